From an optimization exercise on the open Yosys and OpenROAD flow, aimed at small area, a short achievable clock period and few clock cycles per item; shortcuts taken in it are not production practice. Where RTL was checked, it was by simulation tests only, not by an equivalence proof against the original. The runs stand in the order in which they began. Some may have run side by side, so a run need not build on the results above it, and the first need not be the original design. Not every run is shown, and edits may drop behaviour that the tests do not exercise. For runs 1 to 3, 10 to 16 and 24, only the layout was checked, not whether the RTL still works.

### design/flow/config.mk
export PLATFORM = sky130hd
export DESIGN_NAME = multdiv_fast
export DESIGN_NICKNAME = multdiv_fast
export VERILOG_FILES = /design/flow/design.v
export SDC_FILE = /design/flow/constraint.sdc
export NUM_CORES = 4
export LEC_CHECK = 0
export CAP_MARGIN = 20
export CORE_MARGIN = 5
export CORE_UTILIZATION = 35
export PLACE_DENSITY = 0.55
export SLEW_MARGIN = 20
### design/flow/constraint.sdc
create_clock -name core_clock -period 12.0 [get_ports {clk_i}]
set_input_delay 2.4000 -clock core_clock [delete_from_list [all_inputs] [get_ports {clk_i}]]
set_output_delay 2.4000 -clock core_clock [all_outputs]
set_load 0.01 [all_outputs]
### design/flow/design.v
package multdiv_pkg;
	typedef enum logic [1:0] {
		MD_OP_MULL = 2'd0,
		MD_OP_MULH = 2'd1,
		MD_OP_DIV  = 2'd2,
		MD_OP_REM  = 2'd3
	} md_op_e;
	typedef struct packed {
		md_op_e               op;
		logic [1:0]           signed_mode;  
		logic [32-1:0]  op_a;
		logic [32-1:0]  op_b;
	} md_req_t;
endpackage
`timescale 1ns/1ps
module mult_mac16 (
	input  logic                  clk_i,
	input  logic                  rst_ni,
	input  logic                  en_i,
	input  multdiv_pkg::md_req_t  req_i,
	output logic [32-1:0]   result_o,
	output logic                  valid_o
);
	logic        pass_q;
	logic [49:0] acc_q;
	logic [32:0] ext_a;
	logic [32:0] ext_b;
	logic        fits_a;
	logic        fits_b;
	logic        one_pass;
	logic        swap;
	logic [32:0] mul_x;
	logic [32:0] mul_y;
	logic [16:0] mul_y_part;
	logic [33:0] addend;
	logic signed [49:0] mac_res;
	logic        is_mull;
	assign is_mull = (req_i.op == multdiv_pkg::MD_OP_MULL);
	assign ext_a   = {req_i.signed_mode[0] & req_i.op_a[31], req_i.op_a};
	assign ext_b   = {req_i.signed_mode[1] & req_i.op_b[31], req_i.op_b};
	assign fits_a   = (ext_a[32:16] == '0) | (ext_a[32:16] == '1);
	assign fits_b   = (ext_b[32:16] == '0) | (ext_b[32:16] == '1);
	assign one_pass = fits_a | fits_b;
	assign swap     = ~fits_b & fits_a;
	assign mul_x = swap ? ext_b : ext_a;
	assign mul_y = swap ? ext_a : ext_b;
	assign mul_y_part = pass_q ? mul_y[32:16] : {one_pass & mul_y[16], mul_y[15:0]};
	assign addend     = pass_q ? acc_q[49:16] : '0;
	assign mac_res = $signed(mul_x) * $signed(mul_y_part) + $signed(addend);
	always_comb begin
		if (pass_q) begin
			result_o = is_mull ? {mac_res[15:0], acc_q[15:0]} : mac_res[47:16];
		end else begin
			result_o = is_mull ? mac_res[31:0] : {{14{mac_res[49]}}, mac_res[49:32]};
		end
	end
	assign valid_o = en_i & (one_pass | pass_q);
	always_ff @(posedge clk_i or negedge rst_ni) begin
		if (!rst_ni) begin
			pass_q <= 1'b0;
		end else if (en_i) begin
			pass_q <= ~(one_pass | pass_q);
		end
	end
	always_ff @(posedge clk_i) begin
		if (en_i & ~pass_q) begin
			acc_q <= mac_res;
		end
	end
endmodule
`timescale 1ns/1ps
module div_serial (
	input  logic                  clk_i,
	input  logic                  rst_ni,
	input  logic                  en_i,
	input  multdiv_pkg::md_req_t  req_i,
	output logic [32-1:0]   result_o,
	output logic                  valid_o
);
	localparam int STEPS = 4;
	localparam int DW    = 32 + STEPS - 1;
	logic                busy_q;
	logic [2:0]          cnt_q;
	logic [31:0]         rem_q;
	logic [DW-1:0]       den_q;
	logic [31:0]         quo_q;
	logic                sign_a;
	logic                sign_b;
	logic                is_div;
	logic [31:0]         abs_a;
	logic [31:0]         abs_b;
	logic [5:0]          len_a;
	logic [5:0]          len_b;
	logic [4:0]          diff;
	logic [4:0]          shamt;
	logic                div_by_zero;
	logic                a_shorter;
	logic [31:0]         rem_n;
	logic [31:0]         quo_n;
	logic [DW-1:0]       den_j;
	logic                ge;
	logic [31:0]         res_mag;
	logic                res_neg;
	assign is_div      = (req_i.op == multdiv_pkg::MD_OP_DIV);
	assign sign_a      = req_i.signed_mode[0] & req_i.op_a[31];
	assign sign_b      = req_i.signed_mode[1] & req_i.op_b[31];
	assign abs_a       = sign_a ? -req_i.op_a : req_i.op_a;
	assign abs_b       = sign_b ? -req_i.op_b : req_i.op_b;
	assign div_by_zero = (req_i.op_b == '0);
	always_comb begin
		len_a = '0;
		len_b = '0;
		for (int i = 0; i < 32; i++) begin
			if (abs_a[i]) len_a = 6'(i + 1);
			if (abs_b[i]) len_b = 6'(i + 1);
		end
	end
	assign a_shorter = (len_a < len_b);
	assign diff      = 5'(len_a - len_b);
	assign shamt     = diff | 5'(STEPS - 1);
	always_comb begin
		rem_n = rem_q;
		quo_n = quo_q;
		for (int j = 0; j < STEPS; j++) begin
			den_j = den_q >> j;
			ge    = (den_j[DW-1:32] == '0) && (rem_n >= den_j[31:0]);
			if (ge) rem_n = rem_n - den_j[31:0];
			quo_n = {quo_n[30:0], ge};
		end
	end
	assign res_neg = is_div ? (sign_a ^ sign_b) : sign_a;
	assign res_mag = is_div ? quo_n : rem_n;
	always_comb begin
		if (busy_q) begin
			result_o = res_neg ? -res_mag : res_mag;
		end else if (div_by_zero) begin
			result_o = is_div ? '1 : req_i.op_a;
		end else begin
			result_o = is_div ? '0 : req_i.op_a;
		end
	end
	assign valid_o = en_i & (busy_q ? (cnt_q == '0) : (div_by_zero | a_shorter));
	always_ff @(posedge clk_i or negedge rst_ni) begin
		if (!rst_ni) begin
			busy_q <= 1'b0;
		end else if (en_i) begin
			if (busy_q) begin
				busy_q <= (cnt_q != '0);
			end else begin
				busy_q <= ~(div_by_zero | a_shorter);
			end
		end
	end
	always_ff @(posedge clk_i) begin
		if (en_i) begin
			if (busy_q) begin
				cnt_q <= cnt_q - 3'd1;
				rem_q <= rem_n;
				quo_q <= quo_n;
				den_q <= den_q >> STEPS;
			end else begin
				cnt_q <= diff[4:2];
				rem_q <= abs_a;
				quo_q <= '0;
				den_q <= DW'(abs_b) << shamt;
			end
		end
	end
endmodule
`timescale 1ns/1ps
module multdiv_fast (
	input  logic                  clk_i,
	input  logic                  rst_ni,
	input  logic                  mult_en_i,
	input  logic                  div_en_i,
	input  logic [1:0]            op_i,
	input  logic [1:0]            signed_mode_i,
	input  logic [32-1:0]   op_a_i,
	input  logic [32-1:0]   op_b_i,
	output logic [32-1:0]   result_o,
	output logic                  valid_o
);
	multdiv_pkg::md_req_t req_i;
	assign req_i.op          = multdiv_pkg::md_op_e'(op_i);
	assign req_i.signed_mode = signed_mode_i;
	assign req_i.op_a        = op_a_i;
	assign req_i.op_b        = op_b_i;
	logic [32-1:0] mult_result;
	logic [32-1:0] div_result;
	logic                mult_valid;
	logic                div_valid;
	mult_mac16 u_mult (
		.clk_i    (clk_i),
		.rst_ni   (rst_ni),
		.en_i     (mult_en_i),
		.req_i    (req_i),
		.result_o (mult_result),
		.valid_o  (mult_valid)
	);
	div_serial u_div (
		.clk_i    (clk_i),
		.rst_ni   (rst_ni),
		.en_i     (div_en_i),
		.req_i    (req_i),
		.result_o (div_result),
		.valid_o  (div_valid)
	);
	assign result_o = div_en_i ? div_result : mult_result;
	assign valid_o  = mult_valid | div_valid;
endmodule
### design/flow/run.sh
#!/bin/bash
# synth_recipe.tcl (not shown) runs the flow's synth.tcl, then flattens the netlist and writes it again
# the make line also repeats each setting of config.mk as NAME=value (left out here)
make -C /OpenROAD-flow-scripts/flow DESIGN_CONFIG=/design/flow/config.mk WORK_HOME=/design/flow/orfs CLKGATE_MAP_FILE= SYNTH_SCRIPT=/design/flow/synth_recipe.tcl finish
==> results_dict.tcl, run 1 <==
set metrics [dict create \
    critPathMaxStageDelay_ps 650 \
    dr.pass1.iters 6 \
    drc 0 \
    htree_levels 4 \
    clockRootBuffer "clkbuf_16" \
    drt-total-wl_mm 203.9 \
    cp-endpoint "result_o[25]" \
    post-route-util 0.5245 \
    path_clk_slew_ps 60 \
    ys_types 117 \
    period_needed_ps 14290 \
    status "complete, but fails checks" \
    criticalPathCategory "primary input to primary output" \
    cts_sinks 150 \
    crit_path_start "op_b_i[27]" \
    core_area_um2 121900 \
    synth-edff-count 148 \
    routed-via-count 46302 \
    fmaxAchievable_mhz 69.99 \
    r2r_start "u_div.rem_q[24]" \
    cp_data_arrival_time_ps 11890 \
    viasPerCell 5.451 \
    fillers 11445 \
    antenna_found_initial 4 \
    hold_viol_final 0 \
    io_buffers 104 \
    hpwl_mm 170.8 \
    drt-initial-drc-count 3696 \
    drt-wirelength-per-cell_um 24.00 \
    tightest_slew_ps 1034 \
    setup_viol 32 \
    grt_pass1_wl_mm 298.3 \
    reg2reg_depth 49 \
    setup_ws_ps -2287 \
    max_slew_margin 0.3107 \
    stdcell_area_um2 63930 \
    violations "negative setup slack" \
    ios 105 \
    regToRegSetupSlack_ps 1900 \
    ys_seq_area_frac 0.1047 \
    die_x_um 360.2 \
    finalCritPeriodShare 1.191 \
    cts_max_path_buffers 2 \
    grt_max_degree 87 \
    crit_path_frequent_cell "fa_2" \
    final_nets 7761 \
    final_common_cell "buf_4" \
    fp-row-count 128 \
    netlist_instances 5334 \
    synth_area_leaders "fa_1 (27%), edfxtp_1 (10%), ha_1 (7.6%), nand2_1 (7.4%), inv_1 (5.9%)" \
    min_path_type "flip-flop to flip-flop" \
    start_util 0.3521 \
    ys_warn_count 2 \
    clock_latency_ps 510 \
    worstSetupStartpointType "primary input" \
    rr_endpoint "u_div.rem_q[31]" \
    mostFrequentLayoutCells "buf_4 (1515), nand2_1 (803), inv_1 (632)" \
    grt_overflow 0 \
    postPlaceCellArea_um2 57680 \
    fin_cells 8495 \
    cp.depth 33 \
    dp.cells 8225 \
    rsz0062_at_grt "true" \
    ys.flop_type "edfxtp_1" \
    cts_made_buffers 17 \
    cp_num_buf_inv 9 \
    maxCapViolations 0 \
    holdBufCountCts 0 \
    crit_path_top_delay_cell "mux4_2" \
    cp_max_fo 7 \
    gr-usage-all-layers 0.3047 \
    endpoint_kind "primary output" \
    worstPathRequired_ps 9600 \
    drive_gt1_frac 0.3669 \
    avgSynthCellArea_um2 8.045 \
    synthArstFlopShare 0.01333 \
    tritoncts "built" \
    synth.top_cell.area_share 0.2673 \
    gp_congestion 1.002 \
    dieArea_um2 129700 \
    grt_pass1_vias 47002 \
    syn_area_um2 42910 \
    die_h_um 360.2 \
    ys_ff_latch 150 \
    yosysTopAreaCell "fa_1" \
    fin_skew_ps 14.73 \
    dp_slack_ps -3419 \
    ant_nets 0 \
    syn2layout_area_growth_pct 48.97 \
    maxSlewViolCount 0 \
    cpLargestDelayFamily "adder cells" \
]
-- stage by stage --
step           hold slack [ps]  TNS, ps
6_report                 563.1   -64840
5_1_grt                  589.8   -73020
4_1_cts                  567.0   -68110
3_5_place_dp             548.0  -100880
3_3_place_gp             540.2   -99280
2_1_floorplan            516.7   -28030
-- flip-flops by register name (all words and copies together), names as in the netlist --
register and cells:
u_mult.pass_q 1, u_mult.acc_q 50, u_div.cnt_q 3, u_div.busy_q 1, u_div.rem_q 32, u_div.quo_q 28, u_div.den_q 35
-- worst register-to-register path: cells and delay by family, from the launching register on --
kind,cells,cell delay [ps]
simple gates,11,2140
fa+ha+maj,4,1160
flops,1,500
compound gates,19,3680
buf+inv,15,2340
-- worst min-delay path by stage --
stage / startpoint / endpoint / slack, ps / depth (start not counted)
after CTS: u_div.quo_q[5] / u_div.quo_q[9] / 570 / 1
final: u_div.quo_q[5] / u_div.quo_q[9] / 560 / 1
after global placement: u_div.quo_q[20] / u_div.quo_q[24] / 540 / 1
after floorplan: u_div.quo_q[12] / u_div.quo_q[16] / 520 / 2
after global routing: u_div.den_q[23] / u_div.den_q[19] / 590 / 2
after detailed placement: u_div.quo_q[5] / u_div.quo_q[9] / 550 / 1
-- cells by family after synthesis --
| group | synth area share |
|---|---|
| xor gates and xnor gates | 0.04446 |
| AOI/OAI and AO/OA | 0.1865 |
| and+or+nand+nor | 0.1980 |
| buffers and inverters | 0.08645 |
| muxes | 0.03642 |
| adders and majority gates | 0.3434 |
| DFF | 0.1047 |
-- area by class of cell --
cell class / instances / area [um2] / area share
Antenna cell: 2 / 5.005 / 0.00007829
Clock buffer: 17 / 425.4 / 0.006655
Clock inverter: 15 / 168.9 / 0.002642
Inverter: 671 / 2521 / 0.03944
Multi-Input combinational cell: 4215 / 39060 / 0.6110
Sequential cell: 150 / 4499 / 0.07038
Tap cell: 1625 / 2033 / 0.03181
Timing Repair Buffer: 1800 / 15210 / 0.2380
-- synthesized netlist by cell type (all sizes together) (18+ instances only) --
master / n
xnor2: 138
a21o: 84
a31o: 18
buf: 53
a31oi: 62
nor4: 34
nor2: 421
o211ai: 47
and2: 104
or3: 35
edfxtp: 148
and3: 29
ha: 261
o41ai: 27
a21oi: 266
nor2b: 35
clkbuf: 245
o21bai: 23
a211o: 20
xor2: 76
mux2i: 104
a211oi: 64
o311ai: 18
o21ai: 222
fa: 573
mux2: 22
nor3: 99
o21a: 47
inv: 670
nand3: 77
o31ai: 50
or2: 34
nand2b: 37
nand4: 47
nand2: 847
-- repair_timing --
action / 4_1_cts / 5_1_grt
gates resized for setup: 585 / 388
setup buffers: 145 / 98
pin swaps: 194 / 235
endpoints found under the setup margin: 32 / 32
cloned: 5 / 4
-- metal layers --
| layer | track usage | routed length [um] | vias up |
|---|---|---|---|
| met4 | 0.1729 | 15600 | 0 |
| met1 | 0.3804 | 80290 | 22767 |
| met2 | 0.4952 | 92810 | 1868 |
| li1 | - | - | 21176 |
| met5 | 0 | 0 | - |
| met3 | 0.05822 | 15180 | 491 |
Power of run 1 is left out: the tool's default activity adds up to more than one toggle a clock period on the data nets, which glitch-free logic cannot reach.
==> run 2: changes to the inputs <==
--- a/design/flow/design.v
+++ b/design/flow/design.v
@@ -23,16 +23,16 @@
 );
-	logic        pass_q;
-	logic [49:0] acc_q;
-	logic [32:0] ext_a;
-	logic [32:0] ext_b;
-	logic        fits_a;
-	logic        fits_b;
-	logic        one_pass;
-	logic        swap;
-	logic [32:0] mul_x;
-	logic [32:0] mul_y;
-	logic [16:0] mul_y_part;
-	logic [33:0] addend;
-	logic signed [49:0] mac_res;
-	logic        is_mull;
+	localparam int ROWS = 9;
+	localparam int W    = 51;
+	logic          pass_q;
+	logic [W-1:0]  acc_q;
+	logic [32:0]   ext_a;
+	logic [32:0]   ext_b;
+	logic          fits_b;
+	logic [18:0]   win;      
+	logic [W-1:0]  rows [ROWS];
+	logic [W-1:0]  negs;
+	logic [W-1:0]  addend;
+	logic [W-1:0]  mac_res;
+	logic          is_mull;
+	localparam logic [W-1:0] SIGN_CONST = W'(0) - (W'(87381) << 33) - (W'(1) << 32);
 	assign is_mull = (req_i.op == multdiv_pkg::MD_OP_MULL);
@@ -40,19 +40,32 @@
 	assign ext_b   = {req_i.signed_mode[1] & req_i.op_b[31], req_i.op_b};
-	assign fits_a   = (ext_a[32:16] == '0) | (ext_a[32:16] == '1);
-	assign fits_b   = (ext_b[32:16] == '0) | (ext_b[32:16] == '1);
-	assign one_pass = fits_a | fits_b;
-	assign swap     = ~fits_b & fits_a;
-	assign mul_x = swap ? ext_b : ext_a;
-	assign mul_y = swap ? ext_a : ext_b;
-	assign mul_y_part = pass_q ? mul_y[32:16] : {one_pass & mul_y[16], mul_y[15:0]};
-	assign addend     = pass_q ? acc_q[49:16] : '0;
-	assign mac_res = $signed(mul_x) * $signed(mul_y_part) + $signed(addend);
+	assign fits_b = (ext_b[32:17] == '0) | (ext_b[32:17] == '1);
+	assign win = pass_q ? {{3{ext_b[32]}}, ext_b[32:17]} : {ext_b[17:0], 1'b0};
+	always_comb begin
+		negs = '0;
+		for (int j = 0; j < ROWS; j++) begin
+			logic one, two, neg;
+			logic [33:0] mag;
+			logic [33:0] pp;
+			one = win[2*j+1] ^ win[2*j];
+			two = (win[2*j+2] & ~win[2*j+1] & ~win[2*j]) | (~win[2*j+2] & win[2*j+1] & win[2*j]);
+			neg = win[2*j+2];
+			mag = ({34{one}} & {ext_a[32], ext_a}) | ({34{two}} & {ext_a, 1'b0});
+			pp  = mag ^ {34{neg}};
+			rows[j] = W'({~pp[33], pp[32:0]}) << (2 * j);
+			negs[2*j] = neg;
+		end
+	end
+	assign addend = pass_q ? W'({~acc_q[W-1], acc_q[W-2:18]}) : (W'(1) << 32);
+	always_comb begin
+		mac_res = SIGN_CONST + negs + addend;
+		for (int j = 0; j < ROWS; j++) mac_res = mac_res + rows[j];
+	end
 	always_comb begin
 		if (pass_q) begin
-			result_o = is_mull ? {mac_res[15:0], acc_q[15:0]} : mac_res[47:16];
+			result_o = is_mull ? {mac_res[13:0], acc_q[17:0]} : mac_res[45:14];
 		end else begin
-			result_o = is_mull ? mac_res[31:0] : {{14{mac_res[49]}}, mac_res[49:32]};
-		end
-	end
-	assign valid_o = en_i & (one_pass | pass_q);
+			result_o = is_mull ? mac_res[31:0] : {{13{mac_res[W-1]}}, mac_res[W-1:32]};
+		end
+	end
+	assign valid_o = en_i & (fits_b | pass_q);
 	always_ff @(posedge clk_i or negedge rst_ni) begin
@@ -61,3 +74,3 @@
 		end else if (en_i) begin
-			pass_q <= ~(one_pass | pass_q);
+			pass_q <= ~(fits_b | pass_q);
 		end
@@ -82,3 +95,3 @@
 	logic                busy_q;
-	logic [2:0]          cnt_q;
+	logic [3:0]          cnt_q;
 	logic [31:0]         rem_q;
@@ -94,3 +107,4 @@
 	logic [4:0]          diff;
-	logic [4:0]          shamt;
+	logic [5:0]          shamt;
+	logic [3:0]          cnt_init;
 	logic                div_by_zero;
@@ -99,4 +113,7 @@
 	logic [31:0]         quo_n;
+	logic [31:0]         rem_l;
+	logic [31:0]         quo_l;
 	logic [DW-1:0]       den_j;
 	logic                ge;
+	logic [32:0]         sub;
 	logic [31:0]         res_mag;
@@ -119,3 +136,4 @@
 	assign diff      = 5'(len_a - len_b);
-	assign shamt     = diff | 5'(STEPS - 1);
+	assign cnt_init  = 4'((6'(diff) + 6'd1) >> 2);
+	assign shamt     = {cnt_init, 2'b10};
 	always_comb begin
@@ -125,5 +143,10 @@
 			den_j = den_q >> j;
-			ge    = (den_j[DW-1:32] == '0) && (rem_n >= den_j[31:0]);
-			if (ge) rem_n = rem_n - den_j[31:0];
+			sub   = {1'b0, rem_n} - {1'b0, den_j[31:0]};
+			ge    = (den_j[DW-1:32] == '0) && !sub[32];
+			if (ge) rem_n = sub[31:0];
 			quo_n = {quo_n[30:0], ge};
+			if (j == STEPS - 2) begin
+				rem_l = rem_n;
+				quo_l = quo_n;
+			end
 		end
@@ -131,3 +154,3 @@
 	assign res_neg = is_div ? (sign_a ^ sign_b) : sign_a;
-	assign res_mag = is_div ? quo_n : rem_n;
+	assign res_mag = is_div ? quo_l : rem_l;
 	always_comb begin
@@ -156,3 +179,3 @@
 			if (busy_q) begin
-				cnt_q <= cnt_q - 3'd1;
+				cnt_q <= cnt_q - 4'd1;
 				rem_q <= rem_n;
@@ -161,3 +184,3 @@
 			end else begin
-				cnt_q <= diff[4:2];
+				cnt_q <= cnt_init;
 				rem_q <= abs_a;
==> run 2 against run 1 <==
  * Still fails the layout checks on negative setup slack
  * Clock skew is 2.0 ps higher
  * Final cell count is 6.5% lower
  * Sequential share of layout area is 0.88 points higher
  * Via count is 0.49% higher
  * Hold slack better by 16 ps
  * Highest routed layer unchanged
==> results_dict.tcl, run 2 <==
set metrics [dict create \
    regToRegSetupSlack_ps 490 \
    avgSynthCellArea_um2 7.486 \
    fin_skew_ps 16.74 \
    min_path_type "flip-flop to flip-flop" \
    fp-row-count 122 \
    top_regs "u_mult.acc_q: 51 flops, u_div.den_q: 35 flops, u_div.rem_q: 32 flops" \
    grt_pass1_wl_mm 288.5 \
    synthArstFlopShare 0.01307 \
    dp_slack_ps -1441 \
    dr.pass1.iters 7 \
    gr-usage-all-layers 0.3272 \
    violations "negative setup slack" \
    crit_path_frequent_cell "fa_1" \
    crit_path_top_delay_cell "fa_1" \
    drc 0 \
    worstPathRequired_ps 9600 \
    hpwl_mm 161.4 \
    largest_reg_flops 51 \
    clockRootBuffer "clkbuf_16" \
    ys_warn_count 3 \
    ant_nets 0 \
    dr_wl_met3_mm 12.52 \
    postPlaceCellArea_um2 51360 \
    ys_seq_area_frac 0.1183 \
    die_x_um 342.7 \
    start_util 0.3511 \
    setup_viol 3 \
    cts_sinks 153 \
    path_clk_slew_ps 70 \
    hold_viol_final 0 \
    endpoint_kind "primary output" \
    viasPerCell 5.860 \
    syn_area_um2 38750 \
    cp_data_arrival_time_ps 9680 \
    drt-initial-drc-count 4117 \
    tritoncts "built" \
    cp_max_fo 7 \
    clock_latency_ps 470 \
    drt-total-wl_mm 201.8 \
    antenna_found_initial 9 \
    synth.top_cell.area_share 0.1323 \
    ys_ff_latch 153 \
    cts_made_buffers 17 \
    cts_max_path_buffers 2 \
    drt-wirelength-per-cell_um 25.41 \
    setup_ws_ps -78.26 \
    final_common_cell "buf_4" \
    syn2layout_area_growth_pct 49.75 \
    grt_pass1_vias 45121 \
    tightest_slew_ps 994.8 \
    stdcell_area_um2 58020 \
    routed-via-count 46528 \
    synth-edff-count 151 \
    final_nets 7045 \
    netlist_instances 5176 \
    maxCapViolations 0 \
    critPathMaxStageDelay_ps 570 \
    mostFrequentLayoutCells "buf_4 (1362), nor2_1 (624), nand2_1 (343)" \
    core_area_um2 110400 \
    yosysMostFrequentCell "nor2_1" \
    gp_congestion 1.041 \
    io_buffers 104 \
    dieArea_um2 117500 \
    htree_levels 4 \
    die_h_um 342.7 \
    grt_overflow 0 \
    worstSetupStartpointType "primary input" \
    ys.flop_type "edfxtp_1" \
    top_register "u_mult.acc_q" \
    finalCritPeriodShare 1.007 \
    criticalPathCategory "primary input to primary output" \
    maxSlewViolCount 0 \
    ys_types 108 \
    synth_common_cells "nor2_1 (670), clkbuf_1 (387), a21oi_1 (368)" \
    max_slew_margin 0.3298 \
    ios 105 \
    rsz0062_at_grt "true" \
    status "complete, but fails checks" \
    fmaxAchievable_mhz 82.79 \
    yosysTopAreaCell "fa_1" \
    dr_wl_met2_mm 93.90 \
    drt-met1-wl_mm 76.46 \
    synth_area_leaders "fa_1 (13%), edfxtp_1 (12%), ha_1 (9.1%), nor2_1 (6.5%), a21oi_1 (4.8%)" \
    routed.top_layer "met4" \
    drive_gt1_frac 0.3651 \
    period_needed_ps 12080 \
    grt_max_degree 62 \
]
==> run 2: cell types whose count changed in the layout (fill, tap and decap cells not counted), moves of 130 or more <==
cell	delta
nand2_1	-460
fa_1	-321
a22oi_1	+132
o21ai_0	+130
nor2_1	+235
inv_1	-344
buf_4	-153
==> run 2: worst max-delay path: cells and delay by family <==
family	cells	cell delay [ps]
AO/OA/AOI/OAI	13	2430
XOR/XNOR	1	160
AND/OR/NAND/NOR	2	140
adder cells (fa/ha/maj)	6	2800
multiplexers	1	290
buffers and inverters	10	1430
==> run 2: what timing repair did <==
action / 4_1_cts / 5_1_grt
setup endpoints to repair: 65 / 55
pin swaps: 297 / 216
setup buffers: 127 / 75
cloned: 11 / 4
hold buffers: 0 / 0
resized for setup: 779 / 404
==> run 2: final timing paths <==
path                                 start               to  cells after the start
min reg2reg                u_div.quo_q[11]  u_div.quo_q[15]                      1
max reg2reg                 u_div.rem_q[0]  u_div.rem_q[11]                     50
min in group asynchronous           rst_ni    u_mult.pass_q                      1
max                              op_b_i[0]     result_o[23]                     33
min                        u_div.quo_q[11]  u_div.quo_q[15]                      1
max in group asynchronous           rst_ni     u_div.busy_q                      1
==> run 2: cell families (layout without fill, tap and decap cells) <==
family          count (synthesis)  in the layout  synth area share
compound gates               1680           1680            0.2892
xor+xnor                      274            274           0.06194
fa+ha+maj                     538            538            0.2233
buf+inv                       776           2047           0.07666
flops                         153            153            0.1183
mux                           142            142           0.04108
other cells                     0              4                 0
simple gates                 1613           1614            0.1895
==> run 2: stage by stage <==
stage / std cells / TNS [ps] / hold slack, ps / utilization
3_5_place_dp: 7715 / -42510 / 547.8 / 0.4654
4_1_cts: 7870 / -397.7 / 566.4 / 0.5059
5_1_grt: 7937 / -3583 / 600.1 / 0.5257
3_3_place_gp: 7715 / -39140 / 553.7 / 0.4653
2_1_floorplan: 5176 / 0 / 515.0 / -
6_report: 7940 / -169.4 / 579.5 / 0.5257
==> run 2: cell type report <==
type	instances	area, um2
inverter	331	1257
clock inverter	15	115.1
tap	1488	1862
antenna	4	10.01
timing repair buffer	1684	14700
fill	10503	52340
sequential	153	4592
multi-input combinational	4248	35060
clock buffer	17	425.4
==> run 2: layer usage <==
layer	up-vias	global-route usage
met2	2174	0.5474
li1	21176	-
met4	0	0.2421
met3	606	0.03400
met1	22572	0.3898
met5	-	0
Power of run 2 is left out for the same reason.
==> run 3: changes to the inputs <==
--- a/design/flow/config.mk
+++ b/design/flow/config.mk
@@ -9,4 +9,4 @@
 export CORE_MARGIN = 5
-export CORE_UTILIZATION = 35
-export PLACE_DENSITY = 0.55
+export CORE_UTILIZATION = 55
+export PLACE_DENSITY = 0.7
 export SLEW_MARGIN = 20
==> run 3 against run 2 <==
  * The layout still fails its checks (negative setup slack)
  * Synthesized cell count is the same
  * Hold slack lost 4.3 ps
  * Area after synthesis is the same
  * Routed wire length shrank 2.8%
  * Final area shrank 5.6%
  * First-iteration DRC count grew 78%
  * Count of clock-buffer cells in the layout is the same
==> results_dict.tcl, run 3 <==
set metrics [dict create \
    final_nets 6905 \
    dp.cells 7034 \
    top_regs "u_mult.acc_q: 51 flops, u_div.den_q: 35 flops, u_div.rem_q: 32 flops" \
    tritoncts "built" \
    synth.top_cell.area_share 0.1323 \
    hpwl_mm 144.7 \
    yosysTopAreaCell "fa_1" \
    netlist_instances 5176 \
    min_path_type "flip-flop to flip-flop" \
    setup-tns-final_ps -3265 \
    path_clk_slew_ps 80 \
    synth_area_leaders "fa_1 (13%), edfxtp_1 (12%), ha_1 (9.1%), nor2_1 (6.5%), a21oi_1 (4.8%)" \
    regToRegSetupSlack_ps 890 \
    ys_ff_latch 153 \
    criticalPathCategory "primary input to primary output" \
    syn_area_um2 38750 \
    cts_sinks 153 \
    fp-row-count 97 \
    drt-wirelength-per-cell_um 27.03 \
    grt_pass1_vias 45584 \
    fin_cells 7254 \
    mostFrequentLayoutCells "buf_4 (1307), nor2_1 (635), nand2_1 (348)" \
    tightest_slew_ps 1179 \
    drt-initial-drc-count 7339 \
    grt_max_degree 75 \
    top_register "u_mult.acc_q" \
    maxSlewViolCount 0 \
    clockRootBuffer "clkbuf_16" \
    syn2layout_area_growth_pct 41.43 \
    cpLargestDelayFamily "compound AO/OA/AOI/OAI gates" \
    die_h_um 275.4 \
    ys_warn_count 3 \
    clock_latency_ps 490 \
    drive_gt1_frac 0.3366 \
    ys_types 108 \
    holdPathStages 1 \
    dieArea_um2 75860 \
    rsz0062_at_grt "true" \
    critPathMaxStageDelay_ps 560 \
    dp_slack_ps -1333 \
    finalCritPeriodShare 1.023 \
    worstHoldStart "u_div.quo_q[11]" \
    max_slew_margin 0.2087 \
    fin_skew_ps 26.34 \
    yosysMostFrequentCell "nor2_1" \
    io_buffers 104 \
    drt-total-wl_mm 196.1 \
    gr-usage-all-layers 0.4801 \
    reg2reg_depth 47 \
    rr_endpoint "u_div.rem_q[0]" \
    holdBufCountCts 0 \
    routed-via-count 48938 \
    ios 105 \
    largest_reg_flops 51 \
    cts_max_path_buffers 2 \
    cp_num_buf_inv 9 \
    maxCapViolations 0 \
    setup_ws_ps -275.7 \
    ant_nets 0 \
    hold_viol_final 0 \
    die_x_um 275.4 \
    crit_path_frequent_cell "buf_4" \
    core_area_um2 69910 \
    drc 0 \
    gp_congestion 1.120 \
    synthArstFlopShare 0.01307 \
    synth-edff-count 151 \
    cts_made_buffers 17 \
    synth_common_cells "nor2_1 (670), clkbuf_1 (387), a21oi_1 (368)" \
    start_util 0.5542 \
    endpoint_kind "primary output" \
    period_needed_ps 12280 \
    crit_path_top_delay_cell "fa_1" \
    worstPathRequired_ps 9600 \
    cp_data_arrival_time_ps 9880 \
    min_to "u_div.quo_q[15]" \
    ys_seq_area_frac 0.1183 \
    dr.pass1.iters 7 \
    fmaxAchievable_mhz 81.46 \
    setup_viol 25 \
    ys.flop_type "edfxtp_1" \
    r2r_start "u_div.rem_q[4]" \
    antenna_found_initial 12 \
    violations "negative setup slack" \
    grt_overflow 0 \
    avgSynthCellArea_um2 7.486 \
    grt_pass1_wl_mm 276.9 \
    fillers 4944 \
    final_common_cell "buf_4" \
    cp_max_fo 7 \
    timing.hold.ws_ps 575.1 \
    status "complete, but fails checks" \
    worstSetupStartpointType "primary input" \
    viasPerCell 6.746 \
    htree_levels 4 \
]
==> run 3: changes by cell type in the layout (fill, tap and decap cells not counted), sizes merged, moves of 3 or more <==
cell / change
clkbuf: +10
bufbuf: -3
buf: -154
dlygate4sd2: -3
clkdlybuf4s50: +15
clkdlybuf4s15: -9
==> run 3: per-layer routing <==
metal | global-route usage | share of wire
met5 | 0.01605 | 0.00071
met4 | 0.4376 | 0.12
met3 | 0.1363 | 0.12
met2 | 0.7278 | 0.42
met1 | 0.5455 | 0.33
==> run 3: worst max-delay path by stage <==
stage	from	end	slack (ps)	depth (start not counted)
floorplan	op_b_i[19]	result_o[16]	10	29
global placement	op_b_i[6]	result_o[24]	-1020	29
detailed placement	op_b_i[6]	result_o[26]	-1330	31
CTS	op_b_i[27]	result_o[16]	5	32
global route	op_b_i[29]	result_o[26]	-400	34
finish	op_b_i[29]	result_o[26]	-280	34
==> run 3: worst register-to-register path, delay by kind of cell (launching register included) <==
| family | cells | cell delay [ps] |
|---|---|---|
| compound gates | 20 | 4740 |
| simple gates | 12 | 2540 |
| flops | 1 | 530 |
| buf+inv | 9 | 1180 |
| fa+ha+maj | 6 | 1830 |
==> run 3: repair_timing <==
| item | CTS | global route |
|---|---|---|
| setup buffers | 110 | 79 |
| setup endpoints to repair | 32 | 32 |
| gates resized for setup | 505 | 461 |
| gates cloned | 7 | 1 |
| pin swaps | 172 | 237 |
==> run 3: cell type report <==
| cell class | instances | area [um2] | share of cell area |
|---|---|---|---|
| timing repair buffer | 1542 | 12650 | 0.2309 |
| sequential | 153 | 4592 | 0.08380 |
| antenna | 6 | 15.01 | 0.0002740 |
| clock buffer | 17 | 425.4 | 0.007763 |
| clock inverter | 15 | 177.7 | 0.003242 |
| tap | 940 | 1176 | 0.02146 |
| multi-input combinational | 4250 | 34500 | 0.6296 |
| inverter | 331 | 1256 | 0.02292 |
==> run 3: stage by stage <==
| step | util | instance area (um2) |
|---|---|---|
| 2_1_floorplan | - | 38750 |
| 5_1_grt | 0.7837 | 54790 |
| 6_report | 0.7839 | 54800 |
| 3_3_place_gp | 0.7077 | 49470 |
| 3_5_place_dp | 0.7077 | 49470 |
| 4_1_cts | 0.7546 | 52750 |
==> run 3: cells by family after synthesis <==
group                    count (synthesis)  share of synthesized area
XOR/XNOR                               274                    0.06194
buffers and inverters                  776                    0.07666
adder cells (fa/ha/maj)                538                     0.2233
flip-flops                             153                     0.1183
multiplexers                           142                    0.04108
AO/OA/AOI/OAI                         1680                     0.2892
AND/OR/NAND/NOR                       1613                     0.1895
Power of run 3 is left out for the same reason.
==> run 4: changes to the inputs <==
--- a/design/flow/design.v
+++ b/design/flow/design.v
@@ -20,2 +20,5 @@
 	input  multdiv_pkg::md_req_t  req_i,
+	input  logic [50:0]           acc_q,     
+	output logic [50:0]           acc_d,
+	output logic                  acc_we,
 	output logic [32-1:0]   result_o,
@@ -26,3 +29,2 @@
 	logic          pass_q;
-	logic [W-1:0]  acc_q;
 	logic [32:0]   ext_a;
@@ -31,8 +33,6 @@
 	logic [18:0]   win;      
-	logic [W-1:0]  rows [ROWS];
-	logic [W-1:0]  negs;
-	logic [W-1:0]  addend;
+	logic [33:0]   pp0, pp1, pp2, pp3, pp4, pp5, pp6, pp7, pp8;
+	logic [ROWS-1:0] neg;
 	logic [W-1:0]  mac_res;
 	logic          is_mull;
-	localparam logic [W-1:0] SIGN_CONST = W'(0) - (W'(87381) << 33) - (W'(1) << 32);
 	assign is_mull = (req_i.op == multdiv_pkg::MD_OP_MULL);
@@ -42,29 +42,1290 @@
 	assign win = pass_q ? {{3{ext_b[32]}}, ext_b[32:17]} : {ext_b[17:0], 1'b0};
+	logic [33:0] pps [ROWS];
 	always_comb begin
-		negs = '0;
 		for (int j = 0; j < ROWS; j++) begin
-			logic one, two, neg;
-			logic [33:0] mag;
-			logic [33:0] pp;
-			one = win[2*j+1] ^ win[2*j];
-			two = (win[2*j+2] & ~win[2*j+1] & ~win[2*j]) | (~win[2*j+2] & win[2*j+1] & win[2*j]);
-			neg = win[2*j+2];
-			mag = ({34{one}} & {ext_a[32], ext_a}) | ({34{two}} & {ext_a, 1'b0});
-			pp  = mag ^ {34{neg}};
-			rows[j] = W'({~pp[33], pp[32:0]}) << (2 * j);
-			negs[2*j] = neg;
+			logic one, two, pos1, neg1, pos2, neg2;
+			logic [33:0] x1, x2;
+			one    = win[2*j+1] ^ win[2*j];
+			two    = (win[2*j+2] & ~win[2*j+1] & ~win[2*j]) | (~win[2*j+2] & win[2*j+1] & win[2*j]);
+			pos1   = one & ~win[2*j+2];
+			neg1   = one &  win[2*j+2];
+			pos2   = two & ~win[2*j+2];
+			neg2   = two &  win[2*j+2];
+			neg[j] = neg1 | neg2;
+			x1     = {ext_a[32], ext_a};
+			x2     = {ext_a, 1'b0};
+			pps[j] = ({34{pos1}} & x1) | ({34{neg1}} & ~x1) | ({34{pos2}} & x2) | ({34{neg2}} & ~x2);
 		end
 	end
-	assign addend = pass_q ? W'({~acc_q[W-1], acc_q[W-2:18]}) : (W'(1) << 32);
+	assign pp0 = pps[0];
+	assign pp1 = pps[1];
+	assign pp2 = pps[2];
+	assign pp3 = pps[3];
+	assign pp4 = pps[4];
+	assign pp5 = pps[5];
+	assign pp6 = pps[6];
+	assign pp7 = pps[7];
+	assign pp8 = pps[8];
+	logic s1;
+	logic c2;
+	logic s3;
+	logic c4;
+	logic s5;
+	logic c6;
+	logic s7;
+	logic c8;
+	logic s9;
+	logic c10;
+	logic s11;
+	logic c12;
+	logic s13;
+	logic c14;
+	logic s15;
+	logic c16;
+	logic s17;
+	logic c18;
+	logic s19;
+	logic c20;
+	logic s21;
+	logic c22;
+	logic s23;
+	logic c24;
+	logic s25;
+	logic c26;
+	logic s27;
+	logic c28;
+	logic s29;
+	logic c30;
+	logic s31;
+	logic c32;
+	logic s33;
+	logic c34;
+	logic s35;
+	logic c36;
+	logic s37;
+	logic c38;
+	logic s39;
+	logic c40;
+	logic s41;
+	logic c42;
+	logic s43;
+	logic c44;
+	logic s45;
+	logic c46;
+	logic s47;
+	logic c48;
+	logic s49;
+	logic c50;
+	logic s51;
+	logic c52;
+	logic s53;
+	logic c54;
+	logic s55;
+	logic c56;
+	logic s57;
+	logic c58;
+	logic s59;
+	logic c60;
+	logic s61;
+	logic c62;
+	logic s63;
+	logic c64;
+	logic s65;
+	logic c66;
+	logic s67;
+	logic c68;
+	logic s69;
+	logic c70;
+	logic s71;
+	logic c72;
+	logic s73;
+	logic c74;
+	logic s75;
+	logic c76;
+	logic s77;
+	logic c78;
+	logic s79;
+	logic c80;
+	logic s81;
+	logic c82;
+	logic s83;
+	logic c84;
+	logic s85;
+	logic c86;
+	logic s87;
+	logic c88;
+	logic s89;
+	logic c90;
+	logic s91;
+	logic c92;
+	logic s93;
+	logic c94;
+	logic s95;
+	logic c96;
+	logic s97;
+	logic c98;
+	logic s99;
+	logic c100;
+	logic s101;
+	logic c102;
+	logic s103;
+	logic c104;
+	logic s105;
+	logic c106;
+	logic s107;
+	logic c108;
+	logic s109;
+	logic c110;
+	logic s111;
+	logic c112;
+	logic s113;
+	logic c114;
+	logic s115;
+	logic c116;
+	logic s117;
+	logic c118;
+	logic s119;
+	logic c120;
+	logic s121;
+	logic c122;
+	logic s123;
+	logic c124;
+	logic s125;
+	logic c126;
+	logic s127;
+	logic c128;
+	logic s129;
+	logic c130;
+	logic s131;
+	logic c132;
+	logic s133;
+	logic c134;
+	logic s135;
+	logic c136;
+	logic s137;
+	logic c138;
+	logic s139;
+	logic c140;
+	logic s141;
+	logic c142;
+	logic s143;
+	logic c144;
+	logic s145;
+	logic c146;
+	logic s147;
+	logic c148;
+	logic s149;
+	logic c150;
+	logic s151;
+	logic c152;
+	logic s153;
+	logic c154;
+	logic s155;
+	logic c156;
+	logic s157;
+	logic c158;
+	logic s159;
+	logic c160;
+	logic s161;
+	logic c162;
+	logic s163;
+	logic c164;
+	logic s165;
+	logic c166;
+	logic s167;
+	logic c168;
+	logic s169;
+	logic c170;
+	logic s171;
+	logic c172;
+	logic s173;
+	logic c174;
+	logic s175;
+	logic c176;
+	logic s177;
+	logic c178;
+	logic s179;
+	logic c180;
+	logic s181;
+	logic c182;
+	logic s183;
+	logic c184;
+	logic s185;
+	logic c186;
+	logic s187;
+	logic c188;
+	logic s189;
+	logic c190;
+	logic s191;
+	logic c192;
+	logic s193;
+	logic c194;
+	logic s195;
+	logic c196;
+	logic s197;
+	logic c198;
+	logic s199;
+	logic c200;
+	logic s201;
+	logic c202;
+	logic s203;
+	logic c204;
+	logic s205;
+	logic c206;
+	logic s207;
+	logic c208;
+	logic s209;
+	logic c210;
+	logic s211;
+	logic c212;
+	logic s213;
+	logic c214;
+	logic s215;
+	logic c216;
+	logic s217;
+	logic c218;
+	logic s219;
+	logic c220;
+	logic s221;
+	logic c222;
+	logic s223;
+	logic c224;
+	logic s225;
+	logic c226;
+	logic s227;
+	logic c228;
+	logic s229;
+	logic c230;
+	logic s231;
+	logic c232;
+	logic s233;
+	logic c234;
+	logic s235;
+	logic c236;
+	logic s237;
+	logic c238;
+	logic s239;
+	logic c240;
+	logic s241;
+	logic c242;
+	logic s243;
+	logic c244;
+	logic s245;
+	logic c246;
+	logic s247;
+	logic c248;
+	logic s249;
+	logic c250;
+	logic s251;
+	logic c252;
+	logic s253;
+	logic c254;
+	logic s255;
+	logic c256;
+	logic s257;
+	logic c258;
+	logic s259;
+	logic c260;
+	logic s261;
+	logic c262;
+	logic s263;
+	logic c264;
+	logic s265;
+	logic c266;
+	logic s267;
+	logic c268;
+	logic s269;
+	logic c270;
+	logic s271;
+	logic c272;
+	logic s273;
+	logic c274;
+	logic s275;
+	logic c276;
+	logic s277;
+	logic c278;
+	logic s279;
+	logic c280;
+	logic s281;
+	logic c282;
+	logic s283;
+	logic c284;
+	logic s285;
+	logic c286;
+	logic s287;
+	logic c288;
+	logic s289;
+	logic c290;
+	logic s291;
+	logic c292;
+	logic s293;
+	logic c294;
+	logic s295;
+	logic c296;
+	logic s297;
+	logic c298;
+	logic s299;
+	logic c300;
+	logic s301;
+	logic c302;
+	logic s303;
+	logic c304;
+	logic s305;
+	logic c306;
+	logic s307;
+	logic c308;
+	logic s309;
+	logic c310;
+	logic s311;
+	logic c312;
+	logic s313;
+	logic c314;
+	logic s315;
+	logic c316;
+	logic s317;
+	logic c318;
+	logic s319;
+	logic c320;
+	logic s321;
+	logic c322;
+	logic s323;
+	logic c324;
+	logic s325;
+	logic c326;
+	logic s327;
+	logic c328;
+	logic s329;
+	logic c330;
+	logic s331;
+	logic c332;
+	logic s333;
+	logic c334;
+	logic s335;
+	logic c336;
+	logic s337;
+	logic c338;
+	logic s339;
+	logic c340;
+	logic s341;
+	logic c342;
+	logic s343;
+	logic c344;
+	logic s345;
+	logic c346;
+	logic s347;
+	logic c348;
+	logic s349;
+	logic c350;
+	logic s351;
+	logic c352;
+	logic s353;
+	logic c354;
+	logic s355;
+	logic c356;
+	logic s357;
+	logic c358;
+	logic s359;
+	logic c360;
+	logic s361;
+	logic c362;
+	logic s363;
+	logic c364;
+	logic s365;
+	logic c366;
+	logic s367;
+	logic c368;
+	logic s369;
+	logic c370;
+	logic s371;
+	logic c372;
+	logic s373;
+	logic c374;
+	logic s375;
+	logic c376;
+	logic s377;
+	logic c378;
+	logic s379;
+	logic c380;
+	logic s381;
+	logic c382;
+	logic s383;
+	logic c384;
+	logic s385;
+	logic c386;
+	logic s387;
+	logic c388;
+	logic s389;
+	logic c390;
+	logic s391;
+	logic c392;
+	logic s393;
+	logic c394;
+	logic s395;
+	logic c396;
+	logic s397;
+	logic c398;
+	logic s399;
+	logic c400;
+	logic s401;
+	logic c402;
+	logic s403;
+	logic c404;
+	logic s405;
+	logic c406;
+	logic s407;
+	logic c408;
+	logic s409;
+	logic c410;
+	logic s411;
+	logic c412;
+	logic s413;
+	logic c414;
+	logic s415;
+	logic c416;
+	logic s417;
+	logic c418;
+	logic s419;
+	logic c420;
+	logic s421;
+	logic c422;
+	logic s423;
+	logic c424;
+	logic s425;
+	logic c426;
+	logic s427;
+	logic c428;
+	logic s429;
+	logic c430;
+	logic s431;
+	logic c432;
+	logic s433;
+	logic c434;
+	logic s435;
+	logic c436;
+	logic s437;
+	logic c438;
+	logic s439;
+	logic c440;
+	logic s441;
+	logic c442;
+	logic s443;
+	logic c444;
+	logic s445;
+	logic c446;
+	logic s447;
+	logic c448;
+	logic s449;
+	logic c450;
+	logic s451;
+	logic c452;
+	logic s453;
+	logic c454;
+	logic s455;
+	logic c456;
+	logic s457;
+	logic c458;
+	logic s459;
+	logic c460;
+	logic s461;
+	logic c462;
+	logic s463;
+	logic c464;
+	logic s465;
+	logic c466;
+	logic s467;
+	logic c468;
+	logic s469;
+	logic c470;
+	logic s471;
+	logic c472;
+	logic s473;
+	logic c474;
+	logic s475;
+	logic c476;
+	logic s477;
+	logic c478;
+	logic s479;
+	logic c480;
+	logic s481;
+	logic c482;
+	logic s483;
+	logic c484;
+	logic s485;
+	logic c486;
+	logic s487;
+	logic c488;
+	logic s489;
+	logic c490;
+	logic s491;
+	logic c492;
+	logic s493;
+	logic c494;
+	logic s495;
+	logic c496;
+	logic s497;
+	logic c498;
+	logic s499;
+	logic c500;
+	logic s501;
+	logic c502;
+	logic s503;
+	logic c504;
+	logic s505;
+	logic c506;
+	logic s507;
+	logic c508;
+	logic s509;
+	logic c510;
+	logic s511;
+	logic c512;
+	logic s513;
+	logic c514;
+	logic s515;
+	logic c516;
+	logic s517;
+	logic c518;
+	logic s519;
+	logic c520;
+	logic s521;
+	logic c522;
+	logic s523;
+	logic c524;
+	logic s525;
+	logic c526;
+	logic s527;
+	logic c528;
+	logic s529;
+	logic c530;
+	logic s531;
+	logic c532;
+	logic s533;
+	logic c534;
+	logic s535;
+	logic c536;
+	logic s537;
+	logic c538;
+	logic s539;
+	logic c540;
+	logic s541;
+	logic c542;
+	logic s543;
+	logic c544;
+	logic s545;
+	logic c546;
+	logic s547;
+	logic c548;
+	logic s549;
+	logic c550;
+	logic s551;
+	logic c552;
+	logic s553;
+	logic c554;
+	logic s555;
+	logic c556;
+	logic s557;
+	logic c558;
+	logic s559;
+	logic c560;
+	logic s561;
+	logic c562;
+	logic s563;
+	logic c564;
+	logic s565;
+	logic c566;
+	assign s1 = (pass_q & acc_q[32]) ^ (neg[7]);
+	assign c2 = (pass_q & acc_q[32]) & (neg[7]);
+	assign s3 = (pass_q & acc_q[33]) ^ (pp0[15]);
+	assign c4 = (pass_q & acc_q[33]) & (pp0[15]);
+	assign s5 = (~pass_q & neg[8]) ^ (pp0[16]) ^ (pp1[14]);
+	assign c6 = ((~pass_q & neg[8]) & (pp0[16])) | ((~pass_q & neg[8]) & (pp1[14])) | ((pp0[16]) & (pp1[14]));
+	assign s7 = (pp0[17]) ^ (pp1[15]);
+	assign c8 = (pp0[17]) & (pp1[15]);
+	assign s9 = (pp0[18]) ^ (pp1[16]);
+	assign c10 = (pp0[18]) & (pp1[16]);
+	assign s11 = (pp0[19]) ^ (pp1[17]);
+	assign c12 = (pp0[19]) & (pp1[17]);
+	assign s13 = (pp0[20]) ^ (pp1[18]);
+	assign c14 = (pp0[20]) & (pp1[18]);
+	assign s15 = (pp0[21]) ^ (pp1[19]);
+	assign c16 = (pp0[21]) & (pp1[19]);
+	assign s17 = (pp0[22]) ^ (pp1[20]);
+	assign c18 = (pp0[22]) & (pp1[20]);
+	assign s19 = (pp0[23]) ^ (pp1[21]);
+	assign c20 = (pp0[23]) & (pp1[21]);
+	assign s21 = (pp0[24]) ^ (pp1[22]);
+	assign c22 = (pp0[24]) & (pp1[22]);
+	assign s23 = (pp0[25]) ^ (pp1[23]);
+	assign c24 = (pp0[25]) & (pp1[23]);
+	assign s25 = (pp0[26]) ^ (pp1[24]);
+	assign c26 = (pp0[26]) & (pp1[24]);
+	assign s27 = (pp0[27]) ^ (pp1[25]);
+	assign c28 = (pp0[27]) & (pp1[25]);
+	assign s29 = (pp0[28]) ^ (pp1[26]);
+	assign c30 = (pp0[28]) & (pp1[26]);
+	assign s31 = (pp0[29]) ^ (pp1[27]);
+	assign c32 = (pp0[29]) & (pp1[27]);
+	assign s33 = (pp0[30]) ^ (pp1[28]);
+	assign c34 = (pp0[30]) & (pp1[28]);
+	assign s35 = (pp0[31]) ^ (pp1[29]);
+	assign c36 = (pp0[31]) & (pp1[29]);
+	assign s37 = (1'b1) ^ (~pass_q) ^ (pp0[32]);
+	assign c38 = ((1'b1) & (~pass_q)) | ((1'b1) & (pp0[32])) | ((~pass_q) & (pp0[32]));
+	assign s39 = (pp1[30]) ^ (pp2[28]);
+	assign c40 = (pp1[30]) & (pp2[28]);
+	assign s41 = (~pp0[33]) ^ (pp1[31]) ^ (pp2[29]);
+	assign c42 = ((~pp0[33]) & (pp1[31])) | ((~pp0[33]) & (pp2[29])) | ((pp1[31]) & (pp2[29]));
+	assign s43 = (1'b1) ^ (pp1[32]);
+	assign c44 = (1'b1) & (pp1[32]);
+	assign s45 = (pass_q & acc_q[26]) ^ (neg[4]);
+	assign c46 = (pass_q & acc_q[26]) & (neg[4]);
+	assign s47 = (pass_q & acc_q[27]) ^ (pp0[9]);
+	assign c48 = (pass_q & acc_q[27]) & (pp0[9]);
+	assign s49 = (pass_q & acc_q[28]) ^ (neg[5]) ^ (pp0[10]);
+	assign c50 = ((pass_q & acc_q[28]) & (neg[5])) | ((pass_q & acc_q[28]) & (pp0[10])) | ((neg[5]) & (pp0[10]));
+	assign s51 = (pp1[8]) ^ (pp2[6]);
+	assign c52 = (pp1[8]) & (pp2[6]);
+	assign s53 = (pass_q & acc_q[29]) ^ (pp0[11]) ^ (pp1[9]);
+	assign c54 = ((pass_q & acc_q[29]) & (pp0[11])) | ((pass_q & acc_q[29]) & (pp1[9])) | ((pp0[11]) & (pp1[9]));
+	assign s55 = (pp2[7]) ^ (pp3[5]);
+	assign c56 = (pp2[7]) & (pp3[5]);
+	assign s57 = (pass_q & acc_q[30]) ^ (neg[6]) ^ (pp0[12]);
+	assign c58 = ((pass_q & acc_q[30]) & (neg[6])) | ((pass_q & acc_q[30]) & (pp0[12])) | ((neg[6]) & (pp0[12]));
+	assign s59 = (pp1[10]) ^ (pp2[8]) ^ (pp3[6]);
+	assign c60 = ((pp1[10]) & (pp2[8])) | ((pp1[10]) & (pp3[6])) | ((pp2[8]) & (pp3[6]));
+	assign s61 = (pp4[4]) ^ (pp5[2]);
+	assign c62 = (pp4[4]) & (pp5[2]);
+	assign s63 = (pass_q & acc_q[31]) ^ (pp0[13]) ^ (pp1[11]);
+	assign c64 = ((pass_q & acc_q[31]) & (pp0[13])) | ((pass_q & acc_q[31]) & (pp1[11])) | ((pp0[13]) & (pp1[11]));
+	assign s65 = (pp2[9]) ^ (pp3[7]) ^ (pp4[5]);
+	assign c66 = ((pp2[9]) & (pp3[7])) | ((pp2[9]) & (pp4[5])) | ((pp3[7]) & (pp4[5]));
+	assign s67 = (pp5[3]) ^ (pp6[1]);
+	assign c68 = (pp5[3]) & (pp6[1]);
+	assign s69 = s1 ^ (pp0[14]) ^ (pp1[12]);
+	assign c70 = (s1 & (pp0[14])) | (s1 & (pp1[12])) | ((pp0[14]) & (pp1[12]));
+	assign s71 = (pp2[10]) ^ (pp3[8]) ^ (pp4[6]);
+	assign c72 = ((pp2[10]) & (pp3[8])) | ((pp2[10]) & (pp4[6])) | ((pp3[8]) & (pp4[6]));
+	assign s73 = (pp5[4]) ^ (pp6[2]) ^ (pp7[0]);
+	assign c74 = ((pp5[4]) & (pp6[2])) | ((pp5[4]) & (pp7[0])) | ((pp6[2]) & (pp7[0]));
+	assign s75 = c2 ^ (pp1[13]) ^ (pp2[11]);
+	assign c76 = (c2 & (pp1[13])) | (c2 & (pp2[11])) | ((pp1[13]) & (pp2[11]));
+	assign s77 = (pp3[9]) ^ (pp4[7]) ^ (pp5[5]);
+	assign c78 = ((pp3[9]) & (pp4[7])) | ((pp3[9]) & (pp5[5])) | ((pp4[7]) & (pp5[5]));
+	assign s79 = (pp6[3]) ^ (pp7[1]) ^ s3;
+	assign c80 = ((pp6[3]) & (pp7[1])) | ((pp6[3]) & s3) | ((pp7[1]) & s3);
+	assign s81 = (pp2[12]) ^ (pp3[10]) ^ (pp4[8]);
+	assign c82 = ((pp2[12]) & (pp3[10])) | ((pp2[12]) & (pp4[8])) | ((pp3[10]) & (pp4[8]));
+	assign s83 = (pp5[6]) ^ (pp6[4]) ^ (pp7[2]);
+	assign c84 = ((pp5[6]) & (pp6[4])) | ((pp5[6]) & (pp7[2])) | ((pp6[4]) & (pp7[2]));
+	assign s85 = c4 ^ ((pass_q & acc_q[34]) | (~pass_q & pp8[0])) ^ s5;
+	assign c86 = (c4 & ((pass_q & acc_q[34]) | (~pass_q & pp8[0]))) | (c4 & s5) | (((pass_q & acc_q[34]) | (~pass_q & pp8[0])) & s5);
+	assign s87 = (pp2[13]) ^ (pp3[11]) ^ (pp4[9]);
+	assign c88 = ((pp2[13]) & (pp3[11])) | ((pp2[13]) & (pp4[9])) | ((pp3[11]) & (pp4[9]));
+	assign s89 = (pp5[7]) ^ (pp6[5]) ^ (pp7[3]);
+	assign c90 = ((pp5[7]) & (pp6[5])) | ((pp5[7]) & (pp7[3])) | ((pp6[5]) & (pp7[3]));
+	assign s91 = ((pass_q & acc_q[35]) | (~pass_q & pp8[1])) ^ s7 ^ c6;
+	assign c92 = (((pass_q & acc_q[35]) | (~pass_q & pp8[1])) & s7) | (((pass_q & acc_q[35]) | (~pass_q & pp8[1])) & c6) | (s7 & c6);
+	assign s93 = (pp2[14]) ^ (pp3[12]) ^ (pp4[10]);
+	assign c94 = ((pp2[14]) & (pp3[12])) | ((pp2[14]) & (pp4[10])) | ((pp3[12]) & (pp4[10]));
+	assign s95 = (pp5[8]) ^ (pp6[6]) ^ (pp7[4]);
+	assign c96 = ((pp5[8]) & (pp6[6])) | ((pp5[8]) & (pp7[4])) | ((pp6[6]) & (pp7[4]));
+	assign s97 = c8 ^ ((pass_q & acc_q[36]) | (~pass_q & pp8[2])) ^ s9;
+	assign c98 = (c8 & ((pass_q & acc_q[36]) | (~pass_q & pp8[2]))) | (c8 & s9) | (((pass_q & acc_q[36]) | (~pass_q & pp8[2])) & s9);
+	assign s99 = (pp2[15]) ^ (pp3[13]) ^ (pp4[11]);
+	assign c100 = ((pp2[15]) & (pp3[13])) | ((pp2[15]) & (pp4[11])) | ((pp3[13]) & (pp4[11]));
+	assign s101 = (pp5[9]) ^ (pp6[7]) ^ (pp7[5]);
+	assign c102 = ((pp5[9]) & (pp6[7])) | ((pp5[9]) & (pp7[5])) | ((pp6[7]) & (pp7[5]));
+	assign s103 = c10 ^ ((pass_q & acc_q[37]) | (~pass_q & pp8[3])) ^ s11;
+	assign c104 = (c10 & ((pass_q & acc_q[37]) | (~pass_q & pp8[3]))) | (c10 & s11) | (((pass_q & acc_q[37]) | (~pass_q & pp8[3])) & s11);
+	assign s105 = (pp2[16]) ^ (pp3[14]) ^ (pp4[12]);
+	assign c106 = ((pp2[16]) & (pp3[14])) | ((pp2[16]) & (pp4[12])) | ((pp3[14]) & (pp4[12]));
+	assign s107 = (pp5[10]) ^ (pp6[8]) ^ (pp7[6]);
+	assign c108 = ((pp5[10]) & (pp6[8])) | ((pp5[10]) & (pp7[6])) | ((pp6[8]) & (pp7[6]));
+	assign s109 = c12 ^ ((pass_q & acc_q[38]) | (~pass_q & pp8[4])) ^ s13;
+	assign c110 = (c12 & ((pass_q & acc_q[38]) | (~pass_q & pp8[4]))) | (c12 & s13) | (((pass_q & acc_q[38]) | (~pass_q & pp8[4])) & s13);
+	assign s111 = (pp2[17]) ^ (pp3[15]) ^ (pp4[13]);
+	assign c112 = ((pp2[17]) & (pp3[15])) | ((pp2[17]) & (pp4[13])) | ((pp3[15]) & (pp4[13]));
+	assign s113 = (pp5[11]) ^ (pp6[9]) ^ (pp7[7]);
+	assign c114 = ((pp5[11]) & (pp6[9])) | ((pp5[11]) & (pp7[7])) | ((pp6[9]) & (pp7[7]));
+	assign s115 = c14 ^ ((pass_q & acc_q[39]) | (~pass_q & pp8[5])) ^ s15;
+	assign c116 = (c14 & ((pass_q & acc_q[39]) | (~pass_q & pp8[5]))) | (c14 & s15) | (((pass_q & acc_q[39]) | (~pass_q & pp8[5])) & s15);
+	assign s117 = (pp2[18]) ^ (pp3[16]) ^ (pp4[14]);
+	assign c118 = ((pp2[18]) & (pp3[16])) | ((pp2[18]) & (pp4[14])) | ((pp3[16]) & (pp4[14]));
+	assign s119 = (pp5[12]) ^ (pp6[10]) ^ (pp7[8]);
+	assign c120 = ((pp5[12]) & (pp6[10])) | ((pp5[12]) & (pp7[8])) | ((pp6[10]) & (pp7[8]));
+	assign s121 = c16 ^ ((pass_q & acc_q[40]) | (~pass_q & pp8[6])) ^ s17;
+	assign c122 = (c16 & ((pass_q & acc_q[40]) | (~pass_q & pp8[6]))) | (c16 & s17) | (((pass_q & acc_q[40]) | (~pass_q & pp8[6])) & s17);
+	assign s123 = (pp2[19]) ^ (pp3[17]) ^ (pp4[15]);
+	assign c124 = ((pp2[19]) & (pp3[17])) | ((pp2[19]) & (pp4[15])) | ((pp3[17]) & (pp4[15]));
+	assign s125 = (pp5[13]) ^ (pp6[11]) ^ (pp7[9]);
+	assign c126 = ((pp5[13]) & (pp6[11])) | ((pp5[13]) & (pp7[9])) | ((pp6[11]) & (pp7[9]));
+	assign s127 = c18 ^ ((pass_q & acc_q[41]) | (~pass_q & pp8[7])) ^ s19;
+	assign c128 = (c18 & ((pass_q & acc_q[41]) | (~pass_q & pp8[7]))) | (c18 & s19) | (((pass_q & acc_q[41]) | (~pass_q & pp8[7])) & s19);
+	assign s129 = (pp2[20]) ^ (pp3[18]) ^ (pp4[16]);
+	assign c130 = ((pp2[20]) & (pp3[18])) | ((pp2[20]) & (pp4[16])) | ((pp3[18]) & (pp4[16]));
+	assign s131 = (pp5[14]) ^ (pp6[12]) ^ (pp7[10]);
+	assign c132 = ((pp5[14]) & (pp6[12])) | ((pp5[14]) & (pp7[10])) | ((pp6[12]) & (pp7[10]));
+	assign s133 = c20 ^ ((pass_q & acc_q[42]) | (~pass_q & pp8[8])) ^ s21;
+	assign c134 = (c20 & ((pass_q & acc_q[42]) | (~pass_q & pp8[8]))) | (c20 & s21) | (((pass_q & acc_q[42]) | (~pass_q & pp8[8])) & s21);
+	assign s135 = (pp2[21]) ^ (pp3[19]) ^ (pp4[17]);
+	assign c136 = ((pp2[21]) & (pp3[19])) | ((pp2[21]) & (pp4[17])) | ((pp3[19]) & (pp4[17]));
+	assign s137 = (pp5[15]) ^ (pp6[13]) ^ (pp7[11]);
+	assign c138 = ((pp5[15]) & (pp6[13])) | ((pp5[15]) & (pp7[11])) | ((pp6[13]) & (pp7[11]));
+	assign s139 = c22 ^ ((pass_q & acc_q[43]) | (~pass_q & pp8[9])) ^ s23;
+	assign c140 = (c22 & ((pass_q & acc_q[43]) | (~pass_q & pp8[9]))) | (c22 & s23) | (((pass_q & acc_q[43]) | (~pass_q & pp8[9])) & s23);
+	assign s141 = (pp2[22]) ^ (pp3[20]) ^ (pp4[18]);
+	assign c142 = ((pp2[22]) & (pp3[20])) | ((pp2[22]) & (pp4[18])) | ((pp3[20]) & (pp4[18]));
+	assign s143 = (pp5[16]) ^ (pp6[14]) ^ (pp7[12]);
+	assign c144 = ((pp5[16]) & (pp6[14])) | ((pp5[16]) & (pp7[12])) | ((pp6[14]) & (pp7[12]));
+	assign s145 = c24 ^ ((pass_q & acc_q[44]) | (~pass_q & pp8[10])) ^ s25;
+	assign c146 = (c24 & ((pass_q & acc_q[44]) | (~pass_q & pp8[10]))) | (c24 & s25) | (((pass_q & acc_q[44]) | (~pass_q & pp8[10])) & s25);
+	assign s147 = (pp2[23]) ^ (pp3[21]) ^ (pp4[19]);
+	assign c148 = ((pp2[23]) & (pp3[21])) | ((pp2[23]) & (pp4[19])) | ((pp3[21]) & (pp4[19]));
+	assign s149 = (pp5[17]) ^ (pp6[15]) ^ (pp7[13]);
+	assign c150 = ((pp5[17]) & (pp6[15])) | ((pp5[17]) & (pp7[13])) | ((pp6[15]) & (pp7[13]));
+	assign s151 = c26 ^ ((pass_q & acc_q[45]) | (~pass_q & pp8[11])) ^ s27;
+	assign c152 = (c26 & ((pass_q & acc_q[45]) | (~pass_q & pp8[11]))) | (c26 & s27) | (((pass_q & acc_q[45]) | (~pass_q & pp8[11])) & s27);
+	assign s153 = (pp2[24]) ^ (pp3[22]) ^ (pp4[20]);
+	assign c154 = ((pp2[24]) & (pp3[22])) | ((pp2[24]) & (pp4[20])) | ((pp3[22]) & (pp4[20]));
+	assign s155 = (pp5[18]) ^ (pp6[16]) ^ (pp7[14]);
+	assign c156 = ((pp5[18]) & (pp6[16])) | ((pp5[18]) & (pp7[14])) | ((pp6[16]) & (pp7[14]));
+	assign s157 = c28 ^ ((pass_q & acc_q[46]) | (~pass_q & pp8[12])) ^ s29;
+	assign c158 = (c28 & ((pass_q & acc_q[46]) | (~pass_q & pp8[12]))) | (c28 & s29) | (((pass_q & acc_q[46]) | (~pass_q & pp8[12])) & s29);
+	assign s159 = (pp2[25]) ^ (pp3[23]) ^ (pp4[21]);
+	assign c160 = ((pp2[25]) & (pp3[23])) | ((pp2[25]) & (pp4[21])) | ((pp3[23]) & (pp4[21]));
+	assign s161 = (pp5[19]) ^ (pp6[17]) ^ (pp7[15]);
+	assign c162 = ((pp5[19]) & (pp6[17])) | ((pp5[19]) & (pp7[15])) | ((pp6[17]) & (pp7[15]));
+	assign s163 = c30 ^ ((pass_q & acc_q[47]) | (~pass_q & pp8[13])) ^ s31;
+	assign c164 = (c30 & ((pass_q & acc_q[47]) | (~pass_q & pp8[13]))) | (c30 & s31) | (((pass_q & acc_q[47]) | (~pass_q & pp8[13])) & s31);
+	assign s165 = (pp2[26]) ^ (pp3[24]) ^ (pp4[22]);
+	assign c166 = ((pp2[26]) & (pp3[24])) | ((pp2[26]) & (pp4[22])) | ((pp3[24]) & (pp4[22]));
+	assign s167 = (pp5[20]) ^ (pp6[18]) ^ (pp7[16]);
+	assign c168 = ((pp5[20]) & (pp6[18])) | ((pp5[20]) & (pp7[16])) | ((pp6[18]) & (pp7[16]));
+	assign s169 = c32 ^ ((pass_q & acc_q[48]) | (~pass_q & pp8[14])) ^ s33;
+	assign c170 = (c32 & ((pass_q & acc_q[48]) | (~pass_q & pp8[14]))) | (c32 & s33) | (((pass_q & acc_q[48]) | (~pass_q & pp8[14])) & s33);
+	assign s171 = (pp2[27]) ^ (pp3[25]) ^ (pp4[23]);
+	assign c172 = ((pp2[27]) & (pp3[25])) | ((pp2[27]) & (pp4[23])) | ((pp3[25]) & (pp4[23]));
+	assign s173 = (pp5[21]) ^ (pp6[19]) ^ (pp7[17]);
+	assign c174 = ((pp5[21]) & (pp6[19])) | ((pp5[21]) & (pp7[17])) | ((pp6[19]) & (pp7[17]));
+	assign s175 = c34 ^ ((pass_q & acc_q[49]) | (~pass_q & pp8[15])) ^ s35;
+	assign c176 = (c34 & ((pass_q & acc_q[49]) | (~pass_q & pp8[15]))) | (c34 & s35) | (((pass_q & acc_q[49]) | (~pass_q & pp8[15])) & s35);
+	assign s177 = (pp3[26]) ^ (pp4[24]) ^ (pp5[22]);
+	assign c178 = ((pp3[26]) & (pp4[24])) | ((pp3[26]) & (pp5[22])) | ((pp4[24]) & (pp5[22]));
+	assign s179 = (pp6[20]) ^ (pp7[18]) ^ c36;
+	assign c180 = ((pp6[20]) & (pp7[18])) | ((pp6[20]) & c36) | ((pp7[18]) & c36);
+	assign s181 = ((pass_q & ~acc_q[50]) | (~pass_q & pp8[16])) ^ s39 ^ s37;
+	assign c182 = (((pass_q & ~acc_q[50]) | (~pass_q & pp8[16])) & s39) | (((pass_q & ~acc_q[50]) | (~pass_q & pp8[16])) & s37) | (s39 & s37);
+	assign s183 = (pp3[27]) ^ (pp4[25]) ^ (pp5[23]);
+	assign c184 = ((pp3[27]) & (pp4[25])) | ((pp3[27]) & (pp5[23])) | ((pp4[25]) & (pp5[23]));
+	assign s185 = (pp6[21]) ^ (pp7[19]) ^ (~pass_q & pp8[17]);
+	assign c186 = ((pp6[21]) & (pp7[19])) | ((pp6[21]) & (~pass_q & pp8[17])) | ((pp7[19]) & (~pass_q & pp8[17]));
+	assign s187 = c40 ^ c38 ^ s41;
+	assign c188 = (c40 & c38) | (c40 & s41) | (c38 & s41);
+	assign s189 = (pp2[30]) ^ (pp3[28]) ^ (pp4[26]);
+	assign c190 = ((pp2[30]) & (pp3[28])) | ((pp2[30]) & (pp4[26])) | ((pp3[28]) & (pp4[26]));
+	assign s191 = (pp5[24]) ^ (pp6[22]) ^ (pp7[20]);
+	assign c192 = ((pp5[24]) & (pp6[22])) | ((pp5[24]) & (pp7[20])) | ((pp6[22]) & (pp7[20]));
+	assign s193 = (~pass_q & pp8[18]) ^ s43 ^ c42;
+	assign c194 = ((~pass_q & pp8[18]) & s43) | ((~pass_q & pp8[18]) & c42) | (s43 & c42);
+	assign s195 = (~pp1[33]) ^ (pp2[31]) ^ (pp3[29]);
+	assign c196 = ((~pp1[33]) & (pp2[31])) | ((~pp1[33]) & (pp3[29])) | ((pp2[31]) & (pp3[29]));
+	assign s197 = (pp4[27]) ^ (pp5[25]) ^ (pp6[23]);
+	assign c198 = ((pp4[27]) & (pp5[25])) | ((pp4[27]) & (pp6[23])) | ((pp5[25]) & (pp6[23]));
+	assign s199 = (pp7[21]) ^ (~pass_q & pp8[19]) ^ c44;
+	assign c200 = ((pp7[21]) & (~pass_q & pp8[19])) | ((pp7[21]) & c44) | ((~pass_q & pp8[19]) & c44);
+	assign s201 = (1'b1) ^ (pp2[32]) ^ (pp3[30]);
+	assign c202 = ((1'b1) & (pp2[32])) | ((1'b1) & (pp3[30])) | ((pp2[32]) & (pp3[30]));
+	assign s203 = (pp4[28]) ^ (pp5[26]) ^ (pp6[24]);
+	assign c204 = ((pp4[28]) & (pp5[26])) | ((pp4[28]) & (pp6[24])) | ((pp5[26]) & (pp6[24]));
+	assign s205 = (pp7[22]) ^ (~pass_q & pp8[20]);
+	assign c206 = (pp7[22]) & (~pass_q & pp8[20]);
+	assign s207 = (~pp2[33]) ^ (pp3[31]) ^ (pp4[29]);
+	assign c208 = ((~pp2[33]) & (pp3[31])) | ((~pp2[33]) & (pp4[29])) | ((pp3[31]) & (pp4[29]));
+	assign s209 = (pp5[27]) ^ (pp6[25]) ^ (pp7[23]);
+	assign c210 = ((pp5[27]) & (pp6[25])) | ((pp5[27]) & (pp7[23])) | ((pp6[25]) & (pp7[23]));
+	assign s211 = (1'b1) ^ (pp3[32]) ^ (pp4[30]);
+	assign c212 = ((1'b1) & (pp3[32])) | ((1'b1) & (pp4[30])) | ((pp3[32]) & (pp4[30]));
+	assign s213 = (pp5[28]) ^ (pp6[26]);
+	assign c214 = (pp5[28]) & (pp6[26]);
+	assign s215 = (~pp3[33]) ^ (pp4[31]) ^ (pp5[29]);
+	assign c216 = ((~pp3[33]) & (pp4[31])) | ((~pp3[33]) & (pp5[29])) | ((pp4[31]) & (pp5[29]));
+	assign s217 = (1'b1) ^ (pp4[32]);
+	assign c218 = (1'b1) & (pp4[32]);
+	assign s219 = (pass_q & acc_q[22]) ^ (neg[2]);
+	assign c220 = (pass_q & acc_q[22]) & (neg[2]);
+	assign s221 = (pass_q & acc_q[23]) ^ (pp0[5]);
+	assign c222 = (pass_q & acc_q[23]) & (pp0[5]);
+	assign s223 = (pass_q & acc_q[24]) ^ (neg[3]) ^ (pp0[6]);
+	assign c224 = ((pass_q & acc_q[24]) & (neg[3])) | ((pass_q & acc_q[24]) & (pp0[6])) | ((neg[3]) & (pp0[6]));
+	assign s225 = (pp1[4]) ^ (pp2[2]);
+	assign c226 = (pp1[4]) & (pp2[2]);
+	assign s227 = (pass_q & acc_q[25]) ^ (pp0[7]) ^ (pp1[5]);
+	assign c228 = ((pass_q & acc_q[25]) & (pp0[7])) | ((pass_q & acc_q[25]) & (pp1[5])) | ((pp0[7]) & (pp1[5]));
+	assign s229 = (pp2[3]) ^ (pp3[1]);
+	assign c230 = (pp2[3]) & (pp3[1]);
+	assign s231 = s45 ^ (pp0[8]) ^ (pp1[6]);
+	assign c232 = (s45 & (pp0[8])) | (s45 & (pp1[6])) | ((pp0[8]) & (pp1[6]));
+	assign s233 = (pp2[4]) ^ (pp3[2]) ^ (pp4[0]);
+	assign c234 = ((pp2[4]) & (pp3[2])) | ((pp2[4]) & (pp4[0])) | ((pp3[2]) & (pp4[0]));
+	assign s235 = c46 ^ (pp1[7]) ^ (pp2[5]);
+	assign c236 = (c46 & (pp1[7])) | (c46 & (pp2[5])) | ((pp1[7]) & (pp2[5]));
+	assign s237 = (pp3[3]) ^ (pp4[1]) ^ s47;
+	assign c238 = ((pp3[3]) & (pp4[1])) | ((pp3[3]) & s47) | ((pp4[1]) & s47);
+	assign s239 = (pp3[4]) ^ (pp4[2]) ^ (pp5[0]);
+	assign c240 = ((pp3[4]) & (pp4[2])) | ((pp3[4]) & (pp5[0])) | ((pp4[2]) & (pp5[0]));
+	assign s241 = c48 ^ s51 ^ s49;
+	assign c242 = (c48 & s51) | (c48 & s49) | (s51 & s49);
+	assign s243 = (pp4[3]) ^ (pp5[1]) ^ c52;
+	assign c244 = ((pp4[3]) & (pp5[1])) | ((pp4[3]) & c52) | ((pp5[1]) & c52);
+	assign s245 = s55 ^ c50 ^ s53;
+	assign c246 = (s55 & c50) | (s55 & s53) | (c50 & s53);
+	assign s247 = (pp6[0]) ^ c56 ^ s61;
+	assign c248 = ((pp6[0]) & c56) | ((pp6[0]) & s61) | (c56 & s61);
+	assign s249 = c54 ^ s57 ^ s59;
+	assign c250 = (c54 & s57) | (c54 & s59) | (s57 & s59);
+	assign s251 = c62 ^ s67 ^ c58;
+	assign c252 = (c62 & s67) | (c62 & c58) | (s67 & c58);
+	assign s253 = c60 ^ s63 ^ s65;
+	assign c254 = (c60 & s63) | (c60 & s65) | (s63 & s65);
+	assign s255 = c68 ^ c64 ^ c66;
+	assign c256 = (c68 & c64) | (c68 & c66) | (c64 & c66);
+	assign s257 = s69 ^ s71 ^ s73;
+	assign c258 = (s69 & s71) | (s69 & s73) | (s71 & s73);
+	assign s259 = c70 ^ c72 ^ c74;
+	assign c260 = (c70 & c72) | (c70 & c74) | (c72 & c74);
+	assign s261 = s75 ^ s77 ^ s79;
+	assign c262 = (s75 & s77) | (s75 & s79) | (s77 & s79);
+	assign s263 = c76 ^ c78 ^ s81;
+	assign c264 = (c76 & c78) | (c76 & s81) | (c78 & s81);
+	assign s265 = s83 ^ c80 ^ s85;
+	assign c266 = (s83 & c80) | (s83 & s85) | (c80 & s85);
+	assign s267 = c82 ^ c84 ^ s87;
+	assign c268 = (c82 & c84) | (c82 & s87) | (c84 & s87);
+	assign s269 = s89 ^ s91 ^ c86;
+	assign c270 = (s89 & s91) | (s89 & c86) | (s91 & c86);
+	assign s271 = c88 ^ c90 ^ s93;
+	assign c272 = (c88 & c90) | (c88 & s93) | (c90 & s93);
+	assign s273 = s95 ^ s97 ^ c92;
+	assign c274 = (s95 & s97) | (s95 & c92) | (s97 & c92);
+	assign s275 = c94 ^ c96 ^ s99;
+	assign c276 = (c94 & c96) | (c94 & s99) | (c96 & s99);
+	assign s277 = s101 ^ c98 ^ s103;
+	assign c278 = (s101 & c98) | (s101 & s103) | (c98 & s103);
+	assign s279 = c100 ^ c102 ^ s105;
+	assign c280 = (c100 & c102) | (c100 & s105) | (c102 & s105);
+	assign s281 = s107 ^ c104 ^ s109;
+	assign c282 = (s107 & c104) | (s107 & s109) | (c104 & s109);
+	assign s283 = c106 ^ c108 ^ s111;
+	assign c284 = (c106 & c108) | (c106 & s111) | (c108 & s111);
+	assign s285 = s113 ^ c110 ^ s115;
+	assign c286 = (s113 & c110) | (s113 & s115) | (c110 & s115);
+	assign s287 = c112 ^ c114 ^ s117;
+	assign c288 = (c112 & c114) | (c112 & s117) | (c114 & s117);
+	assign s289 = s119 ^ c116 ^ s121;
+	assign c290 = (s119 & c116) | (s119 & s121) | (c116 & s121);
+	assign s291 = c118 ^ c120 ^ s123;
+	assign c292 = (c118 & c120) | (c118 & s123) | (c120 & s123);
+	assign s293 = s125 ^ c122 ^ s127;
+	assign c294 = (s125 & c122) | (s125 & s127) | (c122 & s127);
+	assign s295 = c124 ^ c126 ^ s129;
+	assign c296 = (c124 & c126) | (c124 & s129) | (c126 & s129);
+	assign s297 = s131 ^ c128 ^ s133;
+	assign c298 = (s131 & c128) | (s131 & s133) | (c128 & s133);
+	assign s299 = c130 ^ c132 ^ s135;
+	assign c300 = (c130 & c132) | (c130 & s135) | (c132 & s135);
+	assign s301 = s137 ^ c134 ^ s139;
+	assign c302 = (s137 & c134) | (s137 & s139) | (c134 & s139);
+	assign s303 = c136 ^ c138 ^ s141;
+	assign c304 = (c136 & c138) | (c136 & s141) | (c138 & s141);
+	assign s305 = s143 ^ c140 ^ s145;
+	assign c306 = (s143 & c140) | (s143 & s145) | (c140 & s145);
+	assign s307 = c142 ^ c144 ^ s147;
+	assign c308 = (c142 & c144) | (c142 & s147) | (c144 & s147);
+	assign s309 = s149 ^ c146 ^ s151;
+	assign c310 = (s149 & c146) | (s149 & s151) | (c146 & s151);
+	assign s311 = c148 ^ c150 ^ s153;
+	assign c312 = (c148 & c150) | (c148 & s153) | (c150 & s153);
+	assign s313 = s155 ^ c152 ^ s157;
+	assign c314 = (s155 & c152) | (s155 & s157) | (c152 & s157);
+	assign s315 = c154 ^ c156 ^ s159;
+	assign c316 = (c154 & c156) | (c154 & s159) | (c156 & s159);
+	assign s317 = s161 ^ c158 ^ s163;
+	assign c318 = (s161 & c158) | (s161 & s163) | (c158 & s163);
+	assign s319 = c160 ^ c162 ^ s165;
+	assign c320 = (c160 & c162) | (c160 & s165) | (c162 & s165);
+	assign s321 = s167 ^ c164 ^ s169;
+	assign c322 = (s167 & c164) | (s167 & s169) | (c164 & s169);
+	assign s323 = c166 ^ c168 ^ s171;
+	assign c324 = (c166 & c168) | (c166 & s171) | (c168 & s171);
+	assign s325 = s173 ^ c170 ^ s175;
+	assign c326 = (s173 & c170) | (s173 & s175) | (c170 & s175);
+	assign s327 = c172 ^ c174 ^ s177;
+	assign c328 = (c172 & c174) | (c172 & s177) | (c174 & s177);
+	assign s329 = c176 ^ s179 ^ s181;
+	assign c330 = (c176 & s179) | (c176 & s181) | (s179 & s181);
+	assign s331 = c178 ^ s183 ^ s185;
+	assign c332 = (c178 & s183) | (c178 & s185) | (s183 & s185);
+	assign s333 = c180 ^ c182 ^ s187;
+	assign c334 = (c180 & c182) | (c180 & s187) | (c182 & s187);
+	assign s335 = c184 ^ s189 ^ s191;
+	assign c336 = (c184 & s189) | (c184 & s191) | (s189 & s191);
+	assign s337 = c186 ^ s193 ^ c188;
+	assign c338 = (c186 & s193) | (c186 & c188) | (s193 & c188);
+	assign s339 = c190 ^ c192 ^ s195;
+	assign c340 = (c190 & c192) | (c190 & s195) | (c192 & s195);
+	assign s341 = s197 ^ s199 ^ c194;
+	assign c342 = (s197 & s199) | (s197 & c194) | (s199 & c194);
+	assign s343 = s205 ^ c196 ^ c198;
+	assign c344 = (s205 & c196) | (s205 & c198) | (c196 & c198);
+	assign s345 = s201 ^ s203 ^ c200;
+	assign c346 = (s201 & s203) | (s201 & c200) | (s203 & c200);
+	assign s347 = (~pass_q & pp8[21]) ^ c206 ^ c202;
+	assign c348 = ((~pass_q & pp8[21]) & c206) | ((~pass_q & pp8[21]) & c202) | (c206 & c202);
+	assign s349 = c204 ^ s207 ^ s209;
+	assign c350 = (c204 & s207) | (c204 & s209) | (s207 & s209);
+	assign s351 = (pp7[24]) ^ (~pass_q & pp8[22]) ^ s213;
+	assign c352 = ((pp7[24]) & (~pass_q & pp8[22])) | ((pp7[24]) & s213) | ((~pass_q & pp8[22]) & s213);
+	assign s353 = c208 ^ c210 ^ s211;
+	assign c354 = (c208 & c210) | (c208 & s211) | (c210 & s211);
+	assign s355 = (pp6[27]) ^ (pp7[25]) ^ (~pass_q & pp8[23]);
+	assign c356 = ((pp6[27]) & (pp7[25])) | ((pp6[27]) & (~pass_q & pp8[23])) | ((pp7[25]) & (~pass_q & pp8[23]));
+	assign s357 = c214 ^ c212 ^ s215;
+	assign c358 = (c214 & c212) | (c214 & s215) | (c212 & s215);
+	assign s359 = (pp5[30]) ^ (pp6[28]) ^ (pp7[26]);
+	assign c360 = ((pp5[30]) & (pp6[28])) | ((pp5[30]) & (pp7[26])) | ((pp6[28]) & (pp7[26]));
+	assign s361 = (~pass_q & pp8[24]) ^ s217 ^ c216;
+	assign c362 = ((~pass_q & pp8[24]) & s217) | ((~pass_q & pp8[24]) & c216) | (s217 & c216);
+	assign s363 = (~pp4[33]) ^ (pp5[31]) ^ (pp6[29]);
+	assign c364 = ((~pp4[33]) & (pp5[31])) | ((~pp4[33]) & (pp6[29])) | ((pp5[31]) & (pp6[29]));
+	assign s365 = (pp7[27]) ^ (~pass_q & pp8[25]) ^ c218;
+	assign c366 = ((pp7[27]) & (~pass_q & pp8[25])) | ((pp7[27]) & c218) | ((~pass_q & pp8[25]) & c218);
+	assign s367 = (1'b1) ^ (pp5[32]) ^ (pp6[30]);
+	assign c368 = ((1'b1) & (pp5[32])) | ((1'b1) & (pp6[30])) | ((pp5[32]) & (pp6[30]));
+	assign s369 = (pp7[28]) ^ (~pass_q & pp8[26]);
+	assign c370 = (pp7[28]) & (~pass_q & pp8[26]);
+	assign s371 = (~pp5[33]) ^ (pp6[31]) ^ (pp7[29]);
+	assign c372 = ((~pp5[33]) & (pp6[31])) | ((~pp5[33]) & (pp7[29])) | ((pp6[31]) & (pp7[29]));
+	assign s373 = (1'b1) ^ (pp6[32]);
+	assign c374 = (1'b1) & (pp6[32]);
+	assign s375 = (pass_q & acc_q[20]) ^ (neg[1]);
+	assign c376 = (pass_q & acc_q[20]) & (neg[1]);
+	assign s377 = (pass_q & acc_q[21]) ^ (pp0[3]);
+	assign c378 = (pass_q & acc_q[21]) & (pp0[3]);
+	assign s379 = s219 ^ (pp0[4]) ^ (pp1[2]);
+	assign c380 = (s219 & (pp0[4])) | (s219 & (pp1[2])) | ((pp0[4]) & (pp1[2]));
+	assign s381 = c220 ^ (pp1[3]) ^ (pp2[1]);
+	assign c382 = (c220 & (pp1[3])) | (c220 & (pp2[1])) | ((pp1[3]) & (pp2[1]));
+	assign s383 = (pp3[0]) ^ c222 ^ s225;
+	assign c384 = ((pp3[0]) & c222) | ((pp3[0]) & s225) | (c222 & s225);
+	assign s385 = c226 ^ s229 ^ c224;
+	assign c386 = (c226 & s229) | (c226 & c224) | (s229 & c224);
+	assign s387 = c230 ^ c228 ^ s231;
+	assign c388 = (c230 & c228) | (c230 & s231) | (c228 & s231);
+	assign s389 = c232 ^ c234 ^ s235;
+	assign c390 = (c232 & c234) | (c232 & s235) | (c234 & s235);
+	assign s391 = c236 ^ s239 ^ c238;
+	assign c392 = (c236 & s239) | (c236 & c238) | (s239 & c238);
+	assign s393 = c240 ^ s243 ^ c242;
+	assign c394 = (c240 & s243) | (c240 & c242) | (s243 & c242);
+	assign s395 = c244 ^ s247 ^ c246;
+	assign c396 = (c244 & s247) | (c244 & c246) | (s247 & c246);
+	assign s397 = c248 ^ s251 ^ c250;
+	assign c398 = (c248 & s251) | (c248 & c250) | (s251 & c250);
+	assign s399 = c252 ^ s255 ^ c254;
+	assign c400 = (c252 & s255) | (c252 & c254) | (s255 & c254);
+	assign s401 = c256 ^ s259 ^ c258;
+	assign c402 = (c256 & s259) | (c256 & c258) | (s259 & c258);
+	assign s403 = c260 ^ s263 ^ c262;
+	assign c404 = (c260 & s263) | (c260 & c262) | (s263 & c262);
+	assign s405 = c264 ^ s267 ^ c266;
+	assign c406 = (c264 & s267) | (c264 & c266) | (s267 & c266);
+	assign s407 = c268 ^ s271 ^ c270;
+	assign c408 = (c268 & s271) | (c268 & c270) | (s271 & c270);
+	assign s409 = c272 ^ s275 ^ s277;
+	assign c410 = (c272 & s275) | (c272 & s277) | (s275 & s277);
+	assign s411 = c276 ^ s279 ^ c278;
+	assign c412 = (c276 & s279) | (c276 & c278) | (s279 & c278);
+	assign s413 = c280 ^ s283 ^ c282;
+	assign c414 = (c280 & s283) | (c280 & c282) | (s283 & c282);
+	assign s415 = c284 ^ s287 ^ c286;
+	assign c416 = (c284 & s287) | (c284 & c286) | (s287 & c286);
+	assign s417 = c288 ^ s291 ^ c290;
+	assign c418 = (c288 & s291) | (c288 & c290) | (s291 & c290);
+	assign s419 = c292 ^ s295 ^ c294;
+	assign c420 = (c292 & s295) | (c292 & c294) | (s295 & c294);
+	assign s421 = c296 ^ s299 ^ c298;
+	assign c422 = (c296 & s299) | (c296 & c298) | (s299 & c298);
+	assign s423 = c300 ^ s303 ^ c302;
+	assign c424 = (c300 & s303) | (c300 & c302) | (s303 & c302);
+	assign s425 = c304 ^ s307 ^ c306;
+	assign c426 = (c304 & s307) | (c304 & c306) | (s307 & c306);
+	assign s427 = c308 ^ s311 ^ c310;
+	assign c428 = (c308 & s311) | (c308 & c310) | (s311 & c310);
+	assign s429 = c312 ^ s315 ^ c314;
+	assign c430 = (c312 & s315) | (c312 & c314) | (s315 & c314);
+	assign s431 = c316 ^ s319 ^ c318;
+	assign c432 = (c316 & s319) | (c316 & c318) | (s319 & c318);
+	assign s433 = c320 ^ s323 ^ c322;
+	assign c434 = (c320 & s323) | (c320 & c322) | (s323 & c322);
+	assign s435 = c324 ^ s327 ^ c326;
+	assign c436 = (c324 & s327) | (c324 & c326) | (s327 & c326);
+	assign s437 = c328 ^ s331 ^ c330;
+	assign c438 = (c328 & s331) | (c328 & c330) | (s331 & c330);
+	assign s439 = s335 ^ c332 ^ c334;
+	assign c440 = (s335 & c332) | (s335 & c334) | (c332 & c334);
+	assign s441 = c336 ^ s339 ^ c338;
+	assign c442 = (c336 & s339) | (c336 & c338) | (s339 & c338);
+	assign s443 = s343 ^ c340 ^ s345;
+	assign c444 = (s343 & c340) | (s343 & s345) | (c340 & s345);
+	assign s445 = c344 ^ s347 ^ s349;
+	assign c446 = (c344 & s347) | (c344 & s349) | (s347 & s349);
+	assign s447 = s351 ^ c348 ^ c350;
+	assign c448 = (s351 & c348) | (s351 & c350) | (c348 & c350);
+	assign s449 = s355 ^ c352 ^ c354;
+	assign c450 = (s355 & c352) | (s355 & c354) | (c352 & c354);
+	assign s451 = s359 ^ c356 ^ s361;
+	assign c452 = (s359 & c356) | (s359 & s361) | (c356 & s361);
+	assign s453 = c360 ^ s363 ^ s365;
+	assign c454 = (c360 & s363) | (c360 & s365) | (s363 & s365);
+	assign s455 = s369 ^ c364 ^ s367;
+	assign c456 = (s369 & c364) | (s369 & s367) | (c364 & s367);
+	assign s457 = (~pass_q & pp8[27]) ^ c370 ^ c368;
+	assign c458 = ((~pass_q & pp8[27]) & c370) | ((~pass_q & pp8[27]) & c368) | (c370 & c368);
+	assign s459 = (pp7[30]) ^ (~pass_q & pp8[28]) ^ s373;
+	assign c460 = ((pp7[30]) & (~pass_q & pp8[28])) | ((pp7[30]) & s373) | ((~pass_q & pp8[28]) & s373);
+	assign s461 = (~pp6[33]) ^ (pp7[31]) ^ (~pass_q & pp8[29]);
+	assign c462 = ((~pp6[33]) & (pp7[31])) | ((~pp6[33]) & (~pass_q & pp8[29])) | ((pp7[31]) & (~pass_q & pp8[29]));
+	assign s463 = (1'b1) ^ (pp7[32]);
+	assign c464 = (1'b1) & (pp7[32]);
+	assign s465 = (pass_q & acc_q[18]) ^ (neg[0]);
+	assign c466 = (pass_q & acc_q[18]) & (neg[0]);
+	assign s467 = (pass_q & acc_q[19]) ^ (pp0[1]);
+	assign c468 = (pass_q & acc_q[19]) & (pp0[1]);
+	assign s469 = s375 ^ (pp0[2]) ^ (pp1[0]);
+	assign c470 = (s375 & (pp0[2])) | (s375 & (pp1[0])) | ((pp0[2]) & (pp1[0]));
+	assign s471 = c376 ^ (pp1[1]) ^ s377;
+	assign c472 = (c376 & (pp1[1])) | (c376 & s377) | ((pp1[1]) & s377);
+	assign s473 = (pp2[0]) ^ c378 ^ s379;
+	assign c474 = ((pp2[0]) & c378) | ((pp2[0]) & s379) | (c378 & s379);
+	assign s475 = s221 ^ c380 ^ s381;
+	assign c476 = (s221 & c380) | (s221 & s381) | (c380 & s381);
+	assign s477 = c382 ^ s223 ^ s383;
+	assign c478 = (c382 & s223) | (c382 & s383) | (s223 & s383);
+	assign s479 = s227 ^ c384 ^ s385;
+	assign c480 = (s227 & c384) | (s227 & s385) | (c384 & s385);
+	assign s481 = s233 ^ c386 ^ s387;
+	assign c482 = (s233 & c386) | (s233 & s387) | (c386 & s387);
+	assign s483 = s237 ^ c388 ^ s389;
+	assign c484 = (s237 & c388) | (s237 & s389) | (c388 & s389);
+	assign s485 = c390 ^ s241 ^ s391;
+	assign c486 = (c390 & s241) | (c390 & s391) | (s241 & s391);
+	assign s487 = s245 ^ c392 ^ s393;
+	assign c488 = (s245 & c392) | (s245 & s393) | (c392 & s393);
+	assign s489 = s249 ^ c394 ^ s395;
+	assign c490 = (s249 & c394) | (s249 & s395) | (c394 & s395);
+	assign s491 = s253 ^ c396 ^ s397;
+	assign c492 = (s253 & c396) | (s253 & s397) | (c396 & s397);
+	assign s493 = s257 ^ c398 ^ s399;
+	assign c494 = (s257 & c398) | (s257 & s399) | (c398 & s399);
+	assign s495 = s261 ^ c400 ^ s401;
+	assign c496 = (s261 & c400) | (s261 & s401) | (c400 & s401);
+	assign s497 = c402 ^ s265 ^ s403;
+	assign c498 = (c402 & s265) | (c402 & s403) | (s265 & s403);
+	assign s499 = s269 ^ c404 ^ s405;
+	assign c500 = (s269 & c404) | (s269 & s405) | (c404 & s405);
+	assign s501 = s273 ^ c406 ^ s407;
+	assign c502 = (s273 & c406) | (s273 & s407) | (c406 & s407);
+	assign s503 = c274 ^ s409 ^ c408;
+	assign c504 = (c274 & s409) | (c274 & c408) | (s409 & c408);
+	assign s505 = s281 ^ c410 ^ s411;
+	assign c506 = (s281 & c410) | (s281 & s411) | (c410 & s411);
+	assign s507 = s285 ^ c412 ^ s413;
+	assign c508 = (s285 & c412) | (s285 & s413) | (c412 & s413);
+	assign s509 = s289 ^ c414 ^ s415;
+	assign c510 = (s289 & c414) | (s289 & s415) | (c414 & s415);
+	assign s511 = s293 ^ c416 ^ s417;
+	assign c512 = (s293 & c416) | (s293 & s417) | (c416 & s417);
+	assign s513 = s297 ^ c418 ^ s419;
+	assign c514 = (s297 & c418) | (s297 & s419) | (c418 & s419);
+	assign s515 = s301 ^ c420 ^ s421;
+	assign c516 = (s301 & c420) | (s301 & s421) | (c420 & s421);
+	assign s517 = s305 ^ c422 ^ s423;
+	assign c518 = (s305 & c422) | (s305 & s423) | (c422 & s423);
+	assign s519 = s309 ^ c424 ^ s425;
+	assign c520 = (s309 & c424) | (s309 & s425) | (c424 & s425);
+	assign s521 = s313 ^ c426 ^ s427;
+	assign c522 = (s313 & c426) | (s313 & s427) | (c426 & s427);
+	assign s523 = s317 ^ c428 ^ s429;
+	assign c524 = (s317 & c428) | (s317 & s429) | (c428 & s429);
+	assign s525 = s321 ^ c430 ^ s431;
+	assign c526 = (s321 & c430) | (s321 & s431) | (c430 & s431);
+	assign s527 = s325 ^ c432 ^ s433;
+	assign c528 = (s325 & c432) | (s325 & s433) | (c432 & s433);
+	assign s529 = s329 ^ c434 ^ s435;
+	assign c530 = (s329 & c434) | (s329 & s435) | (c434 & s435);
+	assign s531 = s333 ^ c436 ^ s437;
+	assign c532 = (s333 & c436) | (s333 & s437) | (c436 & s437);
+	assign s533 = s337 ^ c438 ^ s439;
+	assign c534 = (s337 & c438) | (s337 & s439) | (c438 & s439);
+	assign s535 = s341 ^ c440 ^ s441;
+	assign c536 = (s341 & c440) | (s341 & s441) | (c440 & s441);
+	assign s537 = c342 ^ s443 ^ c442;
+	assign c538 = (c342 & s443) | (c342 & c442) | (s443 & c442);
+	assign s539 = c346 ^ s445 ^ c444;
+	assign c540 = (c346 & s445) | (c346 & c444) | (s445 & c444);
+	assign s541 = s353 ^ c446 ^ s447;
+	assign c542 = (s353 & c446) | (s353 & s447) | (c446 & s447);
+	assign s543 = s357 ^ c448 ^ s449;
+	assign c544 = (s357 & c448) | (s357 & s449) | (c448 & s449);
+	assign s545 = c358 ^ c450 ^ s451;
+	assign c546 = (c358 & c450) | (c358 & s451) | (c450 & s451);
+	assign s547 = c362 ^ s453 ^ c452;
+	assign c548 = (c362 & s453) | (c362 & c452) | (s453 & c452);
+	assign s549 = c366 ^ s455 ^ c454;
+	assign c550 = (c366 & s455) | (c366 & c454) | (s455 & c454);
+	assign s551 = s371 ^ s457 ^ c456;
+	assign c552 = (s371 & s457) | (s371 & c456) | (s457 & c456);
+	assign s553 = c372 ^ s459 ^ c458;
+	assign c554 = (c372 & s459) | (c372 & c458) | (s459 & c458);
+	assign s555 = c374 ^ s461 ^ c460;
+	assign c556 = (c374 & s461) | (c374 & c460) | (s461 & c460);
+	assign s557 = (~pass_q & pp8[30]) ^ s463 ^ c462;
+	assign c558 = ((~pass_q & pp8[30]) & s463) | ((~pass_q & pp8[30]) & c462) | (s463 & c462);
+	assign s559 = (~pp7[33]) ^ (~pass_q & pp8[31]) ^ c464;
+	assign c560 = ((~pp7[33]) & (~pass_q & pp8[31])) | ((~pp7[33]) & c464) | ((~pass_q & pp8[31]) & c464);
+	assign s561 = (1'b1) ^ (~pass_q & pp8[32]);
+	assign c562 = (1'b1) & (~pass_q & pp8[32]);
+	assign s563 = (1'b1) ^ (~pass_q) ^ (~pass_q & ~pp8[33]);
+	assign c564 = ((1'b1) & (~pass_q)) | ((1'b1) & (~pass_q & ~pp8[33])) | ((~pass_q) & (~pass_q & ~pp8[33]));
+	assign s565 = (1'b1) ^ (~pass_q);
+	assign c566 = (1'b1) & (~pass_q);
+	logic [50:0] sum_a, sum_b;
+	assign sum_a[0] = s465;
+	assign sum_b[0] = (pp0[0]);
+	assign sum_a[1] = c466;
+	assign sum_b[1] = s467;
+	assign sum_a[2] = c468;
+	assign sum_b[2] = s469;
+	assign sum_a[3] = c470;
+	assign sum_b[3] = s471;
+	assign sum_a[4] = c472;
+	assign sum_b[4] = s473;
+	assign sum_a[5] = c474;
+	assign sum_b[5] = s475;
+	assign sum_a[6] = c476;
+	assign sum_b[6] = s477;
+	assign sum_a[7] = c478;
+	assign sum_b[7] = s479;
+	assign sum_a[8] = c480;
+	assign sum_b[8] = s481;
+	assign sum_a[9] = c482;
+	assign sum_b[9] = s483;
+	assign sum_a[10] = c484;
+	assign sum_b[10] = s485;
+	assign sum_a[11] = c486;
+	assign sum_b[11] = s487;
+	assign sum_a[12] = c488;
+	assign sum_b[12] = s489;
+	assign sum_a[13] = c490;
+	assign sum_b[13] = s491;
+	assign sum_a[14] = c492;
+	assign sum_b[14] = s493;
+	assign sum_a[15] = c494;
+	assign sum_b[15] = s495;
+	assign sum_a[16] = c496;
+	assign sum_b[16] = s497;
+	assign sum_a[17] = c498;
+	assign sum_b[17] = s499;
+	assign sum_a[18] = c500;
+	assign sum_b[18] = s501;
+	assign sum_a[19] = c502;
+	assign sum_b[19] = s503;
+	assign sum_a[20] = c504;
+	assign sum_b[20] = s505;
+	assign sum_a[21] = c506;
+	assign sum_b[21] = s507;
+	assign sum_a[22] = c508;
+	assign sum_b[22] = s509;
+	assign sum_a[23] = c510;
+	assign sum_b[23] = s511;
+	assign sum_a[24] = c512;
+	assign sum_b[24] = s513;
+	assign sum_a[25] = c514;
+	assign sum_b[25] = s515;
+	assign sum_a[26] = c516;
+	assign sum_b[26] = s517;
+	assign sum_a[27] = c518;
+	assign sum_b[27] = s519;
+	assign sum_a[28] = c520;
+	assign sum_b[28] = s521;
+	assign sum_a[29] = c522;
+	assign sum_b[29] = s523;
+	assign sum_a[30] = c524;
+	assign sum_b[30] = s525;
+	assign sum_a[31] = c526;
+	assign sum_b[31] = s527;
+	assign sum_a[32] = c528;
+	assign sum_b[32] = s529;
+	assign sum_a[33] = c530;
+	assign sum_b[33] = s531;
+	assign sum_a[34] = c532;
+	assign sum_b[34] = s533;
+	assign sum_a[35] = c534;
+	assign sum_b[35] = s535;
+	assign sum_a[36] = c536;
+	assign sum_b[36] = s537;
+	assign sum_a[37] = c538;
+	assign sum_b[37] = s539;
+	assign sum_a[38] = c540;
+	assign sum_b[38] = s541;
+	assign sum_a[39] = c542;
+	assign sum_b[39] = s543;
+	assign sum_a[40] = c544;
+	assign sum_b[40] = s545;
+	assign sum_a[41] = c546;
+	assign sum_b[41] = s547;
+	assign sum_a[42] = c548;
+	assign sum_b[42] = s549;
+	assign sum_a[43] = c550;
+	assign sum_b[43] = s551;
+	assign sum_a[44] = c552;
+	assign sum_b[44] = s553;
+	assign sum_a[45] = c554;
+	assign sum_b[45] = s555;
+	assign sum_a[46] = c556;
+	assign sum_b[46] = s557;
+	assign sum_a[47] = c558;
+	assign sum_b[47] = s559;
+	assign sum_a[48] = c560;
+	assign sum_b[48] = s561;
+	assign sum_a[49] = c562;
+	assign sum_b[49] = s563;
+	assign sum_a[50] = c564;
+	assign sum_b[50] = s565;
+	logic [W-1:0] kg [7];
+	logic [W-1:0] kp [7];
 	always_comb begin
-		mac_res = SIGN_CONST + negs + addend;
-		for (int j = 0; j < ROWS; j++) mac_res = mac_res + rows[j];
-	end
-	always_comb begin
-		if (pass_q) begin
-			result_o = is_mull ? {mac_res[13:0], acc_q[17:0]} : mac_res[45:14];
-		end else begin
-			result_o = is_mull ? mac_res[31:0] : {{13{mac_res[W-1]}}, mac_res[W-1:32]};
+		kg[0] = sum_a & sum_b;
+		kp[0] = sum_a ^ sum_b;
+		for (int l = 0; l < 6; l++) begin
+			for (int i = 0; i < W; i++) begin
+				if (i >= (1 << l)) begin
+					kg[l+1][i] = kg[l][i] | (kp[l][i] & kg[l][i - (1 << l)]);
+					kp[l+1][i] = kp[l][i] & kp[l][i - (1 << l)];
+				end else begin
+					kg[l+1][i] = kg[l][i];
+					kp[l+1][i] = kp[l][i];
+				end
+			end
 		end
 	end
+	assign mac_res = kp[0] ^ {kg[6][W-2:0], 1'b0};
+	logic sel_p0l, sel_p0h, sel_p1l, sel_p1h;
+	assign sel_p0l = ~pass_q &  is_mull;
+	assign sel_p0h = ~pass_q & ~is_mull;
+	assign sel_p1l =  pass_q &  is_mull;
+	assign sel_p1h =  pass_q & ~is_mull;
+	assign result_o = ({32{sel_p0l}} & mac_res[31:0])
+		| ({32{sel_p0h}} & {{13{mac_res[W-1]}}, mac_res[W-1:32]})
+		| ({32{sel_p1l}} & {mac_res[13:0], acc_q[17:0]})
+		| ({32{sel_p1h}} & mac_res[45:14]);
 	assign valid_o = en_i & (fits_b | pass_q);
@@ -77,7 +1338,4 @@
 	end
-	always_ff @(posedge clk_i) begin
-		if (en_i & ~pass_q) begin
-			acc_q <= mac_res;
-		end
-	end
+	assign acc_d  = mac_res;
+	assign acc_we = en_i & ~pass_q;
 endmodule
@@ -89,2 +1347,5 @@
 	input  multdiv_pkg::md_req_t  req_i,
+	input  logic [63:0]           shr_q,     
+	output logic [63:0]           shr_d,
+	output logic                  shr_we,
 	output logic [32-1:0]   result_o,
@@ -99,2 +1360,4 @@
 	logic [31:0]         quo_q;
+	assign rem_q = shr_q[31:0];
+	assign quo_q = shr_q[63:32];
 	logic                sign_a;
@@ -115,5 +1378,2 @@
 	logic [31:0]         quo_l;
-	logic [DW-1:0]       den_j;
-	logic                ge;
-	logic [32:0]         sub;
 	logic [31:0]         res_mag;
@@ -136,19 +1396,19 @@
 	assign diff      = 5'(len_a - len_b);
-	assign cnt_init  = 4'((6'(diff) + 6'd1) >> 2);
-	assign shamt     = {cnt_init, 2'b10};
-	always_comb begin
-		rem_n = rem_q;
-		quo_n = quo_q;
-		for (int j = 0; j < STEPS; j++) begin
-			den_j = den_q >> j;
-			sub   = {1'b0, rem_n} - {1'b0, den_j[31:0]};
-			ge    = (den_j[DW-1:32] == '0) && !sub[32];
-			if (ge) rem_n = sub[31:0];
-			quo_n = {quo_n[30:0], ge};
-			if (j == STEPS - 2) begin
-				rem_l = rem_n;
-				quo_l = quo_n;
-			end
-		end
+	assign cnt_init  = 4'((6'(diff) + 6'd2) >> 2);
+	assign shamt     = {cnt_init, 2'b01};
+	logic [31:0] rem_s [STEPS+1];
+	logic [STEPS-1:0] ge_s;
+	assign rem_s[0] = rem_q;
+	for (genvar j = 0; j < STEPS; j++) begin : g_step
+		div_step #(.DW(DW)) u_step (
+			.rem_i (rem_s[j]),
+			.den_i (den_q >> j),
+			.rem_o (rem_s[j+1]),
+			.ge_o  (ge_s[STEPS-1-j])
+		);
 	end
+	assign rem_n = rem_s[STEPS];
+	assign quo_n = {quo_q[31-STEPS:0], ge_s};
+	assign rem_l = rem_s[2];
+	assign quo_l = {quo_q[29:0], ge_s[STEPS-1:STEPS-2]};
 	assign res_neg = is_div ? (sign_a ^ sign_b) : sign_a;
@@ -180,4 +1440,2 @@
 				cnt_q <= cnt_q - 4'd1;
-				rem_q <= rem_n;
-				quo_q <= quo_n;
 				den_q <= den_q >> STEPS;
@@ -185,4 +1443,2 @@
 				cnt_q <= cnt_init;
-				rem_q <= abs_a;
-				quo_q <= '0;
 				den_q <= DW'(abs_b) << shamt;
@@ -191,2 +1447,17 @@
 	end
+	assign shr_we = en_i;
+	assign shr_d  = busy_q ? {quo_n, rem_n} : {32'd0, abs_a};
+endmodule
+module div_step #(
+	parameter int DW = 35
+) (
+	input  logic [31:0]   rem_i,
+	input  logic [DW-1:0] den_i,
+	output logic [31:0]   rem_o,
+	output logic          ge_o
+);
+	logic [32:0] sub;
+	assign sub   = {1'b0, rem_i} - {1'b0, den_i[31:0]};
+	assign ge_o  = (den_i[DW-1:32] == '0) && !sub[32];
+	assign rem_o = ge_o ? sub[31:0] : rem_i;
 endmodule
@@ -214,2 +1485,14 @@
 	logic                div_valid;
+	logic [63:0]         shr_q;
+	logic [50:0]         acc_d;
+	logic                acc_we;
+	logic [63:0]         div_shr_d;
+	logic                div_shr_we;
+	always_ff @(posedge clk_i) begin
+		if (div_en_i) begin
+			if (div_shr_we) shr_q <= div_shr_d;
+		end else if (acc_we) begin
+			shr_q[50:0] <= acc_d;
+		end
+	end
 	mult_mac16 u_mult (
@@ -219,2 +1502,5 @@
 		.req_i    (req_i),
+		.acc_q    (shr_q[50:0]),
+		.acc_d    (acc_d),
+		.acc_we   (acc_we),
 		.result_o (mult_result),
@@ -227,2 +1513,5 @@
 		.req_i    (req_i),
+		.shr_q    (shr_q),
+		.shr_d    (div_shr_d),
+		.shr_we   (div_shr_we),
 		.result_o (div_result),
@@ -230,3 +1519,3 @@
 	);
-	assign result_o = div_en_i ? div_result : mult_result;
+	assign result_o = ({32{div_en_i}} & div_result) | ({32{mult_en_i}} & mult_result);
 	assign valid_o  = mult_valid | div_valid;
--- a/design/flow/config.mk
+++ b/design/flow/config.mk
@@ -9,4 +9,5 @@
 export CORE_MARGIN = 5
-export CORE_UTILIZATION = 55
-export PLACE_DENSITY = 0.7
+export CORE_UTILIZATION = 35
+export PLACE_DENSITY = 0.55
 export SLEW_MARGIN = 20
+export SYNTH_HIERARCHICAL = 1
==> run 4 against run 3 <==
  * Now clean on timing, DRC and antenna
  * Via count fell by 14%
  * Critical path depth fell by 7
  * Sequential cell count fell by 50
==> results_dict.tcl, run 4 <==
set metrics [dict create \
    cp_max_fo 5 \
    final_nets 6365 \
    die_x_um 345.6 \
    finalCritPeriodShare 0.9893 \
    top_regs "shr_q: 62 flops, u_div.den_q: 35 flops, u_div.cnt_q: 4 flops" \
    regArea_um2 3090 \
    min_to "shr_q[56]" \
    grt_overflow 0 \
    top_register "shr_q" \
    fp-row-count 123 \
    tightest_slew_ps 1132 \
    worstSetupStartpointType "primary input" \
    maxCapViolations 0 \
    syn_area_um2 39410 \
    setup_viol 0 \
    holdPathStages 1 \
    grt_pass1_vias 40551 \
    ant_nets 0 \
    ios 105 \
    maxSlewViolCount 0 \
    setup-tns-final_ps 0 \
    cts_max_path_buffers 2 \
    drt-wirelength-per-cell_um 24.30 \
    fillers 11298 \
    cts_sinks 103 \
    period_needed_ps 11870 \
    cp_data_arrival_time_ps 9470 \
    grt_max_degree 154 \
    viasPerCell 5.751 \
    avgSynthCellArea_um2 7.728 \
    drt-total-wl_mm 178.1 \
    start_util 0.3513 \
    largest_reg_flops 62 \
    holdBufCountCts 0 \
    dr.pass1.iters 8 \
    grt_pass1_wl_mm 262.4 \
    fmaxAchievable_mhz 84.24 \
    hpwl_mm 148.3 \
    die_h_um 345.6 \
    syn2layout_area_growth_pct 27.23 \
    core_area_um2 112200 \
    endpoint_kind "primary output" \
    rsz0062_at_grt "true" \
    clock_latency_ps 390 \
    drt-initial-drc-count 4172 \
    cts_made_buffers 9 \
    clockRootBuffer "clkbuf_16" \
    worstHoldStart "shr_q[52]" \
    mostFrequentLayoutCells "buf_4 (942), inv_1 (521), nor2_1 (454)" \
    multiInputGateArea_um2 33640 \
    criticalPathCategory "primary input to primary output" \
    reg2reg_depth 51 \
    antenna_found_initial 5 \
    regToRegSetupSlack_ps 340 \
    io_buffers 104 \
    r2r_start "shr_q[0]" \
    tritoncts "built" \
    final_common_cell "buf_4" \
    hold_viol_final 0 \
    fin_skew_ps 19.30 \
    ys_warn_count 14 \
    htree_levels 3 \
    max_slew_margin 0.2398 \
    status "no timing/DRC/antenna violations" \
    crit_path_start "op_b_i[2]" \
    netlist_instances 5100 \
    drc 0 \
    dieArea_um2 119400 \
    worstPathRequired_ps 9600 \
    min_path_type "flip-flop to flip-flop" \
    routed-via-count 42151 \
    gp_congestion 1.008 \
    gr-usage-all-layers 0.2840 \
    rr_endpoint "shr_q[7]" \
    drive_gt1_frac 0.2504 \
    path_clk_slew_ps 60 \
]
==> run 4: layout make-up <==
| type | count | share of cell area |
|---|---|---|
| well taps | 1500 | 0.03743 |
| clock inverters | 4 | 0.001048 |
| flip-flops and latches | 103 | 0.06163 |
| diodes | 3 | 0.0001497 |
| inverters | 527 | 0.04005 |
| repair buffers | 1106 | 0.1836 |
| multi-input cells | 4074 | 0.6710 |
| clock buffers | 12 | 0.005115 |
==> run 4: what timing repair did <==
item / in CTS / in global routing
cloned: 1 / 0
gates resized for setup: 98 / 130
pin swaps: 13 / 42
setup endpoints to repair: 60 / 65
setup buffers: 4 / 17
==> run 4: worst max path at each step <==
stage                   endpoint  slack (ps)  cells after the start
finish              result_o[29]         130                     27
global route         result_o[4]         -80                     24
CTS                 result_o[15]        -120                     25
detailed placement  result_o[15]        -590                     25
global placement    result_o[15]        -550                     25
floorplan           result_o[21]         880                     22
==> run 4: routing by layer <==
layer  part of all wire  wire, um  global-route usage  vias up
li1                   -         -                   -    19551
met1               0.43     76600              0.3859    20485
met2               0.45     79510              0.4567     1784
met3              0.067     11920             0.02645      325
met4              0.056      9987              0.1321        6
met5            0.00026        46                   0        -
==> run 4: worst max-delay path: stages <==
cell,delay (ps)
clkdlybuf4s50_1,530
mux2i_2,130
buf_12,190
xor2_2,140
a221o_1,360
fa_1,600
inv_1,100
fa_1,540
inv_1,60
fa_1,440
fa_1,560
fa_1,460
ha_4,320
nand2_2,90
nor3_2,190
o41ai_2,90
buf_4,150
o22a_1,210
o21a_2,250
nand2_1,130
buf_4,140
a21o_1,140
mux2i_2,330
a31oi_1,170
buf_4,210
a22o_1,220
dlygate4sd2_1,300
==> run 4: stage by stage <==
stage / area (um2) / utilization / std cells / worst slack (ps) / hold WS, ps
after global routing: 50130 / 0.4469 / 7326 / -80.54 / 593.0
after CTS: 49430 / 0.4406 / 7309 / -117.7 / 576.5
after detailed placement: 48660 / 0.4337 / 7288 / -587.5 / 549.5
final: 50140 / 0.4469 / 7329 / 128.6 / 577.2
after floorplan: 39430 / - / 5105 / 880.3 / 529.0
after global placement: 48660 / 0.4337 / 7288 / -554.7 / 547.2
Testbench counts for the RTL of run 4, summed over its fixed seeds: cycles 6,276, items 3,200.
Power of run 4 is left out for the same reason.
==> run 5: changes to the inputs <==
--- a/design/flow/design.v
+++ b/design/flow/design.v
@@ -20,5 +20,2 @@
 	input  multdiv_pkg::md_req_t  req_i,
-	input  logic [50:0]           acc_q,     
-	output logic [50:0]           acc_d,
-	output logic                  acc_we,
 	output logic [32-1:0]   result_o,
@@ -29,2 +26,3 @@
 	logic          pass_q;
+	logic [W-1:0]  acc_q;
 	logic [32:0]   ext_a;
@@ -45,14 +43,9 @@
 		for (int j = 0; j < ROWS; j++) begin
-			logic one, two, pos1, neg1, pos2, neg2;
-			logic [33:0] x1, x2;
+			logic one, two;
+			logic [33:0] mag;
 			one    = win[2*j+1] ^ win[2*j];
 			two    = (win[2*j+2] & ~win[2*j+1] & ~win[2*j]) | (~win[2*j+2] & win[2*j+1] & win[2*j]);
-			pos1   = one & ~win[2*j+2];
-			neg1   = one &  win[2*j+2];
-			pos2   = two & ~win[2*j+2];
-			neg2   = two &  win[2*j+2];
-			neg[j] = neg1 | neg2;
-			x1     = {ext_a[32], ext_a};
-			x2     = {ext_a, 1'b0};
-			pps[j] = ({34{pos1}} & x1) | ({34{neg1}} & ~x1) | ({34{pos2}} & x2) | ({34{neg2}} & ~x2);
+			neg[j] = win[2*j+2];
+			mag    = ({34{one}} & {ext_a[32], ext_a}) | ({34{two}} & {ext_a, 1'b0});
+			pps[j] = mag ^ {34{neg[j]}};
 		end
@@ -1338,4 +1331,7 @@
 	end
-	assign acc_d  = mac_res;
-	assign acc_we = en_i & ~pass_q;
+	always_ff @(posedge clk_i) begin
+		if (en_i & ~pass_q) begin
+			acc_q <= mac_res;
+		end
+	end
 endmodule
@@ -1347,5 +1343,2 @@
 	input  multdiv_pkg::md_req_t  req_i,
-	input  logic [63:0]           shr_q,     
-	output logic [63:0]           shr_d,
-	output logic                  shr_we,
 	output logic [32-1:0]   result_o,
@@ -1360,4 +1353,2 @@
 	logic [31:0]         quo_q;
-	assign rem_q = shr_q[31:0];
-	assign quo_q = shr_q[63:32];
 	logic                sign_a;
@@ -1440,2 +1431,4 @@
 				cnt_q <= cnt_q - 4'd1;
+				rem_q <= rem_n;
+				quo_q <= quo_n;
 				den_q <= den_q >> STEPS;
@@ -1443,2 +1436,4 @@
 				cnt_q <= cnt_init;
+				rem_q <= abs_a;
+				quo_q <= '0;
 				den_q <= DW'(abs_b) << shamt;
@@ -1447,4 +1442,2 @@
 	end
-	assign shr_we = en_i;
-	assign shr_d  = busy_q ? {quo_n, rem_n} : {32'd0, abs_a};
 endmodule
@@ -1485,14 +1478,2 @@
 	logic                div_valid;
-	logic [63:0]         shr_q;
-	logic [50:0]         acc_d;
-	logic                acc_we;
-	logic [63:0]         div_shr_d;
-	logic                div_shr_we;
-	always_ff @(posedge clk_i) begin
-		if (div_en_i) begin
-			if (div_shr_we) shr_q <= div_shr_d;
-		end else if (acc_we) begin
-			shr_q[50:0] <= acc_d;
-		end
-	end
 	mult_mac16 u_mult (
@@ -1502,5 +1483,2 @@
 		.req_i    (req_i),
-		.acc_q    (shr_q[50:0]),
-		.acc_d    (acc_d),
-		.acc_we   (acc_we),
 		.result_o (mult_result),
@@ -1513,5 +1491,2 @@
 		.req_i    (req_i),
-		.shr_q    (shr_q),
-		.shr_d    (div_shr_d),
-		.shr_we   (div_shr_we),
 		.result_o (div_result),
==> run 5 against run 4 <==
  * Fmax up 0.62%
  * Critical endpoint is now result_o[10]
  * Critical path type unchanged
  * Worst setup slack better by 73 ps
  * Area after synthesis up 4.0%
==> results_dict.tcl, run 5 <==
set metrics [dict create \
    status "no timing/DRC/antenna violations" \
    synth_area_leaders "fa_1 (12%), edfxtp_1 (11%), ha_1 (7.0%), a21oi_1 (5.5%), nor2_1 (5.0%)" \
    criticalPathCategory "primary input to primary output" \
    synth.top_cell.area_share 0.1187 \
    setup-tns-final_ps 0 \
    io_buffers 104 \
    worstPathRequired_ps 9600 \
    rsz0062_at_grt "true" \
    endpoint_kind "primary output" \
    synth_common_cells "nor2_1 (542), inv_1 (535), nand2_1 (475)" \
    crit_path_frequent_cell "buf_4" \
    synthArstFlopShare 0.01299 \
    maxCapViolations 0 \
    cts_made_buffers 17 \
    mostFrequentLayoutCells "buf_4 (828), inv_1 (530), nor2_1 (522)" \
    ys_seq_area_frac 0.1126 \
    reg2reg_depth 48 \
    period_needed_ps 11800 \
    cp_num_buf_inv 10 \
    stdcell_area_um2 51250 \
    ys_warn_count 13 \
    yosysTopAreaCell "fa_1" \
    top_regs "u_mult.acc_q: 51 flops, u_div.den_q: 35 flops, u_div.rem_q: 32 flops" \
    holdBufCountCts 0 \
    dp.cells 7528 \
    postPlaceCellArea_um2 49200 \
    maxSlewViolCount 0 \
    cpLargestDelayFamily "adder cells" \
    synth-edff-count 152 \
    finalCritPeriodShare 0.9832 \
    fillers 11891 \
    ios 105 \
    dr.pass1.iters 6 \
    ant_nets 0 \
    fp-row-count 125 \
    grt_pass1_wl_mm 271.1 \
    fin_skew_ps 23.11 \
    ys_types 116 \
    drt-wirelength-per-cell_um 24.13 \
    drc 0 \
    final_common_cell "buf_4" \
    yosysMostFrequentCell "nor2_1" \
    antenna_found_initial 6 \
    die_h_um 352.2 \
    cts_max_path_buffers 2 \
    cts_sinks 154 \
    path_clk_slew_ps 90 \
    grt_max_degree 103 \
    largest_reg_flops 51 \
    die_x_um 352.2 \
    top_register "u_mult.acc_q" \
    ys.flop_type "edfxtp_1" \
    final_nets 6595 \
    viasPerCell 5.864 \
    fmaxAchievable_mhz 84.76 \
    setup_ws_ps 201.9 \
    gr-usage-all-layers 0.2819 \
    hpwl_mm 148.4 \
    max_slew_margin 0.3370 \
    gp_congestion 0.9491 \
    core_area_um2 116200 \
    tritoncts "built" \
    start_util 0.3527 \
    dp_slack_ps -597.8 \
    ys_ff_latch 154 \
    routed-via-count 44511 \
    netlist_instances 5475 \
    cp_data_arrival_time_ps 9400 \
    cp.depth 28 \
    hold_viol_final 0 \
    syn_area_um2 40990 \
    drt-initial-drc-count 4645 \
    cp_max_fo 11 \
    grt_overflow 0 \
    min_path_type "flip-flop to flip-flop" \
    clock_latency_ps 500 \
    setup_viol 0 \
    worstSetupStartpointType "primary input" \
    tightest_slew_ps 987.4 \
    drt-total-wl_mm 183.1 \
    grt_pass1_vias 42443 \
    clockRootBuffer "clkbuf_16" \
    holdPathStages 1 \
    syn2layout_area_growth_pct 25.03 \
    dieArea_um2 124100 \
    crit_path_top_delay_cell "fa_1" \
    avgSynthCellArea_um2 7.487 \
    htree_levels 4 \
    critPathMaxStageDelay_ps 540 \
    drive_gt1_frac 0.2318 \
    fin_cells 7591 \
]
run 5: cell families (layout without fill, tap and decap cells):
kind of cell / after synthesis / count (layout) / share of synthesized area
AOI/OAI and AO/OA: 1743 / 1743 / 0.2846
and+or+nand+nor: 1559 / 1559 / 0.1735
buffers and inverters: 1006 / 1591 / 0.09939
adders and majority gates: 475 / 475 / 0.1893
xor gates and xnor gates: 291 / 291 / 0.06364
muxes: 246 / 246 / 0.07698
DFF: 154 / 154 / 0.1126
other: 1 / 8 / 0.00009149
run 5: what timing repair did:
action,CTS,global route
resized for setup,149,190
endpoints found under the setup margin,31,47
hold endpoints to repair,0,0
setup buffers,17,11
pin swaps,37,84
gates cloned,0,1
run 5: path summary, 6_finish.rpt:
kind                              endpoint             from  slack, ps
hold / removal             u_div.quo_q[27]  u_div.quo_q[23]        560
hold reg to reg            u_div.quo_q[27]  u_div.quo_q[23]        560
setup reg to reg            u_div.rem_q[8]   u_div.rem_q[0]        540
min in group asynchronous     u_div.busy_q           rst_ni       2270
setup / recovery              result_o[10]        op_b_i[3]        200
max in group asynchronous     u_div.busy_q           rst_ni       9350
run 5: metrics by stage:
| stage | hold slack [ps] | util |
|---|---|---|
| 2_1_floorplan | 529.0 | - |
| 3_3_place_gp | 554.6 | 0.4234 |
| 3_5_place_dp | 548.5 | 0.4234 |
| 4_1_cts | 571.6 | 0.4335 |
| 5_1_grt | 591.9 | 0.4410 |
| 6_report | 558.9 | 0.4410 |
run 5: final cells by class:
| type | count | area, um2 | area share |
|---|---|---|---|
| multi-input combinational | 4320 | 33480 | 0.6533 |
| sequential | 154 | 4622 | 0.09019 |
| timing repair buffer | 1011 | 8554 | 0.1669 |
| inverter | 548 | 2105 | 0.04106 |
| clock inverter | 15 | 150.1 | 0.002930 |
| tap | 1524 | 1907 | 0.03721 |
| clock buffer | 17 | 425.4 | 0.008301 |
| antenna | 2 | 5.005 | 0.00009766 |
run 5: per-layer routing:
layer | share of wire | wire [um] | vias to the layer above | global-route usage
li1 | - | - | 20612 | -
met1 | 0.40 | 73620 | 21537 | 0.3537
met2 | 0.47 | 85170 | 1931 | 0.4733
met3 | 0.063 | 11480 | 429 | 0.02886
met4 | 0.070 | 12860 | 2 | 0.1604
met5 | 0.000071 | 13 | - | 0
run 5: worst reg2reg max path: cells and delay by family (launching register included):
kind / cells / cell delay, ps
AOI/OAI and AO/OA: 22 / 5060
adders and majority gates: 6 / 2000
muxes: 5 / 1700
buffers and inverters: 9 / 1290
and+or+nand+nor: 6 / 860
DFF: 1 / 320
run 5: Yosys stat by module, one instance, submodules excluded, a selection:
module	copies in the design	cells	area (um2)
div_serial	1	1134	9928
mult_mac16	1	3018	21180
multdiv_fast	1	39	356.6
Testbench counts for the RTL of run 5, summed over its fixed seeds: cycles 6,276, items 3,200.
Power of run 5 is left out for the same reason.
==> run 6: changes to the inputs <==
==> design/flow/design.v: back to that of run 4 <==
--- a/design/flow/config.mk
+++ b/design/flow/config.mk
@@ -10,2 +10,3 @@
 export CORE_UTILIZATION = 35
+export GPL_TIMING_DRIVEN = 0
 export PLACE_DENSITY = 0.55
==> run 6 against run 5 <==
  * The layout now fails its checks (negative setup slack)
  * Register-to-register slack lost 320 ps
  * First-iteration DRC count grew 27%
  * Global-route usage up 5.4 points
  * Die area shrank 3.7%
  * Via count is 2.8% lower
  * Final area fell by 9.5%
  * Sequential share of layout area decreased by 2.4 points
  * Synthesized cell count shrank 6.8%
  * Utilization decreased by 2.7 points
  * Count of clock-buffer cells in the layout decreased by 8
==> results_dict.tcl, run 6 <==
set metrics [dict create \
    cp_max_fo 11 \
    drt-wirelength-per-cell_um 31.13 \
    crit_path_frequent_cell "fa_1" \
    ant_nets 0 \
    worstHoldStart "shr_q[56]" \
    grt_overflow 0 \
    die_x_um 345.6 \
    tritoncts "built" \
    netlist_instances 5100 \
    grt_max_degree 52 \
    regArea_um2 3083 \
    gp_congestion 1.136 \
    grt_pass1_wl_mm 295.1 \
    die_h_um 345.6 \
    fin_skew_ps 23.42 \
    syn_area_um2 39410 \
    largest_reg_flops 62 \
    max_slew_margin 0.1140 \
    mostFrequentLayoutCells "inv_1 (518), nor2_1 (446), xnor2_1 (361)" \
    period_needed_ps 12140 \
    multiInputGateArea_um2 34700 \
    syn2layout_area_growth_pct 17.74 \
    setup-tns-final_ps -328.4 \
    gr-usage-all-layers 0.3359 \
    dieArea_um2 119400 \
    cts_made_buffers 9 \
    htree_levels 3 \
    final_nets 5862 \
    fillers 11758 \
    setup_viol 5 \
    antenna_found_initial 23 \
    cts_sinks 103 \
    top_regs "shr_q: 62 flops, u_div.den_q: 35 flops, u_div.cnt_q: 4 flops" \
    final_common_cell "inv_1" \
    top_register "shr_q" \
    crit_chain "clkdlybuf4s15_2 > nor2_1 > nand2_1 > clkbuf_1 > o21ai_0 > o21ai_1 > fa_1 > fa_1 > inv_1 > fa_1 > fa_1 > ha_4 > a21oi_1 > o21ai_0 > nor2_1 > o221ai_1 > a211o_2 > buf_4 > o21ai_4 > a21oi_1 > nor3_4 > a22o_4 > clkdlybuf4s50_1" \
    core_area_um2 112200 \
    hpwl_mm 171.5 \
    drive_gt1_frac 0.1773 \
    maxSlewViolCount 0 \
    tightest_slew_ps 1315 \
    worstPathRequired_ps 9600 \
    maxCapViolations 0 \
    status "complete, but fails checks" \
    start_util 0.3513 \
    fmaxAchievable_mhz 82.37 \
    setup_ws_ps -140.4 \
    holdBufCountCts 0 \
    endpoint_kind "primary output" \
    rsz0062_at_grt "true" \
    clock_latency_ps 400 \
    grt_pass1_vias 40338 \
    clockRootBuffer "clkbuf_16" \
    finalCritPeriodShare 1.012 \
    drt-initial-drc-count 5904 \
    io_buffers 86 \
    criticalPathCategory "primary input to primary output" \
    r2r_start "shr_q[0]" \
    hold_viol_final 0 \
    violations "negative setup slack" \
    dr.pass1.iters 6 \
    viasPerCell 6.313 \
    fp-row-count 123 \
    cp_data_arrival_time_ps 9740 \
    critPathMaxStageDelay_ps 660 \
    drc 0 \
    cts_max_path_buffers 2 \
    ios 105 \
    ys_warn_count 14 \
    path_clk_slew_ps 70 \
    drt-total-wl_mm 213.3 \
    worstSetupStartpointType "primary input" \
    routed-via-count 43267 \
    avgSynthCellArea_um2 7.728 \
    min_path_type "flip-flop to flip-flop" \
    crit_path_top_delay_cell "fa_1" \
    crit_path_start "op_b_i[16]" \
]
[run 6: final timing paths]
check	to	slack (ps)	cells after the start
setup / recovery	result_o[23]	-140	23
min in group asynchronous	u_mult.pass_q	2160	1
hold reg to reg	shr_q[60]	580	1
max in group asynchronous	u_div.busy_q	9720	1
hold / removal	shr_q[60]	580	1
setup reg to reg	shr_q[24]	220	53
[run 6: repair_timing]
action                                  4_1_cts  5_1_grt
setup buffers                                76       55
hold endpoints to repair                      0        0
pin swaps                                    70       74
gates cloned                                  2        1
endpoints found under the setup margin       65       65
resized for setup                           676      256
[run 6: through the flow]
stage | instances | cell area [um2] | util | setup slack, ps | hold slack, ps
4_1_cts | 6767 | 45120 | 0.4022 | -39.02 | 570.1
3_5_place_dp | 6692 | 42190 | 0.3761 | -2941 | 553.6
2_1_floorplan | 5105 | 39430 | - | 880.3 | 529.0
6_report | 6854 | 46400 | 0.4136 | -140.4 | 578.1
5_1_grt | 6832 | 46350 | 0.4131 | -53.66 | 588.6
3_3_place_gp | 6691 | 42170 | 0.3759 | -2984 | 545.2
[run 6: final cells by class]
class,count,area share
Clock inverter,7,0.001537
Inverter,527,0.04349
Multi-Input combinational cell,4075,0.7479
Tap cell,1500,0.04045
Sequential cell,103,0.06644
Timing Repair Buffer,220,0.04128
Buffer,382,0.05236
Antenna cell,31,0.001672
Clock buffer,9,0.004854
[run 6: per-layer routing]
layer	routed length, um	global-route usage	vias to the layer above
met3	21700	0.07041	773
met1	79210	0.4103	21037
met5	61	0	-
met4	22240	0.2738	10
met2	90130	0.5101	2844
li1	-	-	18603
[run 6: worst max-delay path, delay by kind of cell]
kind	cells	cell delay, ps
simple gates	4	800
fa+ha+maj	5	2460
buf+inv	5	1750
compound gates	9	2290
Testbench counts for the RTL of run 6, summed over its fixed seeds: cycles 6,276, items 3,200.
Power of run 6 is left out for the same reason.
==> run 7: changes to the inputs <==
--- a/design/flow/config.mk
+++ b/design/flow/config.mk
@@ -9,5 +9,4 @@
 export CORE_MARGIN = 5
-export CORE_UTILIZATION = 35
-export GPL_TIMING_DRIVEN = 0
-export PLACE_DENSITY = 0.55
+export CORE_UTILIZATION = 50
+export PLACE_DENSITY = 0.65
 export SLEW_MARGIN = 20
==> run 7 against run 6 <==
  * Now clean on timing, DRC and antenna
  * Hold slack better by 7.6 ps
  * Critical path depth rose by 6
  * Final area rose by 6.7%
  * Clock skew fell by 5.7 ps
  * Register-to-register slack gained 70 ps
  * Critical endpoint is now result_o[5]
==> results_dict.tcl, run 7 <==
set metrics [dict create \
    status "no timing/DRC/antenna violations" \
    top_regs "shr_q: 62 flops, u_div.den_q: 35 flops, u_div.cnt_q: 4 flops" \
    largest_reg_flops 62 \
    cts_max_path_buffers 2 \
    start_util 0.5013 \
    final_nets 6369 \
    maxSlewViolCount 0 \
    min_path_type "flip-flop to flip-flop" \
    max_slew_margin 0.2093 \
    endpoint_kind "primary output" \
    drc 0 \
    rr_endpoint "shr_q[25]" \
    core_area_um2 78610 \
    maxCapViolations 0 \
    antenna_found_initial 4 \
    gp_congestion 1.034 \
    holdBufCountCts 0 \
    ys_warn_count 14 \
    drt-initial-drc-count 4620 \
    drt-met1-wl_mm 69.68 \
    routed.top_layer "met5" \
    worstSetupStartpointType "primary input" \
    reg2reg_depth 50 \
    cp.depth 29 \
    cp-endpoint "result_o[5]" \
    fp-row-count 103 \
    htree_levels 3 \
    viasPerCell 6.232 \
    grt_overflow 0 \
    dieArea_um2 84540 \
    syn_area_um2 39410 \
    mostFrequentLayoutCells "buf_4 (947), inv_1 (522), nor2_1 (453)" \
    crit_path_start "op_b_i[8]" \
    fillers 7161 \
    hold_viol_final 0 \
    fin_skew_ps 17.70 \
    routed-via-count 42894 \
    drive_gt1_frac 0.2492 \
    criticalPathCategory "primary input to primary output" \
    syn2layout_area_growth_pct 25.58 \
    drt-wirelength-per-cell_um 25.77 \
    cp_num_buf_inv 12 \
    io_buffers 104 \
    dr_wl_met3_mm 13.51 \
    regToRegSetupSlack_ps 290 \
    dr.pass1.iters 6 \
    drt-total-wl_mm 177.4 \
    top_register "shr_q" \
    worstPathRequired_ps 9600 \
    regArea_um2 3090 \
    multiInputGateArea_um2 33680 \
    ios 105 \
    cp_max_fo 17 \
    die_h_um 290.8 \
    critPathMaxStageDelay_ps 560 \
    gr-usage-all-layers 0.3977 \
    hpwl_mm 146.2 \
    die_x_um 290.8 \
    cts_made_buffers 9 \
    grt_max_degree 82 \
    grt_pass1_wl_mm 260.5 \
    tightest_slew_ps 1178 \
    rsz0062_at_grt "true" \
    r2r_start "shr_q[0]" \
    ant_nets 0 \
    finalCritPeriodShare 0.9925 \
    period_needed_ps 11910 \
    tritoncts "built" \
    fmaxAchievable_mhz 83.97 \
    clock_latency_ps 380 \
    grt_pass1_vias 41023 \
    path_clk_slew_ps 80 \
    final_common_cell "buf_4" \
    netlist_instances 5100 \
    crit_path_frequent_cell "buf_4" \
    avgSynthCellArea_um2 7.728 \
    post-route-util 0.6296 \
    crit_path_top_delay_cell "fa_1" \
    setup_viol 0 \
    clockRootBuffer "clkbuf_16" \
    dr_wl_met2_mm 78.91 \
    cpLargestDelayFamily "buffers and inverters" \
    cp_data_arrival_time_ps 9510 \
    cts_sinks 103 \
]
==> run 7: per-stage QoR <==
step / setup slack (ps) / instance area (um2) / setup TNS, ps / hold WS [ps] / std cells
final: 90.46 / 49490 / 0 / 585.7 / 6883
after global routing: -61.30 / 49490 / -249.6 / 582.1 / 6880
after CTS: -25.08 / 48670 / -34.47 / 591.0 / 6860
after detailed placement: -849.7 / 47820 / -19280 / 572.9 / 6826
after global placement: -823.9 / 47820 / -11700 / 545.0 / 6826
after floorplan: 880.3 / 39430 / 0 / 529.0 / 5105
==> run 7: layout make-up <==
class | instances | area share
Sequential cell | 103 | 0.06244
Clock buffer | 12 | 0.004778
Antenna cell | 3 | 0.0001517
Timing Repair Buffer | 1109 | 0.1836
Timing Repair inverter | 1 | 0.0001770
Multi-Input combinational cell | 4074 | 0.6805
Tap cell | 1050 | 0.02654
Inverter | 527 | 0.04068
Clock inverter | 4 | 0.001112
==> run 7: repair_timing <==
item                                    4_1_cts  5_1_grt
resized for setup                           110      141
setup buffers                                19       19
cloned                                        0        1
endpoints found under the setup margin       65       65
pin swaps                                    29       44
==> run 7: layer usage <==
metal  vias up  track usage
li1      19547            -
met4         4       0.2606
met2      2128       0.6392
met3       492      0.04027
met5         -            0
met1     20723       0.5099
==> run 7: worst min-delay path by stage <==
stage / depth (start not counted) / start / slack, ps / to
after global placement: 1 / shr_q[52] / 540 / shr_q[56]
after global routing: 1 / shr_q[57] / 580 / shr_q[61]
after floorplan: 1 / shr_q[51] / 530 / shr_q[55]
after detailed placement: 1 / shr_q[53] / 570 / shr_q[57]
final: 1 / shr_q[52] / 590 / shr_q[56]
after CTS: 1 / shr_q[57] / 590 / shr_q[61]
Power of run 7 is left out for the same reason.
==> run 8: changes to the inputs <==
==> design/flow/flow/run.sh (new file) <==
#!/bin/bash
# The standard layout (standard.sh), with one change: the port buffers
# that buffer_ports inserts are buf_4 cells rather than its default pick, a
# slow delay buffer. Each tool's output goes to standard.log here.
set -euo pipefail
cd "$(dirname "$0")/.."
export BUFFER_PORTS_ARGS="-buffer_cell sky130_fd_sc_hd__buf_4"
bash standard.sh > standard.log 2>&1
==> design/flow/standard.sh (new file) <==
#!/bin/bash
# synth_recipe.tcl (not shown) runs the flow's synth.tcl, then flattens the netlist and writes it again
# the make line also repeats each setting of config.mk as NAME=value (left out here)
make -C /OpenROAD-flow-scripts/flow DESIGN_CONFIG=/design/flow/config.mk WORK_HOME=/design/flow/orfs CLKGATE_MAP_FILE= SYNTH_SCRIPT=/design/flow/synth_recipe.tcl "${@:-finish}"
--- a/design/flow/config.mk
+++ b/design/flow/config.mk
@@ -9,4 +9,4 @@
 export CORE_MARGIN = 5
-export CORE_UTILIZATION = 50
-export PLACE_DENSITY = 0.65
+export CORE_UTILIZATION = 35
+export PLACE_DENSITY = 0.55
 export SLEW_MARGIN = 20
removed: design/flow/run.sh
==> run 8 against run 7 <==
  * Die area up 41%
  * Clock skew up 2.9 ps
  * Final cell count down 2.4%
  * Utilization down 24 points
  * Hold slack worse by 12 ps
  * Non-clock buffer count down 615
  * Routed wire length up 1.1%
  * First-iteration DRC count up 0.82%
  * Count of clock-buffer cells in the layout down 3
==> results_dict.tcl, run 8 <==
set metrics [dict create \
    cp-endpoint "result_o[15]" \
    dieArea_um2 119400 \
    drt-total-wl_mm 179.4 \
    maxSlewViolCount 0 \
    fin_skew_ps 20.61 \
    fillers 11617 \
    critPathMaxStageDelay_ps 560 \
    io_buffers 104 \
    dr.pass1.iters 6 \
    crit_path_top_delay_cell "fa_1" \
    rsz0062_at_grt "false" \
    cts_max_path_buffers 2 \
    multiInputGateArea_um2 32900 \
    fmaxAchievable_mhz 84.75 \
    syn_area_um2 39410 \
    dp.cells 6696 \
    gp_congestion 1.040 \
    htree_levels 3 \
    grt_max_degree 79 \
    maxCapViolations 0 \
    period_needed_ps 11800 \
    core_area_um2 112200 \
    ios 105 \
    grt_overflow 0 \
    final_nets 5754 \
    clockRootBuffer "clkbuf_16" \
    tritoncts "built" \
    worstPathRequired_ps 9600 \
    top_register "shr_q" \
    cts_made_buffers 9 \
    cp_max_fo 8 \
    ant_nets 0 \
    criticalPathCategory "primary input to primary output" \
    reg2reg_depth 46 \
    setup_viol 0 \
    clock_latency_ps 390 \
    start_util 0.3513 \
    path_clk_slew_ps 80 \
    endpoint_kind "primary output" \
    top_regs "shr_q: 62 flops, u_div.den_q: 35 flops, u_div.cnt_q: 4 flops" \
    antenna_found_initial 6 \
    drt-wirelength-per-cell_um 26.71 \
    regToRegSetupSlack_ps 370 \
    final_common_cell "inv_1" \
    ys_warn_count 14 \
    crit_path_start "op_b_i[19]" \
    rr_endpoint "shr_q[13]" \
    timing.hold.ws_ps 573.4 \
    drive_gt1_frac 0.1552 \
    avgSynthCellArea_um2 7.728 \
    tightest_slew_ps 1124 \
    drt-initial-drc-count 4658 \
    gr-usage-all-layers 0.2848 \
    regArea_um2 3090 \
    grt_pass1_wl_mm 260.5 \
    cp_data_arrival_time_ps 9400 \
    routed-via-count 40431 \
    syn2layout_area_growth_pct 12.19 \
    status "no timing/DRC/antenna violations" \
    min_path_type "flip-flop to flip-flop" \
    die_x_um 345.6 \
    hold_viol_final 0 \
    netlist_instances 5100 \
    grt_pass1_vias 38354 \
    r2r_start "shr_q[0]" \
    fin_cells 6717 \
    worstSetupStartpointType "primary input" \
    finalCritPeriodShare 0.9833 \
    viasPerCell 6.019 \
    drc 0 \
    hpwl_mm 144.6 \
    fp-row-count 123 \
    die_h_um 345.6 \
    largest_reg_flops 62 \
    setup-tns-final_ps 0 \
    cts_sinks 103 \
    max_slew_margin 0.2290 \
    mostFrequentLayoutCells "inv_1 (522), buf_4 (466), nor2_1 (456)" \
    crit_path_frequent_cell "fa_1" \
]
## run 8: metrics by stage
step                instance area [um2]  utilization  worst slack (ps)
floorplan                         39430            -             880.3
global placement                  43770       0.3901            -365.9
detailed placement                43770       0.3901            -418.4
CTS                               44050       0.3927             29.06
global route                      44210       0.3941             6.994
finish                            44220       0.3941             200.9
## run 8: final cells by class
type / count / share of cell area
Antenna cell: 3 / 0.0001698
Clock buffer: 9 / 0.005093
Clock inverter: 6 / 0.001188
Inverter: 527 / 0.04553
Multi-Input combinational cell: 4074 / 0.7441
Sequential cell: 103 / 0.06989
Tap cell: 1500 / 0.04244
Timing Repair Buffer: 494 / 0.09140
Timing Repair inverter: 1 / 0.0001981
## run 8: repair_timing
action	4_1_cts	5_1_grt
pin swaps	1	7
gates cloned	0	1
setup buffers	0	2
hold buffers	0	0
resized for setup	5	27
endpoints found under the setup margin	33	61
## run 8: per-layer routing
| metal | part of all wire | routed length [um] | up-vias | global-route usage |
|---|---|---|---|---|
| met5 | 0.00011 | 20 | - | 0 |
| met4 | 0.056 | 10030 | 2 | 0.1340 |
| met3 | 0.085 | 15250 | 323 | 0.03343 |
| met2 | 0.44 | 78400 | 2056 | 0.4434 |
| met1 | 0.42 | 75710 | 19726 | 0.3939 |
| li1 | - | - | 18324 | - |
## run 8: worst min path at each step
stage,from,to,slack (ps),cells after the start
floorplan,shr_q[51],shr_q[55],530,1
global placement,shr_q[52],shr_q[56],540,1
detailed placement,shr_q[52],shr_q[56],550,1
CTS,shr_q[52],shr_q[56],570,1
global route,shr_q[53],shr_q[57],580,1
finish,shr_q[52],shr_q[56],570,1
## run 8: critical path, delay by kind of cell
| kind | cells | cell delay [ps] |
|---|---|---|
| XOR/XNOR | 1 | 510 |
| multiplexers | 1 | 400 |
| AND/OR/NAND/NOR | 4 | 500 |
| AO/OA/AOI/OAI | 8 | 1840 |
| buffers and inverters | 6 | 920 |
| adder cells (fa/ha/maj) | 6 | 2820 |
Power of run 8 is left out for the same reason.
==> run 9: changes to the inputs <==
--- a/design/flow/config.mk
+++ b/design/flow/config.mk
@@ -10,2 +10,3 @@
 export CORE_UTILIZATION = 35
+export GPL_TIMING_DRIVEN = 0
 export PLACE_DENSITY = 0.55
==> run 9 against run 8 <==
  * Hold slack better by 1.1 ps
  * Area after synthesis stayed put
  * Sequential share of layout area hardly changed
  * Fmax is 2.4% lower
  * Routed wire length is 16% higher
  * The layout now fails its checks (negative setup slack)
  * Die area stayed put
  * Sequential cell count stayed put
  * Worst setup slack worse by 290 ps
  * Global-route usage is 4.2 points higher
  * Critical path depth is 1 higher
  * Final area is 0.10% lower
  * Non-clock buffer count is 29 higher
==> results_dict.tcl, run 9 <==
set metrics [dict create \
    status "complete, but fails checks" \
    violations "negative setup slack" \
    top_register "shr_q" \
    tritoncts "built" \
    r2r_start "u_div.den_q[13]" \
    clockRootBuffer "clkbuf_16" \
    cp-endpoint "result_o[15]" \
    gp_congestion 1.079 \
    rr_endpoint "shr_q[27]" \
    drc 0 \
    largest_reg_flops 62 \
    crit_path_top_delay_cell "fa_1" \
    drt-initial-drc-count 5575 \
    drt-wirelength-per-cell_um 30.64 \
    start_util 0.3513 \
    cp_num_buf_inv 8 \
    cts_made_buffers 9 \
    holdBufCountCts 0 \
    reg2reg_depth 51 \
    io_buffers 86 \
    drive_gt1_frac 0.1421 \
    dp.cells 6691 \
    fillers 11782 \
    syn_area_um2 39410 \
    crit_path_start "signed_mode_i[0]" \
    fp-row-count 123 \
    critPathMaxStageDelay_ps 500 \
    criticalPathCategory "primary input to primary output" \
    worstSetupStartpointType "primary input" \
    grt_overflow 0 \
    syn2layout_area_growth_pct 12.08 \
    core_area_um2 112200 \
    antenna_found_initial 17 \
    fin_cells 6769 \
    ant_nets 0 \
    grt_pass1_wl_mm 287.8 \
    routed-via-count 42584 \
    setup_viol 6 \
    grt_pass1_vias 39755 \
    final_common_cell "inv_1" \
    ys_warn_count 14 \
    cp_data_arrival_time_ps 9690 \
    clock_latency_ps 390 \
    die_x_um 345.6 \
    period_needed_ps 12090 \
    final_nets 5783 \
    setup-tns-final_ps -189.7 \
    cpLargestDelayFamily "adder cells" \
    top_regs "shr_q: 62 flops, u_div.den_q: 35 flops, u_div.cnt_q: 4 flops" \
    viasPerCell 6.291 \
    gr-usage-all-layers 0.3270 \
    endpoint_kind "primary output" \
    maxCapViolations 0 \
    tightest_slew_ps 1200 \
    ios 105 \
    cp_max_fo 11 \
    hpwl_mm 167.9 \
    multiInputGateArea_um2 33660 \
    path_clk_slew_ps 80 \
    die_h_um 345.6 \
    mostFrequentLayoutCells "inv_1 (521), nor2_1 (454), xnor2_1 (363)" \
    hold_viol_final 0 \
    grt_max_degree 52 \
    finalCritPeriodShare 1.007 \
    fin_skew_ps 11.04 \
    regArea_um2 3083 \
    dp_slack_ps -2050 \
    dr.pass1.iters 6 \
    rsz0062_at_grt "true" \
    setup_ws_ps -89.63 \
    regToRegSetupSlack_ps 320 \
    drt-total-wl_mm 207.4 \
    netlist_instances 5100 \
    maxSlewViolCount 0 \
    avgSynthCellArea_um2 7.728 \
    cts_sinks 103 \
    dieArea_um2 119400 \
    cp.depth 27 \
    timing.hold.ws_ps 574.5 \
    cts_max_path_buffers 2 \
    fmaxAchievable_mhz 82.72 \
    max_slew_margin 0.1942 \
    htree_levels 3 \
    worstPathRequired_ps 9600 \
    min_path_type "flip-flop to flip-flop" \
]
[run 9: cell types whose count changed in the layout (fill, tap and decap cells not counted), sizes merged]
cell	previous run	this run
buf	494	269
clkbuf	9	260
clkdlybuf4s15	0	3
clkinv	2	3
clkinvlp	2	1
diode	3	25
o21ai	300	301
[run 9: cell type report]
cell class                 count  share of cell area
clock buffer                   9            0.005099
inverter                     527             0.04558
clock inverter                 7            0.001416
multi-input combinational   4075              0.7621
tap                         1500             0.04249
buffer                       369             0.04374
timing repair buffer         154             0.02838
antenna                       25            0.001416
sequential                   103             0.06980
[run 9: worst min-delay path by stage]
stage	to	slack [ps]	from	cells past startpoint
3_5_place_dp	shr_q[61]	550	shr_q[57]	1
5_1_grt	shr_q[61]	600	shr_q[57]	1
3_3_place_gp	shr_q[61]	550	shr_q[57]	1
2_1_floorplan	shr_q[55]	530	shr_q[51]	1
6_report	shr_q[61]	570	shr_q[57]	1
4_1_cts	shr_q[61]	570	shr_q[57]	1
[run 9: per-stage QoR]
stage,cell area (um2),utilization
detailed placement,41970,0.3741
floorplan,39430,-
finish,44170,0.3937
global placement,41950,0.3739
CTS,43240,0.3854
global route,44130,0.3933
[run 9: metal layers]
layer | GRT usage | part of all wire | vias to the layer above
li1 | - | - | 18451
met1 | 0.4035 | 0.38 | 20423
met2 | 0.4904 | 0.42 | 2926
met3 | 0.07052 | 0.10 | 774
met4 | 0.2654 | 0.10 | 10
met5 | 0 | 0.00034 | -
[run 9: worst reg2reg max path: cells and delay by family, from the launching register on]
kind	cells	cell delay [ps]
flops	1	670
mux	5	1550
fa+ha+maj	5	1670
compound gates	25	5450
buf+inv	11	1500
simple gates	5	610
[run 9: repair_timing]
item | CTS | global route
endpoints found under the hold margin | 0 | 0
resized for setup | 256 | 166
setup endpoints to repair | 65 | 65
cloned | 0 | 3
pin swaps | 18 | 40
setup buffers | 25 | 41
Power of run 9 is left out for the same reason.
==> run 10: changes to the inputs <==
--- a/design/flow/design.v
+++ b/design/flow/design.v
@@ -1322,6 +1322,6 @@
 	logic sel_p0l, sel_p0h, sel_p1l, sel_p1h;
-	assign sel_p0l = ~pass_q &  is_mull;
-	assign sel_p0h = ~pass_q & ~is_mull;
-	assign sel_p1l =  pass_q &  is_mull;
-	assign sel_p1h =  pass_q & ~is_mull;
+	assign sel_p0l = en_i & ~pass_q &  is_mull;
+	assign sel_p0h = en_i & ~pass_q & ~is_mull;
+	assign sel_p1l = en_i &  pass_q &  is_mull;
+	assign sel_p1h = en_i &  pass_q & ~is_mull;
 	assign result_o = ({32{sel_p0l}} & mac_res[31:0])
@@ -1348,4 +1348,5 @@
 	input  logic [63:0]           shr_q,     
-	output logic [63:0]           shr_d,
-	output logic                  shr_we,
+	output logic [63:0]           step_d,    
+	output logic [31:0]           init_d,    
+	output logic                  busy_o,
 	output logic [32-1:0]   result_o,
@@ -1416,3 +1417,5 @@
 	always_comb begin
-		if (busy_q) begin
+		if (!en_i) begin
+			result_o = '0;
+		end else if (busy_q) begin
 			result_o = res_neg ? -res_mag : res_mag;
@@ -1447,4 +1450,5 @@
 	end
-	assign shr_we = en_i;
-	assign shr_d  = busy_q ? {quo_n, rem_n} : {32'd0, abs_a};
+	assign busy_o = busy_q;
+	assign step_d = {quo_n, rem_n};
+	assign init_d = abs_a;
 endmodule
@@ -1488,9 +1492,16 @@
 	logic                acc_we;
-	logic [63:0]         div_shr_d;
-	logic                div_shr_we;
+	logic [63:0]         div_step_d;
+	logic [31:0]         div_init_d;
+	logic                div_busy;
+	logic                sel_mult;
+	logic                sel_init;
+	logic                sel_step;
+	assign sel_mult = ~div_en_i;
+	assign sel_init = div_en_i & ~div_busy;
+	assign sel_step = div_en_i &  div_busy;
 	always_ff @(posedge clk_i) begin
-		if (div_en_i) begin
-			if (div_shr_we) shr_q <= div_shr_d;
-		end else if (acc_we) begin
-			shr_q[50:0] <= acc_d;
+		if (div_en_i | acc_we) begin
+			shr_q <= ({64{sel_mult}} & {13'd0, acc_d})
+				| ({64{sel_init}} & {32'd0, div_init_d})
+				| ({64{sel_step}} & div_step_d);
 		end
@@ -1514,4 +1525,5 @@
 		.shr_q    (shr_q),
-		.shr_d    (div_shr_d),
-		.shr_we   (div_shr_we),
+		.step_d   (div_step_d),
+		.init_d   (div_init_d),
+		.busy_o   (div_busy),
 		.result_o (div_result),
@@ -1519,3 +1531,3 @@
 	);
-	assign result_o = ({32{div_en_i}} & div_result) | ({32{mult_en_i}} & mult_result);
+	assign result_o = div_result | mult_result;
 	assign valid_o  = mult_valid | div_valid;
--- a/design/flow/config.mk
+++ b/design/flow/config.mk
@@ -10,3 +10,2 @@
 export CORE_UTILIZATION = 35
-export GPL_TIMING_DRIVEN = 0
 export PLACE_DENSITY = 0.55
==> run 10 against run 9 <==
  * The run now finishes clean
  * Critical path depth increased by 14
  * Register-to-register slack improved by 60 ps
  * Count of clock-buffer cells in the layout unchanged
  * Die area decreased by 2.2%
  * Via count decreased by 5.7%
  * Final cell count decreased by 1.2%
  * Global-route usage decreased by 4.6 points
  * Non-clock buffer count increased by 82
  * Area after synthesis decreased by 2.3%
  * Clock skew increased by 2.4 ps
  * Sequential cell count unchanged
==> results_dict.tcl, run 10 <==
set metrics [dict create \
    status "no timing/DRC/antenna violations" \
    avgSynthCellArea_um2 7.715 \
    crit_path_start "shr_q[0]" \
    start_util 0.3529 \
    holdBufCountCts 0 \
    gp_congestion 1.066 \
    die_x_um 341.7 \
    hpwl_mm 139.3 \
    tritoncts "built" \
    cp_max_fo 18 \
    cts_sinks 103 \
    final_common_cell "buf_4" \
    path_clk_slew_ps 90 \
    cts_made_buffers 9 \
    syn2layout_area_growth_pct 14.09 \
    grt_pass1_vias 36869 \
    viasPerCell 6.004 \
    regArea_um2 3090 \
    drt-total-wl_mm 172.6 \
    drt-wirelength-per-cell_um 25.80 \
    maxCapViolations 0 \
    netlist_instances 4992 \
    worstHoldStart "u_div.busy_q" \
    setup_viol 0 \
    fillers 11358 \
    worstPathRequired_ps 9600 \
    top_register "shr_q" \
    ios 105 \
    fmaxAchievable_mhz 84.87 \
    dieArea_um2 116800 \
    ant_nets 0 \
    die_h_um 341.7 \
    syn_area_um2 38520 \
    dp.cells 6660 \
    routed-via-count 40167 \
    crit_path_top_delay_cell "a221oi_1" \
    cts_max_path_buffers 2 \
    grt_overflow 0 \
    final_nets 5750 \
    multiInputGateArea_um2 32000 \
    dr.pass1.iters 7 \
    drc 0 \
    r2r_start "shr_q[0]" \
    criticalPathCategory "flip-flop to primary output" \
    htree_levels 3 \
    maxSlewViolCount 0 \
    period_needed_ps 11780 \
    cp_data_arrival_time_ps 9380 \
    worstSetupStartpointType "flip-flop" \
    top_regs "shr_q: 62 flops, u_div.den_q: 35 flops, u_div.cnt_q: 4 flops" \
    ys_warn_count 14 \
    io_buffers 104 \
    clock_latency_ps 400 \
    fin_cells 6690 \
    drt-initial-drc-count 5326 \
    grt_pass1_wl_mm 249.2 \
    endpoint_kind "primary output" \
    grt_max_degree 74 \
    core_area_um2 109200 \
    mostFrequentLayoutCells "buf_4 (591), inv_1 (514), nor2_1 (503)" \
    gr-usage-all-layers 0.2811 \
    critPathMaxStageDelay_ps 630 \
    min_path_type "flip-flop to flip-flop" \
    fin_skew_ps 13.44 \
    hold_viol_final 0 \
    finalCritPeriodShare 0.9820 \
    crit_path_frequent_cell "buf_4" \
    largest_reg_flops 62 \
    tightest_slew_ps 1172 \
    clockRootBuffer "clkbuf_16" \
    drive_gt1_frac 0.1670 \
    max_slew_margin 0.2190 \
    fp-row-count 121 \
    antenna_found_initial 14 \
]
==> run 10: final cells by class <==
class                   instances  share of cell area
diodes                          3           0.0001708
multi-input cells            3968              0.7282
repair inverters                1           0.0001993
flip-flops and latches        103             0.07033
repair buffers                605              0.1071
clock inverters                 7            0.001651
inverters                     518             0.04516
clock buffers                   9            0.005125
well taps                    1476             0.04203
==> run 10: metrics by stage <==
step | TNS (ps) | worst slack (ps) | utilization | cell area (um2) | hold slack (ps)
finish | 0 | 216.6 | 0.4026 | 43940 | 615.1
floorplan | 0 | 750.2 | - | 38530 | 578.7
CTS | 0 | 1.945 | 0.4001 | 43670 | 608.6
global route | -81.12 | -24.62 | 0.4025 | 43940 | 623.7
global placement | -78.32 | -41.84 | 0.3969 | 43320 | 570.0
detailed placement | -24.29 | -14.69 | 0.3969 | 43320 | 591.1
==> run 10: layer usage <==
| metal | routed length (um) | up-vias | track usage |
|---|---|---|---|
| met5 | 230 | - | 0.009583 |
| met4 | 6312 | 12 | 0.08443 |
| met3 | 19420 | 288 | 0.06340 |
| met2 | 71530 | 2327 | 0.4131 |
| met1 | 75110 | 19444 | 0.4081 |
| li1 | - | 18096 | - |
==> run 10: worst paths after layout <==
path                       slack, ps            end  cells past startpoint
setup / recovery                 220   result_o[23]                     41
hold / removal                   620   u_div.busy_q                      2
setup reg to reg                 380      shr_q[29]                     49
hold reg to reg                  620   u_div.busy_q                      2
max in group asynchronous      10110   u_div.busy_q                      1
min in group asynchronous       1780  u_mult.pass_q                      1
==> run 10: what timing repair did <==
item / 4_1_cts / 5_1_grt
hold endpoints to repair: 0 / 0
setup buffers: 2 / 7
pin swaps: 1 / 14
endpoints found under the setup margin: 9 / 59
gates resized for setup: 7 / 41
cloned: 0 / 2
==> run 10: worst max-delay path: cells and delay by family (launching register included) <==
family          cells  cell delay (ps)
flops               1              350
mux                 2              510
compound gates     16             3900
xor+xnor            1               70
fa+ha+maj           4             1220
buf+inv             9             1260
simple gates        9             1630
Power of run 10 is left out for the same reason.
==> run 11: changes to the inputs <==
--- a/design/flow/design.v
+++ b/design/flow/design.v
@@ -1303,20 +1303,7 @@
 	assign sum_b[50] = s565;
-	logic [W-1:0] kg [7];
-	logic [W-1:0] kp [7];
-	always_comb begin
-		kg[0] = sum_a & sum_b;
-		kp[0] = sum_a ^ sum_b;
-		for (int l = 0; l < 6; l++) begin
-			for (int i = 0; i < W; i++) begin
-				if (i >= (1 << l)) begin
-					kg[l+1][i] = kg[l][i] | (kp[l][i] & kg[l][i - (1 << l)]);
-					kp[l+1][i] = kp[l][i] & kp[l][i - (1 << l)];
-				end else begin
-					kg[l+1][i] = kg[l][i];
-					kp[l+1][i] = kp[l][i];
-				end
-			end
-		end
-	end
-	assign mac_res = kp[0] ^ {kg[6][W-2:0], 1'b0};
+	md_add51 u_add (
+		.a_i (sum_a),
+		.b_i (sum_b),
+		.s_o (mac_res)
+	);
 	logic sel_p0l, sel_p0h, sel_p1l, sel_p1h;
@@ -1341,2 +1328,27 @@
 endmodule
+module md_add51 (
+	input  logic [50:0] a_i,
+	input  logic [50:0] b_i,
+	output logic [50:0] s_o
+);
+	localparam int W = 51;
+	logic [W-1:0] kg [7];
+	logic [W-1:0] kp [7];
+	always_comb begin
+		kg[0] = a_i & b_i;
+		kp[0] = a_i ^ b_i;
+		for (int l = 0; l < 6; l++) begin
+			for (int i = 0; i < W; i++) begin
+				if (i >= (1 << l)) begin
+					kg[l+1][i] = kg[l][i] | (kp[l][i] & kg[l][i - (1 << l)]);
+					kp[l+1][i] = kp[l][i] & kp[l][i - (1 << l)];
+				end else begin
+					kg[l+1][i] = kg[l][i];
+					kp[l+1][i] = kp[l][i];
+				end
+			end
+		end
+	end
+	assign s_o = kp[0] ^ {kg[6][W-2:0], 1'b0};
+endmodule
 `timescale 1ns/1ps
==> run 11 against run 10 <==
  * Still clean on timing, DRC and antenna
  * Global-route usage down 0.13 points
  * Area after synthesis increased by 0.95%
  * Hold slack improved by 8.4 ps
  * Final cell count fell by 0.81%
  * Sequential share of layout area is essentially flat
  * Sequential cell count is the same
  * Utilization down 0.31 points
  * Fmax hardly changed
  * Highest routed layer unchanged
==> results_dict.tcl, run 11 <==
set metrics [dict create \
    reg2reg_depth 51 \
    clock_latency_ps 390 \
    top_regs "shr_q: 62 flops, u_div.den_q: 35 flops, u_div.cnt_q: 4 flops" \
    final_common_cell "buf_4" \
    criticalPathCategory "primary input to primary output" \
    grt_overflow 0 \
    grt_pass1_wl_mm 249.9 \
    fin_skew_ps 14.27 \
    path_clk_slew_ps 90 \
    cts_made_buffers 9 \
    drt-total-wl_mm 172.5 \
    cp_data_arrival_time_ps 9380 \
    drc 0 \
    drt-initial-drc-count 4489 \
    gp_congestion 0.9962 \
    routed-via-count 39342 \
    holdBufCountCts 0 \
    clockRootBuffer "clkbuf_16" \
    r2r_start "shr_q[0]" \
    tritoncts "built" \
    cts_max_path_buffers 2 \
    io_buffers 104 \
    worstPathRequired_ps 9600 \
    maxCapViolations 0 \
    viasPerCell 5.929 \
    worstHoldStart "u_div.cnt_q[0]" \
    htree_levels 3 \
    syn2layout_area_growth_pct 13.55 \
    max_slew_margin 0.2562 \
    syn_area_um2 38880 \
    cp-endpoint "result_o[12]" \
    worstSetupStartpointType "primary input" \
    critPathMaxStageDelay_ps 600 \
    top_register "shr_q" \
    grt_pass1_vias 36939 \
    largest_reg_flops 62 \
    regToRegSetupSlack_ps 430 \
    fmaxAchievable_mhz 84.87 \
    drt-wirelength-per-cell_um 25.99 \
    hold_viol_final 0 \
    cp_max_fo 24 \
    crit_path_start "op_b_i[5]" \
    drive_gt1_frac 0.1811 \
    netlist_instances 4919 \
    setup-tns-final_ps 0 \
    fp-row-count 122 \
    tightest_slew_ps 1105 \
    maxSlewViolCount 0 \
    core_area_um2 110500 \
    min_path_type "flip-flop to flip-flop" \
    ys_warn_count 15 \
    die_x_um 343.3 \
    dieArea_um2 117900 \
    grt_max_degree 85 \
    finalCritPeriodShare 0.9819 \
    dr.pass1.iters 6 \
    start_util 0.3518 \
    die_h_um 343.3 \
    crit_path_top_delay_cell "fa_1" \
    endpoint_kind "primary output" \
    dp.cells 6595 \
    rr_endpoint "shr_q[30]" \
    mostFrequentLayoutCells "buf_4 (572), inv_1 (479), nand2_1 (392)" \
    ant_nets 0 \
    hpwl_mm 140.7 \
    gr-usage-all-layers 0.2798 \
    timing.hold.ws_ps 623.4 \
    period_needed_ps 11780 \
    fin_cells 6636 \
    avgSynthCellArea_um2 7.905 \
    antenna_found_initial 7 \
    post-route-util 0.3995 \
    cts_sinks 103 \
    status "no timing/DRC/antenna violations" \
    ios 105 \
    final_nets 5679 \
    setup_viol 0 \
]
## run 11: repair_timing
action                     CTS  global route
cloned                       0             2
setup buffers                0            15
gates resized for setup      5            32
pin swaps                    0             7
setup endpoints to repair   30            52
## run 11: worst min path at each step
stage,endpoint,slack (ps),cells after the start
6_report,u_div.cnt_q[0],620,1
5_1_grt,u_div.cnt_q[0],690,1
4_1_cts,u_div.cnt_q[0],620,1
3_5_place_dp,u_div.cnt_q[0],610,1
3_3_place_gp,u_div.cnt_q[0],600,1
2_1_floorplan,u_div.cnt_q[0],580,1
## run 11: per-stage QoR
step / worst slack, ps / cell area (um2)
after floorplan: 1076 / 38900
after global placement: -182.8 / 43450
after detailed placement: -224.5 / 43460
after CTS: 63.34 / 43780
after global routing: -21.87 / 44130
final: 216.8 / 44150
## run 11: critical path: cells and delay by family
family	cells	cell delay [ps]
AOI/OAI and AO/OA	9	1960
and+or+nand+nor	5	990
buffers and inverters	8	1260
adders and majority gates	5	2370
muxes	1	340
## run 11: routing by layer
layer / share of wire / wire length, um / up-vias / track usage
li1: - / - / 17960 / -
met1: 0.43 / 73830 / 19091 / 0.3953
met2: 0.43 / 74700 / 1997 / 0.4353
met3: 0.091 / 15630 / 290 / 0.03667
met4: 0.048 / 8272 / 4 / 0.1059
met5: 0.00016 / 27 / - / 0
## run 11: area by class of cell
cell class,instances,area (um2)
Fill cell,11516,66370
Multi-Input combinational cell,3937,32190
Timing Repair Buffer,600,4847
Sequential cell,103,3090
Tap cell,1488,1862
Inverter,484,1837
Clock buffer,9,225.2
Clock inverter,7,77.57
Antenna cell,8,20.02
Power of run 11 is left out for the same reason.
==> run 12: changes to the inputs <==
--- a/design/flow/config.mk
+++ b/design/flow/config.mk
@@ -11,2 +11,3 @@
 export PLACE_DENSITY = 0.55
+export SETUP_SLACK_MARGIN = 0.5
 export SLEW_MARGIN = 20
==> run 12 against run 11 <==
  * Still clean
  * Area after synthesis unchanged
  * Die area is the same
  * Non-clock buffer count rose by 57
  * Fmax up 3.5%
  * Via count rose by 1.1%
  * Sequential share of layout area decreased by 0.24 points
  * Largest cell class unchanged
  * Global-route usage rose by 0.28 points
  * Highest routed layer unchanged
  * First-iteration DRC count increased by 2.0%
==> results_dict.tcl, run 12 <==
set metrics [dict create \
    drc 0 \
    htree_levels 3 \
    netlist_instances 4919 \
    crit_path_frequent_cell "buf_4" \
    syn_area_um2 38880 \
    viasPerCell 5.942 \
    avgSynthCellArea_um2 7.905 \
    mostFrequentLayoutCells "buf_4 (598), inv_1 (476), nand2_1 (391)" \
    largest_reg_flops 62 \
    drt-total-wl_mm 176.7 \
    start_util 0.3518 \
    maxSlewViolCount 0 \
    fin_cells 6695 \
    fmaxAchievable_mhz 87.81 \
    fp-row-count 122 \
    tightest_slew_ps 1194 \
    tritoncts "built" \
    fillers 11394 \
    routed-via-count 39784 \
    period_needed_ps 11390 \
    drt-wirelength-per-cell_um 26.39 \
    io_buffers 104 \
    final_nets 5739 \
    fin_skew_ps 14.51 \
    worstSetupStartpointType "primary input" \
    crit_path_top_delay_cell "fa_1" \
    cp_max_fo 12 \
    ios 105 \
    worstPathRequired_ps 9600 \
    cts_max_path_buffers 2 \
    cts_sinks 103 \
    rsz0062_at_grt "true" \
    maxCapViolations 0 \
    drive_gt1_frac 0.2110 \
    dr.pass1.iters 6 \
    dp_slack_ps -224.5 \
    status "no timing/DRC/antenna violations" \
    die_x_um 343.3 \
    grt_pass1_wl_mm 252.1 \
    cp_data_arrival_time_ps 8990 \
    critPathMaxStageDelay_ps 540 \
    setup_viol 0 \
    ant_nets 0 \
    path_clk_slew_ps 90 \
    setup_ws_ps 611.9 \
    hold_viol_final 0 \
    grt_overflow 0 \
    grt_pass1_vias 37180 \
    final_common_cell "buf_4" \
    top_regs "shr_q: 62 flops, u_div.den_q: 35 flops, u_div.cnt_q: 4 flops" \
    hpwl_mm 140.7 \
    max_slew_margin 0.1964 \
    core_area_um2 110500 \
    syn2layout_area_growth_pct 17.57 \
    ys_warn_count 15 \
    die_h_um 343.3 \
    antenna_found_initial 7 \
    holdBufCountCts 0 \
    clockRootBuffer "clkbuf_16" \
    cts_made_buffers 9 \
    dieArea_um2 117900 \
    clock_latency_ps 400 \
    grt_max_degree 85 \
    endpoint_kind "primary output" \
    drt-initial-drc-count 4577 \
    gr-usage-all-layers 0.2826 \
    post-route-util 0.4137 \
    finalCritPeriodShare 0.9490 \
    dp.cells 6595 \
    gp_congestion 0.9962 \
    criticalPathCategory "primary input to primary output" \
    top_register "shr_q" \
    min_path_type "flip-flop to flip-flop" \
]
==> run 12: cell count changes in the layout (fill, tap and decap cells not counted), moves of 7 or more <==
cell     change
buf_4       +26
ha_1        -22
buf_6       +16
ha_4        +16
a21oi_1     -12
a21oi_2     +12
o21ai_0     -12
or2_1        -8
or2_4        +8
fa_1         -7
fa_2         +7
==> run 12: final cells by class <==
| cell class | instances | area, um2 | area share |
|---|---|---|---|
| diodes | 7 | 17.52 | 0.0003832 |
| clock buffers | 9 | 225.2 | 0.004927 |
| flip-flops and latches | 103 | 3090 | 0.06760 |
| multi-input cells | 3940 | 33020 | 0.7223 |
| inverters | 484 | 1847 | 0.04040 |
| repair buffers | 657 | 5578 | 0.1220 |
| clock inverters | 7 | 77.57 | 0.001697 |
| well taps | 1488 | 1862 | 0.04073 |
==> run 12: critical path, delay by kind of cell <==
kind                       cells  cell delay (ps)
xor gates and xnor gates       1              160
and+or+nand+nor                3              930
buffers and inverters          6              910
muxes                          1              100
adders and majority gates      5             2220
AOI/OAI and AO/OA             10             2260
==> run 12: through the flow <==
| stage | setup TNS [ps] | hold WS [ps] | cell area, um2 |
|---|---|---|---|
| after floorplan | 0 | 578.7 | 38900 |
| after global placement | -1275 | 604.5 | 43450 |
| after detailed placement | -1908 | 605.2 | 43460 |
| after CTS | 0 | 618.7 | 44350 |
| after global routing | 0 | 690.1 | 45700 |
| final | 0 | 626.2 | 45720 |
==> run 12: metal layers <==
layer	vias to the layer above	GRT usage	part of all wire	wire [um]
met5	-	0	0.000074	13
met4	2	0.1059	0.053	9406
met3	324	0.03567	0.089	15660
met2	2028	0.4426	0.44	76880
met1	19348	0.3981	0.42	74710
li1	18082	-	-	-
==> run 12: path summary, 6_finish.rpt <==
kind	from	endpoint	slack [ps]	cells past startpoint
worst max-delay path	op_b_i[21]	result_o[17]	610	26
worst min-delay path	u_div.cnt_q[0]	u_div.cnt_q[0]	630	1
worst max register to register	shr_q[0]	shr_q[29]	820	49
worst min register to register	u_div.cnt_q[0]	u_div.cnt_q[0]	630	1
max in group asynchronous	rst_ni	u_div.busy_q	10130	1
min in group asynchronous	rst_ni	u_mult.pass_q	1770	1
==> run 12: timing repair <==
item	CTS	global route
hold endpoints to repair	0	0
gates cloned	3	9
pin swaps	29	75
endpoints found under the setup margin	61	64
setup buffers	26	39
resized for setup	51	163
Power of run 12 is left out for the same reason.
==> run 13: changes to the inputs <==
--- a/design/flow/config.mk
+++ b/design/flow/config.mk
@@ -11,3 +11,3 @@
 export PLACE_DENSITY = 0.55
-export SETUP_SLACK_MARGIN = 0.5
+export SETUP_SLACK_MARGIN = 1.0
 export SLEW_MARGIN = 20
==> run 13 against run 12 <==
  * Clock skew up 0.69 ps
  * Utilization rose by 2.6 points
  * Via count is 2.5% higher
  * Synthesized cell count unchanged
  * Sequential share of layout area down 0.40 points
  * Critical endpoint is now result_o[28]
==> results_dict.tcl, run 13 <==
set metrics [dict create \
    grt_overflow 0 \
    holdBufCountCts 0 \
    clock_latency_ps 390 \
    drt-total-wl_mm 180.3 \
    dp_slack_ps -224.5 \
    clockRootBuffer "clkbuf_16" \
    criticalPathCategory "primary input to primary output" \
    top_regs "shr_q: 62 flops, u_div.den_q: 35 flops, u_div.cnt_q: 4 flops" \
    ant_nets 0 \
    grt_pass1_wl_mm 259.4 \
    gp_congestion 0.9962 \
    syn2layout_area_growth_pct 24.94 \
    netlist_instances 4919 \
    drive_gt1_frac 0.2678 \
    io_buffers 104 \
    top_usage_layer "met2" \
    timing.hold.ws_ps 622.7 \
    cpLargestDelayFamily "adder cells" \
    syn_area_um2 38880 \
    path_clk_slew_ps 90 \
    crit_path_frequent_cell "fa_1" \
    maxCapViolations 0 \
    cp_max_fo 6 \
    avgSynthCellArea_um2 7.905 \
    core_area_um2 110500 \
    gr-usage-all-layers 0.2910 \
    worstSetupStartpointType "primary input" \
    antenna_found_initial 6 \
    setup_viol 0 \
    tightest_slew_ps 1287 \
    grt_use_met3 0.03661 \
    fin_skew_ps 15.20 \
    critPathMaxStageDelay_ps 580 \
    use_met1 0.4033 \
    dr.pass1.iters 5 \
    cts_sinks 103 \
    period_needed_ps 11220 \
    cts_max_path_buffers 2 \
    rsz0062_at_grt "true" \
    drt-wirelength-per-cell_um 26.53 \
    fp-row-count 122 \
    drc 0 \
    ys_warn_count 15 \
    top_register "shr_q" \
    regArea_um2 3090 \
    final_common_cell "buf_4" \
    use_met2 0.4556 \
    cp_data_arrival_time_ps 8820 \
    multiInputGateArea_um2 34470 \
    viasPerCell 5.999 \
    finalCritPeriodShare 0.9348 \
    cts_made_buffers 9 \
    final_nets 5845 \
    crit_path_top_delay_cell "fa_1" \
    hold_viol_final 0 \
    dieArea_um2 117900 \
    ios 105 \
    grt_max_degree 85 \
    hpwl_mm 140.7 \
    setup_ws_ps 781.9 \
    fillers 11113 \
    mostFrequentLayoutCells "buf_4 (623), inv_1 (463), nand2_1 (376)" \
    endpoint_kind "primary output" \
    die_h_um 343.3 \
    start_util 0.3518 \
    cp_num_buf_inv 9 \
    fmaxAchievable_mhz 89.14 \
    grt_pass1_vias 38257 \
    status "no timing/DRC/antenna violations" \
    die_x_um 343.3 \
    maxSlewViolCount 0 \
    drt-initial-drc-count 4816 \
    min_path_type "flip-flop to flip-flop" \
    largest_reg_flops 62 \
    worstPathRequired_ps 9600 \
    post-route-util 0.4396 \
    tritoncts "built" \
    max_slew_margin 0.1408 \
    htree_levels 3 \
    routed-via-count 40777 \
]
## run 13: layer usage
layer	share of wire	routed length [um]
met4	0.058	10450
met1	0.42	75460
met5	0.00015	27
met3	0.088	15950
met2	0.44	78450
## run 13: what timing repair did
| item | 4_1_cts | 5_1_grt |
|---|---|---|
| gates cloned | 13 | 5 |
| setup buffers | 108 | 57 |
| endpoints found under the setup margin | 65 | 65 |
| resized for setup | 348 | 282 |
| pin swaps | 168 | 209 |
## run 13: worst paths after layout
kind	startpoint	end	slack (ps)	cells past startpoint
min in group asynchronous	rst_ni	u_div.busy_q	1770	1
max in group asynchronous	rst_ni	u_mult.pass_q	10130	1
worst min register to register	u_div.cnt_q[0]	u_div.cnt_q[0]	620	1
worst min-delay path	u_div.cnt_q[0]	u_div.cnt_q[0]	620	1
worst max register to register	shr_q[0]	shr_q[6]	810	51
worst max-delay path	op_b_i[7]	result_o[28]	780	30
## run 13: per-stage QoR
stage / cells / TNS, ps / area (um2)
after CTS: 6732 / 0 / 46690
after floorplan: 4924 / 0 / 38900
final: 6797 / 0 / 48580
after global placement: 6595 / -1275 / 43450
after global routing: 6794 / 0 / 48570
after detailed placement: 6595 / -1908 / 43460
## run 13: layout make-up
cell class	count	share of cell area
Inverter	484	0.03835
Clock inverter	7	0.001597
Timing Repair inverter	1	0.0001803
Clock buffer	9	0.004636
Timing Repair Buffer	762	0.1435
Tap cell	1488	0.03832
Sequential cell	103	0.06362
Antenna cell	3	0.0001545
Multi-Input combinational cell	3940	0.7097
Power of run 13 is left out for the same reason.
==> run 14: changes to the inputs <==
--- a/design/flow/design.v
+++ b/design/flow/design.v
@@ -1341,5 +1341,5 @@
 			for (int i = 0; i < W; i++) begin
-				if (i >= (1 << l)) begin
-					kg[l+1][i] = kg[l][i] | (kp[l][i] & kg[l][i - (1 << l)]);
-					kp[l+1][i] = kp[l][i] & kp[l][i - (1 << l)];
+				if (i & (1 << l)) begin
+					kg[l+1][i] = kg[l][i] | (kp[l][i] & kg[l][((i >> l) << l) - 1]);
+					kp[l+1][i] = kp[l][i] & kp[l][((i >> l) << l) - 1];
 				end else begin
@@ -1409,4 +1409,4 @@
 	assign diff      = 5'(len_a - len_b);
-	assign cnt_init  = 4'((6'(diff) + 6'd2) >> 2);
-	assign shamt     = {cnt_init, 2'b01};
+	assign cnt_init  = 4'((6'(diff) + 6'd1) >> 2);
+	assign shamt     = {cnt_init, 2'b10};
 	logic [31:0] rem_s [STEPS+1];
@@ -1424,4 +1424,4 @@
 	assign quo_n = {quo_q[31-STEPS:0], ge_s};
-	assign rem_l = rem_s[2];
-	assign quo_l = {quo_q[29:0], ge_s[STEPS-1:STEPS-2]};
+	assign rem_l = rem_s[3];
+	assign quo_l = {quo_q[28:0], ge_s[STEPS-1:STEPS-3]};
 	assign res_neg = is_div ? (sign_a ^ sign_b) : sign_a;
--- a/design/flow/config.mk
+++ b/design/flow/config.mk
@@ -7,2 +7,3 @@
 export LEC_CHECK = 0
+export ABC_AREA = 1
 export CAP_MARGIN = 20
@@ -11,3 +12,2 @@
 export PLACE_DENSITY = 0.55
-export SETUP_SLACK_MARGIN = 1.0
 export SLEW_MARGIN = 20
==> run 14 against run 13 <==
  * Final area shrank 6.2%
  * Via count grew 22%
  * Still clean on timing, DRC and antenna
  * Die area grew 7.2%
  * Sequential cell count shrank 1
  * Clock skew grew 16 ps
  * Utilization shrank 5.4 points
  * Final cell count grew 34%
  * Hold slack lost 40 ps
  * Count of clock-buffer cells in the layout is the same
  * Area after synthesis grew 7.4%
==> results_dict.tcl, run 14 <==
set metrics [dict create \
    fmaxAchievable_mhz 85.78 \
    maxSlewViolCount 0 \
    gr-usage-all-layers 0.3370 \
    drt-wirelength-per-cell_um 24.34 \
    avgSynthCellArea_um2 5.577 \
    r2r_start "shr_q[14]" \
    cts_max_path_buffers 2 \
    drive_gt1_frac 0.1039 \
    io_buffers 104 \
    criticalPathCategory "primary input to primary output" \
    dp.cells 9027 \
    holdPathStages 2 \
    grt_max_degree 64 \
    worstSetupStartpointType "primary input" \
    cp_max_fo 25 \
    largest_reg_flops 61 \
    ios 105 \
    crit_path_top_delay_cell "fa_1" \
    clockRootBuffer "clkbuf_16" \
    ant_nets 0 \
    rsz0062_at_grt "true" \
    min_path_type "flip-flop to flip-flop" \
    grt_pass1_wl_mm 315.9 \
    syn2layout_area_growth_pct 9.113 \
    worstHoldStart "shr_q[53]" \
    grt_overflow 0 \
    antenna_found_initial 11 \
    core_area_um2 118200 \
    crit_path_frequent_cell "nand2_1" \
    final_nets 8080 \
    worstPathRequired_ps 9600 \
    syn_area_um2 41750 \
    min_to "shr_q[57]" \
    dr.pass1.iters 6 \
    ys_warn_count 15 \
    gp_congestion 1.028 \
    reg2reg_depth 53 \
    cp_data_arrival_time_ps 9260 \
    die_x_um 355.4 \
    grt_pass1_vias 46292 \
    rr_endpoint "shr_q[27]" \
    fin_skew_ps 30.85 \
    cp_num_buf_inv 8 \
    mostFrequentLayoutCells "nand2_1 (2642), inv_1 (1225), nor2_1 (744)" \
    top_regs "shr_q: 61 flops, u_div.den_q: 35 flops, u_div.cnt_q: 4 flops" \
    tightest_slew_ps 1083 \
    finalCritPeriodShare 0.9714 \
    viasPerCell 5.456 \
    drt-initial-drc-count 6000 \
    status "no timing/DRC/antenna violations" \
    dieArea_um2 126300 \
    setup-tns-final_ps 0 \
    drc 0 \
    regToRegSetupSlack_ps 2380 \
    hold_viol_final 0 \
    htree_levels 3 \
    final_common_cell "nand2_1" \
    endpoint_kind "primary output" \
    cpLargestDelayFamily "adder cells" \
    cts_made_buffers 9 \
    max_slew_margin 0.2772 \
    fp-row-count 126 \
    die_h_um 355.4 \
    drt-total-wl_mm 221.0 \
    maxCapViolations 0 \
    period_needed_ps 11660 \
    clock_latency_ps 410 \
    cts_sinks 102 \
    start_util 0.3531 \
    routed-via-count 49555 \
    top_register "shr_q" \
    setup_viol 0 \
    fin_cells 9082 \
    path_clk_slew_ps 90 \
    tritoncts "built" \
    hpwl_mm 178.0 \
    netlist_instances 7486 \
    critPathMaxStageDelay_ps 660 \
]
==> run 14: per-layer routing <==
| layer | share of wire | track usage | vias to the layer above | routed length [um] |
|---|---|---|---|---|
| met5 | 0.00029 | 0 | - | 65 |
| met4 | 0.081 | 0.2101 | 10 | 17840 |
| met3 | 0.097 | 0.06078 | 691 | 21330 |
| met2 | 0.43 | 0.5351 | 2724 | 95290 |
| met1 | 0.39 | 0.4239 | 22964 | 86520 |
| li1 | - | - | 23166 | - |
==> run 14: worst max-delay path by stage <==
stage,start,endpoint,slack [ps],depth (start not counted)
after floorplan,op_a_i[16],result_o[19],1710,29
after global placement,op_b_i[19],result_o[19],430,30
after detailed placement,op_b_i[19],result_o[19],460,30
after CTS,shr_q[11],result_o[28],70,59
after global routing,shr_q[0],result_o[28],-80,61
final,op_b_i[11],result_o[7],340,32
==> run 14: area by class of cell <==
class                           instances  area, um2
Antenna cell                            8      20.02
Clock buffer                            9      225.2
Clock inverter                          7      91.34
Fill cell                           13361      72680
Inverter                             1297       4876
Multi-Input combinational cell       5748      32390
Sequential cell                       102       3058
Tap cell                             1536       1922
Timing Repair Buffer                  375       2974
==> run 14: timing repair <==
| item | in CTS | in global routing |
|---|---|---|
| setup buffers | 0 | 28 |
| hold buffers | 0 | 0 |
| setup endpoints to repair | 0 | 17 |
| resized for setup | 0 | 84 |
==> run 14: metrics by stage <==
step             util  instance area (um2)  setup slack (ps)  hold WS [ps]
6_report       0.3853                45560             342.8         582.6
5_1_grt        0.3851                45540            -84.67         613.8
4_1_cts        0.3788                44790             65.77         590.8
3_5_place_dp   0.3761                44470             456.3         562.3
3_3_place_gp   0.3761                44470             433.9         552.4
2_1_floorplan       -                41770              1710         574.2
==> run 14: worst register-to-register path, delay by kind of cell (launching register included) <==
| family | cells | cell delay [ps] |
|---|---|---|
| flops | 1 | 550 |
| compound gates | 5 | 800 |
| buf+inv | 7 | 1130 |
| simple gates | 36 | 5180 |
| fa+ha+maj | 5 | 1750 |
Power of run 14 is left out for the same reason.
==> run 15: changes to the inputs <==
--- a/design/flow/config.mk
+++ b/design/flow/config.mk
@@ -12,2 +12,3 @@
 export PLACE_DENSITY = 0.55
+export SETUP_SLACK_MARGIN = 0.5
 export SLEW_MARGIN = 20
==> run 15 against run 14 <==
  * Highest routed layer unchanged
  * Still clean on timing, DRC and antenna
  * Critical endpoint unchanged
  * Die area did not move
  * Non-clock buffer count up 39
  * Area after synthesis unchanged
==> results_dict.tcl, run 15 <==
set metrics [dict create \
    status "no timing/DRC/antenna violations" \
    drt-initial-drc-count 5774 \
    final_common_cell "nand2_1" \
    gr-usage-all-layers 0.3374 \
    clock_latency_ps 410 \
    top_register "shr_q" \
    cts_sinks 102 \
    io_buffers 104 \
    die_h_um 355.4 \
    worstPathRequired_ps 9600 \
    max_slew_margin 0.1628 \
    antenna_found_initial 13 \
    stdcell_area_um2 46820 \
    grt_overflow 0 \
    hold_viol_final 0 \
    mostFrequentLayoutCells "nand2_1 (2612), inv_1 (1218), nor2_1 (741)" \
    min_path_type "flip-flop to flip-flop" \
    hpwl_mm 178.0 \
    rsz0062_at_grt "true" \
    start_util 0.3531 \
    dr.pass1.iters 9 \
    endpoint_kind "primary output" \
    drt-wirelength-per-cell_um 24.49 \
    setup-tns-final_ps 0 \
    viasPerCell 5.467 \
    netlist_instances 7486 \
    cts_max_path_buffers 2 \
    final_nets 8124 \
    ant_nets 0 \
    tightest_slew_ps 1249 \
    syn2layout_area_growth_pct 12.13 \
    cp_data_arrival_time_ps 8870 \
    cts_made_buffers 9 \
    die_x_um 355.4 \
    htree_levels 3 \
    avgSynthCellArea_um2 5.577 \
    path_clk_slew_ps 90 \
    critPathMaxStageDelay_ps 660 \
    setup_viol 0 \
    period_needed_ps 11270 \
    ys_warn_count 15 \
    top_regs "shr_q: 61 flops, u_div.den_q: 35 flops, u_div.cnt_q: 4 flops" \
    largest_reg_flops 61 \
    maxCapViolations 0 \
    fmaxAchievable_mhz 88.74 \
    dieArea_um2 126300 \
    clockRootBuffer "clkbuf_16" \
    crit_path_frequent_cell "nand2_1" \
    grt_max_degree 64 \
    grt_pass1_vias 46306 \
    drc 0 \
    gp_congestion 1.028 \
    postPlaceCellArea_um2 44470 \
    syn_area_um2 41750 \
    drt-total-wl_mm 223.5 \
    grt_pass1_wl_mm 316.2 \
    drive_gt1_frac 0.1233 \
    reg2reg_depth 52 \
    core_area_um2 118200 \
    fin_skew_ps 29.58 \
    fp-row-count 126 \
    tritoncts "built" \
    finalCritPeriodShare 0.9390 \
    holdBufCountCts 0 \
    ios 105 \
    worstSetupStartpointType "primary input" \
    crit_path_top_delay_cell "fa_1" \
    maxSlewViolCount 0 \
    criticalPathCategory "primary input to primary output" \
    holdPathStages 2 \
    routed-via-count 49885 \
    cp_max_fo 25 \
]
-- run 15: critical path, delay by kind of cell --
kind	cells	cell delay (ps)
compound gates	3	670
fa+ha+maj	5	2440
buf+inv	7	1010
simple gates	16	2290
-- run 15: cell type report --
cell class | count | area [um2]
antenna | 7 | 17.52
clock buffer | 9 | 225.2
clock inverter | 7 | 91.34
fill | 13236 | 71420
inverter | 1297 | 4950
multi-input combinational | 5752 | 33210
sequential | 102 | 3058
tap | 1536 | 1922
timing repair buffer | 414 | 3343
timing repair inverter | 1 | 5.005
-- run 15: metrics by stage --
step	cells	utilization	hold slack, ps	setup slack, ps
2_1_floorplan	7491	-	574.2	1710
3_3_place_gp	9027	0.3761	552.4	433.9
3_5_place_dp	9027	0.3761	562.3	456.3
4_1_cts	9049	0.3796	590.8	462.4
5_1_grt	9118	0.3958	612.8	392.8
6_report	9125	0.3960	581.2	731.7
-- run 15: worst paths after layout --
kind                       startpoint            end  slack [ps]
setup / recovery           op_b_i[11]    result_o[7]         730
hold / removal              shr_q[53]      shr_q[57]         580
setup reg to reg            shr_q[13]      shr_q[27]        2350
hold reg to reg             shr_q[53]      shr_q[57]         580
max in group asynchronous      rst_ni   u_div.busy_q       10130
min in group asynchronous      rst_ni  u_mult.pass_q        1760
-- run 15: repair_timing --
action | CTS | global route
setup buffers | 6 | 59
cloned | 0 | 10
gates resized for setup | 15 | 270
setup endpoints to repair | 17 | 32
pin swaps | 3 | 49
-- run 15: per-layer routing --
| layer | vias up | GRT usage | wire length (um) |
|---|---|---|---|
| li1 | 23267 | - | - |
| met1 | 23019 | 0.4229 | 86700 |
| met2 | 2881 | 0.5362 | 96290 |
| met3 | 708 | 0.06365 | 22320 |
| met4 | 10 | 0.2086 | 18110 |
| met5 | - | 0 | 60 |
Power of run 15 is left out for the same reason.
==> run 16: changes to the inputs <==
--- a/design/flow/config.mk
+++ b/design/flow/config.mk
@@ -7,3 +7,2 @@
 export LEC_CHECK = 0
-export ABC_AREA = 1
 export CAP_MARGIN = 20
@@ -12,3 +11,2 @@
 export PLACE_DENSITY = 0.55
-export SETUP_SLACK_MARGIN = 0.5
 export SLEW_MARGIN = 20
==> run 16 against run 15 <==
  * Count of clock-buffer cells in the layout did not move
  * Sequential cell count unchanged
  * Area after synthesis decreased by 8.9%
  * Die area shrank 8.6%
  * Hold slack better by 36 ps
  * Synthesized cell count is 36% lower
  * Global-route usage is 5.2 points lower
  * Final area is 0.44% lower
  * Via count decreased by 21%
  * The layout now fails its checks (negative setup slack)
  * Critical endpoint is now result_o[23]
  * Critical path depth is 17 higher
  * Highest routed layer unchanged
  * Non-clock buffer count up 504
==> results_dict.tcl, run 16 <==
set metrics [dict create \
    status "complete, but fails checks" \
    violations "negative setup slack" \
    drc 0 \
    syn2layout_area_growth_pct 22.48 \
    max_slew_margin 0.2216 \
    start_util 0.3511 \
    worstSetupStartpointType "flip-flop" \
    drt-initial-drc-count 4318 \
    top_regs "shr_q: 61 flops, u_div.den_q: 35 flops, u_div.cnt_q: 4 flops" \
    setup_viol 30 \
    mostFrequentLayoutCells "buf_4 (869), inv_1 (484), nand2_1 (355)" \
    cp_data_arrival_time_ps 10420 \
    min_path_type "flip-flop to flip-flop" \
    final_nets 5880 \
    maxSlewViolCount 0 \
    dieArea_um2 115400 \
    drive_gt1_frac 0.2522 \
    viasPerCell 5.838 \
    dr.pass1.iters 9 \
    clockRootBuffer "clkbuf_16" \
    r2r_start "u_div.den_q[0]" \
    maxCapViolations 0 \
    ant_nets 0 \
    drt-wirelength-per-cell_um 25.48 \
    criticalPathCategory "flip-flop to primary output" \
    drt-total-wl_mm 172.2 \
    path_clk_slew_ps 90 \
    hpwl_mm 139.6 \
    syn_area_um2 38060 \
    rsz0062_at_grt "true" \
    post-route-util 0.4300 \
    cts_max_path_buffers 2 \
    top_register "shr_q" \
    gr-usage-all-layers 0.2852 \
    htree_levels 3 \
    regArea_um2 3060 \
    cts_sinks 102 \
    fmaxAchievable_mhz 78.03 \
    core_area_um2 108400 \
    fp-row-count 121 \
    ios 105 \
    grt_pass1_vias 37602 \
    final_common_cell "buf_4" \
    grt_overflow 0 \
    worstHoldStart "u_div.cnt_q[0]" \
    die_h_um 339.7 \
    regToRegSetupSlack_ps 400 \
    crit_path_top_delay_cell "edfxtp_1" \
    cp_num_buf_inv 10 \
    crit_path_start "u_div.den_q[0]" \
    grt_max_degree 66 \
    endpoint_kind "primary output" \
    clock_latency_ps 400 \
    antenna_found_initial 8 \
    worstPathRequired_ps 9600 \
    routed-via-count 39462 \
    setup_ws_ps -815.9 \
    holdBufCountCts 0 \
    die_x_um 339.7 \
    multiInputGateArea_um2 32170 \
    hold_viol_final 0 \
    io_buffers 104 \
    fillers 11005 \
    gp_congestion 1.009 \
    largest_reg_flops 61 \
    finalCritPeriodShare 1.068 \
    cpLargestDelayFamily "compound AO/OA/AOI/OAI gates" \
    netlist_instances 4783 \
    tightest_slew_ps 1155 \
    cts_made_buffers 9 \
    avgSynthCellArea_um2 7.957 \
    cp_max_fo 5 \
    ys_warn_count 15 \
    period_needed_ps 12820 \
    critPathMaxStageDelay_ps 420 \
    fin_skew_ps 17.91 \
    grt_pass1_wl_mm 250.7 \
    crit_path_frequent_cell "buf_4" \
    tritoncts "built" \
]
==> run 16: final cells by class <==
class	instances	share of cell area
Clock inverter	7	0.001960
Multi-Input combinational cell	3807	0.6901
Tap cell	1414	0.03796
Inverter	493	0.04067
Timing Repair inverter	2	0.0004295
Clock buffer	9	0.004832
Antenna cell	7	0.0003758
Timing Repair Buffer	918	0.1581
Sequential cell	102	0.06566
==> run 16: metrics by stage <==
stage          TNS (ps)  instances  setup WS, ps  hold WS, ps  area [um2]
3_3_place_gp     -20400       6661         -1008        596.4       44710
3_5_place_dp     -25600       6661         -1173        607.2       44710
5_1_grt          -26430       6754         -1203        634.6       46600
2_1_floorplan         0       4788         254.3        571.3       38080
6_report         -16080       6759        -815.9        617.4       46610
4_1_cts          -12640       6735        -707.9        619.1       46090
==> run 16: final timing paths <==
check | end | cells past startpoint
setup / recovery | result_o[23] | 48
hold / removal | u_div.cnt_q[0] | 1
setup reg to reg | shr_q[6] | 53
hold reg to reg | u_div.cnt_q[0] | 1
max in group asynchronous | u_div.busy_q | 1
min in group asynchronous | u_mult.pass_q | 1
==> run 16: per-layer routing <==
layer / GRT usage / vias up / part of all wire
li1: - / 18155 / -
met5: 0 / - / 0.000064
met4: 0.1147 / 2 / 0.051
met2: 0.4479 / 1822 / 0.44
met1: 0.3946 / 19160 / 0.43
met3: 0.04063 / 323 / 0.082
==> run 16: what timing repair did <==
action,4_1_cts,5_1_grt
endpoints found under the setup margin,44,43
cloned,4,0
gates resized for setup,128,73
pin swaps,65,79
setup buffers,54,19
Power of run 16 is left out for the same reason.
==> run 17: changes to the inputs <==
--- a/design/flow/design.v
+++ b/design/flow/design.v
@@ -1409,4 +1409,4 @@
 	assign diff      = 5'(len_a - len_b);
-	assign cnt_init  = 4'((6'(diff) + 6'd1) >> 2);
-	assign shamt     = {cnt_init, 2'b10};
+	assign cnt_init  = 4'((6'(diff) + 6'd2) >> 2);
+	assign shamt     = {cnt_init, 2'b01};
 	logic [31:0] rem_s [STEPS+1];
@@ -1424,4 +1424,4 @@
 	assign quo_n = {quo_q[31-STEPS:0], ge_s};
-	assign rem_l = rem_s[3];
-	assign quo_l = {quo_q[28:0], ge_s[STEPS-1:STEPS-3]};
+	assign rem_l = rem_s[2];
+	assign quo_l = {quo_q[29:0], ge_s[STEPS-1:STEPS-2]};
 	assign res_neg = is_div ? (sign_a ^ sign_b) : sign_a;
==> run 17 against run 16 <==
  * The run now finishes clean
  * Final area is 9.3% lower
  * Utilization shrank 3.6 points
  * Via count down 2.4%
  * Non-clock buffer count is 429 lower
  * First-iteration DRC count up 3.8%
  * Count of clock-buffer cells in the layout stayed put
==> results_dict.tcl, run 17 <==
set metrics [dict create \
    hpwl_mm 135.5 \
    criticalPathCategory "primary input to primary output" \
    period_needed_ps 11790 \
    grt_pass1_wl_mm 247.8 \
    gr-usage-all-layers 0.2821 \
    cts_made_buffers 9 \
    syn2layout_area_growth_pct 11.37 \
    post-route-util 0.3940 \
    worstPathRequired_ps 9600 \
    die_h_um 339.4 \
    clockRootBuffer "clkbuf_16" \
    setup_ws_ps 209.5 \
    maxCapViolations 0 \
    grt_overflow 0 \
    cp_data_arrival_time_ps 9390 \
    dr.pass1.iters 7 \
    status "no timing/DRC/antenna violations" \
    grt_max_degree 81 \
    antenna_found_initial 12 \
    fmaxAchievable_mhz 84.81 \
    final_nets 5468 \
    clock_latency_ps 390 \
    endpoint_kind "primary output" \
    stdcell_area_um2 42290 \
    cp_max_fo 23 \
    tightest_slew_ps 1030 \
    top_register "shr_q" \
    finalCritPeriodShare 0.9825 \
    drive_gt1_frac 0.1628 \
    path_clk_slew_ps 80 \
    fillers 11135 \
    hold_viol_final 0 \
    fin_skew_ps 15.42 \
    cts_sinks 103 \
    cts_max_path_buffers 2 \
    regToRegSetupSlack_ps 480 \
    gp_congestion 1.011 \
    drc 0 \
    routed-via-count 38500 \
    avgSynthCellArea_um2 7.922 \
    mostFrequentLayoutCells "inv_1 (502), buf_4 (467), nand2_1 (414)" \
    start_util 0.3538 \
    max_slew_margin 0.2938 \
    postPlaceCellArea_um2 41660 \
    fp-row-count 120 \
    drt-wirelength-per-cell_um 27.07 \
    die_x_um 339.4 \
    netlist_instances 4794 \
    ant_nets 0 \
    viasPerCell 6.081 \
    drt-initial-drc-count 4481 \
    maxSlewViolCount 0 \
    ios 105 \
    core_area_um2 107400 \
    largest_reg_flops 62 \
    drt-total-wl_mm 171.4 \
    htree_levels 3 \
    final_common_cell "inv_1" \
    tritoncts "built" \
    dieArea_um2 115200 \
    io_buffers 104 \
    setup_viol 0 \
    min_path_type "flip-flop to flip-flop" \
    grt_pass1_vias 36181 \
    syn_area_um2 37980 \
    ys_warn_count 15 \
    dp_slack_ps 17.37 \
    top_regs "shr_q: 62 flops, u_div.den_q: 35 flops, u_div.cnt_q: 4 flops" \
    worstSetupStartpointType "primary input" \
]
## run 17: path summary, 6_finish.rpt
kind | start | end | cells after the start
min reg2reg | u_div.cnt_q[0] | u_div.cnt_q[0] | 1
max in group asynchronous | rst_ni | u_div.busy_q | 1
max reg2reg | shr_q[0] | shr_q[5] | 47
max | op_b_i[13] | result_o[30] | 25
min | u_div.cnt_q[0] | u_div.cnt_q[0] | 1
min in group asynchronous | rst_ni | u_mult.pass_q | 1
## run 17: critical path, cell delays in order
cell and delay [ps]:
buf_4 170, xnor2_1 360, or2_2 600, o221ai_1 230, a21o_1 210, fa_1 530
inv_1 60, fa_1 460, fa_1 550, inv_1 60, fa_1 480, ha_1 390
a21oi_1 350, o21ai_0 240, a221oi_2 350, nor2_1 60, a21oi_1 230, o31ai_4 150
o31ai_2 280, xnor2_1 160, nand2_1 80, buf_4 210, nand3_1 300, or2_1 320
buf_4 140
## run 17: through the flow
| stage | TNS (ps) | hold WS, ps | cells |
|---|---|---|---|
| 2_1_floorplan | 0 | 578.7 | 4799 |
| 3_3_place_gp | 0 | 607.4 | 6294 |
| 3_5_place_dp | 0 | 609.1 | 6294 |
| 4_1_cts | 0 | 623.6 | 6310 |
| 5_1_grt | -114.6 | 671.9 | 6328 |
| 6_report | 0 | 630.8 | 6331 |
## run 17: cell type report
type                    instances  area (um2)  share of cell area
repair buffers                489        3943             0.09322
clock buffers                   9       225.2            0.005325
diodes                          3       7.507           0.0001775
inverters                     507        1952             0.04615
multi-input cells            3810       31270              0.7393
well taps                    1403        1755             0.04151
flip-flops and latches        103        3090             0.07307
clock inverters                 7       55.05            0.001302
## run 17: repair_timing
item | 4_1_cts | 5_1_grt
resized for setup | 1 | 28
setup endpoints to repair | 1 | 63
setup buffers | 0 | 17
endpoints found under the hold margin | 0 | 0
hold buffers | 0 | 0
gates cloned | 0 | 1
pin swaps | 0 | 6
## run 17: per-layer routing
metal	GRT usage	wire (um)
met3	0.04720	16410
met4	0.09845	7224
met5	0	45
met1	0.3994	73950
met2	0.4340	73760
Testbench counts for the RTL of run 17, summed over its fixed seeds: cycles 6,276, items 3,200.
Power of run 17 is left out for the same reason.
==> run 18: changes to the inputs <==
--- a/design/flow/config.mk
+++ b/design/flow/config.mk
@@ -9,4 +9,4 @@
 export CORE_MARGIN = 5
-export CORE_UTILIZATION = 35
-export PLACE_DENSITY = 0.55
+export CORE_UTILIZATION = 45
+export PLACE_DENSITY = 0.65
 export SLEW_MARGIN = 20
==> run 18 against run 17 <==
  * Synthesized cell count unchanged
  * Clock skew shrank 4.7 ps
  * Count of clock-buffer cells in the layout stayed put
  * Non-clock buffer count shrank 66
  * Final area is 1.9% lower
  * Critical path type unchanged
  * Global-route usage is 5.9 points higher
  * Hold slack better by 5.3 ps
  * Final cell count decreased by 5.3%
  * Worst setup slack got worse by 31 ps
  * First-iteration DRC count grew 14%
  * Critical endpoint is now result_o[18]
  * Utilization up 10 points
==> results_dict.tcl, run 18 <==
set metrics [dict create \
    grt_max_degree 78 \
    die_h_um 300.5 \
    drt-wirelength-per-cell_um 26.82 \
    final_nets 5403 \
    hpwl_mm 127.0 \
    fp-row-count 106 \
    maxCapViolations 0 \
    clockRootBuffer "clkbuf_16" \
    cp_max_fo 11 \
    viasPerCell 6.376 \
    dr.pass1.iters 7 \
    worstSetupStartpointType "primary input" \
    regToRegSetupSlack_ps 360 \
    htree_levels 3 \
    mostFrequentLayoutCells "inv_1 (502), nand2_1 (414), buf_4 (399)" \
    drive_gt1_frac 0.1512 \
    stdcell_area_um2 41480 \
    netlist_instances 4794 \
    path_clk_slew_ps 80 \
    criticalPathCategory "primary input to primary output" \
    holdBufCountCts 0 \
    max_slew_margin 0.2754 \
    io_buffers 104 \
    hold_viol_final 0 \
    syn2layout_area_growth_pct 9.232 \
    final_common_cell "inv_1" \
    grt_pass1_wl_mm 236.4 \
    min_path_type "flip-flop to flip-flop" \
    crit_path_start "op_b_i[1]" \
    min_to "shr_q[59]" \
    grt_overflow 0 \
    tritoncts "built" \
    die_x_um 300.5 \
    ant_nets 0 \
    holdPathStages 1 \
    syn_area_um2 37980 \
    avgSynthCellArea_um2 7.922 \
    timing.hold.ws_ps 636.1 \
    period_needed_ps 11820 \
    worstHoldStart "shr_q[55]" \
    maxSlewViolCount 0 \
    dieArea_um2 90300 \
    top_regs "shr_q: 62 flops, u_div.den_q: 35 flops, u_div.cnt_q: 4 flops" \
    routed-via-count 38237 \
    ios 105 \
    fmaxAchievable_mhz 84.59 \
    cts_max_path_buffers 2 \
    dp_slack_ps 181.1 \
    finalCritPeriodShare 0.9851 \
    drc 0 \
    start_util 0.4538 \
    gp_congestion 1.024 \
    setup_viol 0 \
    gr-usage-all-layers 0.3409 \
    grt_pass1_vias 36091 \
    ys_warn_count 15 \
    postPlaceCellArea_um2 41040 \
    core_area_um2 83690 \
    worstPathRequired_ps 9600 \
    cts_made_buffers 9 \
    cp_data_arrival_time_ps 9420 \
    tightest_slew_ps 1079 \
    status "no timing/DRC/antenna violations" \
    top_register "shr_q" \
    cts_sinks 103 \
    setup_ws_ps 178.9 \
    r2r_start "shr_q[0]" \
    largest_reg_flops 62 \
    antenna_found_initial 3 \
    drt-initial-drc-count 5101 \
    clock_latency_ps 390 \
    rr_endpoint "shr_q[29]" \
    reg2reg_depth 47 \
    fin_skew_ps 10.70 \
    endpoint_kind "primary output" \
    drt-total-wl_mm 160.8 \
]
-- run 18: worst max-delay path by stage --
stage | endpoint | cells after the start | slack (ps)
2_1_floorplan | result_o[18] | 26 | 1330
3_3_place_gp | shr_q[29] | 47 | 290
3_5_place_dp | shr_q[29] | 47 | 180
4_1_cts | shr_q[29] | 47 | 80
5_1_grt | shr_q[29] | 47 | -6
6_report | result_o[18] | 24 | 180
-- run 18: metal layers --
metal	part of all wire	vias to the layer above	GRT usage	routed length (um)
met1	0.39	18300	0.4545	62640
met4	0.064	2	0.1686	10360
met5	0.000068	-	0	11
met2	0.43	2414	0.5244	68690
li1	-	17070	-	-
met3	0.12	451	0.07246	19110
-- run 18: through the flow --
stage                     cells  setup TNS [ps]    util
after floorplan            4799               0       -
after global placement     5976               0  0.4904
after detailed placement   5976               0  0.4904
after CTS                  5992               0  0.4938
after global routing       5996          -5.652  0.4956
final                      5997               0  0.4957
-- run 18: what timing repair did --
item | CTS | global route
setup buffers | 0 | 1
gates resized for setup | 0 | 21
setup endpoints to repair | 0 | 48
-- run 18: critical path: stages --
cell	delay, ps
buf_4	140
mux2i_4	390
buf_4	320
buf_4	260
xor2_1	200
o221ai_1	200
ha_1	360
inv_1	70
fa_1	500
fa_1	460
fa_1	550
inv_1	60
fa_1	440
ha_1	370
a21oi_1	180
o21ai_0	200
nand2_1	140
nand3_2	100
a41o_1	260
fa_1	630
a22oi_1	620
nand3_1	130
or2_1	250
buf_4	140
-- run 18: area by class of cell --
class | instances | area (um2)
diodes | 3 | 7.507
clock buffers | 9 | 225.2
clock inverters | 7 | 61.31
fillers | 8349 | 42210
inverters | 507 | 1971
multi-input cells | 3811 | 31230
flip-flops and latches | 103 | 3090
well taps | 1134 | 1419
repair buffers | 423 | 3476
Power of run 18 is left out for the same reason.
==> run 19: changes to the inputs <==
--- a/design/flow/config.mk
+++ b/design/flow/config.mk
@@ -9,4 +9,4 @@
 export CORE_MARGIN = 5
-export CORE_UTILIZATION = 45
-export PLACE_DENSITY = 0.65
+export CORE_UTILIZATION = 60
+export PLACE_DENSITY = 0.8
 export SLEW_MARGIN = 20
==> run 19 against run 18 <==
  * Routed wire length fell by 3.7%
  * Sequential share of layout area fell by 0.11 points
  * Area after synthesis did not move
  * Critical endpoint is now result_o[23]
  * Non-clock buffer count rose by 134
  * Utilization rose by 17 points
  * Register-to-register slack barely moved
  * Via count rose by 3.2%
  * Final cell count fell by 2.6%
==> results_dict.tcl, run 19 <==
set metrics [dict create \
    period_needed_ps 11910 \
    largest_reg_flops 62 \
    drt-initial-drc-count 5752 \
    cts_made_buffers 9 \
    htree_levels 3 \
    criticalPathCategory "primary input to primary output" \
    fmaxAchievable_mhz 83.97 \
    fp-row-count 92 \
    netlist_instances 4794 \
    dp.cells 5823 \
    viasPerCell 6.752 \
    io_buffers 104 \
    grt_pass1_vias 37938 \
    top_register "shr_q" \
    status "no timing/DRC/antenna violations" \
    worstPathRequired_ps 9600 \
    cts_sinks 103 \
    top_regs "shr_q: 62 flops, u_div.den_q: 35 flops, u_div.cnt_q: 4 flops" \
    fin_cells 5842 \
    grt_overflow 0 \
    ant_nets 0 \
    ios 105 \
    worstSetupStartpointType "primary input" \
    final_common_cell "buf_4" \
    finalCritPeriodShare 0.9925 \
    routed-via-count 39445 \
    max_slew_margin 0.07455 \
    crit_chain "buf_4 > mux2i_4 > xnor2_2 > buf_12 > o22ai_1 > a21oi_1 > fa_1 > fa_1 > fa_1 > inv_1 > fa_1 > ha_1 > and4_1 > a221oi_2 > o21ai_4 > buf_4 > a31o_1 > a21o_1 > nand4_1 > nand4_1 > a22oi_1 > nand3_1 > or2_1 > buf_4" \
    cp_data_arrival_time_ps 9510 \
    setup_viol 0 \
    endpoint_kind "primary output" \
    gp_congestion 1.072 \
    crit_path_frequent_cell "fa_1" \
    fillers 5391 \
    clock_latency_ps 400 \
    hpwl_mm 122.2 \
    drt-wirelength-per-cell_um 26.51 \
    dr.pass1.iters 9 \
    cp_max_fo 12 \
    hold_viol_final 0 \
    dieArea_um2 68430 \
    die_h_um 261.6 \
    avgSynthCellArea_um2 7.922 \
    maxSlewViolCount 0 \
    antenna_found_initial 3 \
    drc 0 \
    min_path_type "flip-flop to flip-flop" \
    tightest_slew_ps 1375 \
    core_area_um2 62850 \
    syn2layout_area_growth_pct 10.79 \
    gr-usage-all-layers 0.4378 \
    crit_path_top_delay_cell "xnor2_2" \
    critPathMaxStageDelay_ps 960 \
    ys_warn_count 15 \
    mostFrequentLayoutCells "buf_4 (535), inv_1 (502), nand2_1 (414)" \
    drive_gt1_frac 0.1746 \
    grt_pass1_wl_mm 230.2 \
    tritoncts "built" \
    syn_area_um2 37980 \
    clockRootBuffer "clkbuf_16" \
    grt_max_degree 71 \
    maxCapViolations 0 \
    rsz0062_at_grt "false" \
    cpLargestDelayFamily "adder cells" \
    cts_max_path_buffers 2 \
    setup-tns-final_ps 0 \
    start_util 0.6042 \
    fin_skew_ps 9.298 \
    die_x_um 261.6 \
    drt-total-wl_mm 154.9 \
    final_nets 5536 \
    path_clk_slew_ps 80 \
    cp_num_buf_inv 5 \
]
-- run 19: final timing paths --
kind                                 from             end  slack [ps]  cells past startpoint
setup reg to reg                 shr_q[0]       shr_q[25]         370                     47
max in group asynchronous          rst_ni    u_div.busy_q       10120                      1
min in group asynchronous          rst_ni    u_div.busy_q        1770                      1
hold / removal             u_div.cnt_q[0]  u_div.cnt_q[0]         620                      1
hold reg to reg            u_div.cnt_q[0]  u_div.cnt_q[0]         620                      1
setup / recovery               op_b_i[23]    result_o[23]          90                     24
-- run 19: per-layer routing --
| layer | vias to the layer above | global-route usage | part of all wire |
|---|---|---|---|
| met3 | 714 | 0.1011 | 0.13 |
| met4 | 0 | 0.2961 | 0.088 |
| met2 | 2866 | 0.6658 | 0.43 |
| li1 | 17358 | - | - |
| met1 | 18507 | 0.5541 | 0.36 |
| met5 | - | 0 | 0 |
-- run 19: final cells by class --
class                      count  area, um2  area share
multi-input combinational   3810      31220      0.7421
timing repair buffer         557       4457      0.1059
sequential                   103       3088     0.07340
inverter                     507       1933     0.04595
tap                          846       1059     0.02516
clock buffer                   9      225.2    0.005353
clock inverter                 7      80.08    0.001903
antenna                        3      7.507   0.0001784
-- run 19: timing repair --
action / CTS / global route
gates resized for setup: 1 / 16
setup endpoints to repair: 3 / 49
cloned: 0 / 0
setup buffers: 0 / 0
hold buffers: 0 / 0
-- run 19: per-stage QoR --
step | setup WS (ps) | hold slack (ps) | cell area, um2 | utilization
after floorplan | 1330 | 578.7 | 38000 | -
after global placement | 239.4 | 602.2 | 41670 | 0.6629
after detailed placement | 84.63 | 604.3 | 41670 | 0.6630
after CTS | 87.69 | 618.7 | 41980 | 0.6679
after global routing | 7.206 | 632.0 | 42070 | 0.6693
final | 90.46 | 615.8 | 42070 | 0.6694
Power of run 19 is left out for the same reason.
==> run 20: changes to the inputs <==
--- a/design/flow/config.mk
+++ b/design/flow/config.mk
@@ -8,5 +8,7 @@
 export CAP_MARGIN = 20
+export CELL_PAD_IN_SITES_DETAIL_PLACEMENT = 0
+export CELL_PAD_IN_SITES_GLOBAL_PLACEMENT = 0
 export CORE_MARGIN = 5
-export CORE_UTILIZATION = 60
-export PLACE_DENSITY = 0.8
+export CORE_UTILIZATION = 45
+export PLACE_DENSITY = 0.65
 export SLEW_MARGIN = 20
==> run 20 against run 19 <==
  * Area after synthesis unchanged
  * Register-to-register slack about the same
  * Worst setup slack improved by 88 ps
  * Fmax rose by 0.75%
  * Critical path depth unchanged
  * First-iteration DRC count decreased by 11%
  * Utilization decreased by 17 points
  * Via count decreased by 3.1%
==> results_dict.tcl, run 20 <==
set metrics [dict create \
    max_slew_margin 0.2754 \
    syn_area_um2 37980 \
    netlist_instances 4794 \
    grt_pass1_vias 36091 \
    timing.hold.ws_ps 636.1 \
    maxCapViolations 0 \
    gp_congestion 1.024 \
    crit_path_frequent_cell "fa_1" \
    viasPerCell 6.376 \
    fin_skew_ps 10.70 \
    htree_levels 3 \
    tightest_slew_ps 1079 \
    hold_viol_final 0 \
    rr_endpoint "shr_q[29]" \
    ant_nets 0 \
    worstHoldStart "shr_q[55]" \
    endpoint_kind "primary output" \
    cts_max_path_buffers 2 \
    antenna_found_initial 3 \
    dieArea_um2 90300 \
    start_util 0.4538 \
    min_path_type "flip-flop to flip-flop" \
    holdBufCountCts 0 \
    finalCritPeriodShare 0.9851 \
    syn2layout_area_growth_pct 9.232 \
    ys_warn_count 15 \
    drive_gt1_frac 0.1512 \
    final_common_cell "inv_1" \
    worstPathRequired_ps 9600 \
    io_buffers 104 \
    tritoncts "built" \
    drt-initial-drc-count 5101 \
    dr_wl_met3_mm 19.11 \
    critPathMaxStageDelay_ps 630 \
    routed.top_layer "met5" \
    drc 0 \
    top_regs "shr_q: 62 flops, u_div.den_q: 35 flops, u_div.cnt_q: 4 flops" \
    cp_num_buf_inv 6 \
    clock_latency_ps 390 \
    die_x_um 300.5 \
    cts_made_buffers 9 \
    mostFrequentLayoutCells "inv_1 (502), nand2_1 (414), buf_4 (399)" \
    ios 105 \
    fp-row-count 106 \
    cp_data_arrival_time_ps 9420 \
    grt_pass1_wl_mm 236.4 \
    holdPathStages 1 \
    setup-tns-final_ps 0 \
    routed-via-count 38237 \
    dr_wl_met2_mm 68.69 \
    drt-total-wl_mm 160.8 \
    die_h_um 300.5 \
    setup_viol 0 \
    dr.pass1.iters 7 \
    maxSlewViolCount 0 \
    drt-wirelength-per-cell_um 26.82 \
    avgSynthCellArea_um2 7.922 \
    hpwl_mm 127.0 \
    dp_slack_ps 181.1 \
    grt_max_degree 78 \
    path_clk_slew_ps 80 \
    core_area_um2 83690 \
    period_needed_ps 11820 \
    crit_path_top_delay_cell "fa_1" \
    cts_sinks 103 \
    reg2reg_depth 47 \
    min_to "shr_q[59]" \
    top_register "shr_q" \
    cpLargestDelayFamily "adder cells" \
    worstSetupStartpointType "primary input" \
    fmaxAchievable_mhz 84.59 \
    crit_chain "buf_4 > mux2i_4 > buf_4 > buf_4 > xor2_1 > o221ai_1 > ha_1 > inv_1 > fa_1 > fa_1 > fa_1 > inv_1 > fa_1 > ha_1 > a21oi_1 > o21ai_0 > nand2_1 > nand3_2 > a41o_1 > fa_1 > a22oi_1 > nand3_1 > or2_1 > buf_4" \
    cp.depth 24 \
    cp_max_fo 11 \
    largest_reg_flops 62 \
    regToRegSetupSlack_ps 360 \
    r2r_start "shr_q[0]" \
    criticalPathCategory "primary input to primary output" \
    setup_ws_ps 178.9 \
    drt-met1-wl_mm 62.64 \
    status "no timing/DRC/antenna violations" \
    gr-usage-all-layers 0.3409 \
    clockRootBuffer "clkbuf_16" \
    grt_overflow 0 \
    final_nets 5403 \
    post-route-util 0.4957 \
]
## run 20: cell types whose count changed in the layout (fill, tap and decap cells not counted), sizes merged
cell / delta
buf: -134
clkinvlp: +2
inv: -1
xnor2: +1
bufinv: +1
clkinv: -2
## run 20: final cells by class
cell class | instances | area, um2
diodes | 3 | 7.507
clock buffers | 9 | 225.2
clock inverters | 7 | 61.31
fillers | 8349 | 42210
inverters | 507 | 1971
multi-input cells | 3811 | 31230
flip-flops and latches | 103 | 3090
well taps | 1134 | 1419
repair buffers | 423 | 3476
## run 20: what timing repair did
item / in CTS / in global routing
gates resized for setup: 0 / 21
setup buffers: 0 / 1
endpoints found under the setup margin: 0 / 48
## run 20: metal layers
metal	global-route usage	vias to the layer above
met4	0.1686	2
li1	-	17070
met3	0.07246	451
met5	0	-
met2	0.5244	2414
met1	0.4545	18300
## run 20: stage by stage
stage               cell area, um2  std cells
global placement             41040       5976
detailed placement           41040       5976
finish                       41480       5997
floorplan                    38000       4799
CTS                          41330       5992
global route                 41480       5996
## run 20: worst max path at each step
stage              endpoint  startpoint
2_1_floorplan  result_o[18]  op_b_i[17]
3_3_place_gp      shr_q[29]    shr_q[0]
3_5_place_dp      shr_q[29]    shr_q[0]
4_1_cts           shr_q[29]    shr_q[0]
5_1_grt           shr_q[29]    shr_q[0]
6_report       result_o[18]   op_b_i[1]
Power of run 20 is left out for the same reason.
==> run 21: changes to the inputs <==
--- a/design/flow/design.v
+++ b/design/flow/design.v
@@ -1414,8 +1414,9 @@
 	assign rem_s[0] = rem_q;
-	for (genvar j = 0; j < STEPS; j++) begin : g_step
-		div_step #(.DW(DW)) u_step (
+	for (genvar j = 0; j < STEPS; j += 2) begin : g_step
+		div_step2 #(.DW(DW)) u_step (
 			.rem_i (rem_s[j]),
 			.den_i (den_q >> j),
-			.rem_o (rem_s[j+1]),
-			.ge_o  (ge_s[STEPS-1-j])
+			.rem_h (rem_s[j+1]),
+			.rem_o (rem_s[j+2]),
+			.ge_o  (ge_s[STEPS-1-j -: 2])
 		);
@@ -1479,2 +1480,22 @@
 endmodule
+module div_step2 #(
+	parameter int DW = 35
+) (
+	input  logic [31:0]   rem_i,
+	input  logic [DW-1:0] den_i,
+	output logic [31:0]   rem_h,     
+	output logic [31:0]   rem_o,
+	output logic [1:0]    ge_o       
+);
+	logic [32:0] sub0;
+	logic [32:0] sub1;
+	logic [DW-1:0] den1;
+	assign den1 = den_i >> 1;
+	assign sub0     = {1'b0, rem_i} - {1'b0, den_i[31:0]};
+	assign ge_o[1]  = (den_i[DW-1:32] == '0) && !sub0[32];
+	assign rem_h    = ge_o[1] ? sub0[31:0] : rem_i;
+	assign sub1     = {1'b0, rem_h} - {1'b0, den1[31:0]};
+	assign ge_o[0]  = (den1[DW-1:32] == '0) && !sub1[32];
+	assign rem_o    = ge_o[0] ? sub1[31:0] : rem_h;
+endmodule
 `timescale 1ns/1ps
--- a/design/flow/config.mk
+++ b/design/flow/config.mk
@@ -8,7 +8,6 @@
 export CAP_MARGIN = 20
-export CELL_PAD_IN_SITES_DETAIL_PLACEMENT = 0
-export CELL_PAD_IN_SITES_GLOBAL_PLACEMENT = 0
 export CORE_MARGIN = 5
-export CORE_UTILIZATION = 45
-export PLACE_DENSITY = 0.65
+export CORE_UTILIZATION = 35
+export PLACE_DENSITY = 0.55
+export SETUP_SLACK_MARGIN = 0.3
 export SLEW_MARGIN = 20
==> run 21 against run 20 <==
  * Utilization down 8.3 points
  * Via count up 0.39%
  * Worst setup slack better by 170 ps
  * Still clean on timing, DRC and antenna
  * Count of clock-buffer cells in the layout unchanged
  * Non-clock buffer count up 258
  * Sequential share of layout area down 0.33 points
  * Critical path type unchanged
  * Critical endpoint is now result_o[29]
  * Highest routed layer unchanged
==> results_dict.tcl, run 21 <==
set metrics [dict create \
    rr_endpoint "shr_q[10]" \
    setup-tns-final_ps 0 \
    fp-row-count 119 \
    period_needed_ps 11650 \
    tritoncts "built" \
    antenna_found_initial 8 \
    drc 0 \
    top_regs "shr_q: 62 flops, u_div.den_q: 35 flops, u_div.cnt_q: 4 flops" \
    drt-wirelength-per-cell_um 25.81 \
    cp-endpoint "result_o[29]" \
    start_util 0.3524 \
    regArea_um2 3090 \
    endpoint_kind "primary output" \
    hpwl_mm 132.3 \
    stdcell_area_um2 43420 \
    cts_made_buffers 9 \
    io_buffers 104 \
    path_clk_slew_ps 80 \
    avgSynthCellArea_um2 7.803 \
    drt-total-wl_mm 166.8 \
    fillers 10804 \
    drt-initial-drc-count 4635 \
    cts_max_path_buffers 2 \
    grt_overflow 0 \
    fmaxAchievable_mhz 85.81 \
    final_nets 5610 \
    gr-usage-all-layers 0.2802 \
    rsz0062_at_grt "true" \
    viasPerCell 5.940 \
    multiInputGateArea_um2 31050 \
    fin_skew_ps 13.43 \
    die_h_um 335.6 \
    criticalPathCategory "primary input to primary output" \
    worstSetupStartpointType "primary input" \
    cp_max_fo 9 \
    largest_reg_flops 62 \
    maxSlewViolCount 0 \
    maxCapViolations 0 \
    crit_path_frequent_cell "buf_4" \
    syn_area_um2 37100 \
    cts_sinks 103 \
    die_x_um 335.6 \
    htree_levels 3 \
    netlist_instances 4754 \
    ant_nets 0 \
    drive_gt1_frac 0.2007 \
    ys_warn_count 15 \
    ios 105 \
    cp_data_arrival_time_ps 9250 \
    reg2reg_depth 54 \
    crit_path_top_delay_cell "fa_1" \
    clockRootBuffer "clkbuf_16" \
    r2r_start "shr_q[0]" \
    min_path_type "flip-flop to flip-flop" \
    max_slew_margin 0.1757 \
    postPlaceCellArea_um2 41880 \
    dieArea_um2 112600 \
    grt_pass1_wl_mm 239.9 \
    core_area_um2 105300 \
    dr.pass1.iters 7 \
    crit_path_start "op_b_i[1]" \
    grt_pass1_vias 35943 \
    finalCritPeriodShare 0.9712 \
    worstPathRequired_ps 9600 \
    regToRegSetupSlack_ps 550 \
    final_common_cell "buf_4" \
    tightest_slew_ps 1225 \
    top_register "shr_q" \
    grt_max_degree 71 \
    critPathMaxStageDelay_ps 570 \
    routed-via-count 38387 \
    hold_viol_final 0 \
    syn2layout_area_growth_pct 17.05 \
    status "no timing/DRC/antenna violations" \
    mostFrequentLayoutCells "buf_4 (637), nand2_1 (430), inv_1 (426)" \
    gp_congestion 0.9996 \
    holdBufCountCts 0 \
    clock_latency_ps 390 \
    setup_viol 0 \
]
run 21: worst min path at each step:
stage	from	endpoint	slack (ps)	depth (start not counted)
final	shr_q[51]	shr_q[55]	650	1
after global routing	u_div.den_q[4]	u_div.den_q[0]	660	1
after CTS	shr_q[52]	shr_q[56]	640	1
after detailed placement	shr_q[51]	shr_q[55]	620	1
after global placement	u_div.den_q[4]	u_div.den_q[0]	610	1
after floorplan	u_div.den_q[11]	u_div.den_q[7]	550	2
run 21: layout make-up:
cell class | count | area share
timing repair buffer | 681 | 0.1290
tap | 1391 | 0.04008
inverter | 430 | 0.03717
antenna | 4 | 0.0002305
clock buffer | 9 | 0.005187
multi-input combinational | 3837 | 0.7152
clock inverter | 7 | 0.001931
sequential | 103 | 0.07118
run 21: repair_timing:
action / CTS / global route
setup buffers: 14 / 46
pin swaps: 4 / 40
resized for setup: 7 / 90
cloned: 2 / 6
setup endpoints to repair: 59 / 65
run 21: layer usage:
layer,up-vias,share of wire,track usage
met2,2020,0.42,0.4203
met4,2,0.063,0.1392
met3,352,0.091,0.04357
met5,-,0.000054,0
met1,18484,0.42,0.3915
li1,17529,-,-
run 21: per-stage QoR:
step	setup WS, ps	util	cells	hold WS [ps]
floorplan	1413	-	4757	547.2
detailed placement	14.72	0.3979	6374	620.2
global route	214.9	0.4124	6458	657.7
CTS	263.3	0.4031	6406	641.2
finish	346.0	0.4125	6462	650.3
global placement	8.265	0.3978	6374	613.2
run 21: critical path, delay by kind of cell:
kind                       cells  cell delay [ps]
AOI/OAI and AO/OA              9             2250
buffers and inverters          9             1110
xor gates and xnor gates       1              210
adders and majority gates      6             2520
muxes                          1              280
and+or+nand+nor                3              470
Testbench counts for the RTL of run 21, summed over its fixed seeds: cycles 6,276, items 3,200.
Power of run 21 is left out for the same reason.
==> run 22: changes to the inputs <==
--- a/design/flow/config.mk
+++ b/design/flow/config.mk
@@ -9,5 +9,4 @@
 export CORE_MARGIN = 5
-export CORE_UTILIZATION = 35
-export PLACE_DENSITY = 0.55
-export SETUP_SLACK_MARGIN = 0.3
+export CORE_UTILIZATION = 45
+export PLACE_DENSITY = 0.65
 export SLEW_MARGIN = 20
==> run 22 against run 21 <==
  * Critical path type unchanged
  * Hold slack lost 16 ps
  * Register-to-register slack lost 50 ps
  * Global-route usage grew 5.6 points
  * Area after synthesis is the same
  * Clock skew is essentially flat
  * Routed wire length shrank 5.8%
  * Highest routed layer unchanged
  * Die area shrank 22%
  * Largest cell class unchanged
  * Count of clock-buffer cells in the layout is the same
  * Worst setup slack lost 210 ps
==> results_dict.tcl, run 22 <==
set metrics [dict create \
    status "no timing/DRC/antenna violations" \
    hold_viol_final 0 \
    regToRegSetupSlack_ps 500 \
    gp_congestion 1.072 \
    cp_num_buf_inv 6 \
    final_nets 5398 \
    gr-usage-all-layers 0.3362 \
    die_h_um 297.1 \
    viasPerCell 6.430 \
    syn_area_um2 37100 \
    crit_path_frequent_cell "fa_1" \
    drive_gt1_frac 0.1570 \
    core_area_um2 81980 \
    start_util 0.4525 \
    cp_data_arrival_time_ps 9460 \
    cp_max_fo 31 \
    cts_sinks 103 \
    clockRootBuffer "clkbuf_16" \
    period_needed_ps 11860 \
    max_slew_margin 0.1919 \
    cts_made_buffers 9 \
    maxSlewViolCount 0 \
    die_x_um 297.1 \
    final_common_cell "buf_4" \
    path_clk_slew_ps 90 \
    setup_viol 0 \
    cpLargestDelayFamily "adder cells" \
    top_regs "shr_q: 62 flops, u_div.den_q: 35 flops, u_div.cnt_q: 4 flops" \
    antenna_found_initial 7 \
    tritoncts "built" \
    grt_overflow 0 \
    cts_max_path_buffers 2 \
    setup-tns-final_ps 0 \
    min_path_type "flip-flop to flip-flop" \
    ios 105 \
    crit_path_top_delay_cell "fa_1" \
    largest_reg_flops 62 \
    endpoint_kind "primary output" \
    finalCritPeriodShare 0.9884 \
    dr.pass1.iters 8 \
    hpwl_mm 126.1 \
    ys_warn_count 15 \
    drc 0 \
    grt_max_degree 91 \
    criticalPathCategory "primary input to primary output" \
    io_buffers 104 \
    grt_pass1_wl_mm 230.1 \
    routed-via-count 38117 \
    ant_nets 0 \
    drt-total-wl_mm 157.0 \
    avgSynthCellArea_um2 7.803 \
    worstSetupStartpointType "primary input" \
    fmaxAchievable_mhz 84.31 \
    htree_levels 3 \
    fin_skew_ps 13.48 \
    top_register "shr_q" \
    clock_latency_ps 390 \
    netlist_instances 4754 \
    timing.hold.ws_ps 634.0 \
    grt_pass1_vias 35753 \
    dieArea_um2 88280 \
    mostFrequentLayoutCells "buf_4 (449), nand2_1 (431), inv_1 (426)" \
    critPathMaxStageDelay_ps 580 \
    syn2layout_area_growth_pct 10.27 \
    fp-row-count 105 \
    drt-wirelength-per-cell_um 26.49 \
    tightest_slew_ps 1204 \
    maxCapViolations 0 \
    drt-initial-drc-count 4791 \
    worstPathRequired_ps 9600 \
]
run 22: cell types whose count changed in the layout (fill, tap and decap cells not counted), sizes merged:
| cell | change |
|---|---|
| clkinv | +5 |
| bufinv | -1 |
| bufbuf | -2 |
| buf | -205 |
| clkbuf | -5 |
| diode | -1 |
| inv | -4 |
run 22: layout make-up:
class,count,area (um2)
clock inverter,7,90.09
sequential,103,3090
inverter,430,1614
multi-input combinational,3837,30770
clock buffer,9,225.2
fill,8200,41070
antenna,3,7.507
timing repair buffer,469,3771
tap,1070,1339
run 22: path summary, 6_finish.rpt:
path	startpoint	end	cells past startpoint
setup / recovery	op_b_i[1]	result_o[13]	26
hold / removal	shr_q[52]	shr_q[56]	1
setup reg to reg	shr_q[0]	shr_q[25]	51
hold reg to reg	shr_q[52]	shr_q[56]	1
max in group asynchronous	rst_ni	u_div.busy_q	1
min in group asynchronous	rst_ni	u_mult.pass_q	1
run 22: metal layers:
layer / wire, um / track usage
met5: 50 / 0
met4: 9951 / 0.1744
met3: 17840 / 0.07072
met2: 67280 / 0.5163
met1: 61900 / 0.4469
run 22: repair_timing:
item	in CTS	in global routing
hold endpoints to repair	0	0
hold buffers	0	0
setup endpoints to repair	1	48
resized for setup	1	20
setup buffers	0	12
pin swaps	0	2
run 22: stage by stage:
stage                     instances  cell area [um2]  setup WS [ps]  utilization
after detailed placement       5897            40340         -29.39       0.4920
after floorplan                4757            37110           1413            -
final                          5928            40910          139.6       0.4990
after CTS                      5913            40650          41.81       0.4959
after global routing           5928            40910         -3.648       0.4990
after global placement         5897            40340         -53.61       0.4920
Power of run 22 is left out for the same reason.
==> run 23: changes to the inputs <==
--- a/design/flow/config.mk
+++ b/design/flow/config.mk
@@ -11,2 +11,3 @@
 export PLACE_DENSITY = 0.65
+export SETUP_SLACK_MARGIN = 0.15
 export SLEW_MARGIN = 20
==> run 23 against run 22 <==
  * Still clean
  * Die area unchanged
  * Area after synthesis did not move
  * Non-clock buffer count is 11 higher
  * Sequential cell count stayed put
  * Critical path depth rose by 1
  * Worst setup slack better by 130 ps
  * Final cell count increased by 0.22%
  * Clock skew decreased by 0.92 ps
  * Sequential share of layout area shrank 0.074 points
  * Routed wire length up 0.88%
  * Utilization rose by 0.49 points
  * First-iteration DRC count rose by 1.4%
  * Critical path type unchanged
  * Critical endpoint is now result_o[29]
  * Largest cell class unchanged
  * Highest routed layer unchanged
==> results_dict.tcl, run 23 <==
set metrics [dict create \
    netlist_instances 4754 \
    clock_latency_ps 390 \
    die_x_um 297.1 \
    fin_skew_ps 12.56 \
    ios 105 \
    period_needed_ps 11730 \
    mostFrequentLayoutCells "buf_4 (452), nand2_1 (429), inv_1 (426)" \
    reg2reg_depth 53 \
    viasPerCell 6.445 \
    dr.pass1.iters 6 \
    maxSlewViolCount 0 \
    status "no timing/DRC/antenna violations" \
    drt-initial-drc-count 4860 \
    avgSynthCellArea_um2 7.803 \
    fmaxAchievable_mhz 85.28 \
    drt-total-wl_mm 158.4 \
    start_util 0.4525 \
    endpoint_kind "primary output" \
    final_common_cell "buf_4" \
    holdPathStages 1 \
    ys_warn_count 15 \
    ant_nets 0 \
    path_clk_slew_ps 90 \
    htree_levels 3 \
    grt_pass1_wl_mm 230.9 \
    finalCritPeriodShare 0.9772 \
    syn_area_um2 37100 \
    top_register "shr_q" \
    die_h_um 297.1 \
    hold_viol_final 0 \
    cts_sinks 103 \
    criticalPathCategory "primary input to primary output" \
    grt_pass1_vias 35804 \
    cp_data_arrival_time_ps 9330 \
    drc 0 \
    io_buffers 104 \
    regToRegSetupSlack_ps 440 \
    cts_max_path_buffers 2 \
    routed-via-count 38290 \
    rsz0062_at_grt "true" \
    syn2layout_area_growth_pct 11.36 \
    antenna_found_initial 9 \
    top_regs "shr_q: 62 flops, u_div.den_q: 35 flops, u_div.cnt_q: 4 flops" \
    tightest_slew_ps 1132 \
    final_nets 5410 \
    fp-row-count 105 \
    setup_viol 0 \
    clockRootBuffer "clkbuf_16" \
    gp_congestion 1.072 \
    worstSetupStartpointType "primary input" \
    maxCapViolations 0 \
    core_area_um2 81980 \
    max_slew_margin 0.2391 \
    min_path_type "flip-flop to flip-flop" \
    fillers 8181 \
    grt_overflow 0 \
    tritoncts "built" \
    cp_max_fo 8 \
    largest_reg_flops 62 \
    gr-usage-all-layers 0.3377 \
    drt-wirelength-per-cell_um 26.66 \
    drive_gt1_frac 0.1656 \
    hpwl_mm 126.1 \
    timing.hold.ws_ps 630.4 \
    dieArea_um2 88280 \
    cts_made_buffers 9 \
    grt_max_degree 91 \
    worstPathRequired_ps 9600 \
]
==> run 23: cell count changes in the layout (fill, tap and decap cells not counted), moves of 3 or more <==
cell,delta
a21oi_2,+4
buf_4,+3
ha_1,-9
ha_4,+7
a21oi_1,-4
buf_6,+3
fa_2,+3
fa_1,-3
==> run 23: worst paths after layout <==
| kind | from | to |
|---|---|---|
| setup / recovery | op_b_i[1] | result_o[29] |
| hold / removal | shr_q[52] | shr_q[56] |
| setup reg to reg | shr_q[0] | shr_q[25] |
| hold reg to reg | shr_q[52] | shr_q[56] |
| max in group asynchronous | rst_ni | u_div.busy_q |
| min in group asynchronous | rst_ni | u_mult.pass_q |
==> run 23: repair_timing <==
action                     CTS  global route
setup endpoints to repair    9            56
gates resized for setup      4            64
pin swaps                    1            27
hold buffers                 0             0
gates cloned                 1             2
setup buffers                2            19
==> run 23: per-stage QoR <==
step	utilization	instances	setup slack, ps	instance area [um2]	setup TNS, ps
2_1_floorplan	-	4757	1413	37110	0
5_1_grt	0.5039	5940	27.34	41310	0
6_report	0.5039	5941	274.1	41310	0
3_3_place_gp	0.4920	5897	-53.61	40340	-53.61
4_1_cts	0.4966	5916	157.8	40710	0
3_5_place_dp	0.4920	5897	-29.39	40340	-29.39
==> run 23: layer usage <==
metal / routed length (um) / vias up / global-route usage
met3: 17240 / 476 / 0.07174
met4: 10570 / 12 / 0.1776
met5: 67 / - / 0
met1: 62350 / 18371 / 0.4458
met2: 68170 / 2326 / 0.5206
li1: - / 17105 / -
==> run 23: critical path, stage by stage <==
cell and delay, ps:
buf_4 140, mux2i_4 300, buf_4 190, nor3_4 70
buf_4 200, a221oi_1 410, fa_1 520, fa_1 500
inv_1 100, fa_1 190, inv_1 60, fa_1 520
inv_1 50, fa_1 470, ha_1 420, a21o_1 210
a31oi_1 220, o211ai_1 150, o21ai_0 240, o2bb2ai_1 180
o32a_1 380, a21o_1 190, xor2_1 200, a22oi_2 470
nand3_1 130, or2_1 250, buf_4 150
==> run 23: cell type report <==
cell class / instances / area, um2 / area share
sequential: 103 / 3090 / 0.07481
multi-input combinational: 3838 / 31010 / 0.7508
inverter: 430 / 1614 / 0.03907
tap: 1070 / 1339 / 0.03241
timing repair buffer: 480 / 3928 / 0.09508
antenna: 4 / 10.01 / 0.0002423
clock inverter: 7 / 90.09 / 0.002181
clock buffer: 9 / 225.2 / 0.005452
Power of run 23 is left out for the same reason.
==> run 24: changes to the inputs <==
--- a/design/flow/design.v
+++ b/design/flow/design.v
@@ -23,3 +23,4 @@
 	output logic                  acc_we,
-	output logic [32-1:0]   result_o,
+	input  logic [32-1:0]   other_i,   
+	output logic [32-1:0]   result_o,  
 	output logic                  valid_o
@@ -1316,3 +1317,4 @@
 		| ({32{sel_p1l}} & {mac_res[13:0], acc_q[17:0]})
-		| ({32{sel_p1h}} & mac_res[45:14]);
+		| ({32{sel_p1h}} & mac_res[45:14])
+		| other_i;
 	assign valid_o = en_i & (fits_b | pass_q);
@@ -1549,2 +1551,3 @@
 		.acc_we   (acc_we),
+		.other_i  (div_result),
 		.result_o (mult_result),
@@ -1564,3 +1567,3 @@
 	);
-	assign result_o = div_result | mult_result;
+	assign result_o = mult_result;
 	assign valid_o  = mult_valid | div_valid;
==> run 24 against run 23 <==
  * Still clean on timing, DRC and antenna
  * First-iteration DRC count up 5.3%
  * Final area increased by 1.6%
  * Register-to-register slack improved by 190 ps
  * Final cell count increased by 2.5%
  * Via count is 1.2% higher
  * Worst setup slack got worse by 7.8 ps
  * Area after synthesis fell by 1.2%
  * Global-route usage increased by 1.6 points
  * Synthesized cell count is 0.11% lower
  * Hold slack better by 1.1 ps
  * Non-clock buffer count increased by 166
  * Critical path type unchanged
==> results_dict.tcl, run 24 <==
set metrics [dict create \
    status "no timing/DRC/antenna violations" \
    ant_nets 0 \
    top_usage_layer "met2" \
    top_register "shr_q" \
    finalCritPeriodShare 0.9778 \
    max_slew_margin 0.2047 \
    crit_path_top_delay_cell "fa_1" \
    rsz0062_at_grt "true" \
    syn_area_um2 36650 \
    tritoncts "built" \
    gp_congestion 1.074 \
    drt-initial-drc-count 5120 \
    cp_data_arrival_time_ps 9330 \
    cts_sinks 103 \
    fin_skew_ps 13.55 \
    syn2layout_area_growth_pct 14.50 \
    drc 0 \
    die_x_um 295.4 \
    path_clk_slew_ps 80 \
    htree_levels 3 \
    endpoint_kind "primary output" \
    clock_latency_ps 380 \
    hpwl_mm 127.7 \
    fmaxAchievable_mhz 85.22 \
    drt-wirelength-per-cell_um 26.51 \
    start_util 0.4543 \
    regToRegSetupSlack_ps 630 \
    min_path_type "flip-flop to flip-flop" \
    maxCapViolations 0 \
    ys_warn_count 15 \
    ios 105 \
    largest_reg_flops 62 \
    grt_max_degree 96 \
    criticalPathCategory "primary input to primary output" \
    grt_pass1_vias 36302 \
    hold_viol_final 0 \
    crit_path_frequent_cell "fa_1" \
    cts_made_buffers 9 \
    grt_pass1_wl_mm 235.4 \
    fp-row-count 104 \
    drive_gt1_frac 0.1818 \
    tightest_slew_ps 1192 \
    final_nets 5571 \
    clockRootBuffer "clkbuf_16" \
    netlist_instances 4749 \
    drt-total-wl_mm 161.4 \
    cp_max_fo 31 \
    use_met2 0.5382 \
    core_area_um2 80680 \
    period_needed_ps 11730 \
    antenna_found_initial 4 \
    io_buffers 104 \
    worstPathRequired_ps 9600 \
    dieArea_um2 87260 \
    avgSynthCellArea_um2 7.718 \
    maxSlewViolCount 0 \
    routed-via-count 38758 \
    final_common_cell "buf_4" \
    worstSetupStartpointType "primary input" \
    grt_overflow 0 \
    use_met1 0.4861 \
    critPathMaxStageDelay_ps 570 \
    setup_viol 0 \
    gr-usage-all-layers 0.3539 \
    dr.pass1.iters 8 \
    setup-tns-final_ps 0 \
    cts_max_path_buffers 2 \
    fillers 7904 \
    holdBufCountCts 0 \
    top_regs "shr_q: 62 flops, u_div.den_q: 35 flops, u_div.cnt_q: 4 flops" \
    mostFrequentLayoutCells "buf_4 (612), inv_1 (442), nand2_1 (421)" \
    viasPerCell 6.366 \
    grt_use_met3 0.07144 \
    diodes 0 \
    die_h_um 295.4 \
]
## run 24: final timing paths
kind,from,endpoint,cells past startpoint
max in group asynchronous,rst_ni,u_mult.pass_q,1
min reg2reg,u_div.den_q[4],u_div.den_q[0],1
max,op_b_i[19],result_o[24],26
min in group asynchronous,rst_ni,u_div.busy_q,1
max reg2reg,shr_q[0],shr_q[30],51
min,u_div.den_q[4],u_div.den_q[0],1
## run 24: worst max-delay path: cells and delay by family
family / cells / cell delay [ps]
buf+inv: 7 / 1000
mux: 2 / 590
simple gates: 3 / 640
fa+ha+maj: 6 / 2690
compound gates: 8 / 1960
## run 24: timing repair
action                                  CTS  global route
setup buffers                             0            25
gates cloned                              0             2
hold endpoints to repair                  0             0
endpoints found under the setup margin    1            54
gates resized for setup                   1            39
pin swaps                                 0            18
## run 24: area by class of cell
type / count / area (um2) / area share
tap: 1060 / 1326 / 0.03160
inverter: 447 / 1678 / 0.03998
multi-input combinational: 3816 / 30340 / 0.7229
clock buffer: 10 / 229.0 / 0.005456
sequential: 103 / 3090 / 0.07364
timing repair buffer: 646 / 5224 / 0.1245
clock inverter: 6 / 80.08 / 0.001908
## run 24: through the flow
stage          setup slack (ps)  utilization  cells  cell area [um2]  hold WS [ps]
2_1_floorplan              1421            -   4752            36660         547.2
3_3_place_gp              173.0       0.5102   6045            41160         600.9
3_5_place_dp              140.7       0.5102   6045            41160         608.4
4_1_cts                   237.9       0.5141   6061            41480         627.4
5_1_grt                   89.85       0.5202   6088            41970         651.8
6_report                  266.2       0.5202   6088            41970         631.5
## run 24: layer usage
metal,vias to the layer above,wire length [um]
met4,8,9756
met3,475,18620
met1,18436,64520
li1,17377,-
met5,-,57
met2,2462,68460
Power of run 24 is left out for the same reason.

-- re-timing with driven ports --
No port has a modelled driver above. Below, the same layouts with a new extraction and two added sets of constraints.
Step 1 assumes that a clkbuf_16 drives the clock port and a buf_2 every other input.
Step 2 times the ports against the registers' clock, not the clock port: input delays grow and output delays shrink by t, the midpoint of the rising clock arrivals with the driver on.
a / b / c = no drivers / after step 1 / after step 2; a / b = the first two.
| run | t, ns | setup WS [ns] | worst register clock-pin slew, ns |
|---|---|---|---|
| run 1 | 0.577 | -2.287 / -2.331 / -2.331 | 0.08 / 0.08 |
| run 2 | 0.538 | -0.078 / -0.123 / -0.123 | 0.07 / 0.07 |
| run 3 | 0.547 | -0.276 / -0.305 / -0.305 | 0.10 / 0.10 |
| run 4 | 0.434 | 0.129 / 0.101 / 0.101 | 0.09 / 0.09 |
| run 5 | 0.553 | 0.202 / 0.171 / 0.171 | 0.09 / 0.09 |
| run 6 | 0.437 | -0.140 / -0.248 / -0.248 | 0.10 / 0.10 |
| run 7 | 0.424 | 0.090 / 0.055 / 0.055 | 0.09 / 0.09 |
| run 8 | 0.431 | 0.201 / 0.162 / 0.162 | 0.10 / 0.10 |
| run 9 | 0.434 | -0.090 / -0.182 / -0.182 | 0.09 / 0.09 |
| run 10 | 0.447 | 0.217 / 0.161 / 0.232 | 0.09 / 0.09 |
| run 11 | 0.436 | 0.217 / 0.153 / 0.153 | 0.09 / 0.09 |
| run 12 | 0.439 | 0.612 / 0.489 / 0.489 | 0.09 / 0.09 |
| run 13 | 0.436 | 0.782 / 0.759 / 0.759 | 0.09 / 0.09 |
| run 14 | 0.458 | 0.343 / 0.315 / 0.315 | 0.10 / 0.10 |
| run 15 | 0.461 | 0.732 / 0.682 / 0.703 | 0.10 / 0.10 |
| run 16 | 0.445 | -0.816 / -0.873 / -0.428 | 0.09 / 0.09 |
| run 17 | 0.435 | 0.210 / 0.181 / 0.181 | 0.09 / 0.09 |
| run 18 | 0.436 | 0.179 / 0.154 / 0.154 | 0.09 / 0.09 |
| run 19 | 0.443 | 0.090 / 0.063 / 0.063 | 0.09 / 0.09 |
| run 20 | 0.436 | 0.179 / 0.154 / 0.154 | 0.09 / 0.09 |
| run 21 | 0.430 | 0.346 / 0.320 / 0.320 | 0.09 / 0.09 |
| run 22 | 0.439 | 0.140 / 0.113 / 0.113 | 0.09 / 0.09 |
| run 23 | 0.437 | 0.274 / 0.247 / 0.247 | 0.09 / 0.09 |
| run 24 | 0.422 | 0.266 / 0.242 / 0.242 | 0.09 / 0.09 |
The setup slack of run 12, which loses most, moves by -0.123 ns with the drivers and by -0.123 ns with both steps.
